What follows belongs to an exercise in optimizing a design on an open flow for small area, a short achievable clock period and few clock cycles per item; a production flow would make more cautious choices.
In this exercise RTL edits were held to simulation tests only and were not proved equivalent to the original.
Runs are listed by start time; runs that overlapped did not see each other's results, and the first one shown may already differ from the original design.
Some runs may be left out. An edit can pass the tests and still lose a function that they never use.

$ cat constraint.sdc
create_clock -name core_clock -period 11.0 [get_ports {clock}]
set_input_delay 2.2000 -clock core_clock [delete_from_list [all_inputs] [get_ports {clock}]]
set_output_delay 2.2000 -clock core_clock [all_outputs]
set_load 0.01 [all_outputs]
$ cat config.mk
export PLATFORM = sky130hd
export DESIGN_NAME = point_attractor_accel_accumulate
export DESIGN_NICKNAME = point_attractor_accel_accumulate
export VERILOG_FILES = /design/flow/design.v
export SDC_FILE = /design/flow/constraint.sdc
export NUM_CORES = 4
export LEC_CHECK = 0
export ABC_CLOCK_PERIOD_IN_PS = 4000
export CAP_MARGIN = 20
export CORE_MARGIN = 2
export CORE_UTILIZATION = 40
export SLEW_MARGIN = 20
$ cat standard.sh
#!/bin/bash
# synth_recipe.tcl (not shown) runs the flow's synth.tcl, then flattens the netlist and writes it again
# the make line also repeats each setting of config.mk as NAME=value (left out here)
make -C /OpenROAD-flow-scripts/flow DESIGN_CONFIG=/design/flow/config.mk WORK_HOME=/design/flow/orfs CLKGATE_MAP_FILE= SYNTH_SCRIPT=/design/flow/synth_recipe.tcl "${@:-finish}"
$ cat design.v
`default_nettype none
package paa_pkg;
   localparam logic [1:0] SL_FREE = 2'd0;    
   localparam logic [1:0] SL_LOAD = 2'd1;    
   localparam logic [1:0] SL_INFL = 2'd2;    
   localparam logic [1:0] SL_DONE = 2'd3;    
   function automatic logic [33:0] offmag(input logic [31:0] e, input logic [31:0] p);
      logic [32:0] dp, dn;
      logic [33:0] r;
      dp = {e[31], e} - {p[31], p};
      dn = {p[31], p} - {e[31], e};
      if (!dp[32]) begin
         if (dp[31]) r = {1'b1, 32'h7FFF_FFFF, 1'b0};
         else        r = {1'b0, dp[31:0], 1'b0};
      end else begin
         if (dn[32] || (dn[31] && (dn[30:0] != '0))) r = {1'b1, 32'h8000_0000, 1'b1};
         else                                          r = {1'b0, dn[31:0], 1'b1};
      end
      offmag = r;
   endfunction
endpackage
`default_nettype wire
`default_nettype none
module paa_ram (
   input  wire logic         clock,
   input  wire logic         we,
   input  wire logic [2:0]   waddr,
   input  wire logic [127:0] wdata,
   input  wire logic [2:0]   ra_a,
   input  wire logic [1:0]   rl_a,
   output logic      [31:0]  rd_a,
   input  wire logic [2:0]   ra_b,
   input  wire logic [1:0]   rl_b,
   output logic      [31:0]  rd_b,
   input  wire logic [2:0]   ra_s,
   output logic      [31:0]  rd_s
);
   logic [3:0][31:0] mem_ff [8];
   always_ff @(posedge clock) begin
      if (we) begin
         mem_ff[waddr] <= wdata;
      end
   end
   assign rd_a = mem_ff[ra_a][rl_a];
   assign rd_b = mem_ff[ra_b][rl_b];
   assign rd_s = mem_ff[ra_s][3];
endmodule
`default_nettype wire
`default_nettype none
module paa_div #(
   parameter int K  = 2,
   parameter int QW = 32
) (
   input  wire logic [47:0]   rem_i,
   input  wire logic [QW-1:0] qd_i,
   input  wire logic [47:0]   dsr,
   output logic      [47:0]   rem_o,
   output logic      [QW-1:0] qd_o
);
   always_comb begin
      logic [48:0] r2;
      logic [48:0] df;
      rem_o = rem_i;
      qd_o  = qd_i;
      for (int i = 0; i < K; i++) begin
         r2 = {rem_o, qd_o[QW-1]};
         df = r2 - {1'b0, dsr};
         if (!df[48]) begin
            rem_o = df[47:0];
            qd_o  = {qd_o[QW-2:0], 1'b1};
         end else begin
            rem_o = r2[47:0];
            qd_o  = {qd_o[QW-2:0], 1'b0};
         end
      end
   end
endmodule
module paa_mul32x16 (
   input  wire logic [31:0] a,
   input  wire logic [15:0] b,
   output logic [47:0] s,
   output logic [47:0] c
);
   wire t1, t2, t3, t4, t5, t6, t7, t8, t9, t10, t11, t12, t13, t14, t15, t16, t17, t18, t19, t20, t21, t22, t23, t24, t25, t26, t27, t28, t29, t30, t31, t32, t33, t34, t35, t36, t37, t38, t39, t40, t41, t42, t43, t44, t45, t46, t47, t48, t49, t50, t51, t52, t53, t54, t55, t56, t57, t58, t59, t60, t61, t62, t63, t64, t65, t66, t67, t68, t69, t70, t71, t72, t73, t74, t75, t76, t77, t78, t79, t80, t81, t82, t83, t84, t85, t86, t87, t88, t89, t90, t91, t92, t93, t94, t95, t96, t97, t98, t99, t100, t101, t102, t103, t104, t105, t106, t107, t108, t109, t110, t111, t112, t113, t114, t115, t116, t117, t118, t119, t120, t121, t122, t123, t124, t125, t126, t127, t128, t129, t130, t131, t132, t133, t134, t135, t136, t137, t138, t139, t140, t141, t142, t143, t144, t145, t146, t147, t148, t149, t150, t151, t152, t153, t154, t155, t156, t157, t158, t159, t160, t161, t162, t163, t164, t165, t166, t167, t168, t169, t170, t171, t172, t173, t174, t175, t176, t177, t178, t179, t180, t181, t182, t183, t184, t185, t186, t187, t188, t189, t190, t191, t192, t193, t194, t195, t196, t197, t198, t199, t200, t201, t202, t203, t204, t205, t206, t207, t208, t209, t210, t211, t212, t213, t214, t215, t216, t217, t218, t219, t220, t221, t222, t223, t224, t225, t226, t227, t228, t229, t230, t231, t232, t233, t234, t235, t236, t237, t238, t239, t240, t241, t242, t243, t244, t245, t246, t247, t248, t249, t250, t251, t252, t253, t254, t255, t256, t257, t258, t259, t260, t261, t262, t263, t264, t265, t266, t267, t268, t269, t270, t271, t272, t273, t274, t275, t276, t277, t278, t279, t280, t281, t282, t283, t284, t285, t286, t287, t288, t289, t290, t291, t292, t293, t294, t295, t296, t297, t298, t299, t300, t301, t302, t303, t304, t305, t306, t307, t308, t309, t310, t311, t312, t313, t314, t315, t316, t317, t318, t319, t320, t321, t322, t323, t324, t325, t326, t327, t328, t329, t330, t331, t332, t333, t334, t335, t336, t337, t338, t339, t340, t341, t342, t343, t344, t345, t346, t347, t348, t349, t350, t351, t352, t353, t354, t355, t356, t357, t358, t359, t360, t361, t362, t363, t364, t365, t366, t367, t368, t369, t370, t371, t372, t373, t374, t375, t376, t377, t378, t379, t380, t381, t382, t383, t384, t385, t386, t387, t388, t389, t390, t391, t392, t393, t394, t395, t396, t397, t398, t399, t400, t401, t402, t403, t404, t405, t406, t407, t408, t409, t410, t411, t412, t413, t414, t415, t416, t417, t418, t419, t420, t421, t422, t423, t424, t425, t426, t427, t428, t429, t430, t431, t432, t433, t434, t435, t436, t437, t438, t439, t440, t441, t442, t443, t444, t445, t446, t447, t448, t449, t450, t451, t452, t453, t454, t455, t456, t457, t458, t459, t460, t461, t462, t463, t464, t465, t466, t467, t468, t469, t470, t471, t472, t473, t474, t475, t476, t477, t478, t479, t480, t481, t482, t483, t484, t485, t486, t487, t488, t489, t490, t491, t492, t493, t494, t495, t496, t497, t498, t499, t500, t501, t502, t503, t504, t505, t506, t507, t508, t509, t510, t511, t512, t513, t514, t515, t516, t517, t518, t519, t520, t521, t522, t523, t524, t525, t526, t527, t528, t529, t530, t531, t532, t533, t534, t535, t536, t537, t538, t539, t540, t541, t542, t543, t544, t545, t546, t547, t548, t549, t550, t551, t552, t553, t554, t555, t556, t557, t558, t559, t560, t561, t562, t563, t564, t565, t566, t567, t568, t569, t570, t571, t572, t573, t574, t575, t576, t577, t578, t579, t580, t581, t582, t583, t584, t585, t586, t587, t588, t589, t590, t591, t592, t593, t594, t595, t596, t597, t598, t599, t600, t601, t602, t603, t604, t605, t606, t607, t608, t609, t610, t611, t612, t613, t614, t615, t616, t617, t618, t619, t620, t621, t622, t623, t624, t625, t626, t627, t628, t629, t630, t631, t632, t633, t634, t635, t636, t637, t638, t639, t640, t641, t642, t643, t644, t645, t646, t647, t648, t649, t650, t651, t652, t653, t654, t655, t656, t657, t658, t659, t660, t661, t662, t663, t664, t665, t666, t667, t668, t669, t670, t671, t672, t673, t674, t675, t676, t677, t678, t679, t680, t681, t682, t683, t684, t685, t686, t687, t688, t689, t690, t691, t692, t693, t694, t695, t696, t697, t698, t699, t700, t701, t702, t703, t704, t705, t706, t707, t708, t709, t710, t711, t712, t713, t714, t715, t716, t717, t718, t719, t720, t721, t722, t723, t724, t725, t726, t727, t728, t729, t730, t731, t732, t733, t734, t735, t736, t737, t738, t739, t740, t741, t742, t743, t744, t745, t746, t747, t748, t749, t750, t751, t752, t753, t754, t755, t756, t757, t758, t759, t760, t761, t762, t763, t764, t765, t766, t767, t768, t769, t770, t771, t772, t773, t774, t775, t776, t777, t778, t779, t780, t781, t782, t783, t784, t785, t786, t787, t788, t789, t790, t791, t792, t793, t794, t795, t796, t797, t798, t799, t800, t801, t802, t803, t804, t805, t806, t807, t808, t809, t810, t811, t812, t813, t814, t815, t816, t817, t818, t819, t820, t821, t822, t823, t824, t825, t826, t827, t828, t829, t830, t831, t832, t833, t834, t835, t836, t837, t838, t839, t840, t841, t842, t843, t844, t845, t846, t847, t848, t849, t850, t851, t852, t853, t854, t855, t856, t857, t858, t859, t860, t861, t862, t863, t864, t865, t866, t867, t868;
   assign t1 = (a[0] & b[13]) ^ (a[1] & b[12]);
   assign t2 = (a[0] & b[13]) & (a[1] & b[12]);
   assign t3 = (a[0] & b[14]) ^ (a[1] & b[13]) ^ (a[2] & b[12]);
   assign t4 = ((a[0] & b[14]) & (a[1] & b[13])) | ((a[0] & b[14]) & (a[2] & b[12])) | ((a[1] & b[13]) & (a[2] & b[12]));
   assign t5 = (a[3] & b[11]) ^ (a[4] & b[10]);
   assign t6 = (a[3] & b[11]) & (a[4] & b[10]);
   assign t7 = (a[0] & b[15]) ^ (a[1] & b[14]) ^ (a[2] & b[13]);
   assign t8 = ((a[0] & b[15]) & (a[1] & b[14])) | ((a[0] & b[15]) & (a[2] & b[13])) | ((a[1] & b[14]) & (a[2] & b[13]));
   assign t9 = (a[3] & b[12]) ^ (a[4] & b[11]) ^ (a[5] & b[10]);
   assign t10 = ((a[3] & b[12]) & (a[4] & b[11])) | ((a[3] & b[12]) & (a[5] & b[10])) | ((a[4] & b[11]) & (a[5] & b[10]));
   assign t11 = (a[6] & b[9]) ^ (a[7] & b[8]);
   assign t12 = (a[6] & b[9]) & (a[7] & b[8]);
   assign t13 = (a[1] & b[15]) ^ (a[2] & b[14]) ^ (a[3] & b[13]);
   assign t14 = ((a[1] & b[15]) & (a[2] & b[14])) | ((a[1] & b[15]) & (a[3] & b[13])) | ((a[2] & b[14]) & (a[3] & b[13]));
   assign t15 = (a[4] & b[12]) ^ (a[5] & b[11]) ^ (a[6] & b[10]);
   assign t16 = ((a[4] & b[12]) & (a[5] & b[11])) | ((a[4] & b[12]) & (a[6] & b[10])) | ((a[5] & b[11]) & (a[6] & b[10]));
   assign t17 = (a[7] & b[9]) ^ (a[8] & b[8]) ^ (a[9] & b[7]);
   assign t18 = ((a[7] & b[9]) & (a[8] & b[8])) | ((a[7] & b[9]) & (a[9] & b[7])) | ((a[8] & b[8]) & (a[9] & b[7]));
   assign t19 = (a[2] & b[15]) ^ (a[3] & b[14]) ^ (a[4] & b[13]);
   assign t20 = ((a[2] & b[15]) & (a[3] & b[14])) | ((a[2] & b[15]) & (a[4] & b[13])) | ((a[3] & b[14]) & (a[4] & b[13]));
   assign t21 = (a[5] & b[12]) ^ (a[6] & b[11]) ^ (a[7] & b[10]);
   assign t22 = ((a[5] & b[12]) & (a[6] & b[11])) | ((a[5] & b[12]) & (a[7] & b[10])) | ((a[6] & b[11]) & (a[7] & b[10]));
   assign t23 = (a[8] & b[9]) ^ (a[9] & b[8]) ^ (a[10] & b[7]);
   assign t24 = ((a[8] & b[9]) & (a[9] & b[8])) | ((a[8] & b[9]) & (a[10] & b[7])) | ((a[9] & b[8]) & (a[10] & b[7]));
   assign t25 = (a[3] & b[15]) ^ (a[4] & b[14]) ^ (a[5] & b[13]);
   assign t26 = ((a[3] & b[15]) & (a[4] & b[14])) | ((a[3] & b[15]) & (a[5] & b[13])) | ((a[4] & b[14]) & (a[5] & b[13]));
   assign t27 = (a[6] & b[12]) ^ (a[7] & b[11]) ^ (a[8] & b[10]);
   assign t28 = ((a[6] & b[12]) & (a[7] & b[11])) | ((a[6] & b[12]) & (a[8] & b[10])) | ((a[7] & b[11]) & (a[8] & b[10]));
   assign t29 = (a[9] & b[9]) ^ (a[10] & b[8]) ^ (a[11] & b[7]);
   assign t30 = ((a[9] & b[9]) & (a[10] & b[8])) | ((a[9] & b[9]) & (a[11] & b[7])) | ((a[10] & b[8]) & (a[11] & b[7]));
   assign t31 = (a[4] & b[15]) ^ (a[5] & b[14]) ^ (a[6] & b[13]);
   assign t32 = ((a[4] & b[15]) & (a[5] & b[14])) | ((a[4] & b[15]) & (a[6] & b[13])) | ((a[5] & b[14]) & (a[6] & b[13]));
   assign t33 = (a[7] & b[12]) ^ (a[8] & b[11]) ^ (a[9] & b[10]);
   assign t34 = ((a[7] & b[12]) & (a[8] & b[11])) | ((a[7] & b[12]) & (a[9] & b[10])) | ((a[8] & b[11]) & (a[9] & b[10]));
   assign t35 = (a[10] & b[9]) ^ (a[11] & b[8]) ^ (a[12] & b[7]);
   assign t36 = ((a[10] & b[9]) & (a[11] & b[8])) | ((a[10] & b[9]) & (a[12] & b[7])) | ((a[11] & b[8]) & (a[12] & b[7]));
   assign t37 = (a[5] & b[15]) ^ (a[6] & b[14]) ^ (a[7] & b[13]);
   assign t38 = ((a[5] & b[15]) & (a[6] & b[14])) | ((a[5] & b[15]) & (a[7] & b[13])) | ((a[6] & b[14]) & (a[7] & b[13]));
   assign t39 = (a[8] & b[12]) ^ (a[9] & b[11]) ^ (a[10] & b[10]);
   assign t40 = ((a[8] & b[12]) & (a[9] & b[11])) | ((a[8] & b[12]) & (a[10] & b[10])) | ((a[9] & b[11]) & (a[10] & b[10]));
   assign t41 = (a[11] & b[9]) ^ (a[12] & b[8]) ^ (a[13] & b[7]);
   assign t42 = ((a[11] & b[9]) & (a[12] & b[8])) | ((a[11] & b[9]) & (a[13] & b[7])) | ((a[12] & b[8]) & (a[13] & b[7]));
   assign t43 = (a[6] & b[15]) ^ (a[7] & b[14]) ^ (a[8] & b[13]);
   assign t44 = ((a[6] & b[15]) & (a[7] & b[14])) | ((a[6] & b[15]) & (a[8] & b[13])) | ((a[7] & b[14]) & (a[8] & b[13]));
   assign t45 = (a[9] & b[12]) ^ (a[10] & b[11]) ^ (a[11] & b[10]);
   assign t46 = ((a[9] & b[12]) & (a[10] & b[11])) | ((a[9] & b[12]) & (a[11] & b[10])) | ((a[10] & b[11]) & (a[11] & b[10]));
   assign t47 = (a[12] & b[9]) ^ (a[13] & b[8]) ^ (a[14] & b[7]);
   assign t48 = ((a[12] & b[9]) & (a[13] & b[8])) | ((a[12] & b[9]) & (a[14] & b[7])) | ((a[13] & b[8]) & (a[14] & b[7]));
   assign t49 = (a[7] & b[15]) ^ (a[8] & b[14]) ^ (a[9] & b[13]);
   assign t50 = ((a[7] & b[15]) & (a[8] & b[14])) | ((a[7] & b[15]) & (a[9] & b[13])) | ((a[8] & b[14]) & (a[9] & b[13]));
   assign t51 = (a[10] & b[12]) ^ (a[11] & b[11]) ^ (a[12] & b[10]);
   assign t52 = ((a[10] & b[12]) & (a[11] & b[11])) | ((a[10] & b[12]) & (a[12] & b[10])) | ((a[11] & b[11]) & (a[12] & b[10]));
   assign t53 = (a[13] & b[9]) ^ (a[14] & b[8]) ^ (a[15] & b[7]);
   assign t54 = ((a[13] & b[9]) & (a[14] & b[8])) | ((a[13] & b[9]) & (a[15] & b[7])) | ((a[14] & b[8]) & (a[15] & b[7]));
   assign t55 = (a[8] & b[15]) ^ (a[9] & b[14]) ^ (a[10] & b[13]);
   assign t56 = ((a[8] & b[15]) & (a[9] & b[14])) | ((a[8] & b[15]) & (a[10] & b[13])) | ((a[9] & b[14]) & (a[10] & b[13]));
   assign t57 = (a[11] & b[12]) ^ (a[12] & b[11]) ^ (a[13] & b[10]);
   assign t58 = ((a[11] & b[12]) & (a[12] & b[11])) | ((a[11] & b[12]) & (a[13] & b[10])) | ((a[12] & b[11]) & (a[13] & b[10]));
   assign t59 = (a[14] & b[9]) ^ (a[15] & b[8]) ^ (a[16] & b[7]);
   assign t60 = ((a[14] & b[9]) & (a[15] & b[8])) | ((a[14] & b[9]) & (a[16] & b[7])) | ((a[15] & b[8]) & (a[16] & b[7]));
   assign t61 = (a[9] & b[15]) ^ (a[10] & b[14]) ^ (a[11] & b[13]);
   assign t62 = ((a[9] & b[15]) & (a[10] & b[14])) | ((a[9] & b[15]) & (a[11] & b[13])) | ((a[10] & b[14]) & (a[11] & b[13]));
   assign t63 = (a[12] & b[12]) ^ (a[13] & b[11]) ^ (a[14] & b[10]);
   assign t64 = ((a[12] & b[12]) & (a[13] & b[11])) | ((a[12] & b[12]) & (a[14] & b[10])) | ((a[13] & b[11]) & (a[14] & b[10]));
   assign t65 = (a[15] & b[9]) ^ (a[16] & b[8]) ^ (a[17] & b[7]);
   assign t66 = ((a[15] & b[9]) & (a[16] & b[8])) | ((a[15] & b[9]) & (a[17] & b[7])) | ((a[16] & b[8]) & (a[17] & b[7]));
   assign t67 = (a[10] & b[15]) ^ (a[11] & b[14]) ^ (a[12] & b[13]);
   assign t68 = ((a[10] & b[15]) & (a[11] & b[14])) | ((a[10] & b[15]) & (a[12] & b[13])) | ((a[11] & b[14]) & (a[12] & b[13]));
   assign t69 = (a[13] & b[12]) ^ (a[14] & b[11]) ^ (a[15] & b[10]);
   assign t70 = ((a[13] & b[12]) & (a[14] & b[11])) | ((a[13] & b[12]) & (a[15] & b[10])) | ((a[14] & b[11]) & (a[15] & b[10]));
   assign t71 = (a[16] & b[9]) ^ (a[17] & b[8]) ^ (a[18] & b[7]);
   assign t72 = ((a[16] & b[9]) & (a[17] & b[8])) | ((a[16] & b[9]) & (a[18] & b[7])) | ((a[17] & b[8]) & (a[18] & b[7]));
   assign t73 = (a[11] & b[15]) ^ (a[12] & b[14]) ^ (a[13] & b[13]);
   assign t74 = ((a[11] & b[15]) & (a[12] & b[14])) | ((a[11] & b[15]) & (a[13] & b[13])) | ((a[12] & b[14]) & (a[13] & b[13]));
   assign t75 = (a[14] & b[12]) ^ (a[15] & b[11]) ^ (a[16] & b[10]);
   assign t76 = ((a[14] & b[12]) & (a[15] & b[11])) | ((a[14] & b[12]) & (a[16] & b[10])) | ((a[15] & b[11]) & (a[16] & b[10]));
   assign t77 = (a[17] & b[9]) ^ (a[18] & b[8]) ^ (a[19] & b[7]);
   assign t78 = ((a[17] & b[9]) & (a[18] & b[8])) | ((a[17] & b[9]) & (a[19] & b[7])) | ((a[18] & b[8]) & (a[19] & b[7]));
   assign t79 = (a[12] & b[15]) ^ (a[13] & b[14]) ^ (a[14] & b[13]);
   assign t80 = ((a[12] & b[15]) & (a[13] & b[14])) | ((a[12] & b[15]) & (a[14] & b[13])) | ((a[13] & b[14]) & (a[14] & b[13]));
   assign t81 = (a[15] & b[12]) ^ (a[16] & b[11]) ^ (a[17] & b[10]);
   assign t82 = ((a[15] & b[12]) & (a[16] & b[11])) | ((a[15] & b[12]) & (a[17] & b[10])) | ((a[16] & b[11]) & (a[17] & b[10]));
   assign t83 = (a[18] & b[9]) ^ (a[19] & b[8]) ^ (a[20] & b[7]);
   assign t84 = ((a[18] & b[9]) & (a[19] & b[8])) | ((a[18] & b[9]) & (a[20] & b[7])) | ((a[19] & b[8]) & (a[20] & b[7]));
   assign t85 = (a[13] & b[15]) ^ (a[14] & b[14]) ^ (a[15] & b[13]);
   assign t86 = ((a[13] & b[15]) & (a[14] & b[14])) | ((a[13] & b[15]) & (a[15] & b[13])) | ((a[14] & b[14]) & (a[15] & b[13]));
   assign t87 = (a[16] & b[12]) ^ (a[17] & b[11]) ^ (a[18] & b[10]);
   assign t88 = ((a[16] & b[12]) & (a[17] & b[11])) | ((a[16] & b[12]) & (a[18] & b[10])) | ((a[17] & b[11]) & (a[18] & b[10]));
   assign t89 = (a[19] & b[9]) ^ (a[20] & b[8]) ^ (a[21] & b[7]);
   assign t90 = ((a[19] & b[9]) & (a[20] & b[8])) | ((a[19] & b[9]) & (a[21] & b[7])) | ((a[20] & b[8]) & (a[21] & b[7]));
   assign t91 = (a[14] & b[15]) ^ (a[15] & b[14]) ^ (a[16] & b[13]);
   assign t92 = ((a[14] & b[15]) & (a[15] & b[14])) | ((a[14] & b[15]) & (a[16] & b[13])) | ((a[15] & b[14]) & (a[16] & b[13]));
   assign t93 = (a[17] & b[12]) ^ (a[18] & b[11]) ^ (a[19] & b[10]);
   assign t94 = ((a[17] & b[12]) & (a[18] & b[11])) | ((a[17] & b[12]) & (a[19] & b[10])) | ((a[18] & b[11]) & (a[19] & b[10]));
   assign t95 = (a[20] & b[9]) ^ (a[21] & b[8]) ^ (a[22] & b[7]);
   assign t96 = ((a[20] & b[9]) & (a[21] & b[8])) | ((a[20] & b[9]) & (a[22] & b[7])) | ((a[21] & b[8]) & (a[22] & b[7]));
   assign t97 = (a[15] & b[15]) ^ (a[16] & b[14]) ^ (a[17] & b[13]);
   assign t98 = ((a[15] & b[15]) & (a[16] & b[14])) | ((a[15] & b[15]) & (a[17] & b[13])) | ((a[16] & b[14]) & (a[17] & b[13]));
   assign t99 = (a[18] & b[12]) ^ (a[19] & b[11]) ^ (a[20] & b[10]);
   assign t100 = ((a[18] & b[12]) & (a[19] & b[11])) | ((a[18] & b[12]) & (a[20] & b[10])) | ((a[19] & b[11]) & (a[20] & b[10]));
   assign t101 = (a[21] & b[9]) ^ (a[22] & b[8]) ^ (a[23] & b[7]);
   assign t102 = ((a[21] & b[9]) & (a[22] & b[8])) | ((a[21] & b[9]) & (a[23] & b[7])) | ((a[22] & b[8]) & (a[23] & b[7]));
   assign t103 = (a[16] & b[15]) ^ (a[17] & b[14]) ^ (a[18] & b[13]);
   assign t104 = ((a[16] & b[15]) & (a[17] & b[14])) | ((a[16] & b[15]) & (a[18] & b[13])) | ((a[17] & b[14]) & (a[18] & b[13]));
   assign t105 = (a[19] & b[12]) ^ (a[20] & b[11]) ^ (a[21] & b[10]);
   assign t106 = ((a[19] & b[12]) & (a[20] & b[11])) | ((a[19] & b[12]) & (a[21] & b[10])) | ((a[20] & b[11]) & (a[21] & b[10]));
   assign t107 = (a[22] & b[9]) ^ (a[23] & b[8]) ^ (a[24] & b[7]);
   assign t108 = ((a[22] & b[9]) & (a[23] & b[8])) | ((a[22] & b[9]) & (a[24] & b[7])) | ((a[23] & b[8]) & (a[24] & b[7]));
   assign t109 = (a[17] & b[15]) ^ (a[18] & b[14]) ^ (a[19] & b[13]);
   assign t110 = ((a[17] & b[15]) & (a[18] & b[14])) | ((a[17] & b[15]) & (a[19] & b[13])) | ((a[18] & b[14]) & (a[19] & b[13]));
   assign t111 = (a[20] & b[12]) ^ (a[21] & b[11]) ^ (a[22] & b[10]);
   assign t112 = ((a[20] & b[12]) & (a[21] & b[11])) | ((a[20] & b[12]) & (a[22] & b[10])) | ((a[21] & b[11]) & (a[22] & b[10]));
   assign t113 = (a[23] & b[9]) ^ (a[24] & b[8]);
   assign t114 = (a[23] & b[9]) & (a[24] & b[8]);
   assign t115 = (a[18] & b[15]) ^ (a[19] & b[14]) ^ (a[20] & b[13]);
   assign t116 = ((a[18] & b[15]) & (a[19] & b[14])) | ((a[18] & b[15]) & (a[20] & b[13])) | ((a[19] & b[14]) & (a[20] & b[13]));
   assign t117 = (a[21] & b[12]) ^ (a[22] & b[11]) ^ (a[23] & b[10]);
   assign t118 = ((a[21] & b[12]) & (a[22] & b[11])) | ((a[21] & b[12]) & (a[23] & b[10])) | ((a[22] & b[11]) & (a[23] & b[10]));
   assign t119 = (a[19] & b[15]) ^ (a[20] & b[14]) ^ (a[21] & b[13]);
   assign t120 = ((a[19] & b[15]) & (a[20] & b[14])) | ((a[19] & b[15]) & (a[21] & b[13])) | ((a[20] & b[14]) & (a[21] & b[13]));
   assign t121 = (a[0] & b[9]) ^ (a[1] & b[8]);
   assign t122 = (a[0] & b[9]) & (a[1] & b[8]);
   assign t123 = (a[0] & b[10]) ^ (a[1] & b[9]) ^ (a[2] & b[8]);
   assign t124 = ((a[0] & b[10]) & (a[1] & b[9])) | ((a[0] & b[10]) & (a[2] & b[8])) | ((a[1] & b[9]) & (a[2] & b[8]));
   assign t125 = (a[3] & b[7]) ^ (a[4] & b[6]);
   assign t126 = (a[3] & b[7]) & (a[4] & b[6]);
   assign t127 = (a[0] & b[11]) ^ (a[1] & b[10]) ^ (a[2] & b[9]);
   assign t128 = ((a[0] & b[11]) & (a[1] & b[10])) | ((a[0] & b[11]) & (a[2] & b[9])) | ((a[1] & b[10]) & (a[2] & b[9]));
   assign t129 = (a[3] & b[8]) ^ (a[4] & b[7]) ^ (a[5] & b[6]);
   assign t130 = ((a[3] & b[8]) & (a[4] & b[7])) | ((a[3] & b[8]) & (a[5] & b[6])) | ((a[4] & b[7]) & (a[5] & b[6]));
   assign t131 = (a[6] & b[5]) ^ (a[7] & b[4]);
   assign t132 = (a[6] & b[5]) & (a[7] & b[4]);
   assign t133 = (a[0] & b[12]) ^ (a[1] & b[11]) ^ (a[2] & b[10]);
   assign t134 = ((a[0] & b[12]) & (a[1] & b[11])) | ((a[0] & b[12]) & (a[2] & b[10])) | ((a[1] & b[11]) & (a[2] & b[10]));
   assign t135 = (a[3] & b[9]) ^ (a[4] & b[8]) ^ (a[5] & b[7]);
   assign t136 = ((a[3] & b[9]) & (a[4] & b[8])) | ((a[3] & b[9]) & (a[5] & b[7])) | ((a[4] & b[8]) & (a[5] & b[7]));
   assign t137 = (a[6] & b[6]) ^ (a[7] & b[5]) ^ (a[8] & b[4]);
   assign t138 = ((a[6] & b[6]) & (a[7] & b[5])) | ((a[6] & b[6]) & (a[8] & b[4])) | ((a[7] & b[5]) & (a[8] & b[4]));
   assign t139 = (a[9] & b[3]) ^ (a[10] & b[2]);
   assign t140 = (a[9] & b[3]) & (a[10] & b[2]);
   assign t141 = t1 ^ (a[2] & b[11]) ^ (a[3] & b[10]);
   assign t142 = (t1 & (a[2] & b[11])) | (t1 & (a[3] & b[10])) | ((a[2] & b[11]) & (a[3] & b[10]));
   assign t143 = (a[4] & b[9]) ^ (a[5] & b[8]) ^ (a[6] & b[7]);
   assign t144 = ((a[4] & b[9]) & (a[5] & b[8])) | ((a[4] & b[9]) & (a[6] & b[7])) | ((a[5] & b[8]) & (a[6] & b[7]));
   assign t145 = (a[7] & b[6]) ^ (a[8] & b[5]) ^ (a[9] & b[4]);
   assign t146 = ((a[7] & b[6]) & (a[8] & b[5])) | ((a[7] & b[6]) & (a[9] & b[4])) | ((a[8] & b[5]) & (a[9] & b[4]));
   assign t147 = (a[10] & b[3]) ^ (a[11] & b[2]) ^ (a[12] & b[1]);
   assign t148 = ((a[10] & b[3]) & (a[11] & b[2])) | ((a[10] & b[3]) & (a[12] & b[1])) | ((a[11] & b[2]) & (a[12] & b[1]));
   assign t149 = t3 ^ t5 ^ (a[5] & b[9]);
   assign t150 = (t3 & t5) | (t3 & (a[5] & b[9])) | (t5 & (a[5] & b[9]));
   assign t151 = (a[6] & b[8]) ^ (a[7] & b[7]) ^ (a[8] & b[6]);
   assign t152 = ((a[6] & b[8]) & (a[7] & b[7])) | ((a[6] & b[8]) & (a[8] & b[6])) | ((a[7] & b[7]) & (a[8] & b[6]));
   assign t153 = (a[9] & b[5]) ^ (a[10] & b[4]) ^ (a[11] & b[3]);
   assign t154 = ((a[9] & b[5]) & (a[10] & b[4])) | ((a[9] & b[5]) & (a[11] & b[3])) | ((a[10] & b[4]) & (a[11] & b[3]));
   assign t155 = (a[12] & b[2]) ^ (a[13] & b[1]) ^ (a[14] & b[0]);
   assign t156 = ((a[12] & b[2]) & (a[13] & b[1])) | ((a[12] & b[2]) & (a[14] & b[0])) | ((a[13] & b[1]) & (a[14] & b[0]));
   assign t157 = t7 ^ t9 ^ t11;
   assign t158 = (t7 & t9) | (t7 & t11) | (t9 & t11);
   assign t159 = (a[8] & b[7]) ^ (a[9] & b[6]) ^ (a[10] & b[5]);
   assign t160 = ((a[8] & b[7]) & (a[9] & b[6])) | ((a[8] & b[7]) & (a[10] & b[5])) | ((a[9] & b[6]) & (a[10] & b[5]));
   assign t161 = (a[11] & b[4]) ^ (a[12] & b[3]) ^ (a[13] & b[2]);
   assign t162 = ((a[11] & b[4]) & (a[12] & b[3])) | ((a[11] & b[4]) & (a[13] & b[2])) | ((a[12] & b[3]) & (a[13] & b[2]));
   assign t163 = (a[14] & b[1]) ^ (a[15] & b[0]) ^ t4;
   assign t164 = ((a[14] & b[1]) & (a[15] & b[0])) | ((a[14] & b[1]) & t4) | ((a[15] & b[0]) & t4);
   assign t165 = t13 ^ t15 ^ t17;
   assign t166 = (t13 & t15) | (t13 & t17) | (t15 & t17);
   assign t167 = (a[10] & b[6]) ^ (a[11] & b[5]) ^ (a[12] & b[4]);
   assign t168 = ((a[10] & b[6]) & (a[11] & b[5])) | ((a[10] & b[6]) & (a[12] & b[4])) | ((a[11] & b[5]) & (a[12] & b[4]));
   assign t169 = (a[13] & b[3]) ^ (a[14] & b[2]) ^ (a[15] & b[1]);
   assign t170 = ((a[13] & b[3]) & (a[14] & b[2])) | ((a[13] & b[3]) & (a[15] & b[1])) | ((a[14] & b[2]) & (a[15] & b[1]));
   assign t171 = (a[16] & b[0]) ^ t8 ^ t10;
   assign t172 = ((a[16] & b[0]) & t8) | ((a[16] & b[0]) & t10) | (t8 & t10);
   assign t173 = t19 ^ t21 ^ t23;
   assign t174 = (t19 & t21) | (t19 & t23) | (t21 & t23);
   assign t175 = (a[11] & b[6]) ^ (a[12] & b[5]) ^ (a[13] & b[4]);
   assign t176 = ((a[11] & b[6]) & (a[12] & b[5])) | ((a[11] & b[6]) & (a[13] & b[4])) | ((a[12] & b[5]) & (a[13] & b[4]));
   assign t177 = (a[14] & b[3]) ^ (a[15] & b[2]) ^ (a[16] & b[1]);
   assign t178 = ((a[14] & b[3]) & (a[15] & b[2])) | ((a[14] & b[3]) & (a[16] & b[1])) | ((a[15] & b[2]) & (a[16] & b[1]));
   assign t179 = (a[17] & b[0]) ^ t14 ^ t16;
   assign t180 = ((a[17] & b[0]) & t14) | ((a[17] & b[0]) & t16) | (t14 & t16);
   assign t181 = t25 ^ t27 ^ t29;
   assign t182 = (t25 & t27) | (t25 & t29) | (t27 & t29);
   assign t183 = (a[12] & b[6]) ^ (a[13] & b[5]) ^ (a[14] & b[4]);
   assign t184 = ((a[12] & b[6]) & (a[13] & b[5])) | ((a[12] & b[6]) & (a[14] & b[4])) | ((a[13] & b[5]) & (a[14] & b[4]));
   assign t185 = (a[15] & b[3]) ^ (a[16] & b[2]) ^ (a[17] & b[1]);
   assign t186 = ((a[15] & b[3]) & (a[16] & b[2])) | ((a[15] & b[3]) & (a[17] & b[1])) | ((a[16] & b[2]) & (a[17] & b[1]));
   assign t187 = (a[18] & b[0]) ^ t20 ^ t22;
   assign t188 = ((a[18] & b[0]) & t20) | ((a[18] & b[0]) & t22) | (t20 & t22);
   assign t189 = t31 ^ t33 ^ t35;
   assign t190 = (t31 & t33) | (t31 & t35) | (t33 & t35);
   assign t191 = (a[13] & b[6]) ^ (a[14] & b[5]) ^ (a[15] & b[4]);
   assign t192 = ((a[13] & b[6]) & (a[14] & b[5])) | ((a[13] & b[6]) & (a[15] & b[4])) | ((a[14] & b[5]) & (a[15] & b[4]));
   assign t193 = (a[16] & b[3]) ^ (a[17] & b[2]) ^ (a[18] & b[1]);
   assign t194 = ((a[16] & b[3]) & (a[17] & b[2])) | ((a[16] & b[3]) & (a[18] & b[1])) | ((a[17] & b[2]) & (a[18] & b[1]));
   assign t195 = (a[19] & b[0]) ^ t26 ^ t28;
   assign t196 = ((a[19] & b[0]) & t26) | ((a[19] & b[0]) & t28) | (t26 & t28);
   assign t197 = t37 ^ t39 ^ t41;
   assign t198 = (t37 & t39) | (t37 & t41) | (t39 & t41);
   assign t199 = (a[14] & b[6]) ^ (a[15] & b[5]) ^ (a[16] & b[4]);
   assign t200 = ((a[14] & b[6]) & (a[15] & b[5])) | ((a[14] & b[6]) & (a[16] & b[4])) | ((a[15] & b[5]) & (a[16] & b[4]));
   assign t201 = (a[17] & b[3]) ^ (a[18] & b[2]) ^ (a[19] & b[1]);
   assign t202 = ((a[17] & b[3]) & (a[18] & b[2])) | ((a[17] & b[3]) & (a[19] & b[1])) | ((a[18] & b[2]) & (a[19] & b[1]));
   assign t203 = (a[20] & b[0]) ^ t32 ^ t34;
   assign t204 = ((a[20] & b[0]) & t32) | ((a[20] & b[0]) & t34) | (t32 & t34);
   assign t205 = t43 ^ t45 ^ t47;
   assign t206 = (t43 & t45) | (t43 & t47) | (t45 & t47);
   assign t207 = (a[15] & b[6]) ^ (a[16] & b[5]) ^ (a[17] & b[4]);
   assign t208 = ((a[15] & b[6]) & (a[16] & b[5])) | ((a[15] & b[6]) & (a[17] & b[4])) | ((a[16] & b[5]) & (a[17] & b[4]));
   assign t209 = (a[18] & b[3]) ^ (a[19] & b[2]) ^ (a[20] & b[1]);
   assign t210 = ((a[18] & b[3]) & (a[19] & b[2])) | ((a[18] & b[3]) & (a[20] & b[1])) | ((a[19] & b[2]) & (a[20] & b[1]));
   assign t211 = (a[21] & b[0]) ^ t38 ^ t40;
   assign t212 = ((a[21] & b[0]) & t38) | ((a[21] & b[0]) & t40) | (t38 & t40);
   assign t213 = t49 ^ t51 ^ t53;
   assign t214 = (t49 & t51) | (t49 & t53) | (t51 & t53);
   assign t215 = (a[16] & b[6]) ^ (a[17] & b[5]) ^ (a[18] & b[4]);
   assign t216 = ((a[16] & b[6]) & (a[17] & b[5])) | ((a[16] & b[6]) & (a[18] & b[4])) | ((a[17] & b[5]) & (a[18] & b[4]));
   assign t217 = (a[19] & b[3]) ^ (a[20] & b[2]) ^ (a[21] & b[1]);
   assign t218 = ((a[19] & b[3]) & (a[20] & b[2])) | ((a[19] & b[3]) & (a[21] & b[1])) | ((a[20] & b[2]) & (a[21] & b[1]));
   assign t219 = (a[22] & b[0]) ^ t44 ^ t46;
   assign t220 = ((a[22] & b[0]) & t44) | ((a[22] & b[0]) & t46) | (t44 & t46);
   assign t221 = t55 ^ t57 ^ t59;
   assign t222 = (t55 & t57) | (t55 & t59) | (t57 & t59);
   assign t223 = (a[17] & b[6]) ^ (a[18] & b[5]) ^ (a[19] & b[4]);
   assign t224 = ((a[17] & b[6]) & (a[18] & b[5])) | ((a[17] & b[6]) & (a[19] & b[4])) | ((a[18] & b[5]) & (a[19] & b[4]));
   assign t225 = (a[20] & b[3]) ^ (a[21] & b[2]) ^ (a[22] & b[1]);
   assign t226 = ((a[20] & b[3]) & (a[21] & b[2])) | ((a[20] & b[3]) & (a[22] & b[1])) | ((a[21] & b[2]) & (a[22] & b[1]));
   assign t227 = (a[23] & b[0]) ^ t50 ^ t52;
   assign t228 = ((a[23] & b[0]) & t50) | ((a[23] & b[0]) & t52) | (t50 & t52);
   assign t229 = t61 ^ t63 ^ t65;
   assign t230 = (t61 & t63) | (t61 & t65) | (t63 & t65);
   assign t231 = (a[18] & b[6]) ^ (a[19] & b[5]) ^ (a[20] & b[4]);
   assign t232 = ((a[18] & b[6]) & (a[19] & b[5])) | ((a[18] & b[6]) & (a[20] & b[4])) | ((a[19] & b[5]) & (a[20] & b[4]));
   assign t233 = (a[21] & b[3]) ^ (a[22] & b[2]) ^ (a[23] & b[1]);
   assign t234 = ((a[21] & b[3]) & (a[22] & b[2])) | ((a[21] & b[3]) & (a[23] & b[1])) | ((a[22] & b[2]) & (a[23] & b[1]));
   assign t235 = (a[24] & b[0]) ^ t56 ^ t58;
   assign t236 = ((a[24] & b[0]) & t56) | ((a[24] & b[0]) & t58) | (t56 & t58);
   assign t237 = t67 ^ t69 ^ t71;
   assign t238 = (t67 & t69) | (t67 & t71) | (t69 & t71);
   assign t239 = (a[19] & b[6]) ^ (a[20] & b[5]) ^ (a[21] & b[4]);
   assign t240 = ((a[19] & b[6]) & (a[20] & b[5])) | ((a[19] & b[6]) & (a[21] & b[4])) | ((a[20] & b[5]) & (a[21] & b[4]));
   assign t241 = (a[22] & b[3]) ^ (a[23] & b[2]) ^ (a[24] & b[1]);
   assign t242 = ((a[22] & b[3]) & (a[23] & b[2])) | ((a[22] & b[3]) & (a[24] & b[1])) | ((a[23] & b[2]) & (a[24] & b[1]));
   assign t243 = (a[25] & b[0]) ^ t62 ^ t64;
   assign t244 = ((a[25] & b[0]) & t62) | ((a[25] & b[0]) & t64) | (t62 & t64);
   assign t245 = t73 ^ t75 ^ t77;
   assign t246 = (t73 & t75) | (t73 & t77) | (t75 & t77);
   assign t247 = (a[20] & b[6]) ^ (a[21] & b[5]) ^ (a[22] & b[4]);
   assign t248 = ((a[20] & b[6]) & (a[21] & b[5])) | ((a[20] & b[6]) & (a[22] & b[4])) | ((a[21] & b[5]) & (a[22] & b[4]));
   assign t249 = (a[23] & b[3]) ^ (a[24] & b[2]) ^ (a[25] & b[1]);
   assign t250 = ((a[23] & b[3]) & (a[24] & b[2])) | ((a[23] & b[3]) & (a[25] & b[1])) | ((a[24] & b[2]) & (a[25] & b[1]));
   assign t251 = (a[26] & b[0]) ^ t68 ^ t70;
   assign t252 = ((a[26] & b[0]) & t68) | ((a[26] & b[0]) & t70) | (t68 & t70);
   assign t253 = t79 ^ t81 ^ t83;
   assign t254 = (t79 & t81) | (t79 & t83) | (t81 & t83);
   assign t255 = (a[21] & b[6]) ^ (a[22] & b[5]) ^ (a[23] & b[4]);
   assign t256 = ((a[21] & b[6]) & (a[22] & b[5])) | ((a[21] & b[6]) & (a[23] & b[4])) | ((a[22] & b[5]) & (a[23] & b[4]));
   assign t257 = (a[24] & b[3]) ^ (a[25] & b[2]) ^ (a[26] & b[1]);
   assign t258 = ((a[24] & b[3]) & (a[25] & b[2])) | ((a[24] & b[3]) & (a[26] & b[1])) | ((a[25] & b[2]) & (a[26] & b[1]));
   assign t259 = (a[27] & b[0]) ^ t74 ^ t76;
   assign t260 = ((a[27] & b[0]) & t74) | ((a[27] & b[0]) & t76) | (t74 & t76);
   assign t261 = t85 ^ t87 ^ t89;
   assign t262 = (t85 & t87) | (t85 & t89) | (t87 & t89);
   assign t263 = (a[22] & b[6]) ^ (a[23] & b[5]) ^ (a[24] & b[4]);
   assign t264 = ((a[22] & b[6]) & (a[23] & b[5])) | ((a[22] & b[6]) & (a[24] & b[4])) | ((a[23] & b[5]) & (a[24] & b[4]));
   assign t265 = (a[25] & b[3]) ^ (a[26] & b[2]) ^ (a[27] & b[1]);
   assign t266 = ((a[25] & b[3]) & (a[26] & b[2])) | ((a[25] & b[3]) & (a[27] & b[1])) | ((a[26] & b[2]) & (a[27] & b[1]));
   assign t267 = (a[28] & b[0]) ^ t80 ^ t82;
   assign t268 = ((a[28] & b[0]) & t80) | ((a[28] & b[0]) & t82) | (t80 & t82);
   assign t269 = t91 ^ t93 ^ t95;
   assign t270 = (t91 & t93) | (t91 & t95) | (t93 & t95);
   assign t271 = (a[23] & b[6]) ^ (a[24] & b[5]) ^ (a[25] & b[4]);
   assign t272 = ((a[23] & b[6]) & (a[24] & b[5])) | ((a[23] & b[6]) & (a[25] & b[4])) | ((a[24] & b[5]) & (a[25] & b[4]));
   assign t273 = (a[26] & b[3]) ^ (a[27] & b[2]) ^ (a[28] & b[1]);
   assign t274 = ((a[26] & b[3]) & (a[27] & b[2])) | ((a[26] & b[3]) & (a[28] & b[1])) | ((a[27] & b[2]) & (a[28] & b[1]));
   assign t275 = (a[29] & b[0]) ^ t86 ^ t88;
   assign t276 = ((a[29] & b[0]) & t86) | ((a[29] & b[0]) & t88) | (t86 & t88);
   assign t277 = t97 ^ t99 ^ t101;
   assign t278 = (t97 & t99) | (t97 & t101) | (t99 & t101);
   assign t279 = (a[24] & b[6]) ^ (a[25] & b[5]) ^ (a[26] & b[4]);
   assign t280 = ((a[24] & b[6]) & (a[25] & b[5])) | ((a[24] & b[6]) & (a[26] & b[4])) | ((a[25] & b[5]) & (a[26] & b[4]));
   assign t281 = (a[27] & b[3]) ^ (a[28] & b[2]) ^ (a[29] & b[1]);
   assign t282 = ((a[27] & b[3]) & (a[28] & b[2])) | ((a[27] & b[3]) & (a[29] & b[1])) | ((a[28] & b[2]) & (a[29] & b[1]));
   assign t283 = (a[30] & b[0]) ^ t92 ^ t94;
   assign t284 = ((a[30] & b[0]) & t92) | ((a[30] & b[0]) & t94) | (t92 & t94);
   assign t285 = t103 ^ t105 ^ t107;
   assign t286 = (t103 & t105) | (t103 & t107) | (t105 & t107);
   assign t287 = (a[25] & b[6]) ^ (a[26] & b[5]) ^ (a[27] & b[4]);
   assign t288 = ((a[25] & b[6]) & (a[26] & b[5])) | ((a[25] & b[6]) & (a[27] & b[4])) | ((a[26] & b[5]) & (a[27] & b[4]));
   assign t289 = (a[28] & b[3]) ^ (a[29] & b[2]) ^ (a[30] & b[1]);
   assign t290 = ((a[28] & b[3]) & (a[29] & b[2])) | ((a[28] & b[3]) & (a[30] & b[1])) | ((a[29] & b[2]) & (a[30] & b[1]));
   assign t291 = (a[31] & b[0]) ^ t98 ^ t100;
   assign t292 = ((a[31] & b[0]) & t98) | ((a[31] & b[0]) & t100) | (t98 & t100);
   assign t293 = t109 ^ t111 ^ t113;
   assign t294 = (t109 & t111) | (t109 & t113) | (t111 & t113);
   assign t295 = (a[25] & b[7]) ^ (a[26] & b[6]) ^ (a[27] & b[5]);
   assign t296 = ((a[25] & b[7]) & (a[26] & b[6])) | ((a[25] & b[7]) & (a[27] & b[5])) | ((a[26] & b[6]) & (a[27] & b[5]));
   assign t297 = (a[28] & b[4]) ^ (a[29] & b[3]) ^ (a[30] & b[2]);
   assign t298 = ((a[28] & b[4]) & (a[29] & b[3])) | ((a[28] & b[4]) & (a[30] & b[2])) | ((a[29] & b[3]) & (a[30] & b[2]));
   assign t299 = (a[31] & b[1]) ^ t104 ^ t106;
   assign t300 = ((a[31] & b[1]) & t104) | ((a[31] & b[1]) & t106) | (t104 & t106);
   assign t301 = t115 ^ t117 ^ (a[24] & b[9]);
   assign t302 = (t115 & t117) | (t115 & (a[24] & b[9])) | (t117 & (a[24] & b[9]));
   assign t303 = (a[25] & b[8]) ^ (a[26] & b[7]) ^ (a[27] & b[6]);
   assign t304 = ((a[25] & b[8]) & (a[26] & b[7])) | ((a[25] & b[8]) & (a[27] & b[6])) | ((a[26] & b[7]) & (a[27] & b[6]));
   assign t305 = (a[28] & b[5]) ^ (a[29] & b[4]) ^ (a[30] & b[3]);
   assign t306 = ((a[28] & b[5]) & (a[29] & b[4])) | ((a[28] & b[5]) & (a[30] & b[3])) | ((a[29] & b[4]) & (a[30] & b[3]));
   assign t307 = (a[31] & b[2]) ^ t110 ^ t112;
   assign t308 = ((a[31] & b[2]) & t110) | ((a[31] & b[2]) & t112) | (t110 & t112);
   assign t309 = t119 ^ (a[22] & b[12]) ^ (a[23] & b[11]);
   assign t310 = (t119 & (a[22] & b[12])) | (t119 & (a[23] & b[11])) | ((a[22] & b[12]) & (a[23] & b[11]));
   assign t311 = (a[24] & b[10]) ^ (a[25] & b[9]) ^ (a[26] & b[8]);
   assign t312 = ((a[24] & b[10]) & (a[25] & b[9])) | ((a[24] & b[10]) & (a[26] & b[8])) | ((a[25] & b[9]) & (a[26] & b[8]));
   assign t313 = (a[27] & b[7]) ^ (a[28] & b[6]) ^ (a[29] & b[5]);
   assign t314 = ((a[27] & b[7]) & (a[28] & b[6])) | ((a[27] & b[7]) & (a[29] & b[5])) | ((a[28] & b[6]) & (a[29] & b[5]));
   assign t315 = (a[30] & b[4]) ^ (a[31] & b[3]) ^ t116;
   assign t316 = ((a[30] & b[4]) & (a[31] & b[3])) | ((a[30] & b[4]) & t116) | ((a[31] & b[3]) & t116);
   assign t317 = (a[20] & b[15]) ^ (a[21] & b[14]) ^ (a[22] & b[13]);
   assign t318 = ((a[20] & b[15]) & (a[21] & b[14])) | ((a[20] & b[15]) & (a[22] & b[13])) | ((a[21] & b[14]) & (a[22] & b[13]));
   assign t319 = (a[23] & b[12]) ^ (a[24] & b[11]) ^ (a[25] & b[10]);
   assign t320 = ((a[23] & b[12]) & (a[24] & b[11])) | ((a[23] & b[12]) & (a[25] & b[10])) | ((a[24] & b[11]) & (a[25] & b[10]));
   assign t321 = (a[26] & b[9]) ^ (a[27] & b[8]) ^ (a[28] & b[7]);
   assign t322 = ((a[26] & b[9]) & (a[27] & b[8])) | ((a[26] & b[9]) & (a[28] & b[7])) | ((a[27] & b[8]) & (a[28] & b[7]));
   assign t323 = (a[29] & b[6]) ^ (a[30] & b[5]) ^ (a[31] & b[4]);
   assign t324 = ((a[29] & b[6]) & (a[30] & b[5])) | ((a[29] & b[6]) & (a[31] & b[4])) | ((a[30] & b[5]) & (a[31] & b[4]));
   assign t325 = (a[21] & b[15]) ^ (a[22] & b[14]) ^ (a[23] & b[13]);
   assign t326 = ((a[21] & b[15]) & (a[22] & b[14])) | ((a[21] & b[15]) & (a[23] & b[13])) | ((a[22] & b[14]) & (a[23] & b[13]));
   assign t327 = (a[24] & b[12]) ^ (a[25] & b[11]) ^ (a[26] & b[10]);
   assign t328 = ((a[24] & b[12]) & (a[25] & b[11])) | ((a[24] & b[12]) & (a[26] & b[10])) | ((a[25] & b[11]) & (a[26] & b[10]));
   assign t329 = (a[27] & b[9]) ^ (a[28] & b[8]) ^ (a[29] & b[7]);
   assign t330 = ((a[27] & b[9]) & (a[28] & b[8])) | ((a[27] & b[9]) & (a[29] & b[7])) | ((a[28] & b[8]) & (a[29] & b[7]));
   assign t331 = (a[22] & b[15]) ^ (a[23] & b[14]) ^ (a[24] & b[13]);
   assign t332 = ((a[22] & b[15]) & (a[23] & b[14])) | ((a[22] & b[15]) & (a[24] & b[13])) | ((a[23] & b[14]) & (a[24] & b[13]));
   assign t333 = (a[25] & b[12]) ^ (a[26] & b[11]) ^ (a[27] & b[10]);
   assign t334 = ((a[25] & b[12]) & (a[26] & b[11])) | ((a[25] & b[12]) & (a[27] & b[10])) | ((a[26] & b[11]) & (a[27] & b[10]));
   assign t335 = (a[23] & b[15]) ^ (a[24] & b[14]) ^ (a[25] & b[13]);
   assign t336 = ((a[23] & b[15]) & (a[24] & b[14])) | ((a[23] & b[15]) & (a[25] & b[13])) | ((a[24] & b[14]) & (a[25] & b[13]));
   assign t337 = (a[0] & b[6]) ^ (a[1] & b[5]);
   assign t338 = (a[0] & b[6]) & (a[1] & b[5]);
   assign t339 = (a[0] & b[7]) ^ (a[1] & b[6]) ^ (a[2] & b[5]);
   assign t340 = ((a[0] & b[7]) & (a[1] & b[6])) | ((a[0] & b[7]) & (a[2] & b[5])) | ((a[1] & b[6]) & (a[2] & b[5]));
   assign t341 = (a[3] & b[4]) ^ (a[4] & b[3]);
   assign t342 = (a[3] & b[4]) & (a[4] & b[3]);
   assign t343 = (a[0] & b[8]) ^ (a[1] & b[7]) ^ (a[2] & b[6]);
   assign t344 = ((a[0] & b[8]) & (a[1] & b[7])) | ((a[0] & b[8]) & (a[2] & b[6])) | ((a[1] & b[7]) & (a[2] & b[6]));
   assign t345 = (a[3] & b[5]) ^ (a[4] & b[4]) ^ (a[5] & b[3]);
   assign t346 = ((a[3] & b[5]) & (a[4] & b[4])) | ((a[3] & b[5]) & (a[5] & b[3])) | ((a[4] & b[4]) & (a[5] & b[3]));
   assign t347 = (a[6] & b[2]) ^ (a[7] & b[1]);
   assign t348 = (a[6] & b[2]) & (a[7] & b[1]);
   assign t349 = t121 ^ (a[2] & b[7]) ^ (a[3] & b[6]);
   assign t350 = (t121 & (a[2] & b[7])) | (t121 & (a[3] & b[6])) | ((a[2] & b[7]) & (a[3] & b[6]));
   assign t351 = (a[4] & b[5]) ^ (a[5] & b[4]) ^ (a[6] & b[3]);
   assign t352 = ((a[4] & b[5]) & (a[5] & b[4])) | ((a[4] & b[5]) & (a[6] & b[3])) | ((a[5] & b[4]) & (a[6] & b[3]));
   assign t353 = (a[7] & b[2]) ^ (a[8] & b[1]) ^ (a[9] & b[0]);
   assign t354 = ((a[7] & b[2]) & (a[8] & b[1])) | ((a[7] & b[2]) & (a[9] & b[0])) | ((a[8] & b[1]) & (a[9] & b[0]));
   assign t355 = t123 ^ t125 ^ (a[5] & b[5]);
   assign t356 = (t123 & t125) | (t123 & (a[5] & b[5])) | (t125 & (a[5] & b[5]));
   assign t357 = (a[6] & b[4]) ^ (a[7] & b[3]) ^ (a[8] & b[2]);
   assign t358 = ((a[6] & b[4]) & (a[7] & b[3])) | ((a[6] & b[4]) & (a[8] & b[2])) | ((a[7] & b[3]) & (a[8] & b[2]));
   assign t359 = (a[9] & b[1]) ^ (a[10] & b[0]) ^ t122;
   assign t360 = ((a[9] & b[1]) & (a[10] & b[0])) | ((a[9] & b[1]) & t122) | ((a[10] & b[0]) & t122);
   assign t361 = t127 ^ t129 ^ t131;
   assign t362 = (t127 & t129) | (t127 & t131) | (t129 & t131);
   assign t363 = (a[8] & b[3]) ^ (a[9] & b[2]) ^ (a[10] & b[1]);
   assign t364 = ((a[8] & b[3]) & (a[9] & b[2])) | ((a[8] & b[3]) & (a[10] & b[1])) | ((a[9] & b[2]) & (a[10] & b[1]));
   assign t365 = (a[11] & b[0]) ^ t124 ^ t126;
   assign t366 = ((a[11] & b[0]) & t124) | ((a[11] & b[0]) & t126) | (t124 & t126);
   assign t367 = t133 ^ t135 ^ t137;
   assign t368 = (t133 & t135) | (t133 & t137) | (t135 & t137);
   assign t369 = t139 ^ (a[11] & b[1]) ^ (a[12] & b[0]);
   assign t370 = (t139 & (a[11] & b[1])) | (t139 & (a[12] & b[0])) | ((a[11] & b[1]) & (a[12] & b[0]));
   assign t371 = t128 ^ t130 ^ t132;
   assign t372 = (t128 & t130) | (t128 & t132) | (t130 & t132);
   assign t373 = t141 ^ t143 ^ t145;
   assign t374 = (t141 & t143) | (t141 & t145) | (t143 & t145);
   assign t375 = t147 ^ (a[13] & b[0]) ^ t134;
   assign t376 = (t147 & (a[13] & b[0])) | (t147 & t134) | ((a[13] & b[0]) & t134);
   assign t377 = t136 ^ t138 ^ t140;
   assign t378 = (t136 & t138) | (t136 & t140) | (t138 & t140);
   assign t379 = t149 ^ t151 ^ t153;
   assign t380 = (t149 & t151) | (t149 & t153) | (t151 & t153);
   assign t381 = t155 ^ t2 ^ t142;
   assign t382 = (t155 & t2) | (t155 & t142) | (t2 & t142);
   assign t383 = t144 ^ t146 ^ t148;
   assign t384 = (t144 & t146) | (t144 & t148) | (t146 & t148);
   assign t385 = t157 ^ t159 ^ t161;
   assign t386 = (t157 & t159) | (t157 & t161) | (t159 & t161);
   assign t387 = t163 ^ t6 ^ t150;
   assign t388 = (t163 & t6) | (t163 & t150) | (t6 & t150);
   assign t389 = t152 ^ t154 ^ t156;
   assign t390 = (t152 & t154) | (t152 & t156) | (t154 & t156);
   assign t391 = t165 ^ t167 ^ t169;
   assign t392 = (t165 & t167) | (t165 & t169) | (t167 & t169);
   assign t393 = t171 ^ t12 ^ t158;
   assign t394 = (t171 & t12) | (t171 & t158) | (t12 & t158);
   assign t395 = t160 ^ t162 ^ t164;
   assign t396 = (t160 & t162) | (t160 & t164) | (t162 & t164);
   assign t397 = t173 ^ t175 ^ t177;
   assign t398 = (t173 & t175) | (t173 & t177) | (t175 & t177);
   assign t399 = t179 ^ t18 ^ t166;
   assign t400 = (t179 & t18) | (t179 & t166) | (t18 & t166);
   assign t401 = t168 ^ t170 ^ t172;
   assign t402 = (t168 & t170) | (t168 & t172) | (t170 & t172);
   assign t403 = t181 ^ t183 ^ t185;
   assign t404 = (t181 & t183) | (t181 & t185) | (t183 & t185);
   assign t405 = t187 ^ t24 ^ t174;
   assign t406 = (t187 & t24) | (t187 & t174) | (t24 & t174);
   assign t407 = t176 ^ t178 ^ t180;
   assign t408 = (t176 & t178) | (t176 & t180) | (t178 & t180);
   assign t409 = t189 ^ t191 ^ t193;
   assign t410 = (t189 & t191) | (t189 & t193) | (t191 & t193);
   assign t411 = t195 ^ t30 ^ t182;
   assign t412 = (t195 & t30) | (t195 & t182) | (t30 & t182);
   assign t413 = t184 ^ t186 ^ t188;
   assign t414 = (t184 & t186) | (t184 & t188) | (t186 & t188);
   assign t415 = t197 ^ t199 ^ t201;
   assign t416 = (t197 & t199) | (t197 & t201) | (t199 & t201);
   assign t417 = t203 ^ t36 ^ t190;
   assign t418 = (t203 & t36) | (t203 & t190) | (t36 & t190);
   assign t419 = t192 ^ t194 ^ t196;
   assign t420 = (t192 & t194) | (t192 & t196) | (t194 & t196);
   assign t421 = t205 ^ t207 ^ t209;
   assign t422 = (t205 & t207) | (t205 & t209) | (t207 & t209);
   assign t423 = t211 ^ t42 ^ t198;
   assign t424 = (t211 & t42) | (t211 & t198) | (t42 & t198);
   assign t425 = t200 ^ t202 ^ t204;
   assign t426 = (t200 & t202) | (t200 & t204) | (t202 & t204);
   assign t427 = t213 ^ t215 ^ t217;
   assign t428 = (t213 & t215) | (t213 & t217) | (t215 & t217);
   assign t429 = t219 ^ t48 ^ t206;
   assign t430 = (t219 & t48) | (t219 & t206) | (t48 & t206);
   assign t431 = t208 ^ t210 ^ t212;
   assign t432 = (t208 & t210) | (t208 & t212) | (t210 & t212);
   assign t433 = t221 ^ t223 ^ t225;
   assign t434 = (t221 & t223) | (t221 & t225) | (t223 & t225);
   assign t435 = t227 ^ t54 ^ t214;
   assign t436 = (t227 & t54) | (t227 & t214) | (t54 & t214);
   assign t437 = t216 ^ t218 ^ t220;
   assign t438 = (t216 & t218) | (t216 & t220) | (t218 & t220);
   assign t439 = t229 ^ t231 ^ t233;
   assign t440 = (t229 & t231) | (t229 & t233) | (t231 & t233);
   assign t441 = t235 ^ t60 ^ t222;
   assign t442 = (t235 & t60) | (t235 & t222) | (t60 & t222);
   assign t443 = t224 ^ t226 ^ t228;
   assign t444 = (t224 & t226) | (t224 & t228) | (t226 & t228);
   assign t445 = t237 ^ t239 ^ t241;
   assign t446 = (t237 & t239) | (t237 & t241) | (t239 & t241);
   assign t447 = t243 ^ t66 ^ t230;
   assign t448 = (t243 & t66) | (t243 & t230) | (t66 & t230);
   assign t449 = t232 ^ t234 ^ t236;
   assign t450 = (t232 & t234) | (t232 & t236) | (t234 & t236);
   assign t451 = t245 ^ t247 ^ t249;
   assign t452 = (t245 & t247) | (t245 & t249) | (t247 & t249);
   assign t453 = t251 ^ t72 ^ t238;
   assign t454 = (t251 & t72) | (t251 & t238) | (t72 & t238);
   assign t455 = t240 ^ t242 ^ t244;
   assign t456 = (t240 & t242) | (t240 & t244) | (t242 & t244);
   assign t457 = t253 ^ t255 ^ t257;
   assign t458 = (t253 & t255) | (t253 & t257) | (t255 & t257);
   assign t459 = t259 ^ t78 ^ t246;
   assign t460 = (t259 & t78) | (t259 & t246) | (t78 & t246);
   assign t461 = t248 ^ t250 ^ t252;
   assign t462 = (t248 & t250) | (t248 & t252) | (t250 & t252);
   assign t463 = t261 ^ t263 ^ t265;
   assign t464 = (t261 & t263) | (t261 & t265) | (t263 & t265);
   assign t465 = t267 ^ t84 ^ t254;
   assign t466 = (t267 & t84) | (t267 & t254) | (t84 & t254);
   assign t467 = t256 ^ t258 ^ t260;
   assign t468 = (t256 & t258) | (t256 & t260) | (t258 & t260);
   assign t469 = t269 ^ t271 ^ t273;
   assign t470 = (t269 & t271) | (t269 & t273) | (t271 & t273);
   assign t471 = t275 ^ t90 ^ t262;
   assign t472 = (t275 & t90) | (t275 & t262) | (t90 & t262);
   assign t473 = t264 ^ t266 ^ t268;
   assign t474 = (t264 & t266) | (t264 & t268) | (t266 & t268);
   assign t475 = t277 ^ t279 ^ t281;
   assign t476 = (t277 & t279) | (t277 & t281) | (t279 & t281);
   assign t477 = t283 ^ t96 ^ t270;
   assign t478 = (t283 & t96) | (t283 & t270) | (t96 & t270);
   assign t479 = t272 ^ t274 ^ t276;
   assign t480 = (t272 & t274) | (t272 & t276) | (t274 & t276);
   assign t481 = t285 ^ t287 ^ t289;
   assign t482 = (t285 & t287) | (t285 & t289) | (t287 & t289);
   assign t483 = t291 ^ t102 ^ t278;
   assign t484 = (t291 & t102) | (t291 & t278) | (t102 & t278);
   assign t485 = t280 ^ t282 ^ t284;
   assign t486 = (t280 & t282) | (t280 & t284) | (t282 & t284);
   assign t487 = t293 ^ t295 ^ t297;
   assign t488 = (t293 & t295) | (t293 & t297) | (t295 & t297);
   assign t489 = t299 ^ t108 ^ t286;
   assign t490 = (t299 & t108) | (t299 & t286) | (t108 & t286);
   assign t491 = t288 ^ t290 ^ t292;
   assign t492 = (t288 & t290) | (t288 & t292) | (t290 & t292);
   assign t493 = t301 ^ t303 ^ t305;
   assign t494 = (t301 & t303) | (t301 & t305) | (t303 & t305);
   assign t495 = t307 ^ t114 ^ t294;
   assign t496 = (t307 & t114) | (t307 & t294) | (t114 & t294);
   assign t497 = t296 ^ t298 ^ t300;
   assign t498 = (t296 & t298) | (t296 & t300) | (t298 & t300);
   assign t499 = t309 ^ t311 ^ t313;
   assign t500 = (t309 & t311) | (t309 & t313) | (t311 & t313);
   assign t501 = t315 ^ t118 ^ t302;
   assign t502 = (t315 & t118) | (t315 & t302) | (t118 & t302);
   assign t503 = t304 ^ t306 ^ t308;
   assign t504 = (t304 & t306) | (t304 & t308) | (t306 & t308);
   assign t505 = t317 ^ t319 ^ t321;
   assign t506 = (t317 & t319) | (t317 & t321) | (t319 & t321);
   assign t507 = t323 ^ t120 ^ t310;
   assign t508 = (t323 & t120) | (t323 & t310) | (t120 & t310);
   assign t509 = t312 ^ t314 ^ t316;
   assign t510 = (t312 & t314) | (t312 & t316) | (t314 & t316);
   assign t511 = t325 ^ t327 ^ t329;
   assign t512 = (t325 & t327) | (t325 & t329) | (t327 & t329);
   assign t513 = (a[30] & b[6]) ^ (a[31] & b[5]) ^ t318;
   assign t514 = ((a[30] & b[6]) & (a[31] & b[5])) | ((a[30] & b[6]) & t318) | ((a[31] & b[5]) & t318);
   assign t515 = t320 ^ t322 ^ t324;
   assign t516 = (t320 & t322) | (t320 & t324) | (t322 & t324);
   assign t517 = t331 ^ t333 ^ (a[28] & b[9]);
   assign t518 = (t331 & t333) | (t331 & (a[28] & b[9])) | (t333 & (a[28] & b[9]));
   assign t519 = (a[29] & b[8]) ^ (a[30] & b[7]) ^ (a[31] & b[6]);
   assign t520 = ((a[29] & b[8]) & (a[30] & b[7])) | ((a[29] & b[8]) & (a[31] & b[6])) | ((a[30] & b[7]) & (a[31] & b[6]));
   assign t521 = t326 ^ t328 ^ t330;
   assign t522 = (t326 & t328) | (t326 & t330) | (t328 & t330);
   assign t523 = t335 ^ (a[26] & b[12]) ^ (a[27] & b[11]);
   assign t524 = (t335 & (a[26] & b[12])) | (t335 & (a[27] & b[11])) | ((a[26] & b[12]) & (a[27] & b[11]));
   assign t525 = (a[28] & b[10]) ^ (a[29] & b[9]) ^ (a[30] & b[8]);
   assign t526 = ((a[28] & b[10]) & (a[29] & b[9])) | ((a[28] & b[10]) & (a[30] & b[8])) | ((a[29] & b[9]) & (a[30] & b[8]));
   assign t527 = (a[31] & b[7]) ^ t332 ^ t334;
   assign t528 = ((a[31] & b[7]) & t332) | ((a[31] & b[7]) & t334) | (t332 & t334);
   assign t529 = (a[24] & b[15]) ^ (a[25] & b[14]) ^ (a[26] & b[13]);
   assign t530 = ((a[24] & b[15]) & (a[25] & b[14])) | ((a[24] & b[15]) & (a[26] & b[13])) | ((a[25] & b[14]) & (a[26] & b[13]));
   assign t531 = (a[27] & b[12]) ^ (a[28] & b[11]) ^ (a[29] & b[10]);
   assign t532 = ((a[27] & b[12]) & (a[28] & b[11])) | ((a[27] & b[12]) & (a[29] & b[10])) | ((a[28] & b[11]) & (a[29] & b[10]));
   assign t533 = (a[30] & b[9]) ^ (a[31] & b[8]) ^ t336;
   assign t534 = ((a[30] & b[9]) & (a[31] & b[8])) | ((a[30] & b[9]) & t336) | ((a[31] & b[8]) & t336);
   assign t535 = (a[25] & b[15]) ^ (a[26] & b[14]) ^ (a[27] & b[13]);
   assign t536 = ((a[25] & b[15]) & (a[26] & b[14])) | ((a[25] & b[15]) & (a[27] & b[13])) | ((a[26] & b[14]) & (a[27] & b[13]));
   assign t537 = (a[28] & b[12]) ^ (a[29] & b[11]) ^ (a[30] & b[10]);
   assign t538 = ((a[28] & b[12]) & (a[29] & b[11])) | ((a[28] & b[12]) & (a[30] & b[10])) | ((a[29] & b[11]) & (a[30] & b[10]));
   assign t539 = (a[26] & b[15]) ^ (a[27] & b[14]) ^ (a[28] & b[13]);
   assign t540 = ((a[26] & b[15]) & (a[27] & b[14])) | ((a[26] & b[15]) & (a[28] & b[13])) | ((a[27] & b[14]) & (a[28] & b[13]));
   assign t541 = (a[0] & b[4]) ^ (a[1] & b[3]);
   assign t542 = (a[0] & b[4]) & (a[1] & b[3]);
   assign t543 = (a[0] & b[5]) ^ (a[1] & b[4]) ^ (a[2] & b[3]);
   assign t544 = ((a[0] & b[5]) & (a[1] & b[4])) | ((a[0] & b[5]) & (a[2] & b[3])) | ((a[1] & b[4]) & (a[2] & b[3]));
   assign t545 = (a[3] & b[2]) ^ (a[4] & b[1]);
   assign t546 = (a[3] & b[2]) & (a[4] & b[1]);
   assign t547 = t337 ^ (a[2] & b[4]) ^ (a[3] & b[3]);
   assign t548 = (t337 & (a[2] & b[4])) | (t337 & (a[3] & b[3])) | ((a[2] & b[4]) & (a[3] & b[3]));
   assign t549 = (a[4] & b[2]) ^ (a[5] & b[1]) ^ (a[6] & b[0]);
   assign t550 = ((a[4] & b[2]) & (a[5] & b[1])) | ((a[4] & b[2]) & (a[6] & b[0])) | ((a[5] & b[1]) & (a[6] & b[0]));
   assign t551 = t339 ^ t341 ^ (a[5] & b[2]);
   assign t552 = (t339 & t341) | (t339 & (a[5] & b[2])) | (t341 & (a[5] & b[2]));
   assign t553 = (a[6] & b[1]) ^ (a[7] & b[0]) ^ t338;
   assign t554 = ((a[6] & b[1]) & (a[7] & b[0])) | ((a[6] & b[1]) & t338) | ((a[7] & b[0]) & t338);
   assign t555 = t343 ^ t345 ^ t347;
   assign t556 = (t343 & t345) | (t343 & t347) | (t345 & t347);
   assign t557 = (a[8] & b[0]) ^ t340 ^ t342;
   assign t558 = ((a[8] & b[0]) & t340) | ((a[8] & b[0]) & t342) | (t340 & t342);
   assign t559 = t349 ^ t351 ^ t353;
   assign t560 = (t349 & t351) | (t349 & t353) | (t351 & t353);
   assign t561 = t344 ^ t346 ^ t348;
   assign t562 = (t344 & t346) | (t344 & t348) | (t346 & t348);
   assign t563 = t355 ^ t357 ^ t359;
   assign t564 = (t355 & t357) | (t355 & t359) | (t357 & t359);
   assign t565 = t350 ^ t352 ^ t354;
   assign t566 = (t350 & t352) | (t350 & t354) | (t352 & t354);
   assign t567 = t361 ^ t363 ^ t365;
   assign t568 = (t361 & t363) | (t361 & t365) | (t363 & t365);
   assign t569 = t356 ^ t358 ^ t360;
   assign t570 = (t356 & t358) | (t356 & t360) | (t358 & t360);
   assign t571 = t367 ^ t369 ^ t371;
   assign t572 = (t367 & t369) | (t367 & t371) | (t369 & t371);
   assign t573 = t362 ^ t364 ^ t366;
   assign t574 = (t362 & t364) | (t362 & t366) | (t364 & t366);
   assign t575 = t373 ^ t375 ^ t377;
   assign t576 = (t373 & t375) | (t373 & t377) | (t375 & t377);
   assign t577 = t368 ^ t370 ^ t372;
   assign t578 = (t368 & t370) | (t368 & t372) | (t370 & t372);
   assign t579 = t379 ^ t381 ^ t383;
   assign t580 = (t379 & t381) | (t379 & t383) | (t381 & t383);
   assign t581 = t374 ^ t376 ^ t378;
   assign t582 = (t374 & t376) | (t374 & t378) | (t376 & t378);
   assign t583 = t385 ^ t387 ^ t389;
   assign t584 = (t385 & t387) | (t385 & t389) | (t387 & t389);
   assign t585 = t380 ^ t382 ^ t384;
   assign t586 = (t380 & t382) | (t380 & t384) | (t382 & t384);
   assign t587 = t391 ^ t393 ^ t395;
   assign t588 = (t391 & t393) | (t391 & t395) | (t393 & t395);
   assign t589 = t386 ^ t388 ^ t390;
   assign t590 = (t386 & t388) | (t386 & t390) | (t388 & t390);
   assign t591 = t397 ^ t399 ^ t401;
   assign t592 = (t397 & t399) | (t397 & t401) | (t399 & t401);
   assign t593 = t392 ^ t394 ^ t396;
   assign t594 = (t392 & t394) | (t392 & t396) | (t394 & t396);
   assign t595 = t403 ^ t405 ^ t407;
   assign t596 = (t403 & t405) | (t403 & t407) | (t405 & t407);
   assign t597 = t398 ^ t400 ^ t402;
   assign t598 = (t398 & t400) | (t398 & t402) | (t400 & t402);
   assign t599 = t409 ^ t411 ^ t413;
   assign t600 = (t409 & t411) | (t409 & t413) | (t411 & t413);
   assign t601 = t404 ^ t406 ^ t408;
   assign t602 = (t404 & t406) | (t404 & t408) | (t406 & t408);
   assign t603 = t415 ^ t417 ^ t419;
   assign t604 = (t415 & t417) | (t415 & t419) | (t417 & t419);
   assign t605 = t410 ^ t412 ^ t414;
   assign t606 = (t410 & t412) | (t410 & t414) | (t412 & t414);
   assign t607 = t421 ^ t423 ^ t425;
   assign t608 = (t421 & t423) | (t421 & t425) | (t423 & t425);
   assign t609 = t416 ^ t418 ^ t420;
   assign t610 = (t416 & t418) | (t416 & t420) | (t418 & t420);
   assign t611 = t427 ^ t429 ^ t431;
   assign t612 = (t427 & t429) | (t427 & t431) | (t429 & t431);
   assign t613 = t422 ^ t424 ^ t426;
   assign t614 = (t422 & t424) | (t422 & t426) | (t424 & t426);
   assign t615 = t433 ^ t435 ^ t437;
   assign t616 = (t433 & t435) | (t433 & t437) | (t435 & t437);
   assign t617 = t428 ^ t430 ^ t432;
   assign t618 = (t428 & t430) | (t428 & t432) | (t430 & t432);
   assign t619 = t439 ^ t441 ^ t443;
   assign t620 = (t439 & t441) | (t439 & t443) | (t441 & t443);
   assign t621 = t434 ^ t436 ^ t438;
   assign t622 = (t434 & t436) | (t434 & t438) | (t436 & t438);
   assign t623 = t445 ^ t447 ^ t449;
   assign t624 = (t445 & t447) | (t445 & t449) | (t447 & t449);
   assign t625 = t440 ^ t442 ^ t444;
   assign t626 = (t440 & t442) | (t440 & t444) | (t442 & t444);
   assign t627 = t451 ^ t453 ^ t455;
   assign t628 = (t451 & t453) | (t451 & t455) | (t453 & t455);
   assign t629 = t446 ^ t448 ^ t450;
   assign t630 = (t446 & t448) | (t446 & t450) | (t448 & t450);
   assign t631 = t457 ^ t459 ^ t461;
   assign t632 = (t457 & t459) | (t457 & t461) | (t459 & t461);
   assign t633 = t452 ^ t454 ^ t456;
   assign t634 = (t452 & t454) | (t452 & t456) | (t454 & t456);
   assign t635 = t463 ^ t465 ^ t467;
   assign t636 = (t463 & t465) | (t463 & t467) | (t465 & t467);
   assign t637 = t458 ^ t460 ^ t462;
   assign t638 = (t458 & t460) | (t458 & t462) | (t460 & t462);
   assign t639 = t469 ^ t471 ^ t473;
   assign t640 = (t469 & t471) | (t469 & t473) | (t471 & t473);
   assign t641 = t464 ^ t466 ^ t468;
   assign t642 = (t464 & t466) | (t464 & t468) | (t466 & t468);
   assign t643 = t475 ^ t477 ^ t479;
   assign t644 = (t475 & t477) | (t475 & t479) | (t477 & t479);
   assign t645 = t470 ^ t472 ^ t474;
   assign t646 = (t470 & t472) | (t470 & t474) | (t472 & t474);
   assign t647 = t481 ^ t483 ^ t485;
   assign t648 = (t481 & t483) | (t481 & t485) | (t483 & t485);
   assign t649 = t476 ^ t478 ^ t480;
   assign t650 = (t476 & t478) | (t476 & t480) | (t478 & t480);
   assign t651 = t487 ^ t489 ^ t491;
   assign t652 = (t487 & t489) | (t487 & t491) | (t489 & t491);
   assign t653 = t482 ^ t484 ^ t486;
   assign t654 = (t482 & t484) | (t482 & t486) | (t484 & t486);
   assign t655 = t493 ^ t495 ^ t497;
   assign t656 = (t493 & t495) | (t493 & t497) | (t495 & t497);
   assign t657 = t488 ^ t490 ^ t492;
   assign t658 = (t488 & t490) | (t488 & t492) | (t490 & t492);
   assign t659 = t499 ^ t501 ^ t503;
   assign t660 = (t499 & t501) | (t499 & t503) | (t501 & t503);
   assign t661 = t494 ^ t496 ^ t498;
   assign t662 = (t494 & t496) | (t494 & t498) | (t496 & t498);
   assign t663 = t505 ^ t507 ^ t509;
   assign t664 = (t505 & t507) | (t505 & t509) | (t507 & t509);
   assign t665 = t500 ^ t502 ^ t504;
   assign t666 = (t500 & t502) | (t500 & t504) | (t502 & t504);
   assign t667 = t511 ^ t513 ^ t515;
   assign t668 = (t511 & t513) | (t511 & t515) | (t513 & t515);
   assign t669 = t506 ^ t508 ^ t510;
   assign t670 = (t506 & t508) | (t506 & t510) | (t508 & t510);
   assign t671 = t517 ^ t519 ^ t521;
   assign t672 = (t517 & t519) | (t517 & t521) | (t519 & t521);
   assign t673 = t512 ^ t514 ^ t516;
   assign t674 = (t512 & t514) | (t512 & t516) | (t514 & t516);
   assign t675 = t523 ^ t525 ^ t527;
   assign t676 = (t523 & t525) | (t523 & t527) | (t525 & t527);
   assign t677 = t518 ^ t520 ^ t522;
   assign t678 = (t518 & t520) | (t518 & t522) | (t520 & t522);
   assign t679 = t529 ^ t531 ^ t533;
   assign t680 = (t529 & t531) | (t529 & t533) | (t531 & t533);
   assign t681 = t524 ^ t526 ^ t528;
   assign t682 = (t524 & t526) | (t524 & t528) | (t526 & t528);
   assign t683 = t535 ^ t537 ^ (a[31] & b[9]);
   assign t684 = (t535 & t537) | (t535 & (a[31] & b[9])) | (t537 & (a[31] & b[9]));
   assign t685 = t530 ^ t532 ^ t534;
   assign t686 = (t530 & t532) | (t530 & t534) | (t532 & t534);
   assign t687 = t539 ^ (a[29] & b[12]) ^ (a[30] & b[11]);
   assign t688 = (t539 & (a[29] & b[12])) | (t539 & (a[30] & b[11])) | ((a[29] & b[12]) & (a[30] & b[11]));
   assign t689 = (a[31] & b[10]) ^ t536 ^ t538;
   assign t690 = ((a[31] & b[10]) & t536) | ((a[31] & b[10]) & t538) | (t536 & t538);
   assign t691 = (a[27] & b[15]) ^ (a[28] & b[14]) ^ (a[29] & b[13]);
   assign t692 = ((a[27] & b[15]) & (a[28] & b[14])) | ((a[27] & b[15]) & (a[29] & b[13])) | ((a[28] & b[14]) & (a[29] & b[13]));
   assign t693 = (a[30] & b[12]) ^ (a[31] & b[11]) ^ t540;
   assign t694 = ((a[30] & b[12]) & (a[31] & b[11])) | ((a[30] & b[12]) & t540) | ((a[31] & b[11]) & t540);
   assign t695 = (a[28] & b[15]) ^ (a[29] & b[14]) ^ (a[30] & b[13]);
   assign t696 = ((a[28] & b[15]) & (a[29] & b[14])) | ((a[28] & b[15]) & (a[30] & b[13])) | ((a[29] & b[14]) & (a[30] & b[13]));
   assign t697 = (a[0] & b[3]) ^ (a[1] & b[2]);
   assign t698 = (a[0] & b[3]) & (a[1] & b[2]);
   assign t699 = t541 ^ (a[2] & b[2]) ^ (a[3] & b[1]);
   assign t700 = (t541 & (a[2] & b[2])) | (t541 & (a[3] & b[1])) | ((a[2] & b[2]) & (a[3] & b[1]));
   assign t701 = t543 ^ t545 ^ (a[5] & b[0]);
   assign t702 = (t543 & t545) | (t543 & (a[5] & b[0])) | (t545 & (a[5] & b[0]));
   assign t703 = t547 ^ t549 ^ t544;
   assign t704 = (t547 & t549) | (t547 & t544) | (t549 & t544);
   assign t705 = t551 ^ t553 ^ t548;
   assign t706 = (t551 & t553) | (t551 & t548) | (t553 & t548);
   assign t707 = t555 ^ t557 ^ t552;
   assign t708 = (t555 & t557) | (t555 & t552) | (t557 & t552);
   assign t709 = t559 ^ t561 ^ t556;
   assign t710 = (t559 & t561) | (t559 & t556) | (t561 & t556);
   assign t711 = t563 ^ t565 ^ t560;
   assign t712 = (t563 & t565) | (t563 & t560) | (t565 & t560);
   assign t713 = t567 ^ t569 ^ t564;
   assign t714 = (t567 & t569) | (t567 & t564) | (t569 & t564);
   assign t715 = t571 ^ t573 ^ t568;
   assign t716 = (t571 & t573) | (t571 & t568) | (t573 & t568);
   assign t717 = t575 ^ t577 ^ t572;
   assign t718 = (t575 & t577) | (t575 & t572) | (t577 & t572);
   assign t719 = t579 ^ t581 ^ t576;
   assign t720 = (t579 & t581) | (t579 & t576) | (t581 & t576);
   assign t721 = t583 ^ t585 ^ t580;
   assign t722 = (t583 & t585) | (t583 & t580) | (t585 & t580);
   assign t723 = t587 ^ t589 ^ t584;
   assign t724 = (t587 & t589) | (t587 & t584) | (t589 & t584);
   assign t725 = t591 ^ t593 ^ t588;
   assign t726 = (t591 & t593) | (t591 & t588) | (t593 & t588);
   assign t727 = t595 ^ t597 ^ t592;
   assign t728 = (t595 & t597) | (t595 & t592) | (t597 & t592);
   assign t729 = t599 ^ t601 ^ t596;
   assign t730 = (t599 & t601) | (t599 & t596) | (t601 & t596);
   assign t731 = t603 ^ t605 ^ t600;
   assign t732 = (t603 & t605) | (t603 & t600) | (t605 & t600);
   assign t733 = t607 ^ t609 ^ t604;
   assign t734 = (t607 & t609) | (t607 & t604) | (t609 & t604);
   assign t735 = t611 ^ t613 ^ t608;
   assign t736 = (t611 & t613) | (t611 & t608) | (t613 & t608);
   assign t737 = t615 ^ t617 ^ t612;
   assign t738 = (t615 & t617) | (t615 & t612) | (t617 & t612);
   assign t739 = t619 ^ t621 ^ t616;
   assign t740 = (t619 & t621) | (t619 & t616) | (t621 & t616);
   assign t741 = t623 ^ t625 ^ t620;
   assign t742 = (t623 & t625) | (t623 & t620) | (t625 & t620);
   assign t743 = t627 ^ t629 ^ t624;
   assign t744 = (t627 & t629) | (t627 & t624) | (t629 & t624);
   assign t745 = t631 ^ t633 ^ t628;
   assign t746 = (t631 & t633) | (t631 & t628) | (t633 & t628);
   assign t747 = t635 ^ t637 ^ t632;
   assign t748 = (t635 & t637) | (t635 & t632) | (t637 & t632);
   assign t749 = t639 ^ t641 ^ t636;
   assign t750 = (t639 & t641) | (t639 & t636) | (t641 & t636);
   assign t751 = t643 ^ t645 ^ t640;
   assign t752 = (t643 & t645) | (t643 & t640) | (t645 & t640);
   assign t753 = t647 ^ t649 ^ t644;
   assign t754 = (t647 & t649) | (t647 & t644) | (t649 & t644);
   assign t755 = t651 ^ t653 ^ t648;
   assign t756 = (t651 & t653) | (t651 & t648) | (t653 & t648);
   assign t757 = t655 ^ t657 ^ t652;
   assign t758 = (t655 & t657) | (t655 & t652) | (t657 & t652);
   assign t759 = t659 ^ t661 ^ t656;
   assign t760 = (t659 & t661) | (t659 & t656) | (t661 & t656);
   assign t761 = t663 ^ t665 ^ t660;
   assign t762 = (t663 & t665) | (t663 & t660) | (t665 & t660);
   assign t763 = t667 ^ t669 ^ t664;
   assign t764 = (t667 & t669) | (t667 & t664) | (t669 & t664);
   assign t765 = t671 ^ t673 ^ t668;
   assign t766 = (t671 & t673) | (t671 & t668) | (t673 & t668);
   assign t767 = t675 ^ t677 ^ t672;
   assign t768 = (t675 & t677) | (t675 & t672) | (t677 & t672);
   assign t769 = t679 ^ t681 ^ t676;
   assign t770 = (t679 & t681) | (t679 & t676) | (t681 & t676);
   assign t771 = t683 ^ t685 ^ t680;
   assign t772 = (t683 & t685) | (t683 & t680) | (t685 & t680);
   assign t773 = t687 ^ t689 ^ t684;
   assign t774 = (t687 & t689) | (t687 & t684) | (t689 & t684);
   assign t775 = t691 ^ t693 ^ t688;
   assign t776 = (t691 & t693) | (t691 & t688) | (t693 & t688);
   assign t777 = t695 ^ (a[31] & b[12]) ^ t692;
   assign t778 = (t695 & (a[31] & b[12])) | (t695 & t692) | ((a[31] & b[12]) & t692);
   assign t779 = (a[29] & b[15]) ^ (a[30] & b[14]) ^ (a[31] & b[13]);
   assign t780 = ((a[29] & b[15]) & (a[30] & b[14])) | ((a[29] & b[15]) & (a[31] & b[13])) | ((a[30] & b[14]) & (a[31] & b[13]));
   assign t781 = (a[0] & b[2]) ^ (a[1] & b[1]);
   assign t782 = (a[0] & b[2]) & (a[1] & b[1]);
   assign t783 = t697 ^ (a[2] & b[1]) ^ (a[3] & b[0]);
   assign t784 = (t697 & (a[2] & b[1])) | (t697 & (a[3] & b[0])) | ((a[2] & b[1]) & (a[3] & b[0]));
   assign t785 = t699 ^ (a[4] & b[0]) ^ t698;
   assign t786 = (t699 & (a[4] & b[0])) | (t699 & t698) | ((a[4] & b[0]) & t698);
   assign t787 = t701 ^ t542 ^ t700;
   assign t788 = (t701 & t542) | (t701 & t700) | (t542 & t700);
   assign t789 = t703 ^ t546 ^ t702;
   assign t790 = (t703 & t546) | (t703 & t702) | (t546 & t702);
   assign t791 = t705 ^ t550 ^ t704;
   assign t792 = (t705 & t550) | (t705 & t704) | (t550 & t704);
   assign t793 = t707 ^ t554 ^ t706;
   assign t794 = (t707 & t554) | (t707 & t706) | (t554 & t706);
   assign t795 = t709 ^ t558 ^ t708;
   assign t796 = (t709 & t558) | (t709 & t708) | (t558 & t708);
   assign t797 = t711 ^ t562 ^ t710;
   assign t798 = (t711 & t562) | (t711 & t710) | (t562 & t710);
   assign t799 = t713 ^ t566 ^ t712;
   assign t800 = (t713 & t566) | (t713 & t712) | (t566 & t712);
   assign t801 = t715 ^ t570 ^ t714;
   assign t802 = (t715 & t570) | (t715 & t714) | (t570 & t714);
   assign t803 = t717 ^ t574 ^ t716;
   assign t804 = (t717 & t574) | (t717 & t716) | (t574 & t716);
   assign t805 = t719 ^ t578 ^ t718;
   assign t806 = (t719 & t578) | (t719 & t718) | (t578 & t718);
   assign t807 = t721 ^ t582 ^ t720;
   assign t808 = (t721 & t582) | (t721 & t720) | (t582 & t720);
   assign t809 = t723 ^ t586 ^ t722;
   assign t810 = (t723 & t586) | (t723 & t722) | (t586 & t722);
   assign t811 = t725 ^ t590 ^ t724;
   assign t812 = (t725 & t590) | (t725 & t724) | (t590 & t724);
   assign t813 = t727 ^ t594 ^ t726;
   assign t814 = (t727 & t594) | (t727 & t726) | (t594 & t726);
   assign t815 = t729 ^ t598 ^ t728;
   assign t816 = (t729 & t598) | (t729 & t728) | (t598 & t728);
   assign t817 = t731 ^ t602 ^ t730;
   assign t818 = (t731 & t602) | (t731 & t730) | (t602 & t730);
   assign t819 = t733 ^ t606 ^ t732;
   assign t820 = (t733 & t606) | (t733 & t732) | (t606 & t732);
   assign t821 = t735 ^ t610 ^ t734;
   assign t822 = (t735 & t610) | (t735 & t734) | (t610 & t734);
   assign t823 = t737 ^ t614 ^ t736;
   assign t824 = (t737 & t614) | (t737 & t736) | (t614 & t736);
   assign t825 = t739 ^ t618 ^ t738;
   assign t826 = (t739 & t618) | (t739 & t738) | (t618 & t738);
   assign t827 = t741 ^ t622 ^ t740;
   assign t828 = (t741 & t622) | (t741 & t740) | (t622 & t740);
   assign t829 = t743 ^ t626 ^ t742;
   assign t830 = (t743 & t626) | (t743 & t742) | (t626 & t742);
   assign t831 = t745 ^ t630 ^ t744;
   assign t832 = (t745 & t630) | (t745 & t744) | (t630 & t744);
   assign t833 = t747 ^ t634 ^ t746;
   assign t834 = (t747 & t634) | (t747 & t746) | (t634 & t746);
   assign t835 = t749 ^ t638 ^ t748;
   assign t836 = (t749 & t638) | (t749 & t748) | (t638 & t748);
   assign t837 = t751 ^ t642 ^ t750;
   assign t838 = (t751 & t642) | (t751 & t750) | (t642 & t750);
   assign t839 = t753 ^ t646 ^ t752;
   assign t840 = (t753 & t646) | (t753 & t752) | (t646 & t752);
   assign t841 = t755 ^ t650 ^ t754;
   assign t842 = (t755 & t650) | (t755 & t754) | (t650 & t754);
   assign t843 = t757 ^ t654 ^ t756;
   assign t844 = (t757 & t654) | (t757 & t756) | (t654 & t756);
   assign t845 = t759 ^ t658 ^ t758;
   assign t846 = (t759 & t658) | (t759 & t758) | (t658 & t758);
   assign t847 = t761 ^ t662 ^ t760;
   assign t848 = (t761 & t662) | (t761 & t760) | (t662 & t760);
   assign t849 = t763 ^ t666 ^ t762;
   assign t850 = (t763 & t666) | (t763 & t762) | (t666 & t762);
   assign t851 = t765 ^ t670 ^ t764;
   assign t852 = (t765 & t670) | (t765 & t764) | (t670 & t764);
   assign t853 = t767 ^ t674 ^ t766;
   assign t854 = (t767 & t674) | (t767 & t766) | (t674 & t766);
   assign t855 = t769 ^ t678 ^ t768;
   assign t856 = (t769 & t678) | (t769 & t768) | (t678 & t768);
   assign t857 = t771 ^ t682 ^ t770;
   assign t858 = (t771 & t682) | (t771 & t770) | (t682 & t770);
   assign t859 = t773 ^ t686 ^ t772;
   assign t860 = (t773 & t686) | (t773 & t772) | (t686 & t772);
   assign t861 = t775 ^ t690 ^ t774;
   assign t862 = (t775 & t690) | (t775 & t774) | (t690 & t774);
   assign t863 = t777 ^ t694 ^ t776;
   assign t864 = (t777 & t694) | (t777 & t776) | (t694 & t776);
   assign t865 = t779 ^ t696 ^ t778;
   assign t866 = (t779 & t696) | (t779 & t778) | (t696 & t778);
   assign t867 = (a[30] & b[15]) ^ (a[31] & b[14]) ^ t780;
   assign t868 = ((a[30] & b[15]) & (a[31] & b[14])) | ((a[30] & b[15]) & t780) | ((a[31] & b[14]) & t780);
   assign s = {1'b0, (a[31] & b[15]), t867, t865, t863, t861, t859, t857, t855, t853, t851, t849, t847, t845, t843, t841, t839, t837, t835, t833, t831, t829, t827, t825, t823, t821, t819, t817, t815, t813, t811, t809, t807, t805, t803, t801, t799, t797, t795, t793, t791, t789, t787, t785, t783, t781, (a[0] & b[1]), (a[0] & b[0])};
   assign c = {1'b0, t868, t866, t864, t862, t860, t858, t856, t854, t852, t850, t848, t846, t844, t842, t840, t838, t836, t834, t832, t830, t828, t826, t824, t822, t820, t818, t816, t814, t812, t810, t808, t806, t804, t802, t800, t798, t796, t794, t792, t790, t788, t786, t784, t782, (a[2] & b[0]), (a[1] & b[0]), 1'b0};
endmodule
module paa_sq32 (
   input  wire logic [31:0] x,
   output logic [63:0] s,
   output logic [63:0] c
);
   wire t1, t2, t3, t4, t5, t6, t7, t8, t9, t10, t11, t12, t13, t14, t15, t16, t17, t18, t19, t20, t21, t22, t23, t24, t25, t26, t27, t28, t29, t30, t31, t32, t33, t34, t35, t36, t37, t38, t39, t40, t41, t42, t43, t44, t45, t46, t47, t48, t49, t50, t51, t52, t53, t54, t55, t56, t57, t58, t59, t60, t61, t62, t63, t64, t65, t66, t67, t68, t69, t70, t71, t72, t73, t74, t75, t76, t77, t78, t79, t80, t81, t82, t83, t84, t85, t86, t87, t88, t89, t90, t91, t92, t93, t94, t95, t96, t97, t98, t99, t100, t101, t102, t103, t104, t105, t106, t107, t108, t109, t110, t111, t112, t113, t114, t115, t116, t117, t118, t119, t120, t121, t122, t123, t124, t125, t126, t127, t128, t129, t130, t131, t132, t133, t134, t135, t136, t137, t138, t139, t140, t141, t142, t143, t144, t145, t146, t147, t148, t149, t150, t151, t152, t153, t154, t155, t156, t157, t158, t159, t160, t161, t162, t163, t164, t165, t166, t167, t168, t169, t170, t171, t172, t173, t174, t175, t176, t177, t178, t179, t180, t181, t182, t183, t184, t185, t186, t187, t188, t189, t190, t191, t192, t193, t194, t195, t196, t197, t198, t199, t200, t201, t202, t203, t204, t205, t206, t207, t208, t209, t210, t211, t212, t213, t214, t215, t216, t217, t218, t219, t220, t221, t222, t223, t224, t225, t226, t227, t228, t229, t230, t231, t232, t233, t234, t235, t236, t237, t238, t239, t240, t241, t242, t243, t244, t245, t246, t247, t248, t249, t250, t251, t252, t253, t254, t255, t256, t257, t258, t259, t260, t261, t262, t263, t264, t265, t266, t267, t268, t269, t270, t271, t272, t273, t274, t275, t276, t277, t278, t279, t280, t281, t282, t283, t284, t285, t286, t287, t288, t289, t290, t291, t292, t293, t294, t295, t296, t297, t298, t299, t300, t301, t302, t303, t304, t305, t306, t307, t308, t309, t310, t311, t312, t313, t314, t315, t316, t317, t318, t319, t320, t321, t322, t323, t324, t325, t326, t327, t328, t329, t330, t331, t332, t333, t334, t335, t336, t337, t338, t339, t340, t341, t342, t343, t344, t345, t346, t347, t348, t349, t350, t351, t352, t353, t354, t355, t356, t357, t358, t359, t360, t361, t362, t363, t364, t365, t366, t367, t368, t369, t370, t371, t372, t373, t374, t375, t376, t377, t378, t379, t380, t381, t382, t383, t384, t385, t386, t387, t388, t389, t390, t391, t392, t393, t394, t395, t396, t397, t398, t399, t400, t401, t402, t403, t404, t405, t406, t407, t408, t409, t410, t411, t412, t413, t414, t415, t416, t417, t418, t419, t420, t421, t422, t423, t424, t425, t426, t427, t428, t429, t430, t431, t432, t433, t434, t435, t436, t437, t438, t439, t440, t441, t442, t443, t444, t445, t446, t447, t448, t449, t450, t451, t452, t453, t454, t455, t456, t457, t458, t459, t460, t461, t462, t463, t464, t465, t466, t467, t468, t469, t470, t471, t472, t473, t474, t475, t476, t477, t478, t479, t480, t481, t482, t483, t484, t485, t486, t487, t488, t489, t490, t491, t492, t493, t494, t495, t496, t497, t498, t499, t500, t501, t502, t503, t504, t505, t506, t507, t508, t509, t510, t511, t512, t513, t514, t515, t516, t517, t518, t519, t520, t521, t522, t523, t524, t525, t526, t527, t528, t529, t530, t531, t532, t533, t534, t535, t536, t537, t538, t539, t540, t541, t542, t543, t544, t545, t546, t547, t548, t549, t550, t551, t552, t553, t554, t555, t556, t557, t558, t559, t560, t561, t562, t563, t564, t565, t566, t567, t568, t569, t570, t571, t572, t573, t574, t575, t576, t577, t578, t579, t580, t581, t582, t583, t584, t585, t586, t587, t588, t589, t590, t591, t592, t593, t594, t595, t596, t597, t598, t599, t600, t601, t602, t603, t604, t605, t606, t607, t608, t609, t610, t611, t612, t613, t614, t615, t616, t617, t618, t619, t620, t621, t622, t623, t624, t625, t626, t627, t628, t629, t630, t631, t632, t633, t634, t635, t636, t637, t638, t639, t640, t641, t642, t643, t644, t645, t646, t647, t648, t649, t650, t651, t652, t653, t654, t655, t656, t657, t658, t659, t660, t661, t662, t663, t664, t665, t666, t667, t668, t669, t670, t671, t672, t673, t674, t675, t676, t677, t678, t679, t680, t681, t682, t683, t684, t685, t686, t687, t688, t689, t690, t691, t692, t693, t694, t695, t696, t697, t698, t699, t700, t701, t702, t703, t704, t705, t706, t707, t708, t709, t710, t711, t712, t713, t714, t715, t716, t717, t718, t719, t720, t721, t722, t723, t724, t725, t726, t727, t728, t729, t730, t731, t732, t733, t734, t735, t736, t737, t738, t739, t740, t741, t742, t743, t744, t745, t746, t747, t748, t749, t750, t751, t752, t753, t754, t755, t756, t757, t758, t759, t760, t761, t762, t763, t764, t765, t766, t767, t768, t769, t770, t771, t772, t773, t774, t775, t776, t777, t778, t779, t780, t781, t782, t783, t784, t785, t786, t787, t788, t789, t790, t791, t792, t793, t794, t795, t796, t797, t798, t799, t800, t801, t802, t803, t804, t805, t806, t807, t808, t809, t810, t811, t812, t813, t814, t815, t816, t817, t818, t819, t820, t821, t822, t823, t824, t825, t826, t827, t828, t829, t830, t831, t832, t833, t834, t835, t836, t837, t838, t839, t840, t841, t842, t843, t844, t845, t846, t847, t848, t849, t850, t851, t852, t853, t854, t855, t856, t857, t858, t859, t860, t861, t862, t863, t864, t865, t866, t867, t868, t869, t870;
   assign t1 = (x[0] & x[25]) ^ (x[1] & x[24]);
   assign t2 = (x[0] & x[25]) & (x[1] & x[24]);
   assign t3 = (x[0] & x[26]) ^ (x[1] & x[25]);
   assign t4 = (x[0] & x[26]) & (x[1] & x[25]);
   assign t5 = (x[0] & x[27]) ^ (x[1] & x[26]) ^ (x[2] & x[25]);
   assign t6 = ((x[0] & x[27]) & (x[1] & x[26])) | ((x[0] & x[27]) & (x[2] & x[25])) | ((x[1] & x[26]) & (x[2] & x[25]));
   assign t7 = (x[3] & x[24]) ^ (x[4] & x[23]);
   assign t8 = (x[3] & x[24]) & (x[4] & x[23]);
   assign t9 = (x[0] & x[28]) ^ (x[1] & x[27]) ^ (x[2] & x[26]);
   assign t10 = ((x[0] & x[28]) & (x[1] & x[27])) | ((x[0] & x[28]) & (x[2] & x[26])) | ((x[1] & x[27]) & (x[2] & x[26]));
   assign t11 = (x[3] & x[25]) ^ (x[4] & x[24]);
   assign t12 = (x[3] & x[25]) & (x[4] & x[24]);
   assign t13 = (x[0] & x[29]) ^ (x[1] & x[28]) ^ (x[2] & x[27]);
   assign t14 = ((x[0] & x[29]) & (x[1] & x[28])) | ((x[0] & x[29]) & (x[2] & x[27])) | ((x[1] & x[28]) & (x[2] & x[27]));
   assign t15 = (x[3] & x[26]) ^ (x[4] & x[25]) ^ (x[5] & x[24]);
   assign t16 = ((x[3] & x[26]) & (x[4] & x[25])) | ((x[3] & x[26]) & (x[5] & x[24])) | ((x[4] & x[25]) & (x[5] & x[24]));
   assign t17 = (x[6] & x[23]) ^ (x[7] & x[22]);
   assign t18 = (x[6] & x[23]) & (x[7] & x[22]);
   assign t19 = (x[0] & x[30]) ^ (x[1] & x[29]) ^ (x[2] & x[28]);
   assign t20 = ((x[0] & x[30]) & (x[1] & x[29])) | ((x[0] & x[30]) & (x[2] & x[28])) | ((x[1] & x[29]) & (x[2] & x[28]));
   assign t21 = (x[3] & x[27]) ^ (x[4] & x[26]) ^ (x[5] & x[25]);
   assign t22 = ((x[3] & x[27]) & (x[4] & x[26])) | ((x[3] & x[27]) & (x[5] & x[25])) | ((x[4] & x[26]) & (x[5] & x[25]));
   assign t23 = (x[6] & x[24]) ^ (x[7] & x[23]);
   assign t24 = (x[6] & x[24]) & (x[7] & x[23]);
   assign t25 = (x[0] & x[31]) ^ (x[1] & x[30]) ^ (x[2] & x[29]);
   assign t26 = ((x[0] & x[31]) & (x[1] & x[30])) | ((x[0] & x[31]) & (x[2] & x[29])) | ((x[1] & x[30]) & (x[2] & x[29]));
   assign t27 = (x[3] & x[28]) ^ (x[4] & x[27]) ^ (x[5] & x[26]);
   assign t28 = ((x[3] & x[28]) & (x[4] & x[27])) | ((x[3] & x[28]) & (x[5] & x[26])) | ((x[4] & x[27]) & (x[5] & x[26]));
   assign t29 = (x[6] & x[25]) ^ (x[7] & x[24]) ^ (x[8] & x[23]);
   assign t30 = ((x[6] & x[25]) & (x[7] & x[24])) | ((x[6] & x[25]) & (x[8] & x[23])) | ((x[7] & x[24]) & (x[8] & x[23]));
   assign t31 = (x[9] & x[22]) ^ (x[10] & x[21]);
   assign t32 = (x[9] & x[22]) & (x[10] & x[21]);
   assign t33 = (x[1] & x[31]) ^ (x[2] & x[30]) ^ (x[3] & x[29]);
   assign t34 = ((x[1] & x[31]) & (x[2] & x[30])) | ((x[1] & x[31]) & (x[3] & x[29])) | ((x[2] & x[30]) & (x[3] & x[29]));
   assign t35 = (x[4] & x[28]) ^ (x[5] & x[27]) ^ (x[6] & x[26]);
   assign t36 = ((x[4] & x[28]) & (x[5] & x[27])) | ((x[4] & x[28]) & (x[6] & x[26])) | ((x[5] & x[27]) & (x[6] & x[26]));
   assign t37 = (x[7] & x[25]) ^ (x[8] & x[24]) ^ (x[9] & x[23]);
   assign t38 = ((x[7] & x[25]) & (x[8] & x[24])) | ((x[7] & x[25]) & (x[9] & x[23])) | ((x[8] & x[24]) & (x[9] & x[23]));
   assign t39 = (x[2] & x[31]) ^ (x[3] & x[30]) ^ (x[4] & x[29]);
   assign t40 = ((x[2] & x[31]) & (x[3] & x[30])) | ((x[2] & x[31]) & (x[4] & x[29])) | ((x[3] & x[30]) & (x[4] & x[29]));
   assign t41 = (x[5] & x[28]) ^ (x[6] & x[27]) ^ (x[7] & x[26]);
   assign t42 = ((x[5] & x[28]) & (x[6] & x[27])) | ((x[5] & x[28]) & (x[7] & x[26])) | ((x[6] & x[27]) & (x[7] & x[26]));
   assign t43 = (x[8] & x[25]) ^ (x[9] & x[24]) ^ (x[10] & x[23]);
   assign t44 = ((x[8] & x[25]) & (x[9] & x[24])) | ((x[8] & x[25]) & (x[10] & x[23])) | ((x[9] & x[24]) & (x[10] & x[23]));
   assign t45 = (x[3] & x[31]) ^ (x[4] & x[30]) ^ (x[5] & x[29]);
   assign t46 = ((x[3] & x[31]) & (x[4] & x[30])) | ((x[3] & x[31]) & (x[5] & x[29])) | ((x[4] & x[30]) & (x[5] & x[29]));
   assign t47 = (x[6] & x[28]) ^ (x[7] & x[27]) ^ (x[8] & x[26]);
   assign t48 = ((x[6] & x[28]) & (x[7] & x[27])) | ((x[6] & x[28]) & (x[8] & x[26])) | ((x[7] & x[27]) & (x[8] & x[26]));
   assign t49 = (x[4] & x[31]) ^ (x[5] & x[30]) ^ (x[6] & x[29]);
   assign t50 = ((x[4] & x[31]) & (x[5] & x[30])) | ((x[4] & x[31]) & (x[6] & x[29])) | ((x[5] & x[30]) & (x[6] & x[29]));
   assign t51 = (x[7] & x[28]) ^ (x[8] & x[27]) ^ (x[9] & x[26]);
   assign t52 = ((x[7] & x[28]) & (x[8] & x[27])) | ((x[7] & x[28]) & (x[9] & x[26])) | ((x[8] & x[27]) & (x[9] & x[26]));
   assign t53 = (x[5] & x[31]) ^ (x[6] & x[30]) ^ (x[7] & x[29]);
   assign t54 = ((x[5] & x[31]) & (x[6] & x[30])) | ((x[5] & x[31]) & (x[7] & x[29])) | ((x[6] & x[30]) & (x[7] & x[29]));
   assign t55 = (x[6] & x[31]) ^ (x[7] & x[30]) ^ (x[8] & x[29]);
   assign t56 = ((x[6] & x[31]) & (x[7] & x[30])) | ((x[6] & x[31]) & (x[8] & x[29])) | ((x[7] & x[30]) & (x[8] & x[29]));
   assign t57 = (x[0] & x[17]) ^ (x[1] & x[16]);
   assign t58 = (x[0] & x[17]) & (x[1] & x[16]);
   assign t59 = (x[0] & x[18]) ^ (x[1] & x[17]);
   assign t60 = (x[0] & x[18]) & (x[1] & x[17]);
   assign t61 = (x[0] & x[19]) ^ (x[1] & x[18]) ^ (x[2] & x[17]);
   assign t62 = ((x[0] & x[19]) & (x[1] & x[18])) | ((x[0] & x[19]) & (x[2] & x[17])) | ((x[1] & x[18]) & (x[2] & x[17]));
   assign t63 = (x[3] & x[16]) ^ (x[4] & x[15]);
   assign t64 = (x[3] & x[16]) & (x[4] & x[15]);
   assign t65 = (x[0] & x[20]) ^ (x[1] & x[19]) ^ (x[2] & x[18]);
   assign t66 = ((x[0] & x[20]) & (x[1] & x[19])) | ((x[0] & x[20]) & (x[2] & x[18])) | ((x[1] & x[19]) & (x[2] & x[18]));
   assign t67 = (x[3] & x[17]) ^ (x[4] & x[16]);
   assign t68 = (x[3] & x[17]) & (x[4] & x[16]);
   assign t69 = (x[0] & x[21]) ^ (x[1] & x[20]) ^ (x[2] & x[19]);
   assign t70 = ((x[0] & x[21]) & (x[1] & x[20])) | ((x[0] & x[21]) & (x[2] & x[19])) | ((x[1] & x[20]) & (x[2] & x[19]));
   assign t71 = (x[3] & x[18]) ^ (x[4] & x[17]) ^ (x[5] & x[16]);
   assign t72 = ((x[3] & x[18]) & (x[4] & x[17])) | ((x[3] & x[18]) & (x[5] & x[16])) | ((x[4] & x[17]) & (x[5] & x[16]));
   assign t73 = (x[6] & x[15]) ^ (x[7] & x[14]);
   assign t74 = (x[6] & x[15]) & (x[7] & x[14]);
   assign t75 = (x[0] & x[22]) ^ (x[1] & x[21]) ^ (x[2] & x[20]);
   assign t76 = ((x[0] & x[22]) & (x[1] & x[21])) | ((x[0] & x[22]) & (x[2] & x[20])) | ((x[1] & x[21]) & (x[2] & x[20]));
   assign t77 = (x[3] & x[19]) ^ (x[4] & x[18]) ^ (x[5] & x[17]);
   assign t78 = ((x[3] & x[19]) & (x[4] & x[18])) | ((x[3] & x[19]) & (x[5] & x[17])) | ((x[4] & x[18]) & (x[5] & x[17]));
   assign t79 = (x[6] & x[16]) ^ (x[7] & x[15]);
   assign t80 = (x[6] & x[16]) & (x[7] & x[15]);
   assign t81 = (x[0] & x[23]) ^ (x[1] & x[22]) ^ (x[2] & x[21]);
   assign t82 = ((x[0] & x[23]) & (x[1] & x[22])) | ((x[0] & x[23]) & (x[2] & x[21])) | ((x[1] & x[22]) & (x[2] & x[21]));
   assign t83 = (x[3] & x[20]) ^ (x[4] & x[19]) ^ (x[5] & x[18]);
   assign t84 = ((x[3] & x[20]) & (x[4] & x[19])) | ((x[3] & x[20]) & (x[5] & x[18])) | ((x[4] & x[19]) & (x[5] & x[18]));
   assign t85 = (x[6] & x[17]) ^ (x[7] & x[16]) ^ (x[8] & x[15]);
   assign t86 = ((x[6] & x[17]) & (x[7] & x[16])) | ((x[6] & x[17]) & (x[8] & x[15])) | ((x[7] & x[16]) & (x[8] & x[15]));
   assign t87 = (x[9] & x[14]) ^ (x[10] & x[13]);
   assign t88 = (x[9] & x[14]) & (x[10] & x[13]);
   assign t89 = (x[0] & x[24]) ^ (x[1] & x[23]) ^ (x[2] & x[22]);
   assign t90 = ((x[0] & x[24]) & (x[1] & x[23])) | ((x[0] & x[24]) & (x[2] & x[22])) | ((x[1] & x[23]) & (x[2] & x[22]));
   assign t91 = (x[3] & x[21]) ^ (x[4] & x[20]) ^ (x[5] & x[19]);
   assign t92 = ((x[3] & x[21]) & (x[4] & x[20])) | ((x[3] & x[21]) & (x[5] & x[19])) | ((x[4] & x[20]) & (x[5] & x[19]));
   assign t93 = (x[6] & x[18]) ^ (x[7] & x[17]) ^ (x[8] & x[16]);
   assign t94 = ((x[6] & x[18]) & (x[7] & x[17])) | ((x[6] & x[18]) & (x[8] & x[16])) | ((x[7] & x[17]) & (x[8] & x[16]));
   assign t95 = (x[9] & x[15]) ^ (x[10] & x[14]);
   assign t96 = (x[9] & x[15]) & (x[10] & x[14]);
   assign t97 = t1 ^ (x[2] & x[23]) ^ (x[3] & x[22]);
   assign t98 = (t1 & (x[2] & x[23])) | (t1 & (x[3] & x[22])) | ((x[2] & x[23]) & (x[3] & x[22]));
   assign t99 = (x[4] & x[21]) ^ (x[5] & x[20]) ^ (x[6] & x[19]);
   assign t100 = ((x[4] & x[21]) & (x[5] & x[20])) | ((x[4] & x[21]) & (x[6] & x[19])) | ((x[5] & x[20]) & (x[6] & x[19]));
   assign t101 = (x[7] & x[18]) ^ (x[8] & x[17]) ^ (x[9] & x[16]);
   assign t102 = ((x[7] & x[18]) & (x[8] & x[17])) | ((x[7] & x[18]) & (x[9] & x[16])) | ((x[8] & x[17]) & (x[9] & x[16]));
   assign t103 = (x[10] & x[15]) ^ (x[11] & x[14]) ^ (x[12] & x[13]);
   assign t104 = ((x[10] & x[15]) & (x[11] & x[14])) | ((x[10] & x[15]) & (x[12] & x[13])) | ((x[11] & x[14]) & (x[12] & x[13]));
   assign t105 = t3 ^ (x[2] & x[24]) ^ (x[3] & x[23]);
   assign t106 = (t3 & (x[2] & x[24])) | (t3 & (x[3] & x[23])) | ((x[2] & x[24]) & (x[3] & x[23]));
   assign t107 = (x[4] & x[22]) ^ (x[5] & x[21]) ^ (x[6] & x[20]);
   assign t108 = ((x[4] & x[22]) & (x[5] & x[21])) | ((x[4] & x[22]) & (x[6] & x[20])) | ((x[5] & x[21]) & (x[6] & x[20]));
   assign t109 = (x[7] & x[19]) ^ (x[8] & x[18]) ^ (x[9] & x[17]);
   assign t110 = ((x[7] & x[19]) & (x[8] & x[18])) | ((x[7] & x[19]) & (x[9] & x[17])) | ((x[8] & x[18]) & (x[9] & x[17]));
   assign t111 = (x[10] & x[16]) ^ (x[11] & x[15]) ^ (x[12] & x[14]);
   assign t112 = ((x[10] & x[16]) & (x[11] & x[15])) | ((x[10] & x[16]) & (x[12] & x[14])) | ((x[11] & x[15]) & (x[12] & x[14]));
   assign t113 = t5 ^ t7 ^ (x[5] & x[22]);
   assign t114 = (t5 & t7) | (t5 & (x[5] & x[22])) | (t7 & (x[5] & x[22]));
   assign t115 = (x[6] & x[21]) ^ (x[7] & x[20]) ^ (x[8] & x[19]);
   assign t116 = ((x[6] & x[21]) & (x[7] & x[20])) | ((x[6] & x[21]) & (x[8] & x[19])) | ((x[7] & x[20]) & (x[8] & x[19]));
   assign t117 = (x[9] & x[18]) ^ (x[10] & x[17]) ^ (x[11] & x[16]);
   assign t118 = ((x[9] & x[18]) & (x[10] & x[17])) | ((x[9] & x[18]) & (x[11] & x[16])) | ((x[10] & x[17]) & (x[11] & x[16]));
   assign t119 = (x[12] & x[15]) ^ (x[13] & x[14]) ^ x[14];
   assign t120 = ((x[12] & x[15]) & (x[13] & x[14])) | ((x[12] & x[15]) & x[14]) | ((x[13] & x[14]) & x[14]);
   assign t121 = t9 ^ t11 ^ (x[5] & x[23]);
   assign t122 = (t9 & t11) | (t9 & (x[5] & x[23])) | (t11 & (x[5] & x[23]));
   assign t123 = (x[6] & x[22]) ^ (x[7] & x[21]) ^ (x[8] & x[20]);
   assign t124 = ((x[6] & x[22]) & (x[7] & x[21])) | ((x[6] & x[22]) & (x[8] & x[20])) | ((x[7] & x[21]) & (x[8] & x[20]));
   assign t125 = (x[9] & x[19]) ^ (x[10] & x[18]) ^ (x[11] & x[17]);
   assign t126 = ((x[9] & x[19]) & (x[10] & x[18])) | ((x[9] & x[19]) & (x[11] & x[17])) | ((x[10] & x[18]) & (x[11] & x[17]));
   assign t127 = (x[12] & x[16]) ^ (x[13] & x[15]) ^ t6;
   assign t128 = ((x[12] & x[16]) & (x[13] & x[15])) | ((x[12] & x[16]) & t6) | ((x[13] & x[15]) & t6);
   assign t129 = t13 ^ t15 ^ t17;
   assign t130 = (t13 & t15) | (t13 & t17) | (t15 & t17);
   assign t131 = (x[8] & x[21]) ^ (x[9] & x[20]) ^ (x[10] & x[19]);
   assign t132 = ((x[8] & x[21]) & (x[9] & x[20])) | ((x[8] & x[21]) & (x[10] & x[19])) | ((x[9] & x[20]) & (x[10] & x[19]));
   assign t133 = (x[11] & x[18]) ^ (x[12] & x[17]) ^ (x[13] & x[16]);
   assign t134 = ((x[11] & x[18]) & (x[12] & x[17])) | ((x[11] & x[18]) & (x[13] & x[16])) | ((x[12] & x[17]) & (x[13] & x[16]));
   assign t135 = (x[14] & x[15]) ^ x[15] ^ t10;
   assign t136 = ((x[14] & x[15]) & x[15]) | ((x[14] & x[15]) & t10) | (x[15] & t10);
   assign t137 = t19 ^ t21 ^ t23;
   assign t138 = (t19 & t21) | (t19 & t23) | (t21 & t23);
   assign t139 = (x[8] & x[22]) ^ (x[9] & x[21]) ^ (x[10] & x[20]);
   assign t140 = ((x[8] & x[22]) & (x[9] & x[21])) | ((x[8] & x[22]) & (x[10] & x[20])) | ((x[9] & x[21]) & (x[10] & x[20]));
   assign t141 = (x[11] & x[19]) ^ (x[12] & x[18]) ^ (x[13] & x[17]);
   assign t142 = ((x[11] & x[19]) & (x[12] & x[18])) | ((x[11] & x[19]) & (x[13] & x[17])) | ((x[12] & x[18]) & (x[13] & x[17]));
   assign t143 = (x[14] & x[16]) ^ t14 ^ t16;
   assign t144 = ((x[14] & x[16]) & t14) | ((x[14] & x[16]) & t16) | (t14 & t16);
   assign t145 = t25 ^ t27 ^ t29;
   assign t146 = (t25 & t27) | (t25 & t29) | (t27 & t29);
   assign t147 = t31 ^ (x[11] & x[20]) ^ (x[12] & x[19]);
   assign t148 = (t31 & (x[11] & x[20])) | (t31 & (x[12] & x[19])) | ((x[11] & x[20]) & (x[12] & x[19]));
   assign t149 = (x[13] & x[18]) ^ (x[14] & x[17]) ^ (x[15] & x[16]);
   assign t150 = ((x[13] & x[18]) & (x[14] & x[17])) | ((x[13] & x[18]) & (x[15] & x[16])) | ((x[14] & x[17]) & (x[15] & x[16]));
   assign t151 = x[16] ^ t20 ^ t22;
   assign t152 = (x[16] & t20) | (x[16] & t22) | (t20 & t22);
   assign t153 = t33 ^ t35 ^ t37;
   assign t154 = (t33 & t35) | (t33 & t37) | (t35 & t37);
   assign t155 = (x[10] & x[22]) ^ (x[11] & x[21]) ^ (x[12] & x[20]);
   assign t156 = ((x[10] & x[22]) & (x[11] & x[21])) | ((x[10] & x[22]) & (x[12] & x[20])) | ((x[11] & x[21]) & (x[12] & x[20]));
   assign t157 = (x[13] & x[19]) ^ (x[14] & x[18]) ^ (x[15] & x[17]);
   assign t158 = ((x[13] & x[19]) & (x[14] & x[18])) | ((x[13] & x[19]) & (x[15] & x[17])) | ((x[14] & x[18]) & (x[15] & x[17]));
   assign t159 = t26 ^ t28 ^ t30;
   assign t160 = (t26 & t28) | (t26 & t30) | (t28 & t30);
   assign t161 = t39 ^ t41 ^ t43;
   assign t162 = (t39 & t41) | (t39 & t43) | (t41 & t43);
   assign t163 = (x[11] & x[22]) ^ (x[12] & x[21]) ^ (x[13] & x[20]);
   assign t164 = ((x[11] & x[22]) & (x[12] & x[21])) | ((x[11] & x[22]) & (x[13] & x[20])) | ((x[12] & x[21]) & (x[13] & x[20]));
   assign t165 = (x[14] & x[19]) ^ (x[15] & x[18]) ^ (x[16] & x[17]);
   assign t166 = ((x[14] & x[19]) & (x[15] & x[18])) | ((x[14] & x[19]) & (x[16] & x[17])) | ((x[15] & x[18]) & (x[16] & x[17]));
   assign t167 = x[17] ^ t34 ^ t36;
   assign t168 = (x[17] & t34) | (x[17] & t36) | (t34 & t36);
   assign t169 = t45 ^ t47 ^ (x[9] & x[25]);
   assign t170 = (t45 & t47) | (t45 & (x[9] & x[25])) | (t47 & (x[9] & x[25]));
   assign t171 = (x[10] & x[24]) ^ (x[11] & x[23]) ^ (x[12] & x[22]);
   assign t172 = ((x[10] & x[24]) & (x[11] & x[23])) | ((x[10] & x[24]) & (x[12] & x[22])) | ((x[11] & x[23]) & (x[12] & x[22]));
   assign t173 = (x[13] & x[21]) ^ (x[14] & x[20]) ^ (x[15] & x[19]);
   assign t174 = ((x[13] & x[21]) & (x[14] & x[20])) | ((x[13] & x[21]) & (x[15] & x[19])) | ((x[14] & x[20]) & (x[15] & x[19]));
   assign t175 = (x[16] & x[18]) ^ t40 ^ t42;
   assign t176 = ((x[16] & x[18]) & t40) | ((x[16] & x[18]) & t42) | (t40 & t42);
   assign t177 = t49 ^ t51 ^ (x[10] & x[25]);
   assign t178 = (t49 & t51) | (t49 & (x[10] & x[25])) | (t51 & (x[10] & x[25]));
   assign t179 = (x[11] & x[24]) ^ (x[12] & x[23]) ^ (x[13] & x[22]);
   assign t180 = ((x[11] & x[24]) & (x[12] & x[23])) | ((x[11] & x[24]) & (x[13] & x[22])) | ((x[12] & x[23]) & (x[13] & x[22]));
   assign t181 = (x[14] & x[21]) ^ (x[15] & x[20]) ^ (x[16] & x[19]);
   assign t182 = ((x[14] & x[21]) & (x[15] & x[20])) | ((x[14] & x[21]) & (x[16] & x[19])) | ((x[15] & x[20]) & (x[16] & x[19]));
   assign t183 = (x[17] & x[18]) ^ x[18] ^ t46;
   assign t184 = ((x[17] & x[18]) & x[18]) | ((x[17] & x[18]) & t46) | (x[18] & t46);
   assign t185 = t53 ^ (x[8] & x[28]) ^ (x[9] & x[27]);
   assign t186 = (t53 & (x[8] & x[28])) | (t53 & (x[9] & x[27])) | ((x[8] & x[28]) & (x[9] & x[27]));
   assign t187 = (x[10] & x[26]) ^ (x[11] & x[25]) ^ (x[12] & x[24]);
   assign t188 = ((x[10] & x[26]) & (x[11] & x[25])) | ((x[10] & x[26]) & (x[12] & x[24])) | ((x[11] & x[25]) & (x[12] & x[24]));
   assign t189 = (x[13] & x[23]) ^ (x[14] & x[22]) ^ (x[15] & x[21]);
   assign t190 = ((x[13] & x[23]) & (x[14] & x[22])) | ((x[13] & x[23]) & (x[15] & x[21])) | ((x[14] & x[22]) & (x[15] & x[21]));
   assign t191 = (x[16] & x[20]) ^ (x[17] & x[19]) ^ t50;
   assign t192 = ((x[16] & x[20]) & (x[17] & x[19])) | ((x[16] & x[20]) & t50) | ((x[17] & x[19]) & t50);
   assign t193 = t55 ^ (x[9] & x[28]) ^ (x[10] & x[27]);
   assign t194 = (t55 & (x[9] & x[28])) | (t55 & (x[10] & x[27])) | ((x[9] & x[28]) & (x[10] & x[27]));
   assign t195 = (x[11] & x[26]) ^ (x[12] & x[25]) ^ (x[13] & x[24]);
   assign t196 = ((x[11] & x[26]) & (x[12] & x[25])) | ((x[11] & x[26]) & (x[13] & x[24])) | ((x[12] & x[25]) & (x[13] & x[24]));
   assign t197 = (x[14] & x[23]) ^ (x[15] & x[22]) ^ (x[16] & x[21]);
   assign t198 = ((x[14] & x[23]) & (x[15] & x[22])) | ((x[14] & x[23]) & (x[16] & x[21])) | ((x[15] & x[22]) & (x[16] & x[21]));
   assign t199 = (x[17] & x[20]) ^ (x[18] & x[19]) ^ x[19];
   assign t200 = ((x[17] & x[20]) & (x[18] & x[19])) | ((x[17] & x[20]) & x[19]) | ((x[18] & x[19]) & x[19]);
   assign t201 = (x[7] & x[31]) ^ (x[8] & x[30]) ^ (x[9] & x[29]);
   assign t202 = ((x[7] & x[31]) & (x[8] & x[30])) | ((x[7] & x[31]) & (x[9] & x[29])) | ((x[8] & x[30]) & (x[9] & x[29]));
   assign t203 = (x[10] & x[28]) ^ (x[11] & x[27]) ^ (x[12] & x[26]);
   assign t204 = ((x[10] & x[28]) & (x[11] & x[27])) | ((x[10] & x[28]) & (x[12] & x[26])) | ((x[11] & x[27]) & (x[12] & x[26]));
   assign t205 = (x[13] & x[25]) ^ (x[14] & x[24]) ^ (x[15] & x[23]);
   assign t206 = ((x[13] & x[25]) & (x[14] & x[24])) | ((x[13] & x[25]) & (x[15] & x[23])) | ((x[14] & x[24]) & (x[15] & x[23]));
   assign t207 = (x[16] & x[22]) ^ (x[17] & x[21]) ^ (x[18] & x[20]);
   assign t208 = ((x[16] & x[22]) & (x[17] & x[21])) | ((x[16] & x[22]) & (x[18] & x[20])) | ((x[17] & x[21]) & (x[18] & x[20]));
   assign t209 = (x[8] & x[31]) ^ (x[9] & x[30]) ^ (x[10] & x[29]);
   assign t210 = ((x[8] & x[31]) & (x[9] & x[30])) | ((x[8] & x[31]) & (x[10] & x[29])) | ((x[9] & x[30]) & (x[10] & x[29]));
   assign t211 = (x[11] & x[28]) ^ (x[12] & x[27]) ^ (x[13] & x[26]);
   assign t212 = ((x[11] & x[28]) & (x[12] & x[27])) | ((x[11] & x[28]) & (x[13] & x[26])) | ((x[12] & x[27]) & (x[13] & x[26]));
   assign t213 = (x[14] & x[25]) ^ (x[15] & x[24]) ^ (x[16] & x[23]);
   assign t214 = ((x[14] & x[25]) & (x[15] & x[24])) | ((x[14] & x[25]) & (x[16] & x[23])) | ((x[15] & x[24]) & (x[16] & x[23]));
   assign t215 = (x[17] & x[22]) ^ (x[18] & x[21]) ^ (x[19] & x[20]);
   assign t216 = ((x[17] & x[22]) & (x[18] & x[21])) | ((x[17] & x[22]) & (x[19] & x[20])) | ((x[18] & x[21]) & (x[19] & x[20]));
   assign t217 = (x[9] & x[31]) ^ (x[10] & x[30]) ^ (x[11] & x[29]);
   assign t218 = ((x[9] & x[31]) & (x[10] & x[30])) | ((x[9] & x[31]) & (x[11] & x[29])) | ((x[10] & x[30]) & (x[11] & x[29]));
   assign t219 = (x[12] & x[28]) ^ (x[13] & x[27]) ^ (x[14] & x[26]);
   assign t220 = ((x[12] & x[28]) & (x[13] & x[27])) | ((x[12] & x[28]) & (x[14] & x[26])) | ((x[13] & x[27]) & (x[14] & x[26]));
   assign t221 = (x[15] & x[25]) ^ (x[16] & x[24]) ^ (x[17] & x[23]);
   assign t222 = ((x[15] & x[25]) & (x[16] & x[24])) | ((x[15] & x[25]) & (x[17] & x[23])) | ((x[16] & x[24]) & (x[17] & x[23]));
   assign t223 = (x[10] & x[31]) ^ (x[11] & x[30]) ^ (x[12] & x[29]);
   assign t224 = ((x[10] & x[31]) & (x[11] & x[30])) | ((x[10] & x[31]) & (x[12] & x[29])) | ((x[11] & x[30]) & (x[12] & x[29]));
   assign t225 = (x[13] & x[28]) ^ (x[14] & x[27]) ^ (x[15] & x[26]);
   assign t226 = ((x[13] & x[28]) & (x[14] & x[27])) | ((x[13] & x[28]) & (x[15] & x[26])) | ((x[14] & x[27]) & (x[15] & x[26]));
   assign t227 = (x[16] & x[25]) ^ (x[17] & x[24]) ^ (x[18] & x[23]);
   assign t228 = ((x[16] & x[25]) & (x[17] & x[24])) | ((x[16] & x[25]) & (x[18] & x[23])) | ((x[17] & x[24]) & (x[18] & x[23]));
   assign t229 = (x[11] & x[31]) ^ (x[12] & x[30]) ^ (x[13] & x[29]);
   assign t230 = ((x[11] & x[31]) & (x[12] & x[30])) | ((x[11] & x[31]) & (x[13] & x[29])) | ((x[12] & x[30]) & (x[13] & x[29]));
   assign t231 = (x[14] & x[28]) ^ (x[15] & x[27]) ^ (x[16] & x[26]);
   assign t232 = ((x[14] & x[28]) & (x[15] & x[27])) | ((x[14] & x[28]) & (x[16] & x[26])) | ((x[15] & x[27]) & (x[16] & x[26]));
   assign t233 = (x[12] & x[31]) ^ (x[13] & x[30]) ^ (x[14] & x[29]);
   assign t234 = ((x[12] & x[31]) & (x[13] & x[30])) | ((x[12] & x[31]) & (x[14] & x[29])) | ((x[13] & x[30]) & (x[14] & x[29]));
   assign t235 = (x[15] & x[28]) ^ (x[16] & x[27]) ^ (x[17] & x[26]);
   assign t236 = ((x[15] & x[28]) & (x[16] & x[27])) | ((x[15] & x[28]) & (x[17] & x[26])) | ((x[16] & x[27]) & (x[17] & x[26]));
   assign t237 = (x[13] & x[31]) ^ (x[14] & x[30]) ^ (x[15] & x[29]);
   assign t238 = ((x[13] & x[31]) & (x[14] & x[30])) | ((x[13] & x[31]) & (x[15] & x[29])) | ((x[14] & x[30]) & (x[15] & x[29]));
   assign t239 = (x[14] & x[31]) ^ (x[15] & x[30]) ^ (x[16] & x[29]);
   assign t240 = ((x[14] & x[31]) & (x[15] & x[30])) | ((x[14] & x[31]) & (x[16] & x[29])) | ((x[15] & x[30]) & (x[16] & x[29]));
   assign t241 = (x[0] & x[11]) ^ (x[1] & x[10]);
   assign t242 = (x[0] & x[11]) & (x[1] & x[10]);
   assign t243 = (x[0] & x[12]) ^ (x[1] & x[11]);
   assign t244 = (x[0] & x[12]) & (x[1] & x[11]);
   assign t245 = (x[0] & x[13]) ^ (x[1] & x[12]) ^ (x[2] & x[11]);
   assign t246 = ((x[0] & x[13]) & (x[1] & x[12])) | ((x[0] & x[13]) & (x[2] & x[11])) | ((x[1] & x[12]) & (x[2] & x[11]));
   assign t247 = (x[3] & x[10]) ^ (x[4] & x[9]);
   assign t248 = (x[3] & x[10]) & (x[4] & x[9]);
   assign t249 = (x[0] & x[14]) ^ (x[1] & x[13]) ^ (x[2] & x[12]);
   assign t250 = ((x[0] & x[14]) & (x[1] & x[13])) | ((x[0] & x[14]) & (x[2] & x[12])) | ((x[1] & x[13]) & (x[2] & x[12]));
   assign t251 = (x[3] & x[11]) ^ (x[4] & x[10]);
   assign t252 = (x[3] & x[11]) & (x[4] & x[10]);
   assign t253 = (x[0] & x[15]) ^ (x[1] & x[14]) ^ (x[2] & x[13]);
   assign t254 = ((x[0] & x[15]) & (x[1] & x[14])) | ((x[0] & x[15]) & (x[2] & x[13])) | ((x[1] & x[14]) & (x[2] & x[13]));
   assign t255 = (x[3] & x[12]) ^ (x[4] & x[11]) ^ (x[5] & x[10]);
   assign t256 = ((x[3] & x[12]) & (x[4] & x[11])) | ((x[3] & x[12]) & (x[5] & x[10])) | ((x[4] & x[11]) & (x[5] & x[10]));
   assign t257 = (x[6] & x[9]) ^ (x[7] & x[8]);
   assign t258 = (x[6] & x[9]) & (x[7] & x[8]);
   assign t259 = (x[0] & x[16]) ^ (x[1] & x[15]) ^ (x[2] & x[14]);
   assign t260 = ((x[0] & x[16]) & (x[1] & x[15])) | ((x[0] & x[16]) & (x[2] & x[14])) | ((x[1] & x[15]) & (x[2] & x[14]));
   assign t261 = (x[3] & x[13]) ^ (x[4] & x[12]) ^ (x[5] & x[11]);
   assign t262 = ((x[3] & x[13]) & (x[4] & x[12])) | ((x[3] & x[13]) & (x[5] & x[11])) | ((x[4] & x[12]) & (x[5] & x[11]));
   assign t263 = (x[6] & x[10]) ^ (x[7] & x[9]);
   assign t264 = (x[6] & x[10]) & (x[7] & x[9]);
   assign t265 = t57 ^ (x[2] & x[15]) ^ (x[3] & x[14]);
   assign t266 = (t57 & (x[2] & x[15])) | (t57 & (x[3] & x[14])) | ((x[2] & x[15]) & (x[3] & x[14]));
   assign t267 = (x[4] & x[13]) ^ (x[5] & x[12]) ^ (x[6] & x[11]);
   assign t268 = ((x[4] & x[13]) & (x[5] & x[12])) | ((x[4] & x[13]) & (x[6] & x[11])) | ((x[5] & x[12]) & (x[6] & x[11]));
   assign t269 = (x[7] & x[10]) ^ (x[8] & x[9]) ^ x[9];
   assign t270 = ((x[7] & x[10]) & (x[8] & x[9])) | ((x[7] & x[10]) & x[9]) | ((x[8] & x[9]) & x[9]);
   assign t271 = t59 ^ (x[2] & x[16]) ^ (x[3] & x[15]);
   assign t272 = (t59 & (x[2] & x[16])) | (t59 & (x[3] & x[15])) | ((x[2] & x[16]) & (x[3] & x[15]));
   assign t273 = (x[4] & x[14]) ^ (x[5] & x[13]) ^ (x[6] & x[12]);
   assign t274 = ((x[4] & x[14]) & (x[5] & x[13])) | ((x[4] & x[14]) & (x[6] & x[12])) | ((x[5] & x[13]) & (x[6] & x[12]));
   assign t275 = (x[7] & x[11]) ^ (x[8] & x[10]) ^ t58;
   assign t276 = ((x[7] & x[11]) & (x[8] & x[10])) | ((x[7] & x[11]) & t58) | ((x[8] & x[10]) & t58);
   assign t277 = t61 ^ t63 ^ (x[5] & x[14]);
   assign t278 = (t61 & t63) | (t61 & (x[5] & x[14])) | (t63 & (x[5] & x[14]));
   assign t279 = (x[6] & x[13]) ^ (x[7] & x[12]) ^ (x[8] & x[11]);
   assign t280 = ((x[6] & x[13]) & (x[7] & x[12])) | ((x[6] & x[13]) & (x[8] & x[11])) | ((x[7] & x[12]) & (x[8] & x[11]));
   assign t281 = (x[9] & x[10]) ^ x[10] ^ t60;
   assign t282 = ((x[9] & x[10]) & x[10]) | ((x[9] & x[10]) & t60) | (x[10] & t60);
   assign t283 = t65 ^ t67 ^ (x[5] & x[15]);
   assign t284 = (t65 & t67) | (t65 & (x[5] & x[15])) | (t67 & (x[5] & x[15]));
   assign t285 = (x[6] & x[14]) ^ (x[7] & x[13]) ^ (x[8] & x[12]);
   assign t286 = ((x[6] & x[14]) & (x[7] & x[13])) | ((x[6] & x[14]) & (x[8] & x[12])) | ((x[7] & x[13]) & (x[8] & x[12]));
   assign t287 = (x[9] & x[11]) ^ t62 ^ t64;
   assign t288 = ((x[9] & x[11]) & t62) | ((x[9] & x[11]) & t64) | (t62 & t64);
   assign t289 = t69 ^ t71 ^ t73;
   assign t290 = (t69 & t71) | (t69 & t73) | (t71 & t73);
   assign t291 = (x[8] & x[13]) ^ (x[9] & x[12]) ^ (x[10] & x[11]);
   assign t292 = ((x[8] & x[13]) & (x[9] & x[12])) | ((x[8] & x[13]) & (x[10] & x[11])) | ((x[9] & x[12]) & (x[10] & x[11]));
   assign t293 = x[11] ^ t66 ^ t68;
   assign t294 = (x[11] & t66) | (x[11] & t68) | (t66 & t68);
   assign t295 = t75 ^ t77 ^ t79;
   assign t296 = (t75 & t77) | (t75 & t79) | (t77 & t79);
   assign t297 = (x[8] & x[14]) ^ (x[9] & x[13]) ^ (x[10] & x[12]);
   assign t298 = ((x[8] & x[14]) & (x[9] & x[13])) | ((x[8] & x[14]) & (x[10] & x[12])) | ((x[9] & x[13]) & (x[10] & x[12]));
   assign t299 = t70 ^ t72 ^ t74;
   assign t300 = (t70 & t72) | (t70 & t74) | (t72 & t74);
   assign t301 = t81 ^ t83 ^ t85;
   assign t302 = (t81 & t83) | (t81 & t85) | (t83 & t85);
   assign t303 = t87 ^ (x[11] & x[12]) ^ x[12];
   assign t304 = (t87 & (x[11] & x[12])) | (t87 & x[12]) | ((x[11] & x[12]) & x[12]);
   assign t305 = t76 ^ t78 ^ t80;
   assign t306 = (t76 & t78) | (t76 & t80) | (t78 & t80);
   assign t307 = t89 ^ t91 ^ t93;
   assign t308 = (t89 & t91) | (t89 & t93) | (t91 & t93);
   assign t309 = t95 ^ (x[11] & x[13]) ^ t82;
   assign t310 = (t95 & (x[11] & x[13])) | (t95 & t82) | ((x[11] & x[13]) & t82);
   assign t311 = t84 ^ t86 ^ t88;
   assign t312 = (t84 & t86) | (t84 & t88) | (t86 & t88);
   assign t313 = t97 ^ t99 ^ t101;
   assign t314 = (t97 & t99) | (t97 & t101) | (t99 & t101);
   assign t315 = t103 ^ x[13] ^ t90;
   assign t316 = (t103 & x[13]) | (t103 & t90) | (x[13] & t90);
   assign t317 = t92 ^ t94 ^ t96;
   assign t318 = (t92 & t94) | (t92 & t96) | (t94 & t96);
   assign t319 = t105 ^ t107 ^ t109;
   assign t320 = (t105 & t107) | (t105 & t109) | (t107 & t109);
   assign t321 = t111 ^ t2 ^ t98;
   assign t322 = (t111 & t2) | (t111 & t98) | (t2 & t98);
   assign t323 = t100 ^ t102 ^ t104;
   assign t324 = (t100 & t102) | (t100 & t104) | (t102 & t104);
   assign t325 = t113 ^ t115 ^ t117;
   assign t326 = (t113 & t115) | (t113 & t117) | (t115 & t117);
   assign t327 = t119 ^ t4 ^ t106;
   assign t328 = (t119 & t4) | (t119 & t106) | (t4 & t106);
   assign t329 = t108 ^ t110 ^ t112;
   assign t330 = (t108 & t110) | (t108 & t112) | (t110 & t112);
   assign t331 = t121 ^ t123 ^ t125;
   assign t332 = (t121 & t123) | (t121 & t125) | (t123 & t125);
   assign t333 = t127 ^ t8 ^ t114;
   assign t334 = (t127 & t8) | (t127 & t114) | (t8 & t114);
   assign t335 = t116 ^ t118 ^ t120;
   assign t336 = (t116 & t118) | (t116 & t120) | (t118 & t120);
   assign t337 = t129 ^ t131 ^ t133;
   assign t338 = (t129 & t131) | (t129 & t133) | (t131 & t133);
   assign t339 = t135 ^ t12 ^ t122;
   assign t340 = (t135 & t12) | (t135 & t122) | (t12 & t122);
   assign t341 = t124 ^ t126 ^ t128;
   assign t342 = (t124 & t126) | (t124 & t128) | (t126 & t128);
   assign t343 = t137 ^ t139 ^ t141;
   assign t344 = (t137 & t139) | (t137 & t141) | (t139 & t141);
   assign t345 = t143 ^ t18 ^ t130;
   assign t346 = (t143 & t18) | (t143 & t130) | (t18 & t130);
   assign t347 = t132 ^ t134 ^ t136;
   assign t348 = (t132 & t134) | (t132 & t136) | (t134 & t136);
   assign t349 = t145 ^ t147 ^ t149;
   assign t350 = (t145 & t147) | (t145 & t149) | (t147 & t149);
   assign t351 = t151 ^ t24 ^ t138;
   assign t352 = (t151 & t24) | (t151 & t138) | (t24 & t138);
   assign t353 = t140 ^ t142 ^ t144;
   assign t354 = (t140 & t142) | (t140 & t144) | (t142 & t144);
   assign t355 = t153 ^ t155 ^ t157;
   assign t356 = (t153 & t155) | (t153 & t157) | (t155 & t157);
   assign t357 = t159 ^ t32 ^ t146;
   assign t358 = (t159 & t32) | (t159 & t146) | (t32 & t146);
   assign t359 = t148 ^ t150 ^ t152;
   assign t360 = (t148 & t150) | (t148 & t152) | (t150 & t152);
   assign t361 = t161 ^ t163 ^ t165;
   assign t362 = (t161 & t163) | (t161 & t165) | (t163 & t165);
   assign t363 = t167 ^ t38 ^ t154;
   assign t364 = (t167 & t38) | (t167 & t154) | (t38 & t154);
   assign t365 = t156 ^ t158 ^ t160;
   assign t366 = (t156 & t158) | (t156 & t160) | (t158 & t160);
   assign t367 = t169 ^ t171 ^ t173;
   assign t368 = (t169 & t171) | (t169 & t173) | (t171 & t173);
   assign t369 = t175 ^ t44 ^ t162;
   assign t370 = (t175 & t44) | (t175 & t162) | (t44 & t162);
   assign t371 = t164 ^ t166 ^ t168;
   assign t372 = (t164 & t166) | (t164 & t168) | (t166 & t168);
   assign t373 = t177 ^ t179 ^ t181;
   assign t374 = (t177 & t179) | (t177 & t181) | (t179 & t181);
   assign t375 = t183 ^ t48 ^ t170;
   assign t376 = (t183 & t48) | (t183 & t170) | (t48 & t170);
   assign t377 = t172 ^ t174 ^ t176;
   assign t378 = (t172 & t174) | (t172 & t176) | (t174 & t176);
   assign t379 = t185 ^ t187 ^ t189;
   assign t380 = (t185 & t187) | (t185 & t189) | (t187 & t189);
   assign t381 = t191 ^ t52 ^ t178;
   assign t382 = (t191 & t52) | (t191 & t178) | (t52 & t178);
   assign t383 = t180 ^ t182 ^ t184;
   assign t384 = (t180 & t182) | (t180 & t184) | (t182 & t184);
   assign t385 = t193 ^ t195 ^ t197;
   assign t386 = (t193 & t195) | (t193 & t197) | (t195 & t197);
   assign t387 = t199 ^ t54 ^ t186;
   assign t388 = (t199 & t54) | (t199 & t186) | (t54 & t186);
   assign t389 = t188 ^ t190 ^ t192;
   assign t390 = (t188 & t190) | (t188 & t192) | (t190 & t192);
   assign t391 = t201 ^ t203 ^ t205;
   assign t392 = (t201 & t203) | (t201 & t205) | (t203 & t205);
   assign t393 = t207 ^ t56 ^ t194;
   assign t394 = (t207 & t56) | (t207 & t194) | (t56 & t194);
   assign t395 = t196 ^ t198 ^ t200;
   assign t396 = (t196 & t198) | (t196 & t200) | (t198 & t200);
   assign t397 = t209 ^ t211 ^ t213;
   assign t398 = (t209 & t211) | (t209 & t213) | (t211 & t213);
   assign t399 = t215 ^ x[20] ^ t202;
   assign t400 = (t215 & x[20]) | (t215 & t202) | (x[20] & t202);
   assign t401 = t204 ^ t206 ^ t208;
   assign t402 = (t204 & t206) | (t204 & t208) | (t206 & t208);
   assign t403 = t217 ^ t219 ^ t221;
   assign t404 = (t217 & t219) | (t217 & t221) | (t219 & t221);
   assign t405 = (x[18] & x[22]) ^ (x[19] & x[21]) ^ t210;
   assign t406 = ((x[18] & x[22]) & (x[19] & x[21])) | ((x[18] & x[22]) & t210) | ((x[19] & x[21]) & t210);
   assign t407 = t212 ^ t214 ^ t216;
   assign t408 = (t212 & t214) | (t212 & t216) | (t214 & t216);
   assign t409 = t223 ^ t225 ^ t227;
   assign t410 = (t223 & t225) | (t223 & t227) | (t225 & t227);
   assign t411 = (x[19] & x[22]) ^ (x[20] & x[21]) ^ x[21];
   assign t412 = ((x[19] & x[22]) & (x[20] & x[21])) | ((x[19] & x[22]) & x[21]) | ((x[20] & x[21]) & x[21]);
   assign t413 = t218 ^ t220 ^ t222;
   assign t414 = (t218 & t220) | (t218 & t222) | (t220 & t222);
   assign t415 = t229 ^ t231 ^ (x[17] & x[25]);
   assign t416 = (t229 & t231) | (t229 & (x[17] & x[25])) | (t231 & (x[17] & x[25]));
   assign t417 = (x[18] & x[24]) ^ (x[19] & x[23]) ^ (x[20] & x[22]);
   assign t418 = ((x[18] & x[24]) & (x[19] & x[23])) | ((x[18] & x[24]) & (x[20] & x[22])) | ((x[19] & x[23]) & (x[20] & x[22]));
   assign t419 = t224 ^ t226 ^ t228;
   assign t420 = (t224 & t226) | (t224 & t228) | (t226 & t228);
   assign t421 = t233 ^ t235 ^ (x[18] & x[25]);
   assign t422 = (t233 & t235) | (t233 & (x[18] & x[25])) | (t235 & (x[18] & x[25]));
   assign t423 = (x[19] & x[24]) ^ (x[20] & x[23]) ^ (x[21] & x[22]);
   assign t424 = ((x[19] & x[24]) & (x[20] & x[23])) | ((x[19] & x[24]) & (x[21] & x[22])) | ((x[20] & x[23]) & (x[21] & x[22]));
   assign t425 = x[22] ^ t230 ^ t232;
   assign t426 = (x[22] & t230) | (x[22] & t232) | (t230 & t232);
   assign t427 = t237 ^ (x[16] & x[28]) ^ (x[17] & x[27]);
   assign t428 = (t237 & (x[16] & x[28])) | (t237 & (x[17] & x[27])) | ((x[16] & x[28]) & (x[17] & x[27]));
   assign t429 = (x[18] & x[26]) ^ (x[19] & x[25]) ^ (x[20] & x[24]);
   assign t430 = ((x[18] & x[26]) & (x[19] & x[25])) | ((x[18] & x[26]) & (x[20] & x[24])) | ((x[19] & x[25]) & (x[20] & x[24]));
   assign t431 = (x[21] & x[23]) ^ t234 ^ t236;
   assign t432 = ((x[21] & x[23]) & t234) | ((x[21] & x[23]) & t236) | (t234 & t236);
   assign t433 = t239 ^ (x[17] & x[28]) ^ (x[18] & x[27]);
   assign t434 = (t239 & (x[17] & x[28])) | (t239 & (x[18] & x[27])) | ((x[17] & x[28]) & (x[18] & x[27]));
   assign t435 = (x[19] & x[26]) ^ (x[20] & x[25]) ^ (x[21] & x[24]);
   assign t436 = ((x[19] & x[26]) & (x[20] & x[25])) | ((x[19] & x[26]) & (x[21] & x[24])) | ((x[20] & x[25]) & (x[21] & x[24]));
   assign t437 = (x[22] & x[23]) ^ x[23] ^ t238;
   assign t438 = ((x[22] & x[23]) & x[23]) | ((x[22] & x[23]) & t238) | (x[23] & t238);
   assign t439 = (x[15] & x[31]) ^ (x[16] & x[30]) ^ (x[17] & x[29]);
   assign t440 = ((x[15] & x[31]) & (x[16] & x[30])) | ((x[15] & x[31]) & (x[17] & x[29])) | ((x[16] & x[30]) & (x[17] & x[29]));
   assign t441 = (x[18] & x[28]) ^ (x[19] & x[27]) ^ (x[20] & x[26]);
   assign t442 = ((x[18] & x[28]) & (x[19] & x[27])) | ((x[18] & x[28]) & (x[20] & x[26])) | ((x[19] & x[27]) & (x[20] & x[26]));
   assign t443 = (x[21] & x[25]) ^ (x[22] & x[24]) ^ t240;
   assign t444 = ((x[21] & x[25]) & (x[22] & x[24])) | ((x[21] & x[25]) & t240) | ((x[22] & x[24]) & t240);
   assign t445 = (x[16] & x[31]) ^ (x[17] & x[30]) ^ (x[18] & x[29]);
   assign t446 = ((x[16] & x[31]) & (x[17] & x[30])) | ((x[16] & x[31]) & (x[18] & x[29])) | ((x[17] & x[30]) & (x[18] & x[29]));
   assign t447 = (x[19] & x[28]) ^ (x[20] & x[27]) ^ (x[21] & x[26]);
   assign t448 = ((x[19] & x[28]) & (x[20] & x[27])) | ((x[19] & x[28]) & (x[21] & x[26])) | ((x[20] & x[27]) & (x[21] & x[26]));
   assign t449 = (x[22] & x[25]) ^ (x[23] & x[24]) ^ x[24];
   assign t450 = ((x[22] & x[25]) & (x[23] & x[24])) | ((x[22] & x[25]) & x[24]) | ((x[23] & x[24]) & x[24]);
   assign t451 = (x[17] & x[31]) ^ (x[18] & x[30]) ^ (x[19] & x[29]);
   assign t452 = ((x[17] & x[31]) & (x[18] & x[30])) | ((x[17] & x[31]) & (x[19] & x[29])) | ((x[18] & x[30]) & (x[19] & x[29]));
   assign t453 = (x[20] & x[28]) ^ (x[21] & x[27]) ^ (x[22] & x[26]);
   assign t454 = ((x[20] & x[28]) & (x[21] & x[27])) | ((x[20] & x[28]) & (x[22] & x[26])) | ((x[21] & x[27]) & (x[22] & x[26]));
   assign t455 = (x[18] & x[31]) ^ (x[19] & x[30]) ^ (x[20] & x[29]);
   assign t456 = ((x[18] & x[31]) & (x[19] & x[30])) | ((x[18] & x[31]) & (x[20] & x[29])) | ((x[19] & x[30]) & (x[20] & x[29]));
   assign t457 = (x[21] & x[28]) ^ (x[22] & x[27]) ^ (x[23] & x[26]);
   assign t458 = ((x[21] & x[28]) & (x[22] & x[27])) | ((x[21] & x[28]) & (x[23] & x[26])) | ((x[22] & x[27]) & (x[23] & x[26]));
   assign t459 = (x[19] & x[31]) ^ (x[20] & x[30]) ^ (x[21] & x[29]);
   assign t460 = ((x[19] & x[31]) & (x[20] & x[30])) | ((x[19] & x[31]) & (x[21] & x[29])) | ((x[20] & x[30]) & (x[21] & x[29]));
   assign t461 = (x[20] & x[31]) ^ (x[21] & x[30]) ^ (x[22] & x[29]);
   assign t462 = ((x[20] & x[31]) & (x[21] & x[30])) | ((x[20] & x[31]) & (x[22] & x[29])) | ((x[21] & x[30]) & (x[22] & x[29]));
   assign t463 = (x[0] & x[7]) ^ (x[1] & x[6]);
   assign t464 = (x[0] & x[7]) & (x[1] & x[6]);
   assign t465 = (x[0] & x[8]) ^ (x[1] & x[7]);
   assign t466 = (x[0] & x[8]) & (x[1] & x[7]);
   assign t467 = (x[0] & x[9]) ^ (x[1] & x[8]) ^ (x[2] & x[7]);
   assign t468 = ((x[0] & x[9]) & (x[1] & x[8])) | ((x[0] & x[9]) & (x[2] & x[7])) | ((x[1] & x[8]) & (x[2] & x[7]));
   assign t469 = (x[3] & x[6]) ^ (x[4] & x[5]);
   assign t470 = (x[3] & x[6]) & (x[4] & x[5]);
   assign t471 = (x[0] & x[10]) ^ (x[1] & x[9]) ^ (x[2] & x[8]);
   assign t472 = ((x[0] & x[10]) & (x[1] & x[9])) | ((x[0] & x[10]) & (x[2] & x[8])) | ((x[1] & x[9]) & (x[2] & x[8]));
   assign t473 = (x[3] & x[7]) ^ (x[4] & x[6]);
   assign t474 = (x[3] & x[7]) & (x[4] & x[6]);
   assign t475 = t241 ^ (x[2] & x[9]) ^ (x[3] & x[8]);
   assign t476 = (t241 & (x[2] & x[9])) | (t241 & (x[3] & x[8])) | ((x[2] & x[9]) & (x[3] & x[8]));
   assign t477 = (x[4] & x[7]) ^ (x[5] & x[6]) ^ x[6];
   assign t478 = ((x[4] & x[7]) & (x[5] & x[6])) | ((x[4] & x[7]) & x[6]) | ((x[5] & x[6]) & x[6]);
   assign t479 = t243 ^ (x[2] & x[10]) ^ (x[3] & x[9]);
   assign t480 = (t243 & (x[2] & x[10])) | (t243 & (x[3] & x[9])) | ((x[2] & x[10]) & (x[3] & x[9]));
   assign t481 = (x[4] & x[8]) ^ (x[5] & x[7]) ^ t242;
   assign t482 = ((x[4] & x[8]) & (x[5] & x[7])) | ((x[4] & x[8]) & t242) | ((x[5] & x[7]) & t242);
   assign t483 = t245 ^ t247 ^ (x[5] & x[8]);
   assign t484 = (t245 & t247) | (t245 & (x[5] & x[8])) | (t247 & (x[5] & x[8]));
   assign t485 = (x[6] & x[7]) ^ x[7] ^ t244;
   assign t486 = ((x[6] & x[7]) & x[7]) | ((x[6] & x[7]) & t244) | (x[7] & t244);
   assign t487 = t249 ^ t251 ^ (x[5] & x[9]);
   assign t488 = (t249 & t251) | (t249 & (x[5] & x[9])) | (t251 & (x[5] & x[9]));
   assign t489 = (x[6] & x[8]) ^ t246 ^ t248;
   assign t490 = ((x[6] & x[8]) & t246) | ((x[6] & x[8]) & t248) | (t246 & t248);
   assign t491 = t253 ^ t255 ^ t257;
   assign t492 = (t253 & t255) | (t253 & t257) | (t255 & t257);
   assign t493 = x[8] ^ t250 ^ t252;
   assign t494 = (x[8] & t250) | (x[8] & t252) | (t250 & t252);
   assign t495 = t259 ^ t261 ^ t263;
   assign t496 = (t259 & t261) | (t259 & t263) | (t261 & t263);
   assign t497 = t254 ^ t256 ^ t258;
   assign t498 = (t254 & t256) | (t254 & t258) | (t256 & t258);
   assign t499 = t265 ^ t267 ^ t269;
   assign t500 = (t265 & t267) | (t265 & t269) | (t267 & t269);
   assign t501 = t260 ^ t262 ^ t264;
   assign t502 = (t260 & t262) | (t260 & t264) | (t262 & t264);
   assign t503 = t271 ^ t273 ^ t275;
   assign t504 = (t271 & t273) | (t271 & t275) | (t273 & t275);
   assign t505 = t266 ^ t268 ^ t270;
   assign t506 = (t266 & t268) | (t266 & t270) | (t268 & t270);
   assign t507 = t277 ^ t279 ^ t281;
   assign t508 = (t277 & t279) | (t277 & t281) | (t279 & t281);
   assign t509 = t272 ^ t274 ^ t276;
   assign t510 = (t272 & t274) | (t272 & t276) | (t274 & t276);
   assign t511 = t283 ^ t285 ^ t287;
   assign t512 = (t283 & t285) | (t283 & t287) | (t285 & t287);
   assign t513 = t278 ^ t280 ^ t282;
   assign t514 = (t278 & t280) | (t278 & t282) | (t280 & t282);
   assign t515 = t289 ^ t291 ^ t293;
   assign t516 = (t289 & t291) | (t289 & t293) | (t291 & t293);
   assign t517 = t284 ^ t286 ^ t288;
   assign t518 = (t284 & t286) | (t284 & t288) | (t286 & t288);
   assign t519 = t295 ^ t297 ^ t299;
   assign t520 = (t295 & t297) | (t295 & t299) | (t297 & t299);
   assign t521 = t290 ^ t292 ^ t294;
   assign t522 = (t290 & t292) | (t290 & t294) | (t292 & t294);
   assign t523 = t301 ^ t303 ^ t305;
   assign t524 = (t301 & t303) | (t301 & t305) | (t303 & t305);
   assign t525 = t296 ^ t298 ^ t300;
   assign t526 = (t296 & t298) | (t296 & t300) | (t298 & t300);
   assign t527 = t307 ^ t309 ^ t311;
   assign t528 = (t307 & t309) | (t307 & t311) | (t309 & t311);
   assign t529 = t302 ^ t304 ^ t306;
   assign t530 = (t302 & t304) | (t302 & t306) | (t304 & t306);
   assign t531 = t313 ^ t315 ^ t317;
   assign t532 = (t313 & t315) | (t313 & t317) | (t315 & t317);
   assign t533 = t308 ^ t310 ^ t312;
   assign t534 = (t308 & t310) | (t308 & t312) | (t310 & t312);
   assign t535 = t319 ^ t321 ^ t323;
   assign t536 = (t319 & t321) | (t319 & t323) | (t321 & t323);
   assign t537 = t314 ^ t316 ^ t318;
   assign t538 = (t314 & t316) | (t314 & t318) | (t316 & t318);
   assign t539 = t325 ^ t327 ^ t329;
   assign t540 = (t325 & t327) | (t325 & t329) | (t327 & t329);
   assign t541 = t320 ^ t322 ^ t324;
   assign t542 = (t320 & t322) | (t320 & t324) | (t322 & t324);
   assign t543 = t331 ^ t333 ^ t335;
   assign t544 = (t331 & t333) | (t331 & t335) | (t333 & t335);
   assign t545 = t326 ^ t328 ^ t330;
   assign t546 = (t326 & t328) | (t326 & t330) | (t328 & t330);
   assign t547 = t337 ^ t339 ^ t341;
   assign t548 = (t337 & t339) | (t337 & t341) | (t339 & t341);
   assign t549 = t332 ^ t334 ^ t336;
   assign t550 = (t332 & t334) | (t332 & t336) | (t334 & t336);
   assign t551 = t343 ^ t345 ^ t347;
   assign t552 = (t343 & t345) | (t343 & t347) | (t345 & t347);
   assign t553 = t338 ^ t340 ^ t342;
   assign t554 = (t338 & t340) | (t338 & t342) | (t340 & t342);
   assign t555 = t349 ^ t351 ^ t353;
   assign t556 = (t349 & t351) | (t349 & t353) | (t351 & t353);
   assign t557 = t344 ^ t346 ^ t348;
   assign t558 = (t344 & t346) | (t344 & t348) | (t346 & t348);
   assign t559 = t355 ^ t357 ^ t359;
   assign t560 = (t355 & t357) | (t355 & t359) | (t357 & t359);
   assign t561 = t350 ^ t352 ^ t354;
   assign t562 = (t350 & t352) | (t350 & t354) | (t352 & t354);
   assign t563 = t361 ^ t363 ^ t365;
   assign t564 = (t361 & t363) | (t361 & t365) | (t363 & t365);
   assign t565 = t356 ^ t358 ^ t360;
   assign t566 = (t356 & t358) | (t356 & t360) | (t358 & t360);
   assign t567 = t367 ^ t369 ^ t371;
   assign t568 = (t367 & t369) | (t367 & t371) | (t369 & t371);
   assign t569 = t362 ^ t364 ^ t366;
   assign t570 = (t362 & t364) | (t362 & t366) | (t364 & t366);
   assign t571 = t373 ^ t375 ^ t377;
   assign t572 = (t373 & t375) | (t373 & t377) | (t375 & t377);
   assign t573 = t368 ^ t370 ^ t372;
   assign t574 = (t368 & t370) | (t368 & t372) | (t370 & t372);
   assign t575 = t379 ^ t381 ^ t383;
   assign t576 = (t379 & t381) | (t379 & t383) | (t381 & t383);
   assign t577 = t374 ^ t376 ^ t378;
   assign t578 = (t374 & t376) | (t374 & t378) | (t376 & t378);
   assign t579 = t385 ^ t387 ^ t389;
   assign t580 = (t385 & t387) | (t385 & t389) | (t387 & t389);
   assign t581 = t380 ^ t382 ^ t384;
   assign t582 = (t380 & t382) | (t380 & t384) | (t382 & t384);
   assign t583 = t391 ^ t393 ^ t395;
   assign t584 = (t391 & t393) | (t391 & t395) | (t393 & t395);
   assign t585 = t386 ^ t388 ^ t390;
   assign t586 = (t386 & t388) | (t386 & t390) | (t388 & t390);
   assign t587 = t397 ^ t399 ^ t401;
   assign t588 = (t397 & t399) | (t397 & t401) | (t399 & t401);
   assign t589 = t392 ^ t394 ^ t396;
   assign t590 = (t392 & t394) | (t392 & t396) | (t394 & t396);
   assign t591 = t403 ^ t405 ^ t407;
   assign t592 = (t403 & t405) | (t403 & t407) | (t405 & t407);
   assign t593 = t398 ^ t400 ^ t402;
   assign t594 = (t398 & t400) | (t398 & t402) | (t400 & t402);
   assign t595 = t409 ^ t411 ^ t413;
   assign t596 = (t409 & t411) | (t409 & t413) | (t411 & t413);
   assign t597 = t404 ^ t406 ^ t408;
   assign t598 = (t404 & t406) | (t404 & t408) | (t406 & t408);
   assign t599 = t415 ^ t417 ^ t419;
   assign t600 = (t415 & t417) | (t415 & t419) | (t417 & t419);
   assign t601 = t410 ^ t412 ^ t414;
   assign t602 = (t410 & t412) | (t410 & t414) | (t412 & t414);
   assign t603 = t421 ^ t423 ^ t425;
   assign t604 = (t421 & t423) | (t421 & t425) | (t423 & t425);
   assign t605 = t416 ^ t418 ^ t420;
   assign t606 = (t416 & t418) | (t416 & t420) | (t418 & t420);
   assign t607 = t427 ^ t429 ^ t431;
   assign t608 = (t427 & t429) | (t427 & t431) | (t429 & t431);
   assign t609 = t422 ^ t424 ^ t426;
   assign t610 = (t422 & t424) | (t422 & t426) | (t424 & t426);
   assign t611 = t433 ^ t435 ^ t437;
   assign t612 = (t433 & t435) | (t433 & t437) | (t435 & t437);
   assign t613 = t428 ^ t430 ^ t432;
   assign t614 = (t428 & t430) | (t428 & t432) | (t430 & t432);
   assign t615 = t439 ^ t441 ^ t443;
   assign t616 = (t439 & t441) | (t439 & t443) | (t441 & t443);
   assign t617 = t434 ^ t436 ^ t438;
   assign t618 = (t434 & t436) | (t434 & t438) | (t436 & t438);
   assign t619 = t445 ^ t447 ^ t449;
   assign t620 = (t445 & t447) | (t445 & t449) | (t447 & t449);
   assign t621 = t440 ^ t442 ^ t444;
   assign t622 = (t440 & t442) | (t440 & t444) | (t442 & t444);
   assign t623 = t451 ^ t453 ^ (x[23] & x[25]);
   assign t624 = (t451 & t453) | (t451 & (x[23] & x[25])) | (t453 & (x[23] & x[25]));
   assign t625 = t446 ^ t448 ^ t450;
   assign t626 = (t446 & t448) | (t446 & t450) | (t448 & t450);
   assign t627 = t455 ^ t457 ^ (x[24] & x[25]);
   assign t628 = (t455 & t457) | (t455 & (x[24] & x[25])) | (t457 & (x[24] & x[25]));
   assign t629 = x[25] ^ t452 ^ t454;
   assign t630 = (x[25] & t452) | (x[25] & t454) | (t452 & t454);
   assign t631 = t459 ^ (x[22] & x[28]) ^ (x[23] & x[27]);
   assign t632 = (t459 & (x[22] & x[28])) | (t459 & (x[23] & x[27])) | ((x[22] & x[28]) & (x[23] & x[27]));
   assign t633 = (x[24] & x[26]) ^ t456 ^ t458;
   assign t634 = ((x[24] & x[26]) & t456) | ((x[24] & x[26]) & t458) | (t456 & t458);
   assign t635 = t461 ^ (x[23] & x[28]) ^ (x[24] & x[27]);
   assign t636 = (t461 & (x[23] & x[28])) | (t461 & (x[24] & x[27])) | ((x[23] & x[28]) & (x[24] & x[27]));
   assign t637 = (x[25] & x[26]) ^ x[26] ^ t460;
   assign t638 = ((x[25] & x[26]) & x[26]) | ((x[25] & x[26]) & t460) | (x[26] & t460);
   assign t639 = (x[21] & x[31]) ^ (x[22] & x[30]) ^ (x[23] & x[29]);
   assign t640 = ((x[21] & x[31]) & (x[22] & x[30])) | ((x[21] & x[31]) & (x[23] & x[29])) | ((x[22] & x[30]) & (x[23] & x[29]));
   assign t641 = (x[24] & x[28]) ^ (x[25] & x[27]) ^ t462;
   assign t642 = ((x[24] & x[28]) & (x[25] & x[27])) | ((x[24] & x[28]) & t462) | ((x[25] & x[27]) & t462);
   assign t643 = (x[22] & x[31]) ^ (x[23] & x[30]) ^ (x[24] & x[29]);
   assign t644 = ((x[22] & x[31]) & (x[23] & x[30])) | ((x[22] & x[31]) & (x[24] & x[29])) | ((x[23] & x[30]) & (x[24] & x[29]));
   assign t645 = (x[25] & x[28]) ^ (x[26] & x[27]) ^ x[27];
   assign t646 = ((x[25] & x[28]) & (x[26] & x[27])) | ((x[25] & x[28]) & x[27]) | ((x[26] & x[27]) & x[27]);
   assign t647 = (x[23] & x[31]) ^ (x[24] & x[30]) ^ (x[25] & x[29]);
   assign t648 = ((x[23] & x[31]) & (x[24] & x[30])) | ((x[23] & x[31]) & (x[25] & x[29])) | ((x[24] & x[30]) & (x[25] & x[29]));
   assign t649 = (x[24] & x[31]) ^ (x[25] & x[30]) ^ (x[26] & x[29]);
   assign t650 = ((x[24] & x[31]) & (x[25] & x[30])) | ((x[24] & x[31]) & (x[26] & x[29])) | ((x[25] & x[30]) & (x[26] & x[29]));
   assign t651 = (x[0] & x[5]) ^ (x[1] & x[4]);
   assign t652 = (x[0] & x[5]) & (x[1] & x[4]);
   assign t653 = (x[0] & x[6]) ^ (x[1] & x[5]);
   assign t654 = (x[0] & x[6]) & (x[1] & x[5]);
   assign t655 = t463 ^ (x[2] & x[5]) ^ (x[3] & x[4]);
   assign t656 = (t463 & (x[2] & x[5])) | (t463 & (x[3] & x[4])) | ((x[2] & x[5]) & (x[3] & x[4]));
   assign t657 = t465 ^ (x[2] & x[6]) ^ (x[3] & x[5]);
   assign t658 = (t465 & (x[2] & x[6])) | (t465 & (x[3] & x[5])) | ((x[2] & x[6]) & (x[3] & x[5]));
   assign t659 = t467 ^ t469 ^ x[5];
   assign t660 = (t467 & t469) | (t467 & x[5]) | (t469 & x[5]);
   assign t661 = t471 ^ t473 ^ t468;
   assign t662 = (t471 & t473) | (t471 & t468) | (t473 & t468);
   assign t663 = t475 ^ t477 ^ t472;
   assign t664 = (t475 & t477) | (t475 & t472) | (t477 & t472);
   assign t665 = t479 ^ t481 ^ t476;
   assign t666 = (t479 & t481) | (t479 & t476) | (t481 & t476);
   assign t667 = t483 ^ t485 ^ t480;
   assign t668 = (t483 & t485) | (t483 & t480) | (t485 & t480);
   assign t669 = t487 ^ t489 ^ t484;
   assign t670 = (t487 & t489) | (t487 & t484) | (t489 & t484);
   assign t671 = t491 ^ t493 ^ t488;
   assign t672 = (t491 & t493) | (t491 & t488) | (t493 & t488);
   assign t673 = t495 ^ t497 ^ t492;
   assign t674 = (t495 & t497) | (t495 & t492) | (t497 & t492);
   assign t675 = t499 ^ t501 ^ t496;
   assign t676 = (t499 & t501) | (t499 & t496) | (t501 & t496);
   assign t677 = t503 ^ t505 ^ t500;
   assign t678 = (t503 & t505) | (t503 & t500) | (t505 & t500);
   assign t679 = t507 ^ t509 ^ t504;
   assign t680 = (t507 & t509) | (t507 & t504) | (t509 & t504);
   assign t681 = t511 ^ t513 ^ t508;
   assign t682 = (t511 & t513) | (t511 & t508) | (t513 & t508);
   assign t683 = t515 ^ t517 ^ t512;
   assign t684 = (t515 & t517) | (t515 & t512) | (t517 & t512);
   assign t685 = t519 ^ t521 ^ t516;
   assign t686 = (t519 & t521) | (t519 & t516) | (t521 & t516);
   assign t687 = t523 ^ t525 ^ t520;
   assign t688 = (t523 & t525) | (t523 & t520) | (t525 & t520);
   assign t689 = t527 ^ t529 ^ t524;
   assign t690 = (t527 & t529) | (t527 & t524) | (t529 & t524);
   assign t691 = t531 ^ t533 ^ t528;
   assign t692 = (t531 & t533) | (t531 & t528) | (t533 & t528);
   assign t693 = t535 ^ t537 ^ t532;
   assign t694 = (t535 & t537) | (t535 & t532) | (t537 & t532);
   assign t695 = t539 ^ t541 ^ t536;
   assign t696 = (t539 & t541) | (t539 & t536) | (t541 & t536);
   assign t697 = t543 ^ t545 ^ t540;
   assign t698 = (t543 & t545) | (t543 & t540) | (t545 & t540);
   assign t699 = t547 ^ t549 ^ t544;
   assign t700 = (t547 & t549) | (t547 & t544) | (t549 & t544);
   assign t701 = t551 ^ t553 ^ t548;
   assign t702 = (t551 & t553) | (t551 & t548) | (t553 & t548);
   assign t703 = t555 ^ t557 ^ t552;
   assign t704 = (t555 & t557) | (t555 & t552) | (t557 & t552);
   assign t705 = t559 ^ t561 ^ t556;
   assign t706 = (t559 & t561) | (t559 & t556) | (t561 & t556);
   assign t707 = t563 ^ t565 ^ t560;
   assign t708 = (t563 & t565) | (t563 & t560) | (t565 & t560);
   assign t709 = t567 ^ t569 ^ t564;
   assign t710 = (t567 & t569) | (t567 & t564) | (t569 & t564);
   assign t711 = t571 ^ t573 ^ t568;
   assign t712 = (t571 & t573) | (t571 & t568) | (t573 & t568);
   assign t713 = t575 ^ t577 ^ t572;
   assign t714 = (t575 & t577) | (t575 & t572) | (t577 & t572);
   assign t715 = t579 ^ t581 ^ t576;
   assign t716 = (t579 & t581) | (t579 & t576) | (t581 & t576);
   assign t717 = t583 ^ t585 ^ t580;
   assign t718 = (t583 & t585) | (t583 & t580) | (t585 & t580);
   assign t719 = t587 ^ t589 ^ t584;
   assign t720 = (t587 & t589) | (t587 & t584) | (t589 & t584);
   assign t721 = t591 ^ t593 ^ t588;
   assign t722 = (t591 & t593) | (t591 & t588) | (t593 & t588);
   assign t723 = t595 ^ t597 ^ t592;
   assign t724 = (t595 & t597) | (t595 & t592) | (t597 & t592);
   assign t725 = t599 ^ t601 ^ t596;
   assign t726 = (t599 & t601) | (t599 & t596) | (t601 & t596);
   assign t727 = t603 ^ t605 ^ t600;
   assign t728 = (t603 & t605) | (t603 & t600) | (t605 & t600);
   assign t729 = t607 ^ t609 ^ t604;
   assign t730 = (t607 & t609) | (t607 & t604) | (t609 & t604);
   assign t731 = t611 ^ t613 ^ t608;
   assign t732 = (t611 & t613) | (t611 & t608) | (t613 & t608);
   assign t733 = t615 ^ t617 ^ t612;
   assign t734 = (t615 & t617) | (t615 & t612) | (t617 & t612);
   assign t735 = t619 ^ t621 ^ t616;
   assign t736 = (t619 & t621) | (t619 & t616) | (t621 & t616);
   assign t737 = t623 ^ t625 ^ t620;
   assign t738 = (t623 & t625) | (t623 & t620) | (t625 & t620);
   assign t739 = t627 ^ t629 ^ t624;
   assign t740 = (t627 & t629) | (t627 & t624) | (t629 & t624);
   assign t741 = t631 ^ t633 ^ t628;
   assign t742 = (t631 & t633) | (t631 & t628) | (t633 & t628);
   assign t743 = t635 ^ t637 ^ t632;
   assign t744 = (t635 & t637) | (t635 & t632) | (t637 & t632);
   assign t745 = t639 ^ t641 ^ t636;
   assign t746 = (t639 & t641) | (t639 & t636) | (t641 & t636);
   assign t747 = t643 ^ t645 ^ t640;
   assign t748 = (t643 & t645) | (t643 & t640) | (t645 & t640);
   assign t749 = t647 ^ (x[26] & x[28]) ^ t644;
   assign t750 = (t647 & (x[26] & x[28])) | (t647 & t644) | ((x[26] & x[28]) & t644);
   assign t751 = t649 ^ (x[27] & x[28]) ^ x[28];
   assign t752 = (t649 & (x[27] & x[28])) | (t649 & x[28]) | ((x[27] & x[28]) & x[28]);
   assign t753 = (x[25] & x[31]) ^ (x[26] & x[30]) ^ (x[27] & x[29]);
   assign t754 = ((x[25] & x[31]) & (x[26] & x[30])) | ((x[25] & x[31]) & (x[27] & x[29])) | ((x[26] & x[30]) & (x[27] & x[29]));
   assign t755 = (x[26] & x[31]) ^ (x[27] & x[30]) ^ (x[28] & x[29]);
   assign t756 = ((x[26] & x[31]) & (x[27] & x[30])) | ((x[26] & x[31]) & (x[28] & x[29])) | ((x[27] & x[30]) & (x[28] & x[29]));
   assign t757 = (x[0] & x[3]) ^ (x[1] & x[2]);
   assign t758 = (x[0] & x[3]) & (x[1] & x[2]);
   assign t759 = (x[0] & x[4]) ^ (x[1] & x[3]);
   assign t760 = (x[0] & x[4]) & (x[1] & x[3]);
   assign t761 = t651 ^ (x[2] & x[3]) ^ x[3];
   assign t762 = (t651 & (x[2] & x[3])) | (t651 & x[3]) | ((x[2] & x[3]) & x[3]);
   assign t763 = t653 ^ (x[2] & x[4]) ^ t652;
   assign t764 = (t653 & (x[2] & x[4])) | (t653 & t652) | ((x[2] & x[4]) & t652);
   assign t765 = t655 ^ x[4] ^ t654;
   assign t766 = (t655 & x[4]) | (t655 & t654) | (x[4] & t654);
   assign t767 = t657 ^ t464 ^ t656;
   assign t768 = (t657 & t464) | (t657 & t656) | (t464 & t656);
   assign t769 = t659 ^ t466 ^ t658;
   assign t770 = (t659 & t466) | (t659 & t658) | (t466 & t658);
   assign t771 = t661 ^ t470 ^ t660;
   assign t772 = (t661 & t470) | (t661 & t660) | (t470 & t660);
   assign t773 = t663 ^ t474 ^ t662;
   assign t774 = (t663 & t474) | (t663 & t662) | (t474 & t662);
   assign t775 = t665 ^ t478 ^ t664;
   assign t776 = (t665 & t478) | (t665 & t664) | (t478 & t664);
   assign t777 = t667 ^ t482 ^ t666;
   assign t778 = (t667 & t482) | (t667 & t666) | (t482 & t666);
   assign t779 = t669 ^ t486 ^ t668;
   assign t780 = (t669 & t486) | (t669 & t668) | (t486 & t668);
   assign t781 = t671 ^ t490 ^ t670;
   assign t782 = (t671 & t490) | (t671 & t670) | (t490 & t670);
   assign t783 = t673 ^ t494 ^ t672;
   assign t784 = (t673 & t494) | (t673 & t672) | (t494 & t672);
   assign t785 = t675 ^ t498 ^ t674;
   assign t786 = (t675 & t498) | (t675 & t674) | (t498 & t674);
   assign t787 = t677 ^ t502 ^ t676;
   assign t788 = (t677 & t502) | (t677 & t676) | (t502 & t676);
   assign t789 = t679 ^ t506 ^ t678;
   assign t790 = (t679 & t506) | (t679 & t678) | (t506 & t678);
   assign t791 = t681 ^ t510 ^ t680;
   assign t792 = (t681 & t510) | (t681 & t680) | (t510 & t680);
   assign t793 = t683 ^ t514 ^ t682;
   assign t794 = (t683 & t514) | (t683 & t682) | (t514 & t682);
   assign t795 = t685 ^ t518 ^ t684;
   assign t796 = (t685 & t518) | (t685 & t684) | (t518 & t684);
   assign t797 = t687 ^ t522 ^ t686;
   assign t798 = (t687 & t522) | (t687 & t686) | (t522 & t686);
   assign t799 = t689 ^ t526 ^ t688;
   assign t800 = (t689 & t526) | (t689 & t688) | (t526 & t688);
   assign t801 = t691 ^ t530 ^ t690;
   assign t802 = (t691 & t530) | (t691 & t690) | (t530 & t690);
   assign t803 = t693 ^ t534 ^ t692;
   assign t804 = (t693 & t534) | (t693 & t692) | (t534 & t692);
   assign t805 = t695 ^ t538 ^ t694;
   assign t806 = (t695 & t538) | (t695 & t694) | (t538 & t694);
   assign t807 = t697 ^ t542 ^ t696;
   assign t808 = (t697 & t542) | (t697 & t696) | (t542 & t696);
   assign t809 = t699 ^ t546 ^ t698;
   assign t810 = (t699 & t546) | (t699 & t698) | (t546 & t698);
   assign t811 = t701 ^ t550 ^ t700;
   assign t812 = (t701 & t550) | (t701 & t700) | (t550 & t700);
   assign t813 = t703 ^ t554 ^ t702;
   assign t814 = (t703 & t554) | (t703 & t702) | (t554 & t702);
   assign t815 = t705 ^ t558 ^ t704;
   assign t816 = (t705 & t558) | (t705 & t704) | (t558 & t704);
   assign t817 = t707 ^ t562 ^ t706;
   assign t818 = (t707 & t562) | (t707 & t706) | (t562 & t706);
   assign t819 = t709 ^ t566 ^ t708;
   assign t820 = (t709 & t566) | (t709 & t708) | (t566 & t708);
   assign t821 = t711 ^ t570 ^ t710;
   assign t822 = (t711 & t570) | (t711 & t710) | (t570 & t710);
   assign t823 = t713 ^ t574 ^ t712;
   assign t824 = (t713 & t574) | (t713 & t712) | (t574 & t712);
   assign t825 = t715 ^ t578 ^ t714;
   assign t826 = (t715 & t578) | (t715 & t714) | (t578 & t714);
   assign t827 = t717 ^ t582 ^ t716;
   assign t828 = (t717 & t582) | (t717 & t716) | (t582 & t716);
   assign t829 = t719 ^ t586 ^ t718;
   assign t830 = (t719 & t586) | (t719 & t718) | (t586 & t718);
   assign t831 = t721 ^ t590 ^ t720;
   assign t832 = (t721 & t590) | (t721 & t720) | (t590 & t720);
   assign t833 = t723 ^ t594 ^ t722;
   assign t834 = (t723 & t594) | (t723 & t722) | (t594 & t722);
   assign t835 = t725 ^ t598 ^ t724;
   assign t836 = (t725 & t598) | (t725 & t724) | (t598 & t724);
   assign t837 = t727 ^ t602 ^ t726;
   assign t838 = (t727 & t602) | (t727 & t726) | (t602 & t726);
   assign t839 = t729 ^ t606 ^ t728;
   assign t840 = (t729 & t606) | (t729 & t728) | (t606 & t728);
   assign t841 = t731 ^ t610 ^ t730;
   assign t842 = (t731 & t610) | (t731 & t730) | (t610 & t730);
   assign t843 = t733 ^ t614 ^ t732;
   assign t844 = (t733 & t614) | (t733 & t732) | (t614 & t732);
   assign t845 = t735 ^ t618 ^ t734;
   assign t846 = (t735 & t618) | (t735 & t734) | (t618 & t734);
   assign t847 = t737 ^ t622 ^ t736;
   assign t848 = (t737 & t622) | (t737 & t736) | (t622 & t736);
   assign t849 = t739 ^ t626 ^ t738;
   assign t850 = (t739 & t626) | (t739 & t738) | (t626 & t738);
   assign t851 = t741 ^ t630 ^ t740;
   assign t852 = (t741 & t630) | (t741 & t740) | (t630 & t740);
   assign t853 = t743 ^ t634 ^ t742;
   assign t854 = (t743 & t634) | (t743 & t742) | (t634 & t742);
   assign t855 = t745 ^ t638 ^ t744;
   assign t856 = (t745 & t638) | (t745 & t744) | (t638 & t744);
   assign t857 = t747 ^ t642 ^ t746;
   assign t858 = (t747 & t642) | (t747 & t746) | (t642 & t746);
   assign t859 = t749 ^ t646 ^ t748;
   assign t860 = (t749 & t646) | (t749 & t748) | (t646 & t748);
   assign t861 = t751 ^ t648 ^ t750;
   assign t862 = (t751 & t648) | (t751 & t750) | (t648 & t750);
   assign t863 = t753 ^ t650 ^ t752;
   assign t864 = (t753 & t650) | (t753 & t752) | (t650 & t752);
   assign t865 = t755 ^ x[29] ^ t754;
   assign t866 = (t755 & x[29]) | (t755 & t754) | (x[29] & t754);
   assign t867 = (x[27] & x[31]) ^ (x[28] & x[30]) ^ t756;
   assign t868 = ((x[27] & x[31]) & (x[28] & x[30])) | ((x[27] & x[31]) & t756) | ((x[28] & x[30]) & t756);
   assign t869 = (x[28] & x[31]) ^ (x[29] & x[30]) ^ x[30];
   assign t870 = ((x[28] & x[31]) & (x[29] & x[30])) | ((x[28] & x[31]) & x[30]) | ((x[29] & x[30]) & x[30]);
   assign s = {1'b0, (x[30] & x[31]), (x[29] & x[31]), t869, t867, t865, t863, t861, t859, t857, t855, t853, t851, t849, t847, t845, t843, t841, t839, t837, t835, t833, t831, t829, t827, t825, t823, t821, t819, t817, t815, t813, t811, t809, t807, t805, t803, t801, t799, t797, t795, t793, t791, t789, t787, t785, t783, t781, t779, t777, t775, t773, t771, t769, t767, t765, t763, t761, t759, t757, (x[0] & x[2]), (x[0] & x[1]), 1'b0, x[0]};
   assign c = {1'b0, x[31], t870, t868, t866, t864, t862, t860, t858, t856, t854, t852, t850, t848, t846, t844, t842, t840, t838, t836, t834, t832, t830, t828, t826, t824, t822, t820, t818, t816, t814, t812, t810, t808, t806, t804, t802, t800, t798, t796, t794, t792, t790, t788, t786, t784, t782, t780, t778, t776, t774, t772, t770, t768, t766, t764, t762, t760, t758, x[2], 1'b0, x[1], 1'b0, 1'b0};
endmodule
`default_nettype wire
`default_nettype none
module point_attractor_accel_accumulate #(
   parameter int MAX_ATTRACTORS = 8
) (
   input  wire logic         clock,
   input  wire logic         reset,
   input  wire logic [231:0] req_tdata,
   input  wire logic [0:0]   req_tuser,
   input  wire logic         req_tlast,
   input  wire logic         req_tvalid,
   output logic              req_tready,
   output logic      [95:0]  rsp_tdata,
   output logic      [0:0]   rsp_tuser,
   output logic              rsp_tlast,
   output logic              rsp_tvalid,
   input  wire logic         rsp_tready,
   input  wire logic         csr_we,
   input  wire logic [3:0]   csr_wdata
);
   localparam int K     = 1;                  
   localparam int NDIV  = 11;                 
   localparam int NIT   = 3 * NDIV - 1;       
   localparam int NSTEP = NIT * K;            
   localparam int DW    = (NDIV > 1) ? $clog2(NDIV) : 1;
   localparam int NSLOT = 3;                  
   localparam int SW    = $clog2(NSLOT);
   logic [2:0]       ph_ff;                   
   logic             nz_ff;                   
   logic [2:0]       nlast_ff;                
   logic             tv_ff;                   
   logic [2:0]       j_ff;
   logic [SW-1:0]    wp_ff, isp_ff, rp_ff;
   logic             ready_ff;
   logic [DW-1:0]    dptr_ff;
   logic [NSLOT-1:0][1:0] st_ff;
   logic [2:0][31:0] pos_ff  [NSLOT];
   logic [2:0][31:0] acc_ff  [NSLOT];
   logic             last_ff [NSLOT];
   logic             flag_ff [NSLOT];
   logic [31:0]      ea_ff, pa_ff;            
   logic [31:0]      mq_ff;                   
   logic [63:0]      sqs_ff, sqc_ff;
   logic [63:0]      sq_ff;
   logic [63:0]      d2_ff;
   logic             vq_ff;                   
   logic [SW-1:0]    tagq_ff;
   logic [2:0]       jq_ff;
   logic             lastq_ff;
   logic [31:0]      as1_ff;                  
   logic             sn1_ff;                  
   logic             v1_ff;
   logic [SW-1:0]    tag1_ff;
   logic [2:0]       j1_ff;
   logic             last1_ff;
   logic             dv_ff    [NDIV];
   logic [47:0]      rem_ff   [NDIV];
   logic [NSTEP-1:0] qd_ff    [NDIV];
   logic [47:0]      dsr_ff   [NDIV];
   logic             psat_ff  [NDIV];
   logic             dsn_ff   [NDIV];
   logic             dsz_ff   [NDIV];         
   logic [SW-1:0]    dtag_ff  [NDIV];
   logic [2:0]       dj_ff    [NDIV];
   logic             dlast_ff [NDIV];
   logic             vp_ff;
   logic [31:0]      fmag_ff;
   logic             fneg_ff;
   logic             flp_ff;
   logic [SW-1:0]    tagp_ff;
   logic             lastp_ff;
   logic [2:0]       jb_ff;                   
   logic [SW-1:0]    tb_ff;
   logic [31:0]      eb_ff, pb_ff;
   logic [31:0]      mr_ff;
   logic             sgr_ff, ovr_ff;
   logic             va_ff;
   logic [47:0]      pls_ff, plc_ff;          
   logic [47:0]      phs_ff, phc_ff;          
   logic             nega_ff;
   logic [1:0]       ka_ff;
   logic [SW-1:0]    taga_ff;
   logic             lasta_ff, fla_ff;
   logic             vb_ff;
   logic [31:0]      t_ff;                    
   logic             tbig_ff;                 
   logic [31:0]      aold_ff;
   logic             negb_ff;
   logic [1:0]       kb_ff;
   logic [SW-1:0]    tagb_ff;
   logic             lastb_ff, flb_ff;
   wire ph0 = ph_ff[0];
   wire ph1 = ph_ff[1];
   wire ph2 = ph_ff[2];
   wire [1:0] lane_a = ph0 ? 2'd0 : (ph1 ? 2'd1 : 2'd2);    
   wire [1:0] lane_b = lane_a;                               
   wire [1:0] lane_m = ph2 ? 2'd0 : (ph0 ? 2'd1 : 2'd2);    
   function automatic logic [SW-1:0] nxt(input logic [SW-1:0] i);
      nxt = (i == SW'(NSLOT - 1)) ? '0 : i + SW'(1);
   endfunction
   logic          acc_fire, ld_fire, pt_fire;
   logic [31:0]   rd_a, rd_b, rd_s;
   assign acc_fire = req_tvalid && ready_ff;
   assign ld_fire  = acc_fire && req_tuser[0];
   assign pt_fire  = acc_fire && !req_tuser[0];
   paa_ram u_table (
      .clock (clock),
      .we    (ld_fire),
      .waddr (req_tdata[2:0]),
      .wdata (req_tdata[130:3]),
      .ra_a  (j_ff),
      .rl_a  (lane_a),
      .rd_a  (rd_a),
      .ra_b  (jb_ff),
      .rl_b  (lane_b),
      .rd_b  (rd_b),
      .ra_s  (jq_ff),
      .rd_s  (rd_s)
   );
   logic [2:0][31:0] pos_a, pos_b;
   logic [33:0]      om_a, om_b;
   logic [63:0]      sqs, sqc;
   assign pos_a = pos_ff[isp_ff];
   assign pos_b = pos_ff[tb_ff];
   assign om_a  = paa_pkg::offmag(ea_ff, pa_ff);
   assign om_b  = paa_pkg::offmag(eb_ff, pb_ff);
   paa_sq32 u_sq (.x(mq_ff), .s(sqs), .c(sqc));
   always_ff @(posedge clock) begin
      ea_ff  <= rd_a;
      pa_ff  <= pos_a[lane_a];
      mq_ff  <= om_a[32:1];
      sqs_ff <= sqs;
      sqc_ff <= sqc;
      sq_ff  <= sqs_ff + sqc_ff;
      d2_ff  <= (ph1 ? 64'd0 : d2_ff) + sq_ff;
      if (ph2) begin
         tagq_ff  <= isp_ff;
         jq_ff    <= j_ff;
         lastq_ff <= (j_ff == nlast_ff);
         as1_ff   <= rd_s[31] ? (~rd_s + 32'd1) : rd_s;
         sn1_ff   <= rd_s[31];
         tag1_ff  <= tagq_ff;
         j1_ff    <= jq_ff;
         last1_ff <= lastq_ff;
      end
   end
   logic [47:0]      ld_dsr;
   logic [47:0]      ld_rem;
   logic [NSTEP-1:0] ld_qd;
   logic             ld_psat;
   logic [47:0]      dividend;
   assign ld_dsr   = d2_ff[63:16];
   assign dividend = {as1_ff, 16'd0};
   assign ld_rem   = 48'(dividend >> NSTEP);
   assign ld_qd    = dividend[NSTEP-1:0];
   assign ld_psat  = ({32'd0, as1_ff[31:16]} >= ld_dsr);
   for (genvar d = 0; d < NDIV; d++) begin : g_div
      logic [47:0]      rem_nx;
      logic [NSTEP-1:0] qd_nx;
      wire              sel = ph1 && (dptr_ff == DW'(d));
      paa_div #(.K(K), .QW(NSTEP)) u_step (
         .rem_i (rem_ff[d]),
         .qd_i  (qd_ff[d]),
         .dsr   (dsr_ff[d]),
         .rem_o (rem_nx),
         .qd_o  (qd_nx)
      );
      always_ff @(posedge clock) begin
         if (sel) begin
            rem_ff[d]   <= ld_rem;
            qd_ff[d]    <= ld_qd;
            dsr_ff[d]   <= ld_dsr;
            psat_ff[d]  <= ld_psat;
            dsn_ff[d]   <= sn1_ff;
            dsz_ff[d]   <= (as1_ff != '0);
            dtag_ff[d]  <= tag1_ff;
            dj_ff[d]    <= j1_ff;
            dlast_ff[d] <= last1_ff;
         end else begin
            rem_ff[d]   <= rem_nx;
            qd_ff[d]    <= qd_nx;
         end
      end
      always_ff @(posedge clock) begin
         if (reset) begin
            dv_ff[d] <= 1'b0;
         end else if (sel) begin
            dv_ff[d] <= v1_ff;
         end
      end
   end
   logic [31:0] q;
   logic        f_psat, f_sn, f_sz;
   logic [31:0] f_mag;
   logic        f_neg, f_fl;
   assign q      = qd_ff[dptr_ff][31:0];
   assign f_psat = psat_ff[dptr_ff];
   assign f_sn   = dsn_ff[dptr_ff];
   assign f_sz   = dsz_ff[dptr_ff];
   always_comb begin
      if (f_psat) begin
         f_neg = f_sn;
         f_mag = f_sn ? 32'h8000_0000 : (f_sz ? 32'h7FFF_FFFF : 32'd0);
         f_fl  = 1'b1;
      end else begin
         f_neg = f_sn && (q != '0);
         f_mag = q;
         f_fl  = 1'b0;
         if (f_sn) begin
            if (q[31] && (q[30:0] != '0)) begin
               f_mag = 32'h8000_0000;
               f_fl  = 1'b1;
            end
         end else if (q[31]) begin
            f_mag = 32'h7FFF_FFFF;
            f_fl  = 1'b1;
         end
      end
   end
   always_ff @(posedge clock) begin
      if (ph1) begin
         fmag_ff  <= f_mag;
         fneg_ff  <= f_neg;
         flp_ff   <= f_fl;
         tagp_ff  <= dtag_ff[dptr_ff];
         lastp_ff <= dlast_ff[dptr_ff];
      end
      if (ph2) begin
         jb_ff <= dj_ff[dptr_ff];
         tb_ff <= dtag_ff[dptr_ff];
      end
   end
   logic [47:0]      mls, mlc, mhs, mhc;
   logic [63:0]      prod;
   logic [2:0][31:0] acc_rd;
   paa_mul32x16 u_mul_lo (.a(mr_ff), .b(fmag_ff[15:0]),  .s(mls), .c(mlc));
   paa_mul32x16 u_mul_hi (.a(mr_ff), .b(fmag_ff[31:16]), .s(mhs), .c(mhc));
   assign prod   = {16'd0, pls_ff} + {16'd0, plc_ff} + {phs_ff, 16'd0} + {phc_ff, 16'd0};
   assign acc_rd = acc_ff[taga_ff];
   always_ff @(posedge clock) begin
      eb_ff    <= rd_b;
      pb_ff    <= pos_b[lane_b];
      mr_ff    <= om_b[32:1];
      sgr_ff   <= om_b[0];
      ovr_ff   <= om_b[33];
      pls_ff   <= mls;
      plc_ff   <= mlc;
      phs_ff   <= mhs;
      phc_ff   <= mhc;
      nega_ff  <= sgr_ff ^ fneg_ff;
      ka_ff    <= lane_m;
      taga_ff  <= tagp_ff;
      lasta_ff <= lastp_ff && ph1;
      fla_ff   <= flp_ff | ovr_ff;
      t_ff     <= prod[47:16];
      tbig_ff  <= (prod[63:48] != '0);
      aold_ff  <= acc_rd[ka_ff];
      negb_ff  <= nega_ff;
      kb_ff    <= ka_ff;
      tagb_ff  <= taga_ff;
      lastb_ff <= lasta_ff;
      flb_ff   <= fla_ff;
   end
   logic [33:0] acc_sum;
   logic [31:0] acc_new;
   logic        acc_sat;
   assign acc_sum = {{2{aold_ff[31]}}, aold_ff} + ({2'b00, t_ff} ^ {34{negb_ff}}) + {33'd0, negb_ff};
   always_comb begin
      if (tbig_ff) begin
         acc_new = negb_ff ? 32'h8000_0000 : 32'h7FFF_FFFF;
         acc_sat = 1'b1;
      end else if (!acc_sum[33] && acc_sum[32:31] != 2'b00) begin
         acc_new = 32'h7FFF_FFFF;
         acc_sat = 1'b1;
      end else if (acc_sum[33] && acc_sum[32:31] != 2'b11) begin
         acc_new = 32'h8000_0000;
         acc_sat = 1'b1;
      end else begin
         acc_new = acc_sum[31:0];
         acc_sat = 1'b0;
      end
   end
   logic                  xfer;
   logic                  take;                
   logic                  out_valid_ff;
   logic [95:0]           out_data_ff;
   logic                  out_sat_ff, out_last_ff;
   logic [NSLOT-1:0][1:0] st_nx;
   logic [SW-1:0]         wp_nx, isp_nx, rp_nx;
   logic [2:0]            j_nx;
   logic                  tv_nx;
   logic                  busy_nx;
   logic                  peek_pt;
   assign xfer    = out_valid_ff && rsp_tready;
   assign take    = (!out_valid_ff || rsp_tready) && (st_ff[rp_ff] == paa_pkg::SL_DONE);
   assign peek_pt = req_tvalid && !req_tuser[0] && !ready_ff;
   always_comb begin
      st_nx  = st_ff;
      wp_nx  = wp_ff;
      isp_nx = isp_ff;
      rp_nx  = rp_ff;
      j_nx   = j_ff;
      tv_nx  = tv_ff;
      if (pt_fire) begin
         st_nx[wp_ff] = paa_pkg::SL_LOAD;
         wp_nx        = nxt(wp_ff);
      end
      if (ph2) begin
         if (tv_ff) begin
            if (j_ff == nlast_ff) begin
               st_nx[isp_ff] = paa_pkg::SL_INFL;
               isp_nx        = nxt(isp_ff);
               j_nx          = '0;
            end else begin
               j_nx = j_ff + 3'd1;
            end
         end else if (!nz_ff && st_ff[isp_ff] == paa_pkg::SL_LOAD) begin
            st_nx[isp_ff] = paa_pkg::SL_DONE;
            isp_nx        = nxt(isp_ff);
         end
      end
      if (vb_ff && lastb_ff) begin
         st_nx[tagb_ff] = paa_pkg::SL_DONE;
      end
      if (take) begin
         st_nx[rp_ff] = paa_pkg::SL_FREE;
         rp_nx        = nxt(rp_ff);
      end
      if (ph2) begin
         tv_nx = nz_ff && (st_nx[isp_nx] == paa_pkg::SL_LOAD);
      end
      busy_nx = 1'b0;
      for (int i = 0; i < NSLOT; i++) begin
         busy_nx = busy_nx | (st_nx[i] == paa_pkg::SL_LOAD) | (st_nx[i] == paa_pkg::SL_INFL);
      end
   end
   always_ff @(posedge clock) begin
      if (reset) begin
         ph_ff    <= 3'b001;
         st_ff    <= '0;
         wp_ff    <= '0;
         isp_ff   <= '0;
         rp_ff    <= '0;
         j_ff     <= '0;
         tv_ff    <= 1'b0;
         ready_ff <= 1'b0;
         dptr_ff  <= '0;
         nz_ff    <= 1'b0;
         nlast_ff <= '0;
         vq_ff    <= 1'b0;
         v1_ff    <= 1'b0;
         vp_ff    <= 1'b0;
         va_ff    <= 1'b0;
         vb_ff    <= 1'b0;
         out_valid_ff <= 1'b0;
      end else begin
         out_valid_ff <= take || (out_valid_ff && !rsp_tready);
         ph_ff    <= {ph_ff[1:0], ph_ff[2]};
         st_ff    <= st_nx;
         wp_ff    <= wp_nx;
         isp_ff   <= isp_nx;
         rp_ff    <= rp_nx;
         j_ff     <= j_nx;
         tv_ff    <= tv_nx;
         ready_ff <= (st_nx[wp_nx] == paa_pkg::SL_FREE) && (peek_pt || !busy_nx || !nz_ff);
         if (ph2) begin
            vq_ff <= tv_ff;
            v1_ff <= vq_ff;
         end
         if (ph1) begin
            dptr_ff <= (dptr_ff == DW'(NDIV - 1)) ? '0 : dptr_ff + DW'(1);
            vp_ff   <= dv_ff[dptr_ff];
         end
         if (csr_we) begin
            nz_ff    <= (csr_wdata != 4'd0);
            nlast_ff <= csr_wdata[3] ? 3'd7 : (csr_wdata[2:0] - 3'd1);
         end
         va_ff <= vp_ff;
         vb_ff <= va_ff;
      end
   end
   for (genvar s = 0; s < NSLOT; s++) begin : g_slot
      always_ff @(posedge clock) begin
         if (pt_fire && wp_ff == SW'(s)) begin
            pos_ff[s]  <= req_tdata[98:3];
            acc_ff[s]  <= req_tdata[226:131];
            last_ff[s] <= req_tlast;
            flag_ff[s] <= 1'b0;
         end else if (vb_ff && tagb_ff == SW'(s)) begin
            acc_ff[s][kb_ff] <= acc_new;
            flag_ff[s]       <= flag_ff[s] | acc_sat | flb_ff;
         end
      end
   end
   always_ff @(posedge clock) begin
      if (take) begin
         out_data_ff <= acc_ff[rp_ff];
         out_sat_ff  <= flag_ff[rp_ff];
         out_last_ff <= last_ff[rp_ff];
      end
   end
   assign req_tready = ready_ff;
   assign rsp_tvalid = out_valid_ff;
   assign rsp_tdata  = out_data_ff;
   assign rsp_tuser  = out_sat_ff;
   assign rsp_tlast  = out_last_ff;
endmodule
`default_nettype wire
$ cat flow/run.sh
#!/bin/bash
set -uo pipefail
bash standard.sh SETUP_SLACK_MARGIN=6.5 finish > standard_flow.log 2>&1
==> results of run 1 <==
==> worst max path at each step <==
stage	start	slack [ps]	end	depth (start not counted)
finish	pls_ff[19]$_DFF_P_	6350	tbig_ff$_DFF_P_	17
CTS	dptr_ff[1]$_SDFFE_PP0P_	6380	fmag_ff[6]$_DFFE_PP_	14
detailed placement	req_tvalid	4480	acc_ff[1][8]$_DFFE_PP_	8
floorplan	req_tdata[0]	4780	u_table.mem_ff[0][0]$_DFFE_PP_	2
global placement	req_tvalid	4510	acc_ff[1][9]$_DFFE_PP_	8
global route	pls_ff[19]$_DFF_P_	6120	tbig_ff$_DFF_P_	17
==> through the flow <==
stage | hold WS (ps) | instance area [um2] | util, % | std cells | worst slack, ps
finish | 328 | 274000 | 45.2 | 31514 | 6350
global route | 341 | 274000 | 45.2 | 31472 | 6120
CTS | 329 | 273000 | 44.9 | 31396 | 6380
detailed placement | 317 | 256000 | 42.2 | 30503 | 4480
global placement | 312 | 256000 | 42.1 | 30501 | 4510
floorplan | 310 | 244000 | - | 23064 | 4780
==> per-layer routing <==
metal | track usage [%] | vias to the layer above | share of wire (%)
li1 | - | 80745 | -
met1 | 32.8 | 89350 | 43
met2 | 36.5 | 7526 | 44
met3 | 4.90 | 1238 | 9.5
met4 | 8.03 | 52 | 3.6
met5 | 0 | - | 0.046
==> registers in the layout, summed over array words and instances (netlist names), 33 cells and up, named ones only <==
register        cells
out_data_ff        96
acc_ff            288
qd_ff             352
d2_ff              64
u_table.mem_ff   1024
pos_ff            288
dj_ff              33
dsr_ff            528
phs_ff             47
pls_ff             46
sqs_ff             62
plc_ff             46
sq_ff              63
sqc_ff             60
rem_ff            528
phc_ff             46
==> cell type report <==
type / instances / area, um2 / share of cell area (%)
Multi-Input combinational cell: 15548 / 128000 / 46.5
Sequential cell: 4059 / 106000 / 38.5
Clock buffer: 606 / 12300 / 4.48
Tap cell: 8064 / 10100 / 3.68
Inverter: 2182 / 8300 / 3.03
Timing Repair Buffer: 756 / 7630 / 2.78
Clock inverter: 231 / 2790 / 1.02
Antenna cell: 66 / 165 / 0.0602
Timing Repair inverter: 2 / 13.8 / 0.00502
==> cells by family (layout without fill, tap and decap cells) <==
family,count (synthesis),count (layout),synth area share [%]
other,0,66,0
buffers and inverters,3466,3777,5.39
and+or+nand+nor,6099,6103,12.3
muxes,1086,1086,6.83
xor gates and xnor gates,774,774,2.78
DFF,4059,4059,43.2
AOI/OAI and AO/OA,5237,5242,13.6
adders and majority gates,2343,2343,16.0
==> what timing repair did <==
item,in CTS,in global routing
resized for setup,253,194
gates cloned,17,7
pin swaps,46,50
setup buffers,39,43
endpoints found under the setup margin,1488,828
==> layout by cell type, fill, tap and decap left out, types with 468 or more instances in the layout <==
cell type and count:
nor2_1 1364, ha_1 1006, nand2_1 1811, fa_1 1300, edfxtp_1 2415, a21o_1 519
xnor2_1 468, o21ai_0 802, mux2i_1 495, a21oi_1 1895, and2_1 1465, dfxtp_1 1592
inv_1 2157
==> impl_metrics.tcl, run 1 <==
set metrics [dict create \
    totalWireLength_um 752000 \
    whs_endpoint "negb_ff$_DFF_P_" \
    seq_area_frac_synth_pct 43.2 \
    arrival_ps 5470 \
    holdPathStages 0 \
    reg2reg_to "tbig_ff$_DFF_P_" \
    ys.flop_type "edfxtp_1" \
    synth_cells 23064 \
    grt_first_pass_wirelength_um 1110000 \
    clk_path_buf_depth 4 \
    drt_pre_antenna_iters 8 \
    die_w_um 785 \
    die-area_um2 617000 \
    drive_gt1_share_pct 9.16 \
    yosys.cell_count.top_type "edfxtp_1" \
    crit_required_ps 11820 \
    relSlewSlack_pct 3.86 \
    worst-path-buf-inv 2 \
    postRouteAntennaNets 0 \
    grt_setup_unrepaired "yes" \
    globalRouteOverflowTotal 0 \
    critPathTopFamily "adder cells" \
    hold_viol_final 0 \
    fillerInstances 56162 \
    status "no timing/DRC/antenna violations" \
    grt_pass1_vias 174386 \
    yosysTopAreaCellShare_pct 29.7 \
    ys_ff_latch 4059 \
    rr_worst_depth 17 \
    place_congestion 0.907 \
    worstSetupPathType "register to register" \
    yosysUniqueCellTypes 109 \
    core_area_um2 607000 \
    cts.hold.buffers_added 0 \
    crit_chain "inv_2 -> fa_1 -> inv_1 -> fa_1 -> ha_4 -> a21o_1 -> a31oi_2 -> o21ai_2 -> nand4_1 -> or4_4 -> a21oi_4 -> o21ai_2 -> a211oi_2 -> nor2_1 -> xnor2_1 -> nor4_2 -> nand4_1" \
    io_buffer_count 337 \
    drv_cap 0 \
    clock-root-buffer "clkbuf_16" \
    tns_ps 0 \
    ios 343 \
    synth-warning-count 31 \
    grtUsageTotal_pct 23.6 \
    endpoint_kind "register" \
    clock_latency_ps 1140 \
    vias_per_cell 5.68 \
    drcViolationCount 0 \
    area_growth_pct 12.4 \
    routedWlPerCell_um 23.8 \
    rrSetupSlack_ps 6350 \
    post-dp-hpwl_um 484000 \
    path_clk_slew_ps 60 \
    hold_path_class "register to register" \
    clock_skew_ps 159 \
    rows 286 \
    synth_area_leaders "edfxtp_1 30%, dfxtp_1 13%, fa_1 11%" \
    slowest_stage "fa_1" \
    start_util_pct 40.2 \
    synth-async-reset-ratio_pct 0 \
    synth_edf_count 2415 \
    vias 178911 \
    nets 25581 \
    crit_fanout 5 \
    die_height_um 785 \
    yosys.area.top_type "edfxtp_1" \
    worstSetupStartpointType "register" \
    ys_top_cells_by_count "2415 x edfxtp_1, 2169 x inv_1, 1921 x a21oi_1" \
    slew_violations 0 \
    period_minus_slack_ps 4650 \
    min_from "nega_ff$_DFF_P_" \
    critPathMaxStageDelay_ps 530 \
    timing.rr.start "pls_ff[19]$_DFF_P_" \
    htreeDepth 5 \
    antenna_found_initial 124 \
    drt_iter0_drc 17039 \
    cts.sinks 4059 \
    setup_viol 0 \
    synth_area_um2 244000 \
    syn_nets 25650 \
    cts_tree "built" \
    cts_buffers 446 \
    fmax_mhz 215 \
    fin_crit_sh_pct 42.3 \
    syn_avg_cell_area_um2 10.6 \
    grt_max_degree 110 \
    tightestPinTransition_ps 1430 \
]
Testbench counts, summed over its fixed seeds: cycles 9,592, items 384.
Power of run 1 is not shown: the default activity estimate is doubtful for this run.
==> run 2: changes to the inputs <==
--- a/design.v
+++ b/design.v
@@ -26,14 +26,14 @@
    input  wire logic         we,
    input  wire logic [2:0]   waddr,
    input  wire logic [127:0] wdata,
-   input  wire logic [2:0]   ra_a,
+   input  wire logic [1:0]   ra_a,
    input  wire logic [1:0]   rl_a,
-   output logic      [31:0]  rd_a,
-   input  wire logic [2:0]   ra_b,
+   output logic [1:0][31:0]  rd_a,
+   input  wire logic [1:0]   ra_b,
    input  wire logic [1:0]   rl_b,
-   output logic      [31:0]  rd_b,
-   input  wire logic [2:0]   ra_s,
-   output logic      [31:0]  rd_s
+   output logic [1:0][31:0]  rd_b,
+   input  wire logic [1:0]   ra_s,
+   output logic [1:0][31:0]  rd_s
 );
    logic [3:0][31:0] mem_ff [8];
    always_ff @(posedge clock) begin
@@ -41,14 +41,16 @@
          mem_ff[waddr] <= wdata;
       end
    end
-   assign rd_a = mem_ff[ra_a][rl_a];
-   assign rd_b = mem_ff[ra_b][rl_b];
-   assign rd_s = mem_ff[ra_s][3];
+   for (genvar w = 0; w < 2; w++) begin : g_way
+      assign rd_a[w] = mem_ff[{ra_a, 1'(w)}][rl_a];
+      assign rd_b[w] = mem_ff[{ra_b, 1'(w)}][rl_b];
+      assign rd_s[w] = mem_ff[{ra_s, 1'(w)}][3];
+   end
 endmodule
 `default_nettype wire
 `default_nettype none
 module paa_div #(
-   parameter int K  = 2,
+   parameter int K  = 1,
    parameter int QW = 32
 ) (
    input  wire logic [47:0]   rem_i,
@@ -57,23 +59,245 @@
    output logic      [47:0]   rem_o,
    output logic      [QW-1:0] qd_o
 );
-   always_comb begin
-      logic [48:0] r2;
-      logic [48:0] df;
-      rem_o = rem_i;
-      qd_o  = qd_i;
-      for (int i = 0; i < K; i++) begin
-         r2 = {rem_o, qd_o[QW-1]};
-         df = r2 - {1'b0, dsr};
-         if (!df[48]) begin
-            rem_o = df[47:0];
-            qd_o  = {qd_o[QW-2:0], 1'b1};
-         end else begin
-            rem_o = r2[47:0];
-            qd_o  = {qd_o[QW-2:0], 1'b0};
-         end
-      end
-   end
+   logic [48:0] a, b, g, p, c, df;
+   logic        ge;
+   assign a = {rem_i, qd_i[QW-1]};
+   assign b = ~{1'b0, dsr};
+   assign g = a & b;
+   assign p = a ^ b;
+   wire x1, x2, x3, x4, x5, x6, x7, x8, x9, x10, x11, x12, x13, x14, x15, x16, x17, x18, x19, x20, x21, x22, x23, x24, x25, x26, x27, x28, x29, x30, x31, x32, x33, x34, x35, x36, x37, x38, x39, x40, x41, x42, x43, x44, x45, x46, x47, x48, x49, x50, x51, x52, x53, x54, x55, x56, x57, x58, x59, x60, x61, x62, x63, x64, x65, x66, x67, x68, x69, x70, x71, x72, x73, x74, x75, x76, x77, x78, x79, x80, x81, x82, x83, x84, x85, x86, x87, x88, x89, x90, x91, x92, x93, x94, x95, x96, x97, x98, x99, x100, x101, x102, x103, x104, x105, x106, x107, x108, x109, x110, x111, x112, x113, x114, x115, x116, x117, x118, x119, x120, x121, x122, x123, x124, x125, x126, x127, x128, x129, x130, x131, x132, x133, x134, x135, x136, x137, x138, x139, x140, x141, x142, x143, x144, x145, x146, x147, x148, x149, x150, x151, x152, x153, x154, x155, x156, x157, x158, x159, x160, x161, x162, x163, x164, x165, x166, x167, x168, x169, x170, x171, x172, x173, x174, x175, x176, x177, x178, x179;
+   assign x1 = g[0] | p[0];
+   assign x2 = g[1] | (p[1] & x1);
+   assign x3 = p[1] & p[0];
+   assign x4 = g[3] | (p[3] & g[2]);
+   assign x5 = p[3] & p[2];
+   assign x6 = g[5] | (p[5] & g[4]);
+   assign x7 = p[5] & p[4];
+   assign x8 = g[7] | (p[7] & g[6]);
+   assign x9 = p[7] & p[6];
+   assign x10 = g[9] | (p[9] & g[8]);
+   assign x11 = p[9] & p[8];
+   assign x12 = g[11] | (p[11] & g[10]);
+   assign x13 = p[11] & p[10];
+   assign x14 = g[13] | (p[13] & g[12]);
+   assign x15 = p[13] & p[12];
+   assign x16 = g[15] | (p[15] & g[14]);
+   assign x17 = p[15] & p[14];
+   assign x18 = g[17] | (p[17] & g[16]);
+   assign x19 = p[17] & p[16];
+   assign x20 = g[19] | (p[19] & g[18]);
+   assign x21 = p[19] & p[18];
+   assign x22 = g[21] | (p[21] & g[20]);
+   assign x23 = p[21] & p[20];
+   assign x24 = g[23] | (p[23] & g[22]);
+   assign x25 = p[23] & p[22];
+   assign x26 = g[25] | (p[25] & g[24]);
+   assign x27 = p[25] & p[24];
+   assign x28 = g[27] | (p[27] & g[26]);
+   assign x29 = p[27] & p[26];
+   assign x30 = g[29] | (p[29] & g[28]);
+   assign x31 = p[29] & p[28];
+   assign x32 = g[31] | (p[31] & g[30]);
+   assign x33 = p[31] & p[30];
+   assign x34 = g[33] | (p[33] & g[32]);
+   assign x35 = p[33] & p[32];
+   assign x36 = g[35] | (p[35] & g[34]);
+   assign x37 = p[35] & p[34];
+   assign x38 = g[37] | (p[37] & g[36]);
+   assign x39 = p[37] & p[36];
+   assign x40 = g[39] | (p[39] & g[38]);
+   assign x41 = p[39] & p[38];
+   assign x42 = g[41] | (p[41] & g[40]);
+   assign x43 = p[41] & p[40];
+   assign x44 = g[43] | (p[43] & g[42]);
+   assign x45 = p[43] & p[42];
+   assign x46 = g[45] | (p[45] & g[44]);
+   assign x47 = p[45] & p[44];
+   assign x48 = g[47] | (p[47] & g[46]);
+   assign x49 = p[47] & p[46];
+   assign x50 = x4 | (x5 & x2);
+   assign x51 = x5 & x3;
+   assign x52 = x8 | (x9 & x6);
+   assign x53 = x9 & x7;
+   assign x54 = x12 | (x13 & x10);
+   assign x55 = x13 & x11;
+   assign x56 = x16 | (x17 & x14);
+   assign x57 = x17 & x15;
+   assign x58 = x20 | (x21 & x18);
+   assign x59 = x21 & x19;
+   assign x60 = x24 | (x25 & x22);
+   assign x61 = x25 & x23;
+   assign x62 = x28 | (x29 & x26);
+   assign x63 = x29 & x27;
+   assign x64 = x32 | (x33 & x30);
+   assign x65 = x33 & x31;
+   assign x66 = x36 | (x37 & x34);
+   assign x67 = x37 & x35;
+   assign x68 = x40 | (x41 & x38);
+   assign x69 = x41 & x39;
+   assign x70 = x44 | (x45 & x42);
+   assign x71 = x45 & x43;
+   assign x72 = x48 | (x49 & x46);
+   assign x73 = x49 & x47;
+   assign x74 = x52 | (x53 & x50);
+   assign x75 = x53 & x51;
+   assign x76 = x56 | (x57 & x54);
+   assign x77 = x57 & x55;
+   assign x78 = x60 | (x61 & x58);
+   assign x79 = x61 & x59;
+   assign x80 = x64 | (x65 & x62);
+   assign x81 = x65 & x63;
+   assign x82 = x68 | (x69 & x66);
+   assign x83 = x69 & x67;
+   assign x84 = x72 | (x73 & x70);
+   assign x85 = x73 & x71;
+   assign x86 = x76 | (x77 & x74);
+   assign x87 = x77 & x75;
+   assign x88 = x80 | (x81 & x78);
+   assign x89 = x81 & x79;
+   assign x90 = x84 | (x85 & x82);
+   assign x91 = x85 & x83;
+   assign x92 = x88 | (x89 & x86);
+   assign x93 = x89 & x87;
+   assign x94 = x90 | (x91 & x92);
+   assign x95 = x91 & x93;
+   assign x96 = x78 | (x79 & x86);
+   assign x97 = x79 & x87;
+   assign x98 = x82 | (x83 & x92);
+   assign x99 = x83 & x93;
+   assign x100 = x54 | (x55 & x74);
+   assign x101 = x55 & x75;
+   assign x102 = x58 | (x59 & x86);
+   assign x103 = x59 & x87;
+   assign x104 = x62 | (x63 & x96);
+   assign x105 = x63 & x97;
+   assign x106 = x66 | (x67 & x92);
+   assign x107 = x67 & x93;
+   assign x108 = x70 | (x71 & x98);
+   assign x109 = x71 & x99;
+   assign x110 = x6 | (x7 & x50);
+   assign x111 = x7 & x51;
+   assign x112 = x10 | (x11 & x74);
+   assign x113 = x11 & x75;
+   assign x114 = x14 | (x15 & x100);
+   assign x115 = x15 & x101;
+   assign x116 = x18 | (x19 & x86);
+   assign x117 = x19 & x87;
+   assign x118 = x22 | (x23 & x102);
+   assign x119 = x23 & x103;
+   assign x120 = x26 | (x27 & x96);
+   assign x121 = x27 & x97;
+   assign x122 = x30 | (x31 & x104);
+   assign x123 = x31 & x105;
+   assign x124 = x34 | (x35 & x92);
+   assign x125 = x35 & x93;
+   assign x126 = x38 | (x39 & x106);
+   assign x127 = x39 & x107;
+   assign x128 = x42 | (x43 & x98);
+   assign x129 = x43 & x99;
+   assign x130 = x46 | (x47 & x108);
+   assign x131 = x47 & x109;
+   assign x132 = g[2] | (p[2] & x2);
+   assign x133 = p[2] & x3;
+   assign x134 = g[4] | (p[4] & x50);
+   assign x135 = p[4] & x51;
+   assign x136 = g[6] | (p[6] & x110);
+   assign x137 = p[6] & x111;
+   assign x138 = g[8] | (p[8] & x74);
+   assign x139 = p[8] & x75;
+   assign x140 = g[10] | (p[10] & x112);
+   assign x141 = p[10] & x113;
+   assign x142 = g[12] | (p[12] & x100);
+   assign x143 = p[12] & x101;
+   assign x144 = g[14] | (p[14] & x114);
+   assign x145 = p[14] & x115;
+   assign x146 = g[16] | (p[16] & x86);
+   assign x147 = p[16] & x87;
+   assign x148 = g[18] | (p[18] & x116);
+   assign x149 = p[18] & x117;
+   assign x150 = g[20] | (p[20] & x102);
+   assign x151 = p[20] & x103;
+   assign x152 = g[22] | (p[22] & x118);
+   assign x153 = p[22] & x119;
+   assign x154 = g[24] | (p[24] & x96);
+   assign x155 = p[24] & x97;
+   assign x156 = g[26] | (p[26] & x120);
+   assign x157 = p[26] & x121;
+   assign x158 = g[28] | (p[28] & x104);
+   assign x159 = p[28] & x105;
+   assign x160 = g[30] | (p[30] & x122);
+   assign x161 = p[30] & x123;
+   assign x162 = g[32] | (p[32] & x92);
+   assign x163 = p[32] & x93;
+   assign x164 = g[34] | (p[34] & x124);
+   assign x165 = p[34] & x125;
+   assign x166 = g[36] | (p[36] & x106);
+   assign x167 = p[36] & x107;
+   assign x168 = g[38] | (p[38] & x126);
+   assign x169 = p[38] & x127;
+   assign x170 = g[40] | (p[40] & x98);
+   assign x171 = p[40] & x99;
+   assign x172 = g[42] | (p[42] & x128);
+   assign x173 = p[42] & x129;
+   assign x174 = g[44] | (p[44] & x108);
+   assign x175 = p[44] & x109;
+   assign x176 = g[46] | (p[46] & x130);
+   assign x177 = p[46] & x131;
+   assign x178 = g[48] | (p[48] & x94);
+   assign x179 = p[48] & x95;
+   assign c[0] = 1'b1;
+   assign c[1] = x1;
+   assign c[2] = x2;
+   assign c[3] = x132;
+   assign c[4] = x50;
+   assign c[5] = x134;
+   assign c[6] = x110;
+   assign c[7] = x136;
+   assign c[8] = x74;
+   assign c[9] = x138;
+   assign c[10] = x112;
+   assign c[11] = x140;
+   assign c[12] = x100;
+   assign c[13] = x142;
+   assign c[14] = x114;
+   assign c[15] = x144;
+   assign c[16] = x86;
+   assign c[17] = x146;
+   assign c[18] = x116;
+   assign c[19] = x148;
+   assign c[20] = x102;
+   assign c[21] = x150;
+   assign c[22] = x118;
+   assign c[23] = x152;
+   assign c[24] = x96;
+   assign c[25] = x154;
+   assign c[26] = x120;
+   assign c[27] = x156;
+   assign c[28] = x104;
+   assign c[29] = x158;
+   assign c[30] = x122;
+   assign c[31] = x160;
+   assign c[32] = x92;
+   assign c[33] = x162;
+   assign c[34] = x124;
+   assign c[35] = x164;
+   assign c[36] = x106;
+   assign c[37] = x166;
+   assign c[38] = x126;
+   assign c[39] = x168;
+   assign c[40] = x98;
+   assign c[41] = x170;
+   assign c[42] = x128;
+   assign c[43] = x172;
+   assign c[44] = x108;
+   assign c[45] = x174;
+   assign c[46] = x130;
+   assign c[47] = x176;
+   assign c[48] = x94;
+   assign ge = x178;
+   assign df = p ^ c;
+   assign rem_o = ge ? df[47:0] : a[47:0];
+   assign qd_o  = {qd_i[QW-2:0], ge};
 endmodule
 module paa_mul32x16 (
    input  wire logic [31:0] a,
@@ -1852,88 +2076,112 @@
    input  wire logic         csr_we,
    input  wire logic [3:0]   csr_wdata
 );
-   localparam int K     = 1;                  
    localparam int NDIV  = 11;                 
-   localparam int NIT   = 3 * NDIV - 1;       
-   localparam int NSTEP = NIT * K;            
-   localparam int DW    = (NDIV > 1) ? $clog2(NDIV) : 1;
-   localparam int NSLOT = 3;                  
+   localparam int NSTEP = 3 * NDIV - 1;       
+   localparam int NSLOT = 5;                  
    localparam int SW    = $clog2(NSLOT);
    logic [2:0]       ph_ff;                   
    logic             nz_ff;                   
    logic [2:0]       nlast_ff;                
    logic             tv_ff;                   
-   logic [2:0]       j_ff;
+   logic [1:0]       j_ff;                    
    logic [SW-1:0]    wp_ff, isp_ff, rp_ff;
    logic             ready_ff;
-   logic [DW-1:0]    dptr_ff;
    logic [NSLOT-1:0][1:0] st_ff;
    logic [2:0][31:0] pos_ff  [NSLOT];
    logic [2:0][31:0] acc_ff  [NSLOT];
    logic             last_ff [NSLOT];
    logic             flag_ff [NSLOT];
-   logic [31:0]      ea_ff, pa_ff;            
-   logic [31:0]      mq_ff;                   
-   logic [63:0]      sqs_ff, sqc_ff;
-   logic [63:0]      sq_ff;
-   logic [63:0]      d2_ff;
+   logic [31:0]      pa_ff;                   
+   logic [31:0]      ea_ff   [2];             
+   logic [31:0]      mq_ff   [2];             
+   logic [63:0]      sqs_ff  [2];
+   logic [63:0]      sqc_ff  [2];
+   logic [63:0]      sq_ff   [2];
+   logic [63:0]      d2_ff   [2];
    logic             vq_ff;                   
+   logic             wq_ff;                   
    logic [SW-1:0]    tagq_ff;
-   logic [2:0]       jq_ff;
+   logic [1:0]       jq_ff;
    logic             lastq_ff;
-   logic [31:0]      as1_ff;                  
-   logic             sn1_ff;                  
-   logic             v1_ff;
+   logic [31:0]      as1_ff  [2];             
+   logic             sn1_ff  [2];             
+   logic             v1_ff, w1_ff;
    logic [SW-1:0]    tag1_ff;
-   logic [2:0]       j1_ff;
+   logic [1:0]       j1_ff;
    logic             last1_ff;
+   logic [47:0]      rem_ff   [2][NDIV];
+   logic [NSTEP-1:0] qd_ff    [2][NDIV];
+   logic [47:0]      dsr_ff   [2][NDIV];
+   logic             psat_ff  [2][NDIV];
+   logic             dsn_ff   [2][NDIV];
+   logic             dsz_ff   [2][NDIV];      
    logic             dv_ff    [NDIV];
-   logic [47:0]      rem_ff   [NDIV];
-   logic [NSTEP-1:0] qd_ff    [NDIV];
-   logic [47:0]      dsr_ff   [NDIV];
-   logic             psat_ff  [NDIV];
-   logic             dsn_ff   [NDIV];
-   logic             dsz_ff   [NDIV];         
+   logic             dw_ff    [NDIV];
    logic [SW-1:0]    dtag_ff  [NDIV];
-   logic [2:0]       dj_ff    [NDIV];
+   logic [1:0]       dj_ff    [NDIV];
    logic             dlast_ff [NDIV];
-   logic             vp_ff;
-   logic [31:0]      fmag_ff;
-   logic             fneg_ff;
-   logic             flp_ff;
+   logic             vp_ff, wp1_ff;
+   logic [31:0]      fmag_ff  [2];
+   logic             fneg_ff  [2];
+   logic             flp_ff   [2];
    logic [SW-1:0]    tagp_ff;
    logic             lastp_ff;
-   logic [2:0]       jb_ff;                   
+   logic [1:0]       jb_ff;                   
    logic [SW-1:0]    tb_ff;
-   logic [31:0]      eb_ff, pb_ff;
-   logic [31:0]      mr_ff;
-   logic             sgr_ff, ovr_ff;
-   logic             va_ff;
-   logic [47:0]      pls_ff, plc_ff;          
-   logic [47:0]      phs_ff, phc_ff;          
-   logic             nega_ff;
+   logic [31:0]      pb_ff;
+   logic [31:0]      eb_ff   [2];
+   logic [31:0]      mr_ff   [2];
+   logic             sgr_ff  [2];
+   logic             ovr_ff  [2];
+   logic             va_ff, wa_ff;
+   logic [47:0]      pls_ff  [2];             
+   logic [47:0]      plc_ff  [2];
+   logic [47:0]      phs_ff  [2];             
+   logic [47:0]      phc_ff  [2];
+   logic             nega_ff [2];
+   logic             fla_ff  [2];
    logic [1:0]       ka_ff;
    logic [SW-1:0]    taga_ff;
-   logic             lasta_ff, fla_ff;
-   logic             vb_ff;
-   logic [31:0]      t_ff;                    
-   logic             tbig_ff;                 
+   logic             lasta_ff;
+   logic             vb_ff, wb_ff;
+   logic [31:0]      t_ff    [2];             
+   logic             tbig_ff [2];             
+   logic             negb_ff [2];
+   logic             flb_ff  [2];
    logic [31:0]      aold_ff;
-   logic             negb_ff;
    logic [1:0]       kb_ff;
    logic [SW-1:0]    tagb_ff;
-   logic             lastb_ff, flb_ff;
+   logic             lastb_ff;
+   logic             vc_ff, wc_ff;
+   logic [31:0]      x_ff;
+   logic             flx_ff;
+   logic [31:0]      t1_ff;
+   logic             tbig1_ff, neg1_ff, fl1_ff;
+   logic [1:0]       kc_ff;
+   logic [SW-1:0]    tagc_ff;
+   logic             lastc_ff;
    wire ph0 = ph_ff[0];
    wire ph1 = ph_ff[1];
    wire ph2 = ph_ff[2];
    wire [1:0] lane_a = ph0 ? 2'd0 : (ph1 ? 2'd1 : 2'd2);    
-   wire [1:0] lane_b = lane_a;                               
    wire [1:0] lane_m = ph2 ? 2'd0 : (ph0 ? 2'd1 : 2'd2);    
    function automatic logic [SW-1:0] nxt(input logic [SW-1:0] i);
       nxt = (i == SW'(NSLOT - 1)) ? '0 : i + SW'(1);
    endfunction
-   logic          acc_fire, ld_fire, pt_fire;
-   logic [31:0]   rd_a, rd_b, rd_s;
+   function automatic logic [32:0] satadd(input logic [31:0] a, input logic [31:0] t,
+                                          input logic big, input logic neg);
+      logic [33:0] sum;
+      logic [32:0] r;
+      sum = {{2{a[31]}}, a} + ({2'b00, t} ^ {34{neg}}) + {33'd0, neg};
+      if (big)                                   r = {1'b1, neg ? 32'h8000_0000 : 32'h7FFF_FFFF};
+      else if (!sum[33] && sum[32:31] != 2'b00)  r = {1'b1, 32'h7FFF_FFFF};
+      else if (sum[33] && sum[32:31] != 2'b11)   r = {1'b1, 32'h8000_0000};
+      else                                       r = {1'b0, sum[31:0]};
+      satadd = r;
+   endfunction
+   logic            acc_fire, ld_fire, pt_fire;
+   logic [1:0][31:0] rd_a, rd_b, rd_s;
    assign acc_fire = req_tvalid && ready_ff;
    assign ld_fire  = acc_fire && req_tuser[0];
    assign pt_fire  = acc_fire && !req_tuser[0];
@@ -1946,173 +2194,224 @@
       .rl_a  (lane_a),
       .rd_a  (rd_a),
       .ra_b  (jb_ff),
-      .rl_b  (lane_b),
+      .rl_b  (lane_a),
       .rd_b  (rd_b),
       .ra_s  (jq_ff),
       .rd_s  (rd_s)
    );
    logic [2:0][31:0] pos_a, pos_b;
-   logic [33:0]      om_a, om_b;
-   logic [63:0]      sqs, sqc;
    assign pos_a = pos_ff[isp_ff];
    assign pos_b = pos_ff[tb_ff];
-   assign om_a  = paa_pkg::offmag(ea_ff, pa_ff);
-   assign om_b  = paa_pkg::offmag(eb_ff, pb_ff);
-   paa_sq32 u_sq (.x(mq_ff), .s(sqs), .c(sqc));
    always_ff @(posedge clock) begin
-      ea_ff  <= rd_a;
-      pa_ff  <= pos_a[lane_a];
-      mq_ff  <= om_a[32:1];
-      sqs_ff <= sqs;
-      sqc_ff <= sqc;
-      sq_ff  <= sqs_ff + sqc_ff;
-      d2_ff  <= (ph1 ? 64'd0 : d2_ff) + sq_ff;
+      pa_ff <= pos_a[lane_a];
+      pb_ff <= pos_b[lane_a];
       if (ph2) begin
          tagq_ff  <= isp_ff;
          jq_ff    <= j_ff;
-         lastq_ff <= (j_ff == nlast_ff);
-         as1_ff   <= rd_s[31] ? (~rd_s + 32'd1) : rd_s;
-         sn1_ff   <= rd_s[31];
+         lastq_ff <= (j_ff == nlast_ff[2:1]);
+         wq_ff    <= (j_ff != nlast_ff[2:1]) || nlast_ff[0];
          tag1_ff  <= tagq_ff;
          j1_ff    <= jq_ff;
          last1_ff <= lastq_ff;
+         w1_ff    <= wq_ff;
       end
    end
-   logic [47:0]      ld_dsr;
-   logic [47:0]      ld_rem;
-   logic [NSTEP-1:0] ld_qd;
-   logic             ld_psat;
-   logic [47:0]      dividend;
-   assign ld_dsr   = d2_ff[63:16];
-   assign dividend = {as1_ff, 16'd0};
-   assign ld_rem   = 48'(dividend >> NSTEP);
-   assign ld_qd    = dividend[NSTEP-1:0];
-   assign ld_psat  = ({32'd0, as1_ff[31:16]} >= ld_dsr);
-   for (genvar d = 0; d < NDIV; d++) begin : g_div
-      logic [47:0]      rem_nx;
-      logic [NSTEP-1:0] qd_nx;
-      wire              sel = ph1 && (dptr_ff == DW'(d));
-      paa_div #(.K(K), .QW(NSTEP)) u_step (
-         .rem_i (rem_ff[d]),
-         .qd_i  (qd_ff[d]),
-         .dsr   (dsr_ff[d]),
-         .rem_o (rem_nx),
-         .qd_o  (qd_nx)
-      );
+   logic [31:0] f_mag [2];
+   logic        f_neg [2];
+   logic        f_fl  [2];
+   for (genvar w = 0; w < 2; w++) begin : g_way
+      logic [33:0] om_a, om_b;
+      logic [63:0] sqs, sqc;
+      assign om_a = paa_pkg::offmag(ea_ff[w], pa_ff);
+      assign om_b = paa_pkg::offmag(eb_ff[w], pb_ff);
+      paa_sq32 u_sq (.x(mq_ff[w]), .s(sqs), .c(sqc));
       always_ff @(posedge clock) begin
-         if (sel) begin
-            rem_ff[d]   <= ld_rem;
-            qd_ff[d]    <= ld_qd;
-            dsr_ff[d]   <= ld_dsr;
-            psat_ff[d]  <= ld_psat;
-            dsn_ff[d]   <= sn1_ff;
-            dsz_ff[d]   <= (as1_ff != '0);
-            dtag_ff[d]  <= tag1_ff;
-            dj_ff[d]    <= j1_ff;
-            dlast_ff[d] <= last1_ff;
-         end else begin
-            rem_ff[d]   <= rem_nx;
-            qd_ff[d]    <= qd_nx;
+         ea_ff[w]  <= rd_a[w];
+         mq_ff[w]  <= om_a[32:1];
+         sqs_ff[w] <= sqs;
+         sqc_ff[w] <= sqc;
+         sq_ff[w]  <= sqs_ff[w] + sqc_ff[w];
+         d2_ff[w]  <= (ph1 ? 64'd0 : d2_ff[w]) + sq_ff[w];
+         if (ph2) begin
+            as1_ff[w] <= rd_s[w][31] ? (~rd_s[w] + 32'd1) : rd_s[w];
+            sn1_ff[w] <= rd_s[w][31];
          end
       end
-      always_ff @(posedge clock) begin
-         if (reset) begin
-            dv_ff[d] <= 1'b0;
-         end else if (sel) begin
-            dv_ff[d] <= v1_ff;
+      logic [47:0]      ld_dsr;
+      logic [47:0]      ld_rem;
+      logic [NSTEP-1:0] ld_qd;
+      logic             ld_psat;
+      logic [47:0]      dividend;
+      logic [47:0]      rem_nx [NDIV];
+      logic [NSTEP-1:0] qd_nx  [NDIV];
+      assign ld_dsr   = d2_ff[w][63:16];
+      assign dividend = {as1_ff[w], 16'd0};
+      assign ld_rem   = 48'(dividend >> NSTEP);
+      assign ld_qd    = dividend[NSTEP-1:0];
+      assign ld_psat  = ({32'd0, as1_ff[w][31:16]} >= ld_dsr);
+      for (genvar d = 0; d < NDIV; d++) begin : g_div
+         paa_div #(.K(1), .QW(NSTEP)) u_step (
+            .rem_i (rem_ff[w][d]),
+            .qd_i  (qd_ff[w][d]),
+            .dsr   (dsr_ff[w][d]),
+            .rem_o (rem_nx[d]),
+            .qd_o  (qd_nx[d])
+         );
+         if (d == 0) begin : g_first
+            always_ff @(posedge clock) begin
+               if (ph1) begin
+                  rem_ff[w][0]  <= ld_rem;
+                  qd_ff[w][0]   <= ld_qd;
+                  dsr_ff[w][0]  <= ld_dsr;
+                  psat_ff[w][0] <= ld_psat;
+                  dsn_ff[w][0]  <= sn1_ff[w];
+                  dsz_ff[w][0]  <= (as1_ff[w] != '0);
+               end else begin
+                  rem_ff[w][0]  <= rem_nx[NDIV-1];
+                  qd_ff[w][0]   <= qd_nx[NDIV-1];
+                  dsr_ff[w][0]  <= dsr_ff[w][NDIV-1];
+                  psat_ff[w][0] <= psat_ff[w][NDIV-1];
+                  dsn_ff[w][0]  <= dsn_ff[w][NDIV-1];
+                  dsz_ff[w][0]  <= dsz_ff[w][NDIV-1];
+               end
+            end
+         end else begin : g_next
+            always_ff @(posedge clock) begin
+               rem_ff[w][d]  <= rem_nx[d-1];
+               qd_ff[w][d]   <= qd_nx[d-1];
+               dsr_ff[w][d]  <= dsr_ff[w][d-1];
+               psat_ff[w][d] <= psat_ff[w][d-1];
+               dsn_ff[w][d]  <= dsn_ff[w][d-1];
+               dsz_ff[w][d]  <= dsz_ff[w][d-1];
+            end
          end
       end
-   end
-   logic [31:0] q;
-   logic        f_psat, f_sn, f_sz;
-   logic [31:0] f_mag;
-   logic        f_neg, f_fl;
-   assign q      = qd_ff[dptr_ff][31:0];
-   assign f_psat = psat_ff[dptr_ff];
-   assign f_sn   = dsn_ff[dptr_ff];
-   assign f_sz   = dsz_ff[dptr_ff];
-   always_comb begin
-      if (f_psat) begin
-         f_neg = f_sn;
-         f_mag = f_sn ? 32'h8000_0000 : (f_sz ? 32'h7FFF_FFFF : 32'd0);
-         f_fl  = 1'b1;
-      end else begin
-         f_neg = f_sn && (q != '0);
-         f_mag = q;
-         f_fl  = 1'b0;
-         if (f_sn) begin
-            if (q[31] && (q[30:0] != '0)) begin
-               f_mag = 32'h8000_0000;
-               f_fl  = 1'b1;
+      logic [31:0] q;
+      logic        f_psat, f_sn, f_sz;
+      assign q      = qd_ff[w][NDIV-1][31:0];
+      assign f_psat = psat_ff[w][NDIV-1];
+      assign f_sn   = dsn_ff[w][NDIV-1];
+      assign f_sz   = dsz_ff[w][NDIV-1];
+      always_comb begin
+         if (f_psat) begin
+            f_neg[w] = f_sn;
+            f_mag[w] = f_sn ? 32'h8000_0000 : (f_sz ? 32'h7FFF_FFFF : 32'd0);
+            f_fl[w]  = 1'b1;
+         end else begin
+            f_neg[w] = f_sn && (q != '0);
+            f_mag[w] = q;
+            f_fl[w]  = 1'b0;
+            if (f_sn) begin
+               if (q[31] && (q[30:0] != '0)) begin
+                  f_mag[w] = 32'h8000_0000;
+                  f_fl[w]  = 1'b1;
+               end
+            end else if (q[31]) begin
+               f_mag[w] = 32'h7FFF_FFFF;
+               f_fl[w]  = 1'b1;
             end
-         end else if (q[31]) begin
-            f_mag = 32'h7FFF_FFFF;
-            f_fl  = 1'b1;
          end
       end
+      always_ff @(posedge clock) begin
+         if (ph1) begin
+            fmag_ff[w] <= f_mag[w];
+            fneg_ff[w] <= f_neg[w];
+            flp_ff[w]  <= f_fl[w];
+         end
+      end
+      logic [47:0] mls, mlc, mhs, mhc;
+      logic [63:0] prod;
+      paa_mul32x16 u_mul_lo (.a(mr_ff[w]), .b(fmag_ff[w][15:0]),  .s(mls), .c(mlc));
+      paa_mul32x16 u_mul_hi (.a(mr_ff[w]), .b(fmag_ff[w][31:16]), .s(mhs), .c(mhc));
+      assign prod = {16'd0, pls_ff[w]} + {16'd0, plc_ff[w]} + {phs_ff[w], 16'd0} + {phc_ff[w], 16'd0};
+      always_ff @(posedge clock) begin
+         eb_ff[w]   <= rd_b[w];
+         mr_ff[w]   <= om_b[32:1];
+         sgr_ff[w]  <= om_b[0];
+         ovr_ff[w]  <= om_b[33];
+         pls_ff[w]  <= mls;
+         plc_ff[w]  <= mlc;
+         phs_ff[w]  <= mhs;
+         phc_ff[w]  <= mhc;
+         nega_ff[w] <= sgr_ff[w] ^ fneg_ff[w];
+         fla_ff[w]  <= flp_ff[w] | ovr_ff[w];
+         t_ff[w]    <= prod[47:16];
+         tbig_ff[w] <= (prod[63:48] != '0);
+         negb_ff[w] <= nega_ff[w];
+         flb_ff[w]  <= fla_ff[w];
+      end
    end
    always_ff @(posedge clock) begin
       if (ph1) begin
-         fmag_ff  <= f_mag;
-         fneg_ff  <= f_neg;
-         flp_ff   <= f_fl;
-         tagp_ff  <= dtag_ff[dptr_ff];
-         lastp_ff <= dlast_ff[dptr_ff];
+         tagp_ff  <= dtag_ff[NDIV-1];
+         lastp_ff <= dlast_ff[NDIV-1];
+         wp1_ff   <= dw_ff[NDIV-1];
       end
       if (ph2) begin
-         jb_ff <= dj_ff[dptr_ff];
-         tb_ff <= dtag_ff[dptr_ff];
+         jb_ff <= dj_ff[NDIV-3];
+         tb_ff <= dtag_ff[NDIV-3];
+      end
+   end
+   always_ff @(posedge clock) begin
+      if (ph1) begin
+         dw_ff[0]    <= w1_ff;
+         dtag_ff[0]  <= tag1_ff;
+         dj_ff[0]    <= j1_ff;
+         dlast_ff[0] <= last1_ff;
+      end else begin
+         dw_ff[0]    <= dw_ff[NDIV-1];
+         dtag_ff[0]  <= dtag_ff[NDIV-1];
+         dj_ff[0]    <= dj_ff[NDIV-1];
+         dlast_ff[0] <= dlast_ff[NDIV-1];
+      end
+      if (reset) begin
+         dv_ff[0] <= 1'b0;
+      end else begin
+         dv_ff[0] <= ph1 ? v1_ff : dv_ff[NDIV-1];
+      end
+   end
+   for (genvar d = 1; d < NDIV; d++) begin : g_dtask
+      always_ff @(posedge clock) begin
+         dw_ff[d]    <= dw_ff[d-1];
+         dtag_ff[d]  <= dtag_ff[d-1];
+         dj_ff[d]    <= dj_ff[d-1];
+         dlast_ff[d] <= dlast_ff[d-1];
+         if (reset) begin
+            dv_ff[d] <= 1'b0;
+         end else begin
+            dv_ff[d] <= dv_ff[d-1];
+         end
       end
    end
-   logic [47:0]      mls, mlc, mhs, mhc;
-   logic [63:0]      prod;
    logic [2:0][31:0] acc_rd;
-   paa_mul32x16 u_mul_lo (.a(mr_ff), .b(fmag_ff[15:0]),  .s(mls), .c(mlc));
-   paa_mul32x16 u_mul_hi (.a(mr_ff), .b(fmag_ff[31:16]), .s(mhs), .c(mhc));
-   assign prod   = {16'd0, pls_ff} + {16'd0, plc_ff} + {phs_ff, 16'd0} + {phc_ff, 16'd0};
-   assign acc_rd = acc_ff[taga_ff];
+   logic [32:0]      r0, r1;
+   logic [31:0]      acc_new;
+   logic             acc_fl;
+   assign acc_rd  = acc_ff[taga_ff];
+   assign r0      = satadd(aold_ff, t_ff[0], tbig_ff[0], negb_ff[0]);
+   assign r1      = satadd(x_ff, t1_ff, tbig1_ff, neg1_ff);
+   assign acc_new = wc_ff ? r1[31:0] : x_ff;
+   assign acc_fl  = flx_ff | (wc_ff && (r1[32] || fl1_ff));
    always_ff @(posedge clock) begin
-      eb_ff    <= rd_b;
-      pb_ff    <= pos_b[lane_b];
-      mr_ff    <= om_b[32:1];
-      sgr_ff   <= om_b[0];
-      ovr_ff   <= om_b[33];
-      pls_ff   <= mls;
-      plc_ff   <= mlc;
-      phs_ff   <= mhs;
-      phc_ff   <= mhc;
-      nega_ff  <= sgr_ff ^ fneg_ff;
       ka_ff    <= lane_m;
       taga_ff  <= tagp_ff;
       lasta_ff <= lastp_ff && ph1;
-      fla_ff   <= flp_ff | ovr_ff;
-      t_ff     <= prod[47:16];
-      tbig_ff  <= (prod[63:48] != '0);
+      wa_ff    <= wp1_ff;
       aold_ff  <= acc_rd[ka_ff];
-      negb_ff  <= nega_ff;
       kb_ff    <= ka_ff;
       tagb_ff  <= taga_ff;
       lastb_ff <= lasta_ff;
-      flb_ff   <= fla_ff;
-   end
-   logic [33:0] acc_sum;
-   logic [31:0] acc_new;
-   logic        acc_sat;
-   assign acc_sum = {{2{aold_ff[31]}}, aold_ff} + ({2'b00, t_ff} ^ {34{negb_ff}}) + {33'd0, negb_ff};
-   always_comb begin
-      if (tbig_ff) begin
-         acc_new = negb_ff ? 32'h8000_0000 : 32'h7FFF_FFFF;
-         acc_sat = 1'b1;
-      end else if (!acc_sum[33] && acc_sum[32:31] != 2'b00) begin
-         acc_new = 32'h7FFF_FFFF;
-         acc_sat = 1'b1;
-      end else if (acc_sum[33] && acc_sum[32:31] != 2'b11) begin
-         acc_new = 32'h8000_0000;
-         acc_sat = 1'b1;
-      end else begin
-         acc_new = acc_sum[31:0];
-         acc_sat = 1'b0;
-      end
+      wb_ff    <= wa_ff;
+      x_ff     <= r0[31:0];
+      flx_ff   <= r0[32] | flb_ff[0];
+      t1_ff    <= t_ff[1];
+      tbig1_ff <= tbig_ff[1];
+      neg1_ff  <= negb_ff[1];
+      fl1_ff   <= flb_ff[1];
+      kc_ff    <= kb_ff;
+      tagc_ff  <= tagb_ff;
+      lastc_ff <= lastb_ff;
+      wc_ff    <= wb_ff;
    end
    logic                  xfer;
    logic                  take;                
@@ -2121,7 +2420,7 @@
    logic                  out_sat_ff, out_last_ff;
    logic [NSLOT-1:0][1:0] st_nx;
    logic [SW-1:0]         wp_nx, isp_nx, rp_nx;
-   logic [2:0]            j_nx;
+   logic [1:0]            j_nx;
    logic                  tv_nx;
    logic                  busy_nx;
    logic                  peek_pt;
@@ -2141,20 +2440,20 @@
       end
       if (ph2) begin
          if (tv_ff) begin
-            if (j_ff == nlast_ff) begin
+            if (j_ff == nlast_ff[2:1]) begin
                st_nx[isp_ff] = paa_pkg::SL_INFL;
                isp_nx        = nxt(isp_ff);
                j_nx          = '0;
             end else begin
-               j_nx = j_ff + 3'd1;
+               j_nx = j_ff + 2'd1;
             end
          end else if (!nz_ff && st_ff[isp_ff] == paa_pkg::SL_LOAD) begin
             st_nx[isp_ff] = paa_pkg::SL_DONE;
             isp_nx        = nxt(isp_ff);
          end
       end
-      if (vb_ff && lastb_ff) begin
-         st_nx[tagb_ff] = paa_pkg::SL_DONE;
+      if (vc_ff && lastc_ff) begin
+         st_nx[tagc_ff] = paa_pkg::SL_DONE;
       end
       if (take) begin
          st_nx[rp_ff] = paa_pkg::SL_FREE;
@@ -2170,40 +2469,39 @@
    end
    always_ff @(posedge clock) begin
       if (reset) begin
-         ph_ff    <= 3'b001;
-         st_ff    <= '0;
-         wp_ff    <= '0;
-         isp_ff   <= '0;
-         rp_ff    <= '0;
-         j_ff     <= '0;
-         tv_ff    <= 1'b0;
-         ready_ff <= 1'b0;
-         dptr_ff  <= '0;
-         nz_ff    <= 1'b0;
-         nlast_ff <= '0;
-         vq_ff    <= 1'b0;
-         v1_ff    <= 1'b0;
-         vp_ff    <= 1'b0;
-         va_ff    <= 1'b0;
-         vb_ff    <= 1'b0;
+         ph_ff        <= 3'b001;
+         st_ff        <= '0;
+         wp_ff        <= '0;
+         isp_ff       <= '0;
+         rp_ff        <= '0;
+         j_ff         <= '0;
+         tv_ff        <= 1'b0;
+         ready_ff     <= 1'b0;
+         nz_ff        <= 1'b0;
+         nlast_ff     <= '0;
+         vq_ff        <= 1'b0;
+         v1_ff        <= 1'b0;
+         vp_ff        <= 1'b0;
+         va_ff        <= 1'b0;
+         vb_ff        <= 1'b0;
+         vc_ff        <= 1'b0;
          out_valid_ff <= 1'b0;
       end else begin
          out_valid_ff <= take || (out_valid_ff && !rsp_tready);
-         ph_ff    <= {ph_ff[1:0], ph_ff[2]};
-         st_ff    <= st_nx;
-         wp_ff    <= wp_nx;
-         isp_ff   <= isp_nx;
-         rp_ff    <= rp_nx;
-         j_ff     <= j_nx;
-         tv_ff    <= tv_nx;
+         ph_ff        <= {ph_ff[1:0], ph_ff[2]};
+         st_ff        <= st_nx;
+         wp_ff        <= wp_nx;
+         isp_ff       <= isp_nx;
+         rp_ff        <= rp_nx;
+         j_ff         <= j_nx;
+         tv_ff        <= tv_nx;
          ready_ff <= (st_nx[wp_nx] == paa_pkg::SL_FREE) && (peek_pt || !busy_nx || !nz_ff);
          if (ph2) begin
             vq_ff <= tv_ff;
             v1_ff <= vq_ff;
          end
          if (ph1) begin
-            dptr_ff <= (dptr_ff == DW'(NDIV - 1)) ? '0 : dptr_ff + DW'(1);
-            vp_ff   <= dv_ff[dptr_ff];
+            vp_ff   <= dv_ff[NDIV-1];
          end
          if (csr_we) begin
             nz_ff    <= (csr_wdata != 4'd0);
@@ -2211,6 +2509,7 @@
          end
          va_ff <= vp_ff;
          vb_ff <= va_ff;
+         vc_ff <= vb_ff;
       end
    end
    for (genvar s = 0; s < NSLOT; s++) begin : g_slot
@@ -2220,9 +2519,9 @@
             acc_ff[s]  <= req_tdata[226:131];
             last_ff[s] <= req_tlast;
             flag_ff[s] <= 1'b0;
-         end else if (vb_ff && tagb_ff == SW'(s)) begin
-            acc_ff[s][kb_ff] <= acc_new;
-            flag_ff[s]       <= flag_ff[s] | acc_sat | flb_ff;
+         end else if (vc_ff && tagc_ff == SW'(s)) begin
+            acc_ff[s][kc_ff] <= acc_new;
+            flag_ff[s]       <= flag_ff[s] | acc_fl;
          end
       end
    end
==> run 2 against run 1 <==
Synthesized area up 56%. Die area is 56% higher. Maximum frequency up 0.83%. Flip-flop and latch count increased by 2591.
==> impl_metrics.tcl, run 2 <==
set metrics [dict create \
    reg2reg_to "tbig_ff[0]$_DFF_P_" \
    fmax_mhz 217 \
    worstSetupPathType "register to register" \
    crit_path_start "phs_ff[0][22]$_DFF_P_" \
    die-area_um2 963000 \
    nets 40513 \
    wl_met3_um 111000 \
    grt_first_pass_wirelength_um 1760000 \
    period_minus_slack_ps 4610 \
    synth-warning-count 92 \
    drv_cap 0 \
    drt_pre_antenna_iters 14 \
    synth_cells 34938 \
    clock_latency_ps 1120 \
    totalWireLength_um 1200000 \
    drt-met1-wl_um 493000 \
    maxUsedRoutingLayer "met5" \
    relSlewSlack_pct 12.4 \
    timing.rr.start "phs_ff[0][22]$_DFF_P_" \
    drive_gt1_share_pct 11.8 \
    rows 358 \
    vias_per_cell 5.52 \
    die_w_um 981 \
    route.met2.wl_um 538000 \
    grtUsageTotal_pct 24.0 \
    synth_edf_count 2245 \
    layout_common_cells "4449 x inv_1, 4267 x dfxtp_1, 3084 x fa_1" \
    clock_skew_ps 144 \
    start_util_pct 40.2 \
    whs_endpoint "qd_ff[18][10]$_DFF_P_" \
    postRouteAntennaNets 0 \
    path_clk_slew_ps 70 \
    tns_ps 0 \
    setup_viol 0 \
    syn_avg_cell_area_um2 10.9 \
    hold_viol_final 0 \
    post-dp-hpwl_um 814000 \
    rrSetupSlack_ps 6390 \
    ys_top_cells_by_count "4473 x inv_1, 4405 x dfxtp_1, 3116 x fa_1" \
    clk_path_buf_depth 5 \
    htreeDepth 6 \
    slew_violations 0 \
    syn_nets 40340 \
    ios 343 \
    grt_setup_unrepaired "yes" \
    drcViolationCount 0 \
    final_common_cell "inv_1" \
    fin_crit_sh_pct 41.9 \
    synth_area_leaders "dfxtp_1 23%, edfxtp_1 18%, fa_1 16%" \
    arrival_ps 5510 \
    cts.sinks 6650 \
    status "no timing/DRC/antenna violations" \
    globalRouteOverflowTotal 0 \
    yosysTopAreaCellShare_pct 23.1 \
    yosys.cell_count.top_type "inv_1" \
    cts_tree "built" \
    endpoint_kind "register" \
    reg_top3 "dsr_ff x1056, rem_ff x1056, u_table.mem_ff x1024" \
    crit_required_ps 11900 \
    area_growth_pct 14.2 \
    place_congestion 0.913 \
    tightestPinTransition_ps 1310 \
    yosysUniqueCellTypes 99 \
    min_from "qd_ff[17][9]$_DFF_P_" \
    grt_max_degree 155 \
    core_area_um2 951000 \
    seq_area_frac_synth_pct 40.7 \
    cts.hold.buffers_added 0 \
    rr_worst_depth 15 \
    die_height_um 981 \
    worstSetupStartpointType "register" \
    vias 267542 \
    synth-async-reset-ratio_pct 0 \
    cts_buffers 736 \
    antenna_found_initial 187 \
    holdPathStages 0 \
    drt_iter0_drc 25500 \
    hold_path_class "register to register" \
    io_buffer_count 337 \
    yosys.area.top_type "dfxtp_1" \
    clock-root-buffer "clkbuf_16" \
    grt_pass1_vias 274725 \
    routedWlPerCell_um 24.7 \
    crit_fanout 5 \
    ys.flop_type "dfxtp_1" \
    synth_area_um2 382000 \
    ys_ff_latch 6650 \
]
## run 2: cell type report
class / instances / area (um2)
tap: 12600 / 15800
timing repair inverter: 3 / 25.0
antenna: 132 / 330
inverter: 4475 / 16900
clock buffer: 996 / 20800
clock inverter: 338 / 4300
fill: 86620 / 515000
timing repair buffer: 1110 / 12000
sequential: 6650 / 156000
multi-input combinational: 22135 / 210000
## run 2: critical path, stage by stage, from the launching register on
cell,delay [ps]
dfxtp_1,450
fa_1,470
fa_1,570
ha_4,350
a21oi_1,60
nor2b_1,280
o21ai_0,200
a21oi_1,170
nor3_1,80
o21ba_2,240
nand4_1,180
nand4_1,180
mux2i_1,180
a211oi_2,250
o2111ai_2,130
or4_4,670
## run 2: stage by stage
stage / util, % / worst slack (ps) / hold WS, ps / std cells / instance area (um2)
2_1_floorplan: - / 4780 / 310 / 34938 / 382000
3_3_place_gp: 41.9 / 4120 / 310 / 46574 / 399000
3_5_place_dp: 41.9 / 4150 / 312 / 46575 / 399000
4_1_cts: 45.3 / 6400 / 222 / 48135 / 431000
5_1_grt: 45.8 / 6340 / 251 / 48355 / 436000
6_report: 45.9 / 6390 / 239 / 48439 / 436000
## run 2: per-layer routing
metal  GRT usage, %  up-vias
li1               -   118547
met1           31.9   134419
met2           38.2    11757
met3           5.27     2717
met4           9.94      102
met5              0        -
## run 2: repair_timing
item | CTS | global route
cloned | 39 | 24
pin swaps | 201 | 324
gates resized for setup | 858 | 809
setup buffers | 187 | 144
endpoints found under the setup margin | 2489 | 1307
## run 2: worst max-delay path by stage
stage	end	cells past startpoint	slack, ps
3_3_place_gp	pos_ff[4][55]$_DFFE_PP_	7	4120
3_5_place_dp	pos_ff[4][55]$_DFFE_PP_	7	4150
6_report	tbig_ff[0]$_DFF_P_	15	6390
2_1_floorplan	u_table.mem_ff[0][0]$_DFFE_PP_	2	4780
5_1_grt	acc_ff[4][52]$_DFFE_PP_	20	6340
4_1_cts	d2_ff[1][61]$_DFF_P_	17	6400
## run 2: cells by family (layout without fill, tap and decap cells)
group,Yosys count,count (layout),share of synthesized area (%)
AND/OR/NAND/NOR,7793,7796,10.8
flip-flops,6650,6650,40.7
AO/OA/AOI/OAI,6336,6339,10.6
buffers and inverters,6159,6922,6.09
adder cells (fa/ha/maj),5159,5159,23.0
multiplexers,1723,1723,6.17
XOR/XNOR,1118,1118,2.56
other,0,132,0
Testbench counts for the RTL of run 2, summed over its fixed seeds: cycles 4,992, items 384.
Power of run 2 is left out: the tool's default activity adds up to more than one toggle a clock period on the data nets, which glitch-free logic cannot reach.

[afterwards: timing with drivers on the ports]
The results above use ideal ports. As a check the final layouts listed here were re-extracted and re-timed, cells and wires unchanged.
Step 1 sets driving cells, clkbuf_16 on the clock port and buf_2 on the other inputs (assumed; they add their load-dependent delay and slew).
Step 2, shift: input delay + t, output delay - t, t = (earliest + latest rising clock arrival at the registers) / 2. This alone moves slack from input paths to output paths.
Three values: ideal ports, drivers, drivers and shift; two values: the first two.
| run | shift t [ns] | setup WS [ns] | cell pins on the clock port's net |
|---|---|---|---|
| run 1 | 1.157 | 6.348 / 6.348 / 5.342 | 1 |
| run 2 | 1.219 | 6.386 / 6.386 / 5.335 | 1 |
After both steps every run listed still meets setup and hold. The setup slack of run 2, which loses most, moves by 0.000 ns with the drivers and by -1.051 ns with both steps.
